Context: an optimization exercise on an open-source flow, tuned for a short achievable clock period, few clock cycles per item and low power. The choices shown serve that exercise and are no tape-out recipe.
Function was checked by simulation only, so behaviour that the tests miss may differ from the original.
Order is by start time. A run may have started before the one above it ended, and the first run may already hold edits.
The series may have gaps, and a smaller design here may also do less where the tests do not look.

<file path="design/flow/run.sh">
#!/bin/bash
# synth_recipe.tcl (not shown) runs the flow's synth.tcl, then flattens the netlist and writes it again
# the make line also repeats each setting of config.mk as NAME=value (left out here)
make -C /OpenROAD-flow-scripts/flow DESIGN_CONFIG=/design/flow/config.mk WORK_HOME=/design/flow/orfs CLKGATE_MAP_FILE= SYNTH_SCRIPT=/design/flow/synth_recipe.tcl finish
</file>
<file path="design/flow/config.mk">
export PLATFORM = sky130hd
export DESIGN_NAME = backend_top
export DESIGN_NICKNAME = backend_top
export VERILOG_FILES = /design/flow/design.v
export SDC_FILE = /design/flow/constraint.sdc
export NUM_CORES = 4
export LEC_CHECK = 0
export CAP_MARGIN = 20
export CORE_MARGIN = 2
export CORE_UTILIZATION = 40
export SLEW_MARGIN = 20
</file>
<file path="design/flow/constraint.sdc">
create_clock -name core_clock -period 12.0 [get_ports {clk_i}]
set_input_delay 2.4000 -clock core_clock [delete_from_list [all_inputs] [get_ports {clk_i}]]
set_output_delay 2.4000 -clock core_clock [all_outputs]
set_load 0.01 [all_outputs]
</file>
<file path="design/flow/design.v">
`default_nettype none
package backend_pkg;
  typedef enum logic [2:0] {
    OP_ADD,
    OP_SUB,
    OP_AND,
    OP_OR,
    OP_XOR,
    OP_ADDI,
    OP_MUL,
    OP_ILLEGAL
  } op_e;
  typedef enum logic {
    FU_ALU,
    FU_MUL
  } func_unit_e;
  typedef struct packed {
    op_e                        op;
    logic [5-1:0] rd;
    logic [5-1:0] rs1;
    logic [5-1:0] rs2;
    logic                       use_rd;
    logic [32-1:0]   imm;
  } decoded_instr_t;
  typedef struct packed {
    logic                       pending;
    func_unit_e                 select;
    logic                       use_rd;
    logic [5-1:0] rd;
    logic [32-1:0]   alu_data;
  } stage_t;
  typedef struct packed {
    logic [5-1:0] rd;
    logic                       use_rd;
    logic [32-1:0]   data;
  } commit_t;
endpackage
`default_nettype wire
`default_nettype none
module backend_decoder (
  input  logic [31:0]    instr_i,
  output backend_pkg::decoded_instr_t              decoded_o
);
  localparam logic [6:0] OpcodeOp    = 7'b0110011;
  localparam logic [6:0] OpcodeOpImm = 7'b0010011;
  logic [6:0] opcode;
  logic [2:0] funct3;
  logic [6:0] funct7;
  assign opcode = instr_i[6:0];
  assign funct3 = instr_i[14:12];
  assign funct7 = instr_i[31:25];
  always_comb begin
    decoded_o.op     = backend_pkg::OP_ILLEGAL;
    decoded_o.rd     = instr_i[11:7];
    decoded_o.rs1    = instr_i[19:15];
    decoded_o.rs2    = instr_i[24:20];
    decoded_o.use_rd = 1'b0;
    decoded_o.imm    = {{(32 - 12){instr_i[31]}}, instr_i[31:20]};
    case (opcode)
      OpcodeOp: begin
        case ({funct7, funct3})
          {7'b0000000, 3'b000}: decoded_o.op = backend_pkg::OP_ADD;
          {7'b0100000, 3'b000}: decoded_o.op = backend_pkg::OP_SUB;
          {7'b0000000, 3'b111}: decoded_o.op = backend_pkg::OP_AND;
          {7'b0000000, 3'b110}: decoded_o.op = backend_pkg::OP_OR;
          {7'b0000000, 3'b100}: decoded_o.op = backend_pkg::OP_XOR;
          {7'b0000001, 3'b000}: decoded_o.op = backend_pkg::OP_MUL;
          default: ;
        endcase
      end
      OpcodeOpImm: begin
        if (funct3 == 3'b000) begin
          decoded_o.op = backend_pkg::OP_ADDI;
        end
      end
      default: ;
    endcase
    if (decoded_o.op == backend_pkg::OP_ADDI) begin
      decoded_o.rs2 = '0;
    end
    if (decoded_o.op == backend_pkg::OP_ILLEGAL) begin
      decoded_o.rd  = '0;
      decoded_o.rs1 = '0;
      decoded_o.rs2 = '0;
    end else begin
      decoded_o.use_rd = 1'b1;
    end
  end
endmodule
`default_nettype wire
`default_nettype none
module backend_reg_file (
  input  logic                       clk_i,
  input  logic                       rst_ni,
  input  logic [5-1:0] raddr_a_i,
  input  logic [5-1:0] raddr_b_i,
  output logic [32-1:0]   rdata_a_o,
  output logic [32-1:0]   rdata_b_o,
  input  logic                       we_i,
  input  logic [5-1:0] waddr_i,
  input  logic [32-1:0]   wdata_i
);
  logic [32-1:0]   regs_q [32];
  logic [5-1:0] raddr_a_q;
  logic [5-1:0] raddr_b_q;
  always_ff @(posedge clk_i or negedge rst_ni) begin
    if (!rst_ni) begin
      raddr_a_q <= '0;
      raddr_b_q <= '0;
    end else begin
      raddr_a_q <= raddr_a_i;
      raddr_b_q <= raddr_b_i;
    end
  end
  always_ff @(posedge clk_i) begin
    if (we_i && waddr_i != '0) begin
      regs_q[waddr_i] <= wdata_i;
    end
  end
  assign rdata_a_o = (raddr_a_q == '0) ? '0 : regs_q[raddr_a_q];
  assign rdata_b_o = (raddr_b_q == '0) ? '0 : regs_q[raddr_b_q];
endmodule
`default_nettype wire
`default_nettype none
module backend_multiplier (
  input  logic                     clk_i,
  input  logic                     rst_ni,
  input  logic                     req_valid_i,
  output logic                     req_ready_o,
  input  logic [32-1:0] operand_a_i,
  input  logic [32-1:0] operand_b_i,
  output logic                     resp_valid_o,
  output logic [32-1:0] resp_value_o
);
  localparam int unsigned StepBits = 32 / 8;
  localparam int unsigned CntW     = $clog2(8 + 1);
  logic                     busy_q;
  logic [CntW-1:0]          cnt_q;
  logic [32-1:0] mcand_q;
  logic [32-1:0] mplier_q;
  logic [32-1:0] acc_q;
  logic                     req_fire;
  logic [32-1:0] step_a;
  logic [32-1:0] step_b;
  logic [32-1:0] partial;
  assign req_ready_o  = !busy_q;
  assign req_fire     = req_valid_i && req_ready_o;
  assign resp_valid_o = busy_q && cnt_q == CntW'(8);
  assign resp_value_o = acc_q;
  assign step_a = busy_q ? mcand_q : operand_a_i;
  assign step_b = busy_q ? mplier_q : operand_b_i;
  always_comb begin
    partial = '0;
    for (int i = 0; i < StepBits; i++) begin
      if (step_b[i]) begin
        partial = partial + (step_a << i);
      end
    end
  end
  always_ff @(posedge clk_i or negedge rst_ni) begin
    if (!rst_ni) begin
      busy_q <= 1'b0;
      cnt_q  <= '0;
    end else if (req_fire) begin
      busy_q <= 1'b1;
      cnt_q  <= CntW'(1);
    end else if (resp_valid_o) begin
      busy_q <= 1'b0;
      cnt_q  <= '0;
    end else if (busy_q) begin
      cnt_q <= cnt_q + 1'b1;
    end
  end
  always_ff @(posedge clk_i) begin
    if (req_fire) begin
      acc_q    <= partial;
      mcand_q  <= operand_a_i << StepBits;
      mplier_q <= operand_b_i >> StepBits;
    end else if (busy_q && !resp_valid_o) begin
      acc_q    <= acc_q + partial;
      mcand_q  <= mcand_q << StepBits;
      mplier_q <= mplier_q >> StepBits;
    end
  end
endmodule
`default_nettype wire
`default_nettype none
module backend_issue (
  input  logic                       clk_i,
  input  logic                       rst_ni,
  input  logic                       fetch_valid_i,
  output logic                       fetch_ready_o,
  input  backend_pkg::decoded_instr_t                          decoded_i,
  output logic [5-1:0] raddr_a_o,
  output logic [5-1:0] raddr_b_o,
  input  logic [32-1:0]   rdata_a_i,
  input  logic [32-1:0]   rdata_b_i,
  output logic                       mul_req_valid_o,
  input  logic                       mul_req_ready_i,
  output logic [32-1:0]   mul_operand_a_o,
  output logic [32-1:0]   mul_operand_b_o,
  input  logic                       mul_resp_valid_i,
  input  logic [32-1:0]   mul_resp_value_i,
  input  logic                       ex2_ready_i,
  input  backend_pkg::stage_t                                  ex2_i,
  input  logic                       ex2_data_valid_i,
  input  logic [32-1:0]   ex2_data_i,
  output backend_pkg::stage_t                                  ex1_o,
  output logic                       ex1_data_valid_o,
  output logic [32-1:0]   ex1_data_o
);
  logic           de_valid_q;
  backend_pkg::decoded_instr_t de_q;
  logic           de_load;
  logic           issue;
  assign de_load       = fetch_valid_i && fetch_ready_o;
  assign fetch_ready_o = !de_valid_q || issue;
  always_ff @(posedge clk_i or negedge rst_ni) begin
    if (!rst_ni) begin
      de_valid_q <= 1'b0;
      de_q       <= '0;
    end else if (de_load) begin
      de_valid_q <= 1'b1;
      de_q       <= decoded_i;
    end else if (issue) begin
      de_valid_q <= 1'b0;
    end
  end
  assign raddr_a_o = de_load ? decoded_i.rs1 : de_q.rs1;
  assign raddr_b_o = de_load ? decoded_i.rs2 : de_q.rs2;
  backend_pkg::stage_t                     ex1_q;
  logic [5-1:0] src_addr  [2];
  logic [32-1:0]   src_rdata [2];
  logic [32-1:0]   src_fwd   [2];
  logic [1:0]                 src_hazard;
  logic                       data_hazard;
  logic                       struct_hazard;
  assign src_addr[0]  = de_q.rs1;
  assign src_addr[1]  = de_q.rs2;
  assign src_rdata[0] = rdata_a_i;
  assign src_rdata[1] = rdata_b_i;
  always_comb begin
    for (int i = 0; i < 2; i++) begin
      src_fwd[i]    = src_rdata[i];
      src_hazard[i] = 1'b0;
      if (ex2_i.pending && ex2_i.use_rd && ex2_i.rd == src_addr[i] && src_addr[i] != '0) begin
        src_fwd[i]    = ex2_data_i;
        src_hazard[i] = !ex2_data_valid_i;
      end
      if (ex1_q.pending && ex1_q.use_rd && ex1_q.rd == src_addr[i] && src_addr[i] != '0) begin
        src_fwd[i]    = ex1_data_o;
        src_hazard[i] = !ex1_data_valid_o;
      end
    end
  end
  assign data_hazard   = |src_hazard;
  assign struct_hazard = (ex1_q.pending && !ex2_ready_i) ||
                         (de_q.op == backend_pkg::OP_MUL && !mul_req_ready_i);
  assign issue         = de_valid_q && !data_hazard && !struct_hazard;
  assign mul_req_valid_o = issue && de_q.op == backend_pkg::OP_MUL;
  assign mul_operand_a_o = src_fwd[0];
  assign mul_operand_b_o = src_fwd[1];
  logic [32-1:0] alu_result;
  always_comb begin
    case (de_q.op)
      backend_pkg::OP_ADD:  alu_result = src_fwd[0] + src_fwd[1];
      backend_pkg::OP_SUB:  alu_result = src_fwd[0] - src_fwd[1];
      backend_pkg::OP_AND:  alu_result = src_fwd[0] & src_fwd[1];
      backend_pkg::OP_OR:   alu_result = src_fwd[0] | src_fwd[1];
      backend_pkg::OP_XOR:  alu_result = src_fwd[0] ^ src_fwd[1];
      backend_pkg::OP_ADDI: alu_result = src_fwd[0] + de_q.imm;
      default: alu_result = '0;
    endcase
  end
  backend_pkg::stage_t ex1_d;
  always_comb begin
    if (ex1_q.select == backend_pkg::FU_ALU) begin
      ex1_data_valid_o = 1'b1;
      ex1_data_o       = ex1_q.alu_data;
    end else begin
      ex1_data_valid_o = mul_resp_valid_i && !(ex2_i.pending && ex2_i.select == backend_pkg::FU_MUL);
      ex1_data_o       = mul_resp_value_i;
    end
  end
  always_comb begin
    ex1_d = ex1_q;
    if (ex1_data_valid_o) begin
      ex1_d.select   = backend_pkg::FU_ALU;
      ex1_d.alu_data = ex1_data_o;
    end
    if (ex2_ready_i) begin
      ex1_d.pending = 1'b0;
    end
    if (issue) begin
      ex1_d.pending  = 1'b1;
      ex1_d.select   = (de_q.op == backend_pkg::OP_MUL) ? backend_pkg::FU_MUL : backend_pkg::FU_ALU;
      ex1_d.use_rd   = de_q.use_rd;
      ex1_d.rd       = de_q.rd;
      ex1_d.alu_data = alu_result;
    end
  end
  always_ff @(posedge clk_i or negedge rst_ni) begin
    if (!rst_ni) begin
      ex1_q <= '0;
    end else begin
      ex1_q <= ex1_d;
    end
  end
  assign ex1_o = ex1_q;
endmodule
`default_nettype wire
`default_nettype none
module backend_commit (
  input  logic                       clk_i,
  input  logic                       rst_ni,
  input  backend_pkg::stage_t                                  ex1_i,
  input  logic                       ex1_data_valid_i,
  input  logic [32-1:0]   ex1_data_i,
  input  logic                       mul_resp_valid_i,
  input  logic [32-1:0]   mul_resp_value_i,
  output logic                       ex2_ready_o,
  output backend_pkg::stage_t                                  ex2_o,
  output logic                       ex2_data_valid_o,
  output logic [32-1:0]   ex2_data_o,
  output logic                       we_o,
  output logic [5-1:0] waddr_o,
  output logic [32-1:0]   wdata_o,
  output logic                       commit_valid_o,
  output backend_pkg::commit_t                                 commit_o
);
  backend_pkg::stage_t ex2_q;
  backend_pkg::stage_t ex2_d;
  logic   retire;
  assign ex2_data_valid_o = (ex2_q.select == backend_pkg::FU_ALU) || mul_resp_valid_i;
  assign ex2_data_o       = (ex2_q.select == backend_pkg::FU_ALU) ? ex2_q.alu_data : mul_resp_value_i;
  assign retire      = ex2_q.pending && ex2_data_valid_o;
  assign ex2_ready_o = !ex2_q.pending || ex2_data_valid_o;
  always_comb begin
    ex2_d = ex2_q;
    if (retire) begin
      ex2_d.pending = 1'b0;
    end
    if (ex1_i.pending && ex2_ready_o) begin
      ex2_d = ex1_i;
      if (ex1_data_valid_i) begin
        ex2_d.select   = backend_pkg::FU_ALU;
        ex2_d.alu_data = ex1_data_i;
      end
    end
  end
  always_ff @(posedge clk_i or negedge rst_ni) begin
    if (!rst_ni) begin
      ex2_q <= '0;
    end else begin
      ex2_q <= ex2_d;
    end
  end
  assign ex2_o = ex2_q;
  assign we_o    = retire && ex2_q.use_rd;
  assign waddr_o = ex2_q.rd;
  assign wdata_o = ex2_data_o;
  assign commit_valid_o  = retire;
  assign commit_o.rd     = ex2_q.rd;
  assign commit_o.use_rd = ex2_q.use_rd;
  assign commit_o.data   = ex2_data_o;
endmodule
`default_nettype wire
`default_nettype none
module backend_top (
  input  logic        clk_i,
  input  logic        rst_ni,
  input  logic        fetch_valid_i,
  output logic        fetch_ready_o,
  input  logic [31:0] fetch_instr_i,
  output logic        commit_valid_o,
  output logic [37:0] commit_o
);
  backend_pkg::commit_t                    commit_s;
  assign commit_o = commit_s;
  backend_pkg::decoded_instr_t             decoded;
  logic [5-1:0] raddr_a;
  logic [5-1:0] raddr_b;
  logic [32-1:0]   rdata_a;
  logic [32-1:0]   rdata_b;
  logic                       mul_req_valid;
  logic                       mul_req_ready;
  logic [32-1:0]   mul_operand_a;
  logic [32-1:0]   mul_operand_b;
  logic                       mul_resp_valid;
  logic [32-1:0]   mul_resp_value;
  backend_pkg::stage_t                     ex1;
  logic                       ex1_data_valid;
  logic [32-1:0]   ex1_data;
  backend_pkg::stage_t                     ex2;
  logic                       ex2_ready;
  logic                       ex2_data_valid;
  logic [32-1:0]   ex2_data;
  logic                       rf_we;
  logic [5-1:0] rf_waddr;
  logic [32-1:0]   rf_wdata;
  backend_decoder decoder_inst (
    .instr_i   (fetch_instr_i),
    .decoded_o (decoded)
  );
  backend_reg_file reg_file_inst (
    .clk_i     (clk_i),
    .rst_ni    (rst_ni),
    .raddr_a_i (raddr_a),
    .raddr_b_i (raddr_b),
    .rdata_a_o (rdata_a),
    .rdata_b_o (rdata_b),
    .we_i      (rf_we),
    .waddr_i   (rf_waddr),
    .wdata_i   (rf_wdata)
  );
  backend_issue issue_inst (
    .clk_i            (clk_i),
    .rst_ni           (rst_ni),
    .fetch_valid_i    (fetch_valid_i),
    .fetch_ready_o    (fetch_ready_o),
    .decoded_i        (decoded),
    .raddr_a_o        (raddr_a),
    .raddr_b_o        (raddr_b),
    .rdata_a_i        (rdata_a),
    .rdata_b_i        (rdata_b),
    .mul_req_valid_o  (mul_req_valid),
    .mul_req_ready_i  (mul_req_ready),
    .mul_operand_a_o  (mul_operand_a),
    .mul_operand_b_o  (mul_operand_b),
    .mul_resp_valid_i (mul_resp_valid),
    .mul_resp_value_i (mul_resp_value),
    .ex2_ready_i      (ex2_ready),
    .ex2_i            (ex2),
    .ex2_data_valid_i (ex2_data_valid),
    .ex2_data_i       (ex2_data),
    .ex1_o            (ex1),
    .ex1_data_valid_o (ex1_data_valid),
    .ex1_data_o       (ex1_data)
  );
  backend_multiplier multiplier_inst (
    .clk_i        (clk_i),
    .rst_ni       (rst_ni),
    .req_valid_i  (mul_req_valid),
    .req_ready_o  (mul_req_ready),
    .operand_a_i  (mul_operand_a),
    .operand_b_i  (mul_operand_b),
    .resp_valid_o (mul_resp_valid),
    .resp_value_o (mul_resp_value)
  );
  backend_commit commit_inst (
    .clk_i            (clk_i),
    .rst_ni           (rst_ni),
    .ex1_i            (ex1),
    .ex1_data_valid_i (ex1_data_valid),
    .ex1_data_i       (ex1_data),
    .mul_resp_valid_i (mul_resp_valid),
    .mul_resp_value_i (mul_resp_value),
    .ex2_ready_o      (ex2_ready),
    .ex2_o            (ex2),
    .ex2_data_valid_o (ex2_data_valid),
    .ex2_data_o       (ex2_data),
    .we_o             (rf_we),
    .waddr_o          (rf_waddr),
    .wdata_o          (rf_wdata),
    .commit_valid_o   (commit_valid_o),
    .commit_o         (commit_s)
  );
endmodule
`default_nettype wire
</file>
==> impl_metrics.csv, run 1 <==
group,metric,value,unit
outcome,outcome,"no timing/DRC/antenna violations",
setup_path,worst_ep_required_time,12.51,ns
global_route,grt_overflow,0,
setup_path,path_max_fanout,8,
clock_tree,hold_buffers,0,
yosys,yosysUniqueCellTypes,88,
sta,maxSlewHeadroom,15.8,%
setup_path,crit_path_start_kind,"register",
setup_path,end_kind,"register",
yosys,ys_ff_latch,1239,
yosys,synthCells,4860,
finish,final_area,79400,um2
die,coreArea,173000,um2
sta,fmax,87.9,MHz
yosys,synth.top_cell.area_share,48.0,%
sta,hold_viol_final,0,
sta,setup_violations,0,
placement,dpl.hpwl,140,mm
clock_tree,clock_latency,0.79,ns
finish,nets,5335,
yosys,ys_async_sr_fraction,10.3,%
routing,postRouteAntennaNets,0,
yosys,synthTopCellsByArea,"edfxtp_1 48%, mux4_2 17%, dfrtp_1 4.6%",
setup_path,cp.buffers_inverters,5,
sta,slew_violations,0,
yosys,syn_area,69600,um2
global_route,grt_usage,24.3,%
min_path,hold_class,"register to register",
setup_path,r2r_slack,0.62,ns
clock_tree,cts_made_buffers,137,
die,placementRows,153,
clock_tree,clockRootBuffer,"clkbuf_16",
clock_tree,htreeDepth,4,
flow_run,drv_cap,0,
placement,gp_congestion,0.873,
die,ios,75,
routing,vias_per_cell,6.27,
sta,whs,0.469,ns
routing,wl_per_cell,29.3,um
die,die_w,421,um
yosys,yosys.area.top_type,"edfxtp_1",
setup_path,cpPeakStageDelay,0.55,ns
global_route,grt_pass1_wl,319,mm
sta,fin_tns_setup,0,ns
routing,vias,47100,
global_route,grt_max_degree,100,
yosys,synth_flop_cell,"edfxtp_1",
sta,finalCritPeriodShare,94.8,%
setup_path,startpoint,"reg_file_inst.raddr_a_q[0]$_DFF_PN0_",
routing,drc_errors,0,
yosys,synth_edf_count,1112,
routing,firstDrtPassIters,6,
yosys,yosysSeqAreaShare,52.5,%
placement,port_buffers,74,
die,fp.dieArea,177000,um2
clock_tree,cts.sinks,1239,
min_path,min_from,"issue_inst.de_q[32]$_DFFE_PN0P_",
yosys,syn_avg_cell_area,14.3,um2
global_route,grt_pass1_vias,46100,
clock_tree,cts_tree,"built",
finish,area_delta_synth_final,14.1,%
routing,wirelength,220,mm
setup_path,r2r-start,"reg_file_inst.raddr_a_q[0]$_DFF_PN0_",
clock_tree,clk_pin_slew,0.06,ns
setup_path,crit_family,"compound AO/OA/AOI/OAI gates",
sta,clock_skew,0.0308,ns
setup_path,cp.arrival,11.88,ns
setup_path,slowest_stage,"dfrtp_4",
die,start_util,40.1,%
finish,drive_gt1_share,24.8,%
clock_tree,cts_buffer_depth,3,
global_route,grt_antenna_before_repair,4,
yosys,ys_warn_count,8,
sta,fin_crit,11.38,ns
routing,drtIter0Drc,5710,
die,die_y,421,um
setup_path,critPathKind,"register to register",
placement,postPlaceCellArea,74500,um2
sta,tightest_slew,1.25,ns
==> cell type report <==
cell class	instances	area [um2]
Antenna cell	1	2.50
Clock inverter	84	918
Clock buffer	167	3630
Sequential cell	1239	36600
Timing Repair Buffer	371	3220
Inverter	154	581
Fill cell	15200	94000
Tap cell	2325	2910
Multi-Input combinational cell	3172	31500
==> cell usage in the layout, fill, tap and decap left out, drive strengths merged, types with 112 or more instances in the layout <==
cell type,count
mux4,533
ha,220
a21oi,187
buf,294
nor2,212
dfrtp,127
nand2,278
mux2i,227
clkbuf,171
mux2,112
edfxtp,1112
inv,162
o21ai,251
==> cell usage after synthesis (56+ instances only) <==
| cell type | count |
|---|---|
| nand2_1 | 278 |
| o21ai_0 | 246 |
| ha_1 | 220 |
| a211oi_1 | 65 |
| a21o_1 | 91 |
| o22ai_1 | 89 |
| edfxtp_1 | 1112 |
| nor2b_1 | 56 |
| xnor2_1 | 85 |
| dfrtp_1 | 127 |
| buf_2 | 60 |
| nor2_1 | 211 |
| inv_1 | 154 |
| xor2_1 | 59 |
| a21oi_1 | 187 |
| mux2_2 | 112 |
| mux2i_1 | 227 |
| mux4_2 | 533 |
| clkbuf_1 | 183 |
==> worst paths after layout <==
path                                                        to  cells after the start
setup / recovery           multiplier_inst.acc_q[31]$_DFFE_PP_                     51
hold / removal                 issue_inst.de_q[32]$_DFFE_PN0P_                      1
setup reg to reg           multiplier_inst.acc_q[31]$_DFFE_PP_                     51
hold reg to reg                issue_inst.de_q[32]$_DFFE_PN0P_                      1
max in group asynchronous       issue_inst.ex1_q[28]$_DFF_PN0_                      2
min in group asynchronous      issue_inst.de_q[48]$_DFFE_PN0P_                      1
==> sequential cells by signal (all words and copies together) (netlist names) <==
signal and cells:
multiplier_inst.acc_q 32, reg_file_inst.raddr_b_q 5, reg_file_inst.regs_q 1024, multiplier_inst.mcand_q 28, multiplier_inst.mplier_q 28, issue_inst.de_valid_q 1, commit_inst.ex2_q 40, multiplier_inst.cnt_q 4
multiplier_inst.busy_q 1, issue_inst.de_q 31, reg_file_inst.raddr_a_q 5, issue_inst.ex1_q 40
==> metrics by stage <==
stage          cells  setup slack (ns)  utilization [%]
6_report        7513             0.624             45.8
5_1_grt         7512           -0.0744             45.8
4_1_cts         7495             0.360             45.6
3_5_place_dp    7244             0.393             42.9
3_3_place_gp    7242             0.524             42.9
2_1_floorplan   4891             0.792                -
==> metal layers <==
metal  vias up  GRT usage (%)  part of all wire, %
li1      20000              -                    -
met1     24300           33.4                   40
met4         2           8.63                  4.0
met3       421           5.17                  9.5
met2      2350           38.1                   46
met5         -              0               0.0059
==> kinds of logic after synthesis <==
family | count (synthesis) | share of synthesized area (%)
AOI/OAI and AO/OA | 1045 | 10.1
xor gates and xnor gates | 146 | 1.88
adders and majority gates | 225 | 4.10
buffers and inverters | 480 | 3.10
DFF | 1239 | 52.5
muxes | 872 | 22.3
other | 1 | 0.00539
and+or+nand+nor | 852 | 5.95
==> repair_timing <==
action                     in CTS  in global routing
setup buffers                   0                 14
setup endpoints to repair       0                  4
resized for setup               0                 29
Testbench counts, summed over its fixed seeds: cycles 58,554, instructions 24,248.
Power of run 1 is not shown: the default activity estimate is doubtful for this run.
==> inputs of run 2 (changes only) <==
==> design/flow/design.v (replaced) <==
`default_nettype none
package backend_pkg;
  typedef struct packed {
    logic [5-1:0] rd;
    logic                       use_rd;
    logic [32-1:0]   data;
  } commit_t;
  typedef struct packed {
    logic                       legal;     
    logic                       wr;        
    logic                       use_rs1;
    logic                       use_rs2;
    logic                       is_addi;
    logic                       is_mul;
    logic                       sel_sum;   
    logic                       sub;
    logic                       sel_and;
    logic                       sel_or;
    logic                       sel_xor;
    logic [5-1:0] rd;        
    logic [5-1:0] rs1;
    logic [5-1:0] rs2;
    logic [32-1:0]   imm;
  } decoded_instr_t;
endpackage
`default_nettype wire
`default_nettype none
module backend_decoder (
  input  logic [31:0]                 instr_i,
  output backend_pkg::decoded_instr_t decoded_o
);
  logic [6:0] opcode;
  logic [2:0] funct3;
  logic [6:0] funct7;
  logic       is_op;
  logic       f7_zero;
  logic       is_add;
  logic       is_sub;
  logic       is_and;
  logic       is_or;
  logic       is_xor;
  logic       is_mul;
  logic       is_addi;
  logic       legal;
  assign opcode = instr_i[6:0];
  assign funct3 = instr_i[14:12];
  assign funct7 = instr_i[31:25];
  assign is_op   = opcode == 7'b0110011;
  assign f7_zero = funct7 == 7'b0000000;
  assign is_add  = is_op && f7_zero && funct3 == 3'b000;
  assign is_sub  = is_op && funct7 == 7'b0100000 && funct3 == 3'b000;
  assign is_and  = is_op && f7_zero && funct3 == 3'b111;
  assign is_or   = is_op && f7_zero && funct3 == 3'b110;
  assign is_xor  = is_op && f7_zero && funct3 == 3'b100;
  assign is_mul  = is_op && funct7 == 7'b0000001 && funct3 == 3'b000;
  assign is_addi = opcode == 7'b0010011 && funct3 == 3'b000;
  assign legal   = is_add || is_sub || is_and || is_or || is_xor || is_mul || is_addi;
  always_comb begin
    decoded_o.legal   = legal;
    decoded_o.rd      = legal ? instr_i[11:7] : '0;
    decoded_o.wr      = legal && instr_i[11:7] != '0;
    decoded_o.rs1     = instr_i[19:15];
    decoded_o.rs2     = instr_i[24:20];
    decoded_o.use_rs1 = legal;
    decoded_o.use_rs2 = legal && !is_addi;
    decoded_o.is_addi = is_addi;
    decoded_o.is_mul  = is_mul;
    decoded_o.sel_sum = is_add || is_sub || is_addi;
    decoded_o.sub     = is_sub;
    decoded_o.sel_and = is_and;
    decoded_o.sel_or  = is_or;
    decoded_o.sel_xor = is_xor;
    decoded_o.imm     = {{(32 - 12){instr_i[31]}}, instr_i[31:20]};
  end
endmodule
`default_nettype wire
`default_nettype none
module backend_reg_file (
  input  logic                       clk_i,
  input  logic [5-1:0] raddr_a_i,
  input  logic [5-1:0] raddr_b_i,
  output logic [32-1:0]   rdata_a_o,
  output logic [32-1:0]   rdata_b_o,
  input  logic                       we_i,
  input  logic [5-1:0] waddr_i,
  input  logic [32-1:0]   wdata_i
);
  logic [32-1:1][32-1:0] regs_q;
  logic [32-1:0][32-1:0] regs_all;
  for (genvar r = 1; r < 32; r++) begin : g_reg
    always_ff @(posedge clk_i) begin
      if (we_i && waddr_i == r) begin
        regs_q[r] <= wdata_i;
      end
    end
  end
  assign regs_all  = {regs_q, {32{1'b0}}};
  assign rdata_a_o = regs_all[raddr_a_i];
  assign rdata_b_o = regs_all[raddr_b_i];
endmodule
`default_nettype wire
`default_nettype none
module backend_multiplier (
  input  logic [32-1:0] operand_a_i,
  input  logic [32-1:0] operand_b_i,
  output logic [32-1:0] row0_o,
  output logic [32-1:0] row1_o,
  output logic [32-1:0] row2_o
);
  localparam int W = 32;
  function automatic [W-1:0] csa_s(input [W-1:0] x, input [W-1:0] y, input [W-1:0] z);
    csa_s = x ^ y ^ z;
  endfunction
  function automatic [W-1:0] csa_c(input [W-1:0] x, input [W-1:0] y, input [W-1:0] z);
    csa_c = ((x & y) | (x & z) | (y & z)) << 1;
  endfunction
  logic [16:0][W-1:0] pp;
  logic [11:0][W-1:0] l1;
  logic [7:0][W-1:0]  l2;
  logic [5:0][W-1:0]  l3;
  logic [3:0][W-1:0]  l4;
  logic [W:0]         b_ext;
  logic [W-1:0]       negs;
  assign b_ext = {operand_b_i, 1'b0};
  for (genvar j = 0; j < W / 2; j++) begin : g_pp
    logic [2:0]   bits;
    logic         one;
    logic         two;
    logic [W-1:0] m;
    assign bits    = b_ext[2*j+2:2*j];
    assign one     = bits[1] ^ bits[0];
    assign two     = (bits == 3'b100) || (bits == 3'b011);
    assign m       = ({W{one}} & operand_a_i) | ({W{two}} & (operand_a_i << 1));
    assign pp[j]   = (m ^ {W{bits[2]}}) << (2 * j);
    assign negs[2*j]   = bits[2];
    assign negs[2*j+1] = 1'b0;
  end
  assign pp[16] = negs;
  for (genvar g = 0; g < 5; g++) begin : g_l1
    assign l1[2*g]   = csa_s(pp[3*g], pp[3*g+1], pp[3*g+2]);
    assign l1[2*g+1] = csa_c(pp[3*g], pp[3*g+1], pp[3*g+2]);
  end
  assign l1[10] = pp[15];
  assign l1[11] = pp[16];
  for (genvar g = 0; g < 4; g++) begin : g_l2
    assign l2[2*g]   = csa_s(l1[3*g], l1[3*g+1], l1[3*g+2]);
    assign l2[2*g+1] = csa_c(l1[3*g], l1[3*g+1], l1[3*g+2]);
  end
  for (genvar g = 0; g < 2; g++) begin : g_l3
    assign l3[2*g]   = csa_s(l2[3*g], l2[3*g+1], l2[3*g+2]);
    assign l3[2*g+1] = csa_c(l2[3*g], l2[3*g+1], l2[3*g+2]);
  end
  assign l3[4] = l2[6];
  assign l3[5] = l2[7];
  for (genvar g = 0; g < 2; g++) begin : g_l4
    assign l4[2*g]   = csa_s(l3[3*g], l3[3*g+1], l3[3*g+2]);
    assign l4[2*g+1] = csa_c(l3[3*g], l3[3*g+1], l3[3*g+2]);
  end
  assign row0_o = csa_s(l4[0], l4[1], l4[2]);
  assign row1_o = csa_c(l4[0], l4[1], l4[2]);
  assign row2_o = l4[3];
endmodule
`default_nettype wire
`default_nettype none
module backend_issue (
  input  logic        clk_i,
  input  logic        rst_ni,
  input  logic        fetch_valid_i,
  output logic        fetch_ready_o,
  input  logic [31:0] fetch_instr_i,
  input  logic        consume_i,
  output logic        valid_o,
  output logic [31:0] instr_o
);
  logic        hv_q;
  logic [31:0] h_q;
  logic        sv_q;
  logic [31:0] s_q;
  logic        h_load;
  assign fetch_ready_o = !sv_q;
  assign h_load        = !hv_q || consume_i;
  always_ff @(posedge clk_i or negedge rst_ni) begin
    if (!rst_ni) begin
      hv_q <= 1'b0;
      sv_q <= 1'b0;
    end else if (h_load) begin
      hv_q <= sv_q || fetch_valid_i;
      sv_q <= 1'b0;
    end else if (!sv_q) begin
      sv_q <= fetch_valid_i;
    end
  end
  always_ff @(posedge clk_i) begin
    if (h_load) begin
      h_q <= sv_q ? s_q : fetch_instr_i;
    end
    if (!h_load && !sv_q) begin
      s_q <= fetch_instr_i;
    end
  end
  assign valid_o = hv_q;
  assign instr_o = h_q;
endmodule
`default_nettype wire
`default_nettype none
module backend_commit (
  input  logic                       clk_i,
  input  logic                       rst_ni,
  input  logic                       valid_i,
  input  logic [5-1:0] rd_i,
  input  logic                       use_rd_i,
  input  logic                       wr_i,
  input  logic [32-1:0]   row0_i,
  input  logic [32-1:0]   row1_i,
  input  logic [32-1:0]   row2_i,
  output logic                       valid_o,
  output logic                       wr_o,
  output logic [5-1:0] rd_o,
  output logic [32-1:0]   data_o,
  output logic                       commit_valid_o,
  output backend_pkg::commit_t       commit_o
);
  logic [32-1:0] s;
  logic [32-1:0] c;
  logic                     cv_q;
  logic                     wr_q;
  logic                     use_rd_q;
  logic [5-1:0] rd_q;
  logic [32-1:0] data_q;
  assign s = row0_i ^ row1_i ^ row2_i;
  assign c = ((row0_i & row1_i) | (row0_i & row2_i) | (row1_i & row2_i)) << 1;
  always_ff @(posedge clk_i or negedge rst_ni) begin
    if (!rst_ni) begin
      cv_q <= 1'b0;
    end else begin
      cv_q <= valid_i;
    end
  end
  always_ff @(posedge clk_i) begin
    wr_q     <= wr_i;
    use_rd_q <= use_rd_i;
    rd_q     <= rd_i;
    data_q   <= s + c;
  end
  assign valid_o = cv_q;
  assign wr_o    = cv_q && wr_q;
  assign rd_o    = rd_q;
  assign data_o  = data_q;
  assign commit_valid_o  = cv_q;
  assign commit_o.rd     = rd_q;
  assign commit_o.use_rd = use_rd_q;
  assign commit_o.data   = data_q;
endmodule
`default_nettype wire
`default_nettype none
module backend_top (
  input  logic        clk_i,
  input  logic        rst_ni,
  input  logic        fetch_valid_i,
  output logic        fetch_ready_o,
  input  logic [31:0] fetch_instr_i,
  output logic        commit_valid_o,
  output logic [37:0] commit_o
);
  localparam int W  = 32;
  localparam int AW = 5;
  backend_pkg::commit_t commit_s;
  assign commit_o = commit_s;
  logic        id_valid;
  logic [31:0] id_instr;
  logic        id_consume;
  backend_issue fetch_inst (
    .clk_i         (clk_i),
    .rst_ni        (rst_ni),
    .fetch_valid_i (fetch_valid_i),
    .fetch_ready_o (fetch_ready_o),
    .fetch_instr_i (fetch_instr_i),
    .consume_i     (id_consume),
    .valid_o       (id_valid),
    .instr_o       (id_instr)
  );
  backend_pkg::decoded_instr_t dec;
  backend_decoder decoder_inst (
    .instr_i   (id_instr),
    .decoded_o (dec)
  );
  logic [W-1:0]  rdata_a;
  logic [W-1:0]  rdata_b;
  logic          c_valid;
  logic          c_wr;
  logic [AW-1:0] c_rd;
  logic [W-1:0]  c_data;
  backend_reg_file reg_file_inst (
    .clk_i     (clk_i),
    .raddr_a_i (dec.rs1),
    .raddr_b_i (dec.rs2),
    .rdata_a_o (rdata_a),
    .rdata_b_o (rdata_b),
    .we_i      (c_wr),
    .waddr_i   (c_rd),
    .wdata_i   (c_data)
  );
  logic          ex_valid_q;
  logic          ex_wr_q;
  logic          ex_use_rd_q;
  logic [AW-1:0] ex_rd_q;
  logic          ex_is_mul_q;
  logic          ex_sel_sum_q;
  logic          ex_sub_q;
  logic          ex_sel_and_q;
  logic          ex_sel_or_q;
  logic          ex_sel_xor_q;
  logic [W-1:0]  ex_a_q;
  logic [W-1:0]  ex_b_q;
  logic          ex_a_fm_q;    
  logic          ex_a_fc_q;    
  logic          ex_b_fm_q;
  logic          ex_b_fc_q;
  logic          mx_valid_q;
  logic          mx_wr_q;
  logic          mx_use_rd_q;
  logic [AW-1:0] mx_rd_q;
  logic [W-1:0]  mx_row0_q;
  logic [W-1:0]  mx_row1_q;
  logic [W-1:0]  mx_row2_q;
  logic a_in_ex, a_in_mx, a_in_c;
  logic b_in_ex, b_in_mx, b_in_c;
  logic stall;
  logic issue;
  assign a_in_ex = ex_valid_q && ex_wr_q && ex_rd_q == dec.rs1;
  assign a_in_mx = mx_valid_q && mx_wr_q && mx_rd_q == dec.rs1;
  assign a_in_c  = c_valid    && c_wr    && c_rd    == dec.rs1;
  assign b_in_ex = ex_valid_q && ex_wr_q && ex_rd_q == dec.rs2;
  assign b_in_mx = mx_valid_q && mx_wr_q && mx_rd_q == dec.rs2;
  assign b_in_c  = c_valid    && c_wr    && c_rd    == dec.rs2;
  assign stall = ex_is_mul_q && ((dec.use_rs1 && a_in_ex) || (dec.use_rs2 && b_in_ex));
  assign issue      = id_valid && !stall;
  assign id_consume = issue;
  always_ff @(posedge clk_i or negedge rst_ni) begin
    if (!rst_ni) begin
      ex_valid_q <= 1'b0;
    end else begin
      ex_valid_q <= issue;
    end
  end
  always_ff @(posedge clk_i) begin
    ex_wr_q      <= dec.wr;
    ex_use_rd_q  <= dec.legal;
    ex_rd_q      <= dec.rd;
    ex_is_mul_q  <= dec.is_mul;
    ex_sel_sum_q <= dec.sel_sum;
    ex_sub_q     <= dec.sub;
    ex_sel_and_q <= dec.sel_and;
    ex_sel_or_q  <= dec.sel_or;
    ex_sel_xor_q <= dec.sel_xor;
    ex_a_q       <= a_in_c ? c_data : rdata_a;
    ex_a_fm_q    <= a_in_ex;
    ex_a_fc_q    <= !a_in_ex && a_in_mx;
    if (dec.is_addi) begin
      ex_b_q    <= dec.imm;
      ex_b_fm_q <= 1'b0;
      ex_b_fc_q <= 1'b0;
    end else begin
      ex_b_q    <= b_in_c ? c_data : rdata_b;
      ex_b_fm_q <= b_in_ex;
      ex_b_fc_q <= !b_in_ex && b_in_mx;
    end
  end
  logic [W-1:0] op_a;
  logic [W-1:0] op_b;
  logic [W-1:0] sum;
  logic [W-1:0] alu_result;
  logic [W-1:0] mul_row0;
  logic [W-1:0] mul_row1;
  logic [W-1:0] mul_row2;
  assign op_a = ex_a_fm_q ? mx_row0_q : ex_a_fc_q ? c_data : ex_a_q;
  assign op_b = ex_b_fm_q ? mx_row0_q : ex_b_fc_q ? c_data : ex_b_q;
  assign sum = op_a + (ex_sub_q ? ~op_b : op_b) + W'(ex_sub_q);
  assign alu_result = ({W{ex_sel_sum_q}} & sum)
                    | ({W{ex_sel_and_q}} & (op_a & op_b))
                    | ({W{ex_sel_or_q}}  & (op_a | op_b))
                    | ({W{ex_sel_xor_q}} & (op_a ^ op_b));
  backend_multiplier multiplier_inst (
    .operand_a_i (op_a),
    .operand_b_i (op_b),
    .row0_o      (mul_row0),
    .row1_o      (mul_row1),
    .row2_o      (mul_row2)
  );
  always_ff @(posedge clk_i or negedge rst_ni) begin
    if (!rst_ni) begin
      mx_valid_q <= 1'b0;
    end else begin
      mx_valid_q <= ex_valid_q;
    end
  end
  always_ff @(posedge clk_i) begin
    mx_wr_q     <= ex_wr_q;
    mx_use_rd_q <= ex_use_rd_q;
    mx_rd_q     <= ex_rd_q;
    mx_row0_q   <= ex_is_mul_q ? mul_row0 : alu_result;
    mx_row1_q   <= {W{ex_is_mul_q}} & mul_row1;
    mx_row2_q   <= {W{ex_is_mul_q}} & mul_row2;
  end
  backend_commit commit_inst (
    .clk_i          (clk_i),
    .rst_ni         (rst_ni),
    .valid_i        (mx_valid_q),
    .rd_i           (mx_rd_q),
    .use_rd_i       (mx_use_rd_q),
    .wr_i           (mx_wr_q),
    .row0_i         (mx_row0_q),
    .row1_i         (mx_row1_q),
    .row2_i         (mx_row2_q),
    .valid_o        (c_valid),
    .wr_o           (c_wr),
    .rd_o           (c_rd),
    .data_o         (c_data),
    .commit_valid_o (commit_valid_o),
    .commit_o       (commit_s)
  );
endmodule
`default_nettype wire
==> run 2 against run 1 <==
Net effect:
- first-iteration DRC count fell by 8.5%
- setup slack gained 4.3 ns
- global-route usage decreased by 0.22 points
- synthesized cell count down 2.1%
- final cell count down 3.8%
- utilization down 0.97 points
- still clean on timing, DRC and antenna
- worst hold slack got worse by 0.14 ns
- die area up 2.5%
- critical path type unchanged
- area after synthesis is 2.6% higher
- sequential cell count increased by 17
- non-clock buffer count fell by 152
- routed wire length shrank 0.67%
==> impl_metrics.csv, run 2 <==
group,metric,value,unit
routing,wl_per_cell,30.3,um
setup_path,crit_path_end,"mx_row0_q[31]$_DFF_P_",
clock_tree,clockRootBuffer,"clkbuf_16",
routing,postRouteAntennaNets,0,
yosys,synthTopCellsByArea,"edfxtp_1 44%, mux4_2 18%, fa_1 5.6%",
min_path,hold_class,"register to register",
yosys,synth_common_cells,"1,056 x edfxtp_1, 576 x mux4_2, 328 x xnor2_1",
finish,largest_reg_flops,992,
clock_tree,clk_pin_slew,0.06,ns
global_route,grt_pass1_wl,317,mm
setup_path,reg2reg_depth,22,
finish,final_area,79700,um2
setup_path,r2r_end,"mx_row0_q[31]$_DFF_P_",
outcome,outcome,"no timing/DRC/antenna violations",
setup_path,end_kind,"register",
yosys,yosysSeqAreaShare,50.1,%
die,coreArea,178000,um2
sta,hold_viol_final,0,
sta,slew_violations,0,
sta,finalCritPeriodShare,58.6,%
sta,clock_skew,0.0479,ns
finish,nets,5217,
clock_tree,cts_made_buffers,139,
yosys,synthCells,4760,
routing,firstDrtPassIters,6,
yosys,yosysUniqueCellTypes,85,
setup_path,critPathKind,"register to register",
finish,top_register,"reg_file_inst.regs_q",
routing,vias,43800,
global_route,grt_max_degree,131,
setup_path,cp.arrival,7.73,ns
setup_path,r2r-start,"ex_b_fc_q$_SDFF_PP0_",
setup_path,r2r_slack,4.97,ns
finish,mostFrequentLayoutCells,"1,056 x edfxtp_1, 576 x mux4_2, 328 x xnor2_1",
setup_path,worst_ep_required_time,12.69,ns
die,die_w,426,um
die,die_y,426,um
sta,maxSlewHeadroom,19.2,%
sta,tightest_slew,1.21,ns
die,ios,75,
finish,final.fill_count,15600,
clock_tree,cts_buffer_depth,3,
finish,fin_util,44.8,%
routing,drc_errors,0,
clock_tree,cts_tree,"built",
placement,dpl.hpwl,134,mm
yosys,syn_area,71400,um2
routing,drtIter0Drc,5223,
yosys,synth_edf_count,1056,
finish,drive_gt1_share,22.9,%
yosys,ys_warn_count,6,
routing,vias_per_cell,6.06,
yosys,yosys.area.top_type,"edfxtp_1",
clock_tree,cts_repair_resize_count,0,
finish,layout_commonest_cell,"edfxtp_1",
sta,fmax,142,MHz
clock_tree,cts.sinks,1256,
sta,fin_crit,7.03,ns
yosys,synth.most_common_cell,"edfxtp_1",
global_route,grt_pass1_vias,44500,
die,fp.dieArea,182000,um2
placement,port_buffers,74,
finish,n_antenna_cell,0,
yosys,synth_flop_cell,"edfxtp_1",
yosys,syn_avg_cell_area,15.0,um2
global_route,grt_antenna_before_repair,5,
flow_run,drv_cap,0,
sta,whs,0.326,ns
routing,wirelength,219,mm
clock_tree,cts_setup_buffers,0,
global_route,grt_overflow,0,
finish,area_delta_synth_final,11.6,%
yosys,ys_ff_latch,1256,
clock_tree,clock_latency,0.78,ns
clock_tree,hold_buffers,0,
die,start_util,40.1,%
die,placementRows,155,
placement,gp_congestion,0.897,
setup_path,path_max_fanout,32,
sta,fin_tns_setup,0,ns
sta,setup_violations,0,
yosys,synth.top_cell.area_share,44.4,%
sta,grt_setup_unrepaired,"no",
clock_tree,htreeDepth,4,
global_route,grt_usage,24.1,%
placement,postPlaceCellArea,75200,um2
setup_path,startpoint,"ex_b_fc_q$_SDFF_PP0_",
setup_path,crit_path_start_kind,"register",
yosys,ys_async_sr_fraction,0.398,%
[run 2: layer usage]
layer	routed length, um	vias to the layer above	global-route usage [%]
met3	18300	372	4.42
met1	88700	23000	32.9
li1	-	18400	-
met2	105000	2006	39.1
met5	0	-	0
met4	6450	0	7.16
[run 2: cell families after synthesis]
group	Yosys count	synth area share, %
AO/OA/AOI/OAI	786	7.56
XOR/XNOR	372	4.60
adder cells (fa/ha/maj)	424	9.53
buffers and inverters	653	3.56
flip-flops	1256	50.1
multiplexers	826	21.9
AND/OR/NAND/NOR	443	2.79
[run 2: critical path: stages (launching register included)]
cell and delay (ns):
dfxtp_2 0.31, buf_4 0.48, mux2i_1 0.25, nor2_1 0.08
a21oi_4 0.46, inv_1 0.64, ha_1 0.43, mux2_2 0.47
a22oi_1 0.27, xnor2_1 0.12, fa_1 0.52, fa_1 0.51
fa_1 0.51, inv_1 0.05, fa_1 0.37, xnor2_1 0.21
xnor2_1 0.16, xnor2_1 0.18, xnor2_1 0.16, xnor2_1 0.17
xnor2_1 0.15, xnor3_1 0.24, a22oi_2 0.12
[run 2: metrics by stage]
| step | setup slack [ns] | cells |
|---|---|---|
| after floorplan | 5.84 | 4760 |
| after global placement | 5.04 | 6972 |
| after detailed placement | 5.06 | 6972 |
| after CTS | 5.03 | 7225 |
| after global routing | 4.65 | 7225 |
| final | 4.97 | 7225 |
[run 2: worst min-delay path by stage]
stage,start,cells after the start,endpoint
after CTS,mx_use_rd_q$_DFF_P_,0,commit_inst.use_rd_q$_DFF_P_
after floorplan,mx_use_rd_q$_DFF_P_,0,commit_inst.use_rd_q$_DFF_P_
final,ex_use_rd_q$_DFF_P_,0,mx_use_rd_q$_DFF_P_
after global routing,ex_use_rd_q$_DFF_P_,0,mx_use_rd_q$_DFF_P_
after global placement,mx_use_rd_q$_DFF_P_,0,commit_inst.use_rd_q$_DFF_P_
after detailed placement,mx_use_rd_q$_DFF_P_,0,commit_inst.use_rd_q$_DFF_P_
[run 2: cell type report]
| cell class | count | area (um2) | share of cell area (%) |
|---|---|---|---|
| inverter | 291 | 1090 | 1.37 |
| timing repair buffer | 219 | 1920 | 2.41 |
| tap | 2355 | 2950 | 3.70 |
| clock buffer | 180 | 3740 | 4.69 |
| sequential | 1256 | 35800 | 44.9 |
| multi-input combinational | 2851 | 33500 | 42.0 |
| clock inverter | 73 | 781 | 0.980 |
Testbench counts for the RTL of run 2, summed over its fixed seeds: cycles 24,959, instructions 24,248.
Power of run 2 is not shown: the default activity estimate is doubtful for this run.
==> inputs of run 3 (changes only) <==
--- a/design/flow/design.v
+++ b/design/flow/design.v
@@ -105,7 +105,8 @@
   input  logic [32-1:0] operand_b_i,
   output logic [32-1:0] row0_o,
   output logic [32-1:0] row1_o,
-  output logic [32-1:0] row2_o
+  output logic [32-1:0] row2_o,
+  output logic [32-1:0] row3_o
 );
   localparam int W = 32;
   function automatic [W-1:0] csa_s(input [W-1:0] x, input [W-1:0] y, input [W-1:0] z);
@@ -156,9 +157,10 @@
     assign l4[2*g]   = csa_s(l3[3*g], l3[3*g+1], l3[3*g+2]);
     assign l4[2*g+1] = csa_c(l3[3*g], l3[3*g+1], l3[3*g+2]);
   end
-  assign row0_o = csa_s(l4[0], l4[1], l4[2]);
-  assign row1_o = csa_c(l4[0], l4[1], l4[2]);
-  assign row2_o = l4[3];
+  assign row0_o = l4[0];
+  assign row1_o = l4[1];
+  assign row2_o = l4[2];
+  assign row3_o = l4[3];
 endmodule
 `default_nettype wire
 `default_nettype none
@@ -213,6 +215,7 @@
   input  logic [32-1:0]   row0_i,
   input  logic [32-1:0]   row1_i,
   input  logic [32-1:0]   row2_i,
+  input  logic [32-1:0]   row3_i,
   output logic                       valid_o,
   output logic                       wr_o,
   output logic [5-1:0] rd_o,
@@ -220,6 +223,8 @@
   output logic                       commit_valid_o,
   output backend_pkg::commit_t       commit_o
 );
+  logic [32-1:0] s1;
+  logic [32-1:0] c1;
   logic [32-1:0] s;
   logic [32-1:0] c;
   logic                     cv_q;
@@ -227,8 +232,10 @@
   logic                     use_rd_q;
   logic [5-1:0] rd_q;
   logic [32-1:0] data_q;
-  assign s = row0_i ^ row1_i ^ row2_i;
-  assign c = ((row0_i & row1_i) | (row0_i & row2_i) | (row1_i & row2_i)) << 1;
+  assign s1 = row1_i ^ row2_i ^ row3_i;
+  assign c1 = ((row1_i & row2_i) | (row1_i & row3_i) | (row2_i & row3_i)) << 1;
+  assign s  = row0_i ^ s1 ^ c1;
+  assign c  = ((row0_i & s1) | (row0_i & c1) | (s1 & c1)) << 1;
   always_ff @(posedge clk_i or negedge rst_ni) begin
     if (!rst_ni) begin
       cv_q <= 1'b0;
@@ -323,6 +330,7 @@
   logic [W-1:0]  mx_row0_q;
   logic [W-1:0]  mx_row1_q;
   logic [W-1:0]  mx_row2_q;
+  logic [W-1:0]  mx_row3_q;
   logic a_in_ex, a_in_mx, a_in_c;
   logic b_in_ex, b_in_mx, b_in_c;
   logic stall;
@@ -333,7 +341,8 @@
   assign b_in_ex = ex_valid_q && ex_wr_q && ex_rd_q == dec.rs2;
   assign b_in_mx = mx_valid_q && mx_wr_q && mx_rd_q == dec.rs2;
   assign b_in_c  = c_valid    && c_wr    && c_rd    == dec.rs2;
-  assign stall = ex_is_mul_q && ((dec.use_rs1 && a_in_ex) || (dec.use_rs2 && b_in_ex));
+  assign stall = (ex_is_mul_q || dec.is_mul) &&
+                 ((dec.use_rs1 && a_in_ex) || (dec.use_rs2 && b_in_ex));
   assign issue      = id_valid && !stall;
   assign id_consume = issue;
   always_ff @(posedge clk_i or negedge rst_ni) begin
@@ -373,19 +382,25 @@
   logic [W-1:0] mul_row0;
   logic [W-1:0] mul_row1;
   logic [W-1:0] mul_row2;
+  logic [W-1:0] mul_row3;
+  logic [W-1:0] mul_a;
+  logic [W-1:0] mul_b;
   assign op_a = ex_a_fm_q ? mx_row0_q : ex_a_fc_q ? c_data : ex_a_q;
   assign op_b = ex_b_fm_q ? mx_row0_q : ex_b_fc_q ? c_data : ex_b_q;
+  assign mul_a = ex_a_fc_q ? c_data : ex_a_q;
+  assign mul_b = ex_b_fc_q ? c_data : ex_b_q;
   assign sum = op_a + (ex_sub_q ? ~op_b : op_b) + W'(ex_sub_q);
   assign alu_result = ({W{ex_sel_sum_q}} & sum)
                     | ({W{ex_sel_and_q}} & (op_a & op_b))
                     | ({W{ex_sel_or_q}}  & (op_a | op_b))
                     | ({W{ex_sel_xor_q}} & (op_a ^ op_b));
   backend_multiplier multiplier_inst (
-    .operand_a_i (op_a),
-    .operand_b_i (op_b),
+    .operand_a_i (mul_a),
+    .operand_b_i (mul_b),
     .row0_o      (mul_row0),
     .row1_o      (mul_row1),
-    .row2_o      (mul_row2)
+    .row2_o      (mul_row2),
+    .row3_o      (mul_row3)
   );
   always_ff @(posedge clk_i or negedge rst_ni) begin
     if (!rst_ni) begin
@@ -401,6 +416,7 @@
     mx_row0_q   <= ex_is_mul_q ? mul_row0 : alu_result;
     mx_row1_q   <= {W{ex_is_mul_q}} & mul_row1;
     mx_row2_q   <= {W{ex_is_mul_q}} & mul_row2;
+    mx_row3_q   <= {W{ex_is_mul_q}} & mul_row3;
   end
   backend_commit commit_inst (
     .clk_i          (clk_i),
@@ -412,6 +428,7 @@
     .row0_i         (mx_row0_q),
     .row1_i         (mx_row1_q),
     .row2_i         (mx_row2_q),
+    .row3_i         (mx_row3_q),
     .valid_o        (c_valid),
     .wr_o           (c_wr),
     .rd_o           (c_rd),
==> design/flow/flow/run.sh (new file) <==
#!/bin/bash
set -e
export SETUP_SLACK_MARGIN=8.4
bash standard.sh > standard_flow.log 2>&1
==> design/flow/standard.sh (new file) <==
#!/bin/bash
# synth_recipe.tcl (not shown) runs the flow's synth.tcl, then flattens the netlist and writes it again
# the make line also repeats each setting of config.mk as NAME=value (left out here)
make -C /OpenROAD-flow-scripts/flow DESIGN_CONFIG=/design/flow/config.mk WORK_HOME=/design/flow/orfs CLKGATE_MAP_FILE= SYNTH_SCRIPT=/design/flow/synth_recipe.tcl "${@:-finish}"
removed: design/flow/run.sh
==> run 3 against run 2 <==
Net effect:
- synthesized cell count increased by 2.7%
- global-route usage increased by 2.4 points
- first-iteration DRC count is 10% higher
- maximum frequency up 46%
- clock-buffer cell count up 5
==> impl_metrics.csv, run 3 <==
group,metric,value,unit
clock_tree,cts_buffer_depth,3,
clock_tree,clock_latency,0.80,ns
routing,wirelength,247,mm
setup_path,crit_path_start_kind,"register",
setup_path,slowest_stage,"dfxtp_4",
setup_path,worst_ep_required_time,12.70,ns
routing,drc_errors,0,
sta,finalCritPeriodShare,40.3,%
sta,maxSlewHeadroom,25.8,%
sta,setup_violations,0,
finish,drive_gt1_share,38.3,%
routing,drtIter0Drc,5750,
yosys,synth.top_cell.area_share,43.6,%
sta,tightest_slew,1.09,ns
setup_path,cpPeakStageDelay,0.43,ns
clock_tree,htreeDepth,4,
setup_path,path_max_fanout,4,
die,placementRows,156,
clock_tree,clockRootBuffer,"clkbuf_16",
placement,port_buffers,74,
die,fp.dieArea,185000,um2
placement,gp_congestion,0.887,
routing,vias,47300,
yosys,yosys.area.top_type,"edfxtp_1",
yosys,yosysSeqAreaShare,49.7,%
yosys,ys_ff_latch,1277,
clock_tree,hold_buffers,0,
yosys,synthTopCellsByArea,"edfxtp_1 44%, mux4_2 18%, dfxtp_1 5.9%",
yosys,syn_avg_cell_area,14.9,um2
setup_path,path_common_cell,"buf_6",
placement,dpl.hpwl,140,mm
die,die_y,431,um
sta,clock_skew,0.0514,ns
finish,mostFrequentLayoutCells,"1,056 x edfxtp_1, 576 x mux4_2, 300 x xnor2_1",
global_route,grt_max_degree,81,
yosys,synth.most_common_cell,"edfxtp_1",
yosys,syn_area,72800,um2
yosys,synth_edf_count,1056,
sta,fin_crit,4.83,ns
yosys,ys_warn_count,6,
finish,final.fill_count,15000,
sta,fin_tns_setup,0,ns
global_route,grt_antenna_before_repair,10,
sta,fmax,207,MHz
die,coreArea,181000,um2
die,ios,75,
routing,firstDrtPassIters,5,
yosys,synth_common_cells,"1,056 x edfxtp_1, 576 x mux4_2, 373 x inv_1",
yosys,synthCells,4889,
routing,postRouteAntennaNets,0,
finish,fin_util,49.0,%
die,start_util,40.3,%
sta,grt_setup_unrepaired,"yes",
clock_tree,cts.sinks,1277,
finish,layout_commonest_cell,"edfxtp_1",
sta,slew_violations,0,
setup_path,end_kind,"register",
clock_tree,clk_pin_slew,0.06,ns
finish,nets,5642,
yosys,yosysUniqueCellTypes,77,
die,die_w,431,um
finish,largest_reg_flops,992,
min_path,hold_class,"register to register",
sta,hold_viol_final,0,
global_route,grt_pass1_wl,353,mm
clock_tree,cts_tree,"built",
setup_path,critPathKind,"register to register",
global_route,grt_usage,26.5,%
finish,top_register,"reg_file_inst.regs_q",
yosys,synth_compound_area_share,7.09,%
routing,vias_per_cell,6.17,
finish,area_delta_synth_final,21.7,%
setup_path,cp.arrival,5.54,ns
routing,wl_per_cell,32.2,um
yosys,synthAdderAreaFrac,9.22,%
yosys,yosys.area_share.simple,2.71,%
yosys,synth_flop_cell,"edfxtp_1",
clock_tree,cts_made_buffers,143,
yosys,synth-xor-area-share,4.73,%
global_route,grt_pass1_vias,48000,
outcome,outcome,"no timing/DRC/antenna violations",
yosys,synth_comb_area_leader,"multiplexers",
flow_run,drv_cap,0,
yosys,synth_mux_area_share,22.6,%
yosys,ys_async_sr_fraction,0.392,%
global_route,grt_overflow,0,
[run 3: cell count changes in the layout (fill, tap and decap cells not counted), sizes merged, moves of 21 or more]
cell / before / now
o21a: 34 / 5
nor2: 140 / 85
mux2: 116 / 180
inv: 288 / 392
a22o: 72 / 102
buf: 145 / 443
xnor2: 329 / 350
o22ai: 25 / 4
bufbuf: 0 / 26
a21oi: 172 / 131
dfxtp: 195 / 216
clkdlybuf4s50: 74 / 35
[run 3: what timing repair did]
| item | CTS | global route |
|---|---|---|
| setup buffers | 256 | 29 |
| pin swaps | 253 | 104 |
| resized for setup | 929 | 144 |
| endpoints found under the setup margin | 262 | 174 |
| endpoints found under the hold margin | 0 | 0 |
| gates cloned | 49 | 2 |
[run 3: final timing paths]
check / to / startpoint / slack, ns / depth (start not counted)
worst min-delay path: mx_use_rd_q$_DFF_P_ / ex_use_rd_q$_DFF_P_ / 0.33 / 0
worst min register to register: mx_use_rd_q$_DFF_P_ / ex_use_rd_q$_DFF_P_ / 0.33 / 0
min in group asynchronous: fetch_inst.sv_q$_DFF_PN0_ / rst_ni / 1.85 / 1
max in group asynchronous: commit_inst.cv_q$_DFF_PN0_ / rst_ni / 9.95 / 1
worst max register to register: mx_row0_q[30]$_DFF_P_ / ex_b_fc_q$_SDFF_PP0_ / 7.17 / 25
worst max-delay path: mx_row0_q[30]$_DFF_P_ / ex_b_fc_q$_SDFF_PP0_ / 7.17 / 25
[run 3: cells by family after synthesis]
group           Yosys count
flops                  1277
mux                     895
buf+inv                 754
compound gates          743
simple gates            419
fa+ha+maj               417
xor+xnor                384
[run 3: critical path: cells and delay by family (launching register included)]
family	cells	cell delay [ns]
XOR/XNOR	1	0.10
multiplexers	2	0.74
buffers and inverters	9	1.04
flip-flops	1	0.43
adder cells (fa/ha/maj)	1	0.25
AO/OA/AOI/OAI	8	1.83
AND/OR/NAND/NOR	4	0.35
[run 3: routing by layer]
metal	vias to the layer above	global-route usage [%]	routed length [um]
met2	2621	41.5	114000
met3	503	6.40	25300
met1	24800	36.1	98100
met4	6	9.39	9910
met5	-	0	73
li1	19400	-	-
[run 3: cell type report]
type                            instances  area, um2  share of cell area, %
Multi-Input combinational cell       2870      36900                   41.6
Sequential cell                      1277      36300                   41.0
Timing Repair Buffer                  508       6260                   7.06
Clock buffer                          185       3800                   4.29
Tap cell                             2370       2970                   3.35
Inverter                              384       1560                   1.76
Clock inverter                         75        812                  0.916
Timing Repair inverter                  6       42.5                 0.0480
Antenna cell                            3       7.51                0.00847
[run 3: metrics by stage]
step | area [um2] | setup slack [ns] | hold WS, ns | cells
after global routing | 88600 | 7.05 | 0.328 | 7677
after detailed placement | 76700 | 5.48 | 0.318 | 7079
after floorplan | 73400 | 7.20 | 0.310 | 4889
after CTS | 87600 | 7.26 | 0.327 | 7644
after global placement | 76700 | 5.48 | 0.316 | 7079
final | 88600 | 7.17 | 0.326 | 7678
Testbench counts for the RTL of run 3, summed over its fixed seeds: cycles 25,512, instructions 24,248.
Power of run 3 is not shown: the default activity estimate is doubtful for this run.
==> inputs of run 4 (changes only) <==
==> design/flow/run.sh (new file) <==
#!/bin/bash
# synth_recipe.tcl (not shown) runs the flow's synth.tcl, then flattens the netlist and writes it again
# the make line also repeats each setting of config.mk as NAME=value (left out here)
make -C /OpenROAD-flow-scripts/flow DESIGN_CONFIG=/design/flow/config.mk WORK_HOME=/design/flow/orfs CLKGATE_MAP_FILE= SYNTH_SCRIPT=/design/flow/synth_recipe.tcl finish
--- a/design/flow/config.mk
+++ b/design/flow/config.mk
@@ -8,4 +8,5 @@
 export CAP_MARGIN = 20
 export CORE_MARGIN = 2
 export CORE_UTILIZATION = 40
+export SETUP_SLACK_MARGIN = 5
 export SLEW_MARGIN = 20
removed: design/flow/flow/run.sh
removed: design/flow/standard.sh
==> run 4 against run 3 <==
Net effect:
- register-to-register slack worse by 1.3 ns
- design area decreased by 8.1%
- global-route usage decreased by 2.6 points
- sequential cell count stayed put
- final cell count is 4.1% lower
- area after synthesis did not move
- setup slack worse by 1.3 ns
- die area stayed put
- maximum frequency decreased by 21%
==> impl_metrics.csv, run 4 <==
group,metric,value,unit
setup_path,worst_ep_required_time,12.65,ns
yosys,synth.top_cell.area_share,43.6,%
yosys,synth_edf_count,1056,
clock_tree,cts_setup_buffers,0,
global_route,grt_pass1_vias,45300,
die,die_w,431,um
yosys,synthCells,4889,
routing,wl_per_cell,30.2,um
routing,vias_per_cell,6.07,
setup_path,crit_path_start_kind,"register",
clock_tree,cts_repair_resize_count,0,
sta,clock_skew,0.0494,ns
clock_tree,clock_latency,0.80,ns
yosys,syn_area,72800,um2
routing,wirelength,223,mm
finish,area_delta_synth_final,11.8,%
setup_path,critPathKind,"register to register",
die,fp.dieArea,185000,um2
setup_path,path_cells,"buf_4 -> mux2i_2 -> buf_4 -> inv_2 -> ha_1 -> nand2_1 -> nand2_1 -> a22oi_1 -> xnor2_1 -> fa_1 -> fa_1 -> inv_1 -> fa_1 -> xnor2_1 -> xnor2_1 -> xnor2_1 -> xnor2_1 -> xnor2_1 -> xnor2_1 -> xnor2_1 -> a21oi_1",
yosys,synth.most_common_cell,"edfxtp_1",
clock_tree,clk_pin_slew,0.07,ns
clock_tree,clockRootBuffer,"clkbuf_16",
die,start_util,40.3,%
routing,drtIter0Drc,5286,
global_route,grt_antenna_before_repair,6,
setup_path,slowest_stage,"nand2_1",
finish,multiInputGateArea,34100,um2
sta,finalCritPeriodShare,51.0,%
routing,firstDrtPassIters,6,
die,coreArea,181000,um2
finish,mostFrequentLayoutCells,"1,056 x edfxtp_1, 576 x mux4_2, 373 x inv_1",
setup_path,cpPeakStageDelay,0.56,ns
global_route,grt_overflow,0,
setup_path,cp.arrival,6.77,ns
sta,setup_violations,0,
finish,seq_area,36200,um2
placement,port_buffers,74,
sta,fin_tns_setup,0,ns
global_route,grt_pass1_wl,323,mm
global_route,grt_usage,23.9,%
clock_tree,cts_buffer_depth,3,
finish,top_register,"reg_file_inst.regs_q",
setup_path,path_common_cell,"xnor2_1",
yosys,syn_avg_cell_area,14.9,um2
yosys,ys_async_sr_fraction,0.392,%
yosys,ys_ff_latch,1277,
yosys,yosysUniqueCellTypes,77,
yosys,ys_warn_count,6,
setup_path,path_max_fanout,33,
global_route,grt_max_degree,117,
yosys,yosysSeqAreaShare,49.7,%
routing,drc_errors,0,
placement,dpl.hpwl,134,mm
die,die_y,431,um
min_path,hold_class,"register to register",
finish,largest_reg_flops,992,
setup_path,end_kind,"register",
sta,hold_viol_final,0,
routing,vias,44700,
flow_run,drv_cap,0,
finish,drive_gt1_share,23.8,%
sta,grt_setup_unrepaired,"no",
routing,postRouteAntennaNets,0,
clock_tree,cts_made_buffers,142,
die,placementRows,156,
sta,maxSlewHeadroom,29.6,%
die,ios,75,
clock_tree,cts_tree,"built",
finish,nets,5330,
sta,fmax,163,MHz
finish,final.fill_count,15900,
clock_tree,cts.sinks,1277,
sta,tightest_slew,1.05,ns
finish,layout_commonest_cell,"edfxtp_1",
yosys,synth_flop_cell,"edfxtp_1",
yosys,synthTopCellsByArea,"edfxtp_1 44%, mux4_2 18%, dfxtp_1 5.9%",
yosys,yosys.area.top_type,"edfxtp_1",
sta,slew_violations,0,
outcome,outcome,"no timing/DRC/antenna violations",
clock_tree,hold_buffers,0,
clock_tree,htreeDepth,4,
sta,fin_crit,6.12,ns
yosys,synth_common_cells,"1,056 x edfxtp_1, 576 x mux4_2, 373 x inv_1",
placement,gp_congestion,0.871,
run 4: cell counts after synthesis:
Identical to the previous run, type by type.
run 4: metal layers:
metal / track usage (%) / share of wire, % / vias up
met5: 0 / 0.012 / -
met4: 6.86 / 2.9 / 4
met3: 4.41 / 8.4 / 341
met2: 38.5 / 48 / 2086
met1: 33.2 / 41 / 23600
li1: - / - / 18700
run 4: worst max-delay path: cells and delay by family (launching register included):
| family | cells | cell delay [ns] |
|---|---|---|
| fa+ha+maj | 4 | 1.74 |
| buf+inv | 4 | 1.13 |
| flops | 1 | 0.31 |
| simple gates | 2 | 0.61 |
| compound gates | 2 | 0.53 |
| mux | 1 | 0.28 |
| xor+xnor | 8 | 1.32 |
run 4: area by class of cell:
| cell class | instances | share of cell area, % |
|---|---|---|
| diodes | 1 | 0.00307 |
| clock buffers | 175 | 4.62 |
| clock inverters | 87 | 1.29 |
| inverters | 384 | 1.77 |
| multi-input cells | 2858 | 41.9 |
| flip-flops and latches | 1277 | 44.4 |
| well taps | 2370 | 3.64 |
| repair buffers | 215 | 2.35 |
run 4: path summary, 6_finish.rpt:
kind	from	end	slack (ns)	depth (start not counted)
max in group asynchronous	rst_ni	commit_inst.cv_q$_DFF_PN0_	9.94	1
max	ex_b_fc_q$_SDFF_PP0_	mx_row0_q[31]$_DFF_P_	5.88	21
min in group asynchronous	rst_ni	mx_valid_q$_DFF_PN0_	1.84	1
max reg2reg	ex_b_fc_q$_SDFF_PP0_	mx_row0_q[31]$_DFF_P_	5.88	21
min	ex_use_rd_q$_DFF_P_	mx_use_rd_q$_DFF_P_	0.33	0
min reg2reg	ex_use_rd_q$_DFF_P_	mx_use_rd_q$_DFF_P_	0.33	0
run 4: kinds of logic after synthesis:
group	count (synthesis)	synth area share, %
AO/OA/AOI/OAI	743	7.09
XOR/XNOR	384	4.73
adder cells (fa/ha/maj)	417	9.22
buffers and inverters	754	3.94
flip-flops	1277	49.7
multiplexers	895	22.6
AND/OR/NAND/NOR	419	2.71
run 4: per-stage QoR:
step | cell area, um2 | hold slack (ns) | setup slack (ns) | utilization [%] | cells
final | 81400 | 0.327 | 5.88 | 45.0 | 7367
after global routing | 81400 | 0.330 | 5.53 | 45.0 | 7366
after CTS | 81400 | 0.329 | 5.96 | 45.0 | 7366
after detailed placement | 76600 | 0.317 | 5.94 | 42.4 | 7104
after global placement | 76600 | 0.317 | 5.94 | 42.4 | 7104
after floorplan | 72800 | 0.310 | 6.12 | - | 4889
Power of run 4 is not shown: the default activity estimate is doubtful for this run.
==> inputs of run 5 (changes only) <==
--- a/design/flow/design.v
+++ b/design/flow/design.v
@@ -101,6 +101,7 @@
 `default_nettype wire
 `default_nettype none
 module backend_multiplier (
+  input  logic                     enable_i,
   input  logic [32-1:0] operand_a_i,
   input  logic [32-1:0] operand_b_i,
   output logic [32-1:0] row0_o,
@@ -127,13 +128,15 @@
     logic [2:0]   bits;
     logic         one;
     logic         two;
+    logic         neg;
     logic [W-1:0] m;
     assign bits    = b_ext[2*j+2:2*j];
-    assign one     = bits[1] ^ bits[0];
-    assign two     = (bits == 3'b100) || (bits == 3'b011);
+    assign one     = enable_i && (bits[1] ^ bits[0]);
+    assign two     = enable_i && ((bits == 3'b100) || (bits == 3'b011));
+    assign neg     = enable_i && bits[2];
     assign m       = ({W{one}} & operand_a_i) | ({W{two}} & (operand_a_i << 1));
-    assign pp[j]   = (m ^ {W{bits[2]}}) << (2 * j);
-    assign negs[2*j]   = bits[2];
+    assign pp[j]   = (m ^ {W{neg}}) << (2 * j);
+    assign negs[2*j]   = neg;
     assign negs[2*j+1] = 1'b0;
   end
   assign pp[16] = negs;
@@ -216,6 +219,7 @@
   input  logic [32-1:0]   row1_i,
   input  logic [32-1:0]   row2_i,
   input  logic [32-1:0]   row3_i,
+  output logic [32-1:0]   result_o,
   output logic                       valid_o,
   output logic                       wr_o,
   output logic [5-1:0] rd_o,
@@ -247,8 +251,9 @@
     wr_q     <= wr_i;
     use_rd_q <= use_rd_i;
     rd_q     <= rd_i;
-    data_q   <= s + c;
+    data_q   <= result_o;
   end
+  assign result_o = s + c;
   assign valid_o = cv_q;
   assign wr_o    = cv_q && wr_q;
   assign rd_o    = rd_q;
@@ -320,9 +325,7 @@
   logic [W-1:0]  ex_a_q;
   logic [W-1:0]  ex_b_q;
   logic          ex_a_fm_q;    
-  logic          ex_a_fc_q;    
   logic          ex_b_fm_q;
-  logic          ex_b_fc_q;
   logic          mx_valid_q;
   logic          mx_wr_q;
   logic          mx_use_rd_q;
@@ -331,6 +334,7 @@
   logic [W-1:0]  mx_row1_q;
   logic [W-1:0]  mx_row2_q;
   logic [W-1:0]  mx_row3_q;
+  logic [W-1:0]  mx_result;
   logic a_in_ex, a_in_mx, a_in_c;
   logic b_in_ex, b_in_mx, b_in_c;
   logic stall;
@@ -362,41 +366,37 @@
     ex_sel_and_q <= dec.sel_and;
     ex_sel_or_q  <= dec.sel_or;
     ex_sel_xor_q <= dec.sel_xor;
-    ex_a_q       <= a_in_c ? c_data : rdata_a;
+    ex_a_q       <= a_in_mx ? mx_result : a_in_c ? c_data : rdata_a;
     ex_a_fm_q    <= a_in_ex;
-    ex_a_fc_q    <= !a_in_ex && a_in_mx;
     if (dec.is_addi) begin
       ex_b_q    <= dec.imm;
       ex_b_fm_q <= 1'b0;
-      ex_b_fc_q <= 1'b0;
     end else begin
-      ex_b_q    <= b_in_c ? c_data : rdata_b;
+      ex_b_q    <= b_in_mx ? mx_result : b_in_c ? c_data : rdata_b;
       ex_b_fm_q <= b_in_ex;
-      ex_b_fc_q <= !b_in_ex && b_in_mx;
     end
   end
   logic [W-1:0] op_a;
   logic [W-1:0] op_b;
   logic [W-1:0] sum;
+  logic [W:0]   sum_ext;
   logic [W-1:0] alu_result;
   logic [W-1:0] mul_row0;
   logic [W-1:0] mul_row1;
   logic [W-1:0] mul_row2;
   logic [W-1:0] mul_row3;
-  logic [W-1:0] mul_a;
-  logic [W-1:0] mul_b;
-  assign op_a = ex_a_fm_q ? mx_row0_q : ex_a_fc_q ? c_data : ex_a_q;
-  assign op_b = ex_b_fm_q ? mx_row0_q : ex_b_fc_q ? c_data : ex_b_q;
-  assign mul_a = ex_a_fc_q ? c_data : ex_a_q;
-  assign mul_b = ex_b_fc_q ? c_data : ex_b_q;
-  assign sum = op_a + (ex_sub_q ? ~op_b : op_b) + W'(ex_sub_q);
+  assign op_a = ex_a_fm_q ? mx_row0_q : ex_a_q;
+  assign op_b = ex_b_fm_q ? mx_row0_q : ex_b_q;
+  assign sum_ext = {op_a, 1'b1} + {op_b ^ {W{ex_sub_q}}, ex_sub_q};
+  assign sum     = sum_ext[W:1];
   assign alu_result = ({W{ex_sel_sum_q}} & sum)
                     | ({W{ex_sel_and_q}} & (op_a & op_b))
                     | ({W{ex_sel_or_q}}  & (op_a | op_b))
                     | ({W{ex_sel_xor_q}} & (op_a ^ op_b));
   backend_multiplier multiplier_inst (
-    .operand_a_i (mul_a),
-    .operand_b_i (mul_b),
+    .enable_i    (ex_is_mul_q),
+    .operand_a_i (ex_a_q),
+    .operand_b_i (ex_b_q),
     .row0_o      (mul_row0),
     .row1_o      (mul_row1),
     .row2_o      (mul_row2),
@@ -413,10 +413,10 @@
     mx_wr_q     <= ex_wr_q;
     mx_use_rd_q <= ex_use_rd_q;
     mx_rd_q     <= ex_rd_q;
-    mx_row0_q   <= ex_is_mul_q ? mul_row0 : alu_result;
-    mx_row1_q   <= {W{ex_is_mul_q}} & mul_row1;
-    mx_row2_q   <= {W{ex_is_mul_q}} & mul_row2;
-    mx_row3_q   <= {W{ex_is_mul_q}} & mul_row3;
+    mx_row0_q   <= mul_row0 | alu_result;
+    mx_row1_q   <= mul_row1;
+    mx_row2_q   <= mul_row2;
+    mx_row3_q   <= mul_row3;
   end
   backend_commit commit_inst (
     .clk_i          (clk_i),
@@ -429,6 +429,7 @@
     .row1_i         (mx_row1_q),
     .row2_i         (mx_row2_q),
     .row3_i         (mx_row3_q),
+    .result_o       (mx_result),
     .valid_o        (c_valid),
     .wr_o           (c_wr),
     .rd_o           (c_rd),
==> design/flow/flow/run.sh (new file) <==
#!/bin/bash
set -e
export SETUP_SLACK_MARGIN=8.4
export BUFFER_PORTS_ARGS="-buffer_cell sky130_fd_sc_hd__buf_4"
bash standard.sh > standard_flow.log 2>&1
==> design/flow/standard.sh (new file) <==
#!/bin/bash
# synth_recipe.tcl (not shown) runs the flow's synth.tcl, then flattens the netlist and writes it again
# the make line also repeats each setting of config.mk as NAME=value (left out here)
make -C /OpenROAD-flow-scripts/flow DESIGN_CONFIG=/design/flow/config.mk WORK_HOME=/design/flow/orfs CLKGATE_MAP_FILE= SYNTH_SCRIPT=/design/flow/synth_recipe.tcl "${@:-finish}"
--- a/design/flow/config.mk
+++ b/design/flow/config.mk
@@ -8,5 +8,4 @@
 export CAP_MARGIN = 20
 export CORE_MARGIN = 2
 export CORE_UTILIZATION = 40
-export SETUP_SLACK_MARGIN = 5
 export SLEW_MARGIN = 20
removed: design/flow/run.sh
==> run 5 against run 4 <==
Net effect:
- first-iteration DRC count is 20% higher
- worst hold slack hardly changed
- clock-buffer cell count is 7 higher
- critical endpoint is now mx_row0_q[23]$_DFF_P_
- clock skew is 0.012 ns lower
- non-clock buffer count is 261 higher
- area after synthesis is 0.50% lower
- largest cell class unchanged
- synthesized cell count is 1.6% higher
- still clean
==> impl_metrics.csv, run 5 <==
group,metric,value,unit
outcome,outcome,"no timing/DRC/antenna violations",
finish,largest_reg_flops,992,
sta,hold_viol_final,0,
setup_path,reg2reg_depth,21,
yosys,synth_common_cells,"1,056 x edfxtp_1, 576 x mux4_2, 375 x inv_1",
routing,drtIter0Drc,6354,
routing,drc_errors,0,
routing,firstDrtPassIters,6,
setup_path,cpPeakStageDelay,0.58,ns
setup_path,cp.buffers_inverters,9,
die,die_y,430,um
global_route,grt_antenna_before_repair,4,
global_route,grt_pass1_wl,347,mm
min_path,hold_class,"register to register",
global_route,grt_pass1_vias,47700,
finish,area_delta_synth_final,20.5,%
global_route,grt_usage,25.9,%
min_path,min_from,"mx_use_rd_q$_DFF_P_",
finish,drive_gt1_share,36.5,%
yosys,syn_avg_cell_area,14.6,um2
clock_tree,clockRootBuffer,"clkbuf_16",
die,start_util,40.2,%
sta,fin_crit,4.53,ns
die,ios,75,
die,fp.dieArea,185000,um2
clock_tree,cts.sinks,1275,
clock_tree,cts_made_buffers,143,
yosys,syn_area,72400,um2
setup_path,crit_path_start_kind,"register",
setup_path,path_max_fanout,5,
placement,port_buffers,74,
min_path,whs_endpoint,"commit_inst.use_rd_q$_DFF_P_",
setup_path,path_common_cell,"buf_6",
yosys,ys_async_sr_fraction,0.392,%
clock_tree,cts_tree,"built",
yosys,ys_ff_latch,1275,
yosys,yosysUniqueCellTypes,79,
sta,maxSlewHeadroom,19.4,%
sta,slew_violations,0,
yosys,synthCells,4968,
routing,vias,47400,
finish,nets,5655,
yosys,synthTopCellsByArea,"edfxtp_1 44%, mux4_2 18%, dfxtp_1 5.9%",
setup_path,r2r-start,"ex_b_q[11]$_DFF_P_",
die,placementRows,156,
routing,wirelength,241,mm
yosys,synth.most_common_cell,"edfxtp_1",
min_path,hold_path_depth,0,
clock_tree,clk_pin_slew,0.06,ns
yosys,yosys.area.top_type,"edfxtp_1",
yosys,ys_warn_count,6,
setup_path,worst_ep_required_time,12.68,ns
setup_path,r2r_end,"mx_row0_q[23]$_DFF_P_",
finish,n_antenna_cell,0,
routing,postRouteAntennaNets,0,
setup_path,slowest_stage,"fa_1",
routing,wl_per_cell,31.4,um
routing,vias_per_cell,6.17,
placement,gp_congestion,0.896,
placement,dpl.hpwl,135,mm
flow_run,drv_cap,0,
setup_path,path_cells,"buf_6 -> ha_4 -> mux2i_1 -> nor2b_1 -> buf_6 -> buf_4 -> buf_6 -> buf_6 -> buf_8 -> a22oi_2 -> xnor2_2 -> fa_1 -> inv_2 -> fa_1 -> inv_1 -> fa_1 -> inv_1 -> fa_2 -> a21oi_1 -> o211ai_1 -> a31o_2",
die,die_w,430,um
clock_tree,clock_latency,0.79,ns
setup_path,critPathKind,"register to register",
setup_path,cp.arrival,5.22,ns
clock_tree,cts_buffer_depth,3,
finish,layout_commonest_cell,"edfxtp_1",
global_route,grt_max_degree,69,
setup_path,end_kind,"register",
sta,whs,0.327,ns
setup_path,crit_family,"adder cells",
yosys,synth_edf_count,1056,
yosys,synth.top_cell.area_share,43.8,%
yosys,synth_flop_cell,"edfxtp_1",
yosys,yosysSeqAreaShare,49.9,%
global_route,grt_overflow,0,
sta,finalCritPeriodShare,37.8,%
finish,mostFrequentLayoutCells,"1,056 x edfxtp_1, 576 x mux4_2, 319 x inv_1",
sta,tightest_slew,1.21,ns
sta,grt_setup_unrepaired,"yes",
setup_path,r2r_slack,7.47,ns
sta,fin_tns_setup,0,ns
clock_tree,htreeDepth,4,
sta,fmax,221,MHz
finish,top_register,"reg_file_inst.regs_q",
die,coreArea,180000,um2
sta,clock_skew,0.0377,ns
sta,setup_violations,0,
## run 5: cell count changes after synthesis, moves of 30 or more
cell,delta
o21ai_0,+67
nand2_1,+63
mux2_2,-51
xor2_1,+49
clkbuf_1,+37
a22o_1,-36
a32oi_1,+30
## run 5: layout make-up
class | instances | area, um2
Clock buffer | 182 | 3840
Clock inverter | 70 | 837
Fill cell | 15200 | 93100
Inverter | 383 | 1470
Multi-Input combinational cell | 2925 | 35900
Sequential cell | 1275 | 36400
Tap cell | 2370 | 2970
Timing Repair Buffer | 476 | 5970
## run 5: repair_timing
| item | CTS | global route |
|---|---|---|
| gates cloned | 45 | 7 |
| hold buffers | 0 | 0 |
| pin swaps | 202 | 171 |
| setup endpoints to repair | 222 | 184 |
| resized for setup | 684 | 198 |
| setup buffers | 172 | 36 |
## run 5: cells by family after synthesis
| logic type | synth area share [%] |
|---|---|
| and+or+nand+nor | 3.24 |
| adders and majority gates | 9.24 |
| muxes | 21.5 |
| buffers and inverters | 4.05 |
| xor gates and xnor gates | 5.26 |
| AOI/OAI and AO/OA | 6.84 |
| DFF | 49.9 |
## run 5: stage by stage
stage               instance area, um2  setup WS, ns  instances  util, %
CTS                              86000          7.60       7638     47.7
global placement                 76100          6.63       7169     42.2
global route                     87300          7.35       7681     48.4
finish                           87300          7.47       7681     48.4
detailed placement               76100          6.66       7169     42.2
floorplan                        72900          7.70       4968        -
## run 5: layer usage
| metal | vias up | GRT usage [%] | part of all wire [%] |
|---|---|---|---|
| met2 | 2608 | 40.3 | 46 |
| met4 | 4 | 8.91 | 3.7 |
| met3 | 436 | 5.94 | 10 |
| li1 | 19400 | - | - |
| met1 | 25000 | 35.8 | 40 |
| met5 | - | 0 | 0.0066 |
## run 5: worst max path at each step
stage | start | endpoint | depth (start not counted)
after floorplan | ex_b_q[1]$_DFF_P_ | mx_row0_q[31]$_DFF_P_ | 23
after global placement | ex_is_mul_q$_DFF_P_ | mx_row0_q[31]$_DFF_P_ | 16
after detailed placement | ex_is_mul_q$_DFF_P_ | mx_row0_q[31]$_DFF_P_ | 16
after CTS | ex_b_q[11]$_DFF_P_ | mx_row0_q[31]$_DFF_P_ | 20
after global routing | ex_b_q[15]$_DFF_P_ | mx_row0_q[31]$_DFF_P_ | 19
final | ex_b_q[11]$_DFF_P_ | mx_row0_q[23]$_DFF_P_ | 21
## run 5: worst register-to-register path: cells and delay by family (launching register included)
family | cells | cell delay, ns
buffers and inverters | 9 | 1.02
AND/OR/NAND/NOR | 1 | 0.08
adder cells (fa/ha/maj) | 5 | 2.03
AO/OA/AOI/OAI | 4 | 0.70
flip-flops | 1 | 0.39
multiplexers | 1 | 0.14
XOR/XNOR | 1 | 0.10
Testbench counts for the RTL of run 5, summed over its fixed seeds: cycles 25,512, instructions 24,248.
Power of run 5 is not shown: the default activity estimate is doubtful for this run.
==> inputs of run 6 (changes only) <==
--- a/design/flow/config.mk
+++ b/design/flow/config.mk
@@ -8,4 +8,5 @@
 export CAP_MARGIN = 20
 export CORE_MARGIN = 2
 export CORE_UTILIZATION = 40
+export CTS_BUF_LIST = sky130_fd_sc_hd__clkbuf_4 sky130_fd_sc_hd__clkbuf_8
 export SLEW_MARGIN = 20
==> run 6 against run 5 <==
Net effect:
- routed wire length is 0.53% higher
- sequential cell count stayed put
- clock skew is 0.052 ns higher
- sequential share of layout area hardly changed
- clock-buffer cell count is 117 higher
- via count is 0.69% higher
- die area stayed put
- setup slack better by 0.12 ns
- utilization hardly changed
- area after synthesis stayed put
- global-route usage is 0.11 points higher
- critical path type unchanged
- largest cell class unchanged
==> impl_metrics.csv, run 6 <==
group,metric,value,unit
clock_tree,cts_buffer_depth,3,
routing,drtIter0Drc,5804,
setup_path,path_max_fanout,5,
finish,mostFrequentLayoutCells,"1,056 x edfxtp_1, 576 x mux4_2, 324 x inv_1",
yosys,ys_warn_count,6,
sta,tightest_slew,1.29,ns
setup_path,cp.buffers_inverters,3,
yosys,yosysUniqueCellTypes,79,
yosys,yosys.area_share.simple,3.24,%
sta,clock_skew,0.0895,ns
yosys,synth_edf_count,1056,
setup_path,worst_ep_required_time,12.87,ns
sta,setup_violations,0,
die,coreArea,180000,um2
setup_path,crit_path_start_kind,"register",
yosys,synth_mux_area_share,21.5,%
setup_path,r2r_slack,7.59,ns
min_path,min_from,"mx_use_rd_q$_DFF_P_",
placement,port_buffers,74,
yosys,synth_flop_cell,"edfxtp_1",
clock_tree,htreeDepth,4,
die,ios,75,
outcome,outcome,"no timing/DRC/antenna violations",
sta,fmax,227,MHz
clock_tree,cts_made_buffers,211,
setup_path,slowest_stage,"fa_1",
min_path,hold_class,"register to register",
yosys,synthCells,4968,
yosys,ys_async_sr_fraction,0.392,%
finish,layout_commonest_cell,"edfxtp_1",
die,die_w,430,um
routing,vias,47700,
routing,drc_errors,0,
yosys,yosys.area.top_type,"edfxtp_1",
yosys,yosysSeqAreaShare,49.9,%
yosys,syn_area,72400,um2
yosys,synth-xor-area-share,5.26,%
finish,area_delta_synth_final,20.4,%
routing,firstDrtPassIters,8,
yosys,synth_comb_area_leader,"multiplexers",
routing,wirelength,243,mm
routing,wl_per_cell,31.0,um
die,die_y,430,um
yosys,syn_avg_cell_area,14.6,um2
routing,vias_per_cell,6.10,
setup_path,r2r-start,"ex_b_q[5]$_DFF_P_",
global_route,grt_usage,26.0,%
global_route,grt_max_degree,69,
global_route,grt_antenna_before_repair,10,
clock_tree,clk_pin_slew,0.07,ns
yosys,synthTopCellsByArea,"edfxtp_1 44%, mux4_2 18%, dfxtp_1 5.9%",
sta,maxSlewHeadroom,14.2,%
routing,postRouteAntennaNets,0,
yosys,ys_ff_latch,1275,
min_path,hold_path_depth,0,
setup_path,crit_family,"adder cells",
flow_run,drv_cap,0,
clock_tree,clock_latency,0.99,ns
sta,slew_violations,0,
sta,fin_crit,4.41,ns
global_route,grt_overflow,0,
finish,top_register,"reg_file_inst.regs_q",
clock_tree,clockRootBuffer,"clkbuf_8",
placement,gp_congestion,0.896,
setup_path,reg2reg_depth,19,
placement,dpl.hpwl,135,mm
finish,drive_gt1_share,38.3,%
setup_path,path_cells,"clkinvlp_4 -> ha_4 -> and2_4 -> buf_12 -> a22oi_2 -> xnor2_2 -> fa_1 -> inv_1 -> fa_1 -> fa_2 -> xnor2_2 -> xnor2_2 -> xnor2_2 -> xnor2_2 -> xnor2_1 -> xnor2_1 -> xnor2_1 -> nand3_1 -> a21o_1",
min_path,whs_endpoint,"commit_inst.use_rd_q$_DFF_P_",
die,placementRows,156,
die,fp.dieArea,185000,um2
setup_path,path_common_cell,"xnor2_2",
finish,largest_reg_flops,992,
yosys,synth_common_cells,"1,056 x edfxtp_1, 576 x mux4_2, 375 x inv_1",
setup_path,end_kind,"register",
yosys,synthAdderAreaFrac,9.24,%
yosys,synth.top_cell.area_share,43.8,%
global_route,grt_pass1_wl,348,mm
yosys,synth.most_common_cell,"edfxtp_1",
global_route,grt_pass1_vias,48000,
sta,hold_viol_final,0,
sta,fin_tns_setup,0,ns
setup_path,critPathKind,"register to register",
clock_tree,cts_tree,"built",
die,start_util,40.2,%
yosys,synth_compound_area_share,6.84,%
finish,nets,5730,
setup_path,cpPeakStageDelay,0.49,ns
setup_path,cp.arrival,5.28,ns
sta,grt_setup_unrepaired,"yes",
sta,finalCritPeriodShare,36.8,%
setup_path,r2r_end,"mx_row0_q[31]$_DFF_P_",
clock_tree,cts.sinks,1275,
[run 6: repair_timing]
item                                    in CTS  in global routing
gates resized for setup                    665                205
setup buffers                              160                 54
hold buffers                                 0                  0
pin swaps                                  163                159
endpoints found under the setup margin     223                184
gates cloned                                44                  9
[run 6: metrics by stage]
stage / hold WS, ns / util, % / instance area (um2) / instances / setup WS [ns]
after global routing: 0.345 / 48.4 / 87200 / 7828 / 7.34
after detailed placement: 0.319 / 42.2 / 76100 / 7169 / 6.66
after floorplan: 0.310 / - / 72900 / 4968 / 7.70
final: 0.329 / 48.4 / 87200 / 7829 / 7.59
after CTS: 0.335 / 47.5 / 85700 / 7764 / 7.59
after global placement: 0.311 / 42.2 / 76100 / 7169 / 6.63
[run 6: final cells by class]
| cell class | count | area [um2] |
|---|---|---|
| Antenna cell | 2 | 5.00 |
| Clock buffer | 299 | 3690 |
| Clock inverter | 92 | 870 |
| Fill cell | 15400 | 93100 |
| Inverter | 383 | 1490 |
| Multi-Input combinational cell | 2925 | 35800 |
| Sequential cell | 1275 | 36400 |
| Tap cell | 2370 | 2970 |
| Timing Repair Buffer | 483 | 6070 |
[run 6: worst register-to-register path, cell delays in order, from the launching register on]
cell,delay (ns)
dfxtp_4,0.39
clkinvlp_4,0.12
ha_4,0.25
and2_4,0.20
buf_12,0.15
a22oi_2,0.20
xnor2_2,0.10
fa_1,0.49
inv_1,0.06
fa_1,0.47
fa_2,0.37
xnor2_2,0.16
xnor2_2,0.24
xnor2_2,0.12
xnor2_2,0.16
xnor2_1,0.21
xnor2_1,0.12
xnor2_1,0.25
nand3_1,0.11
a21o_1,0.15
[run 6: per-layer routing]
| metal | up-vias | track usage, % | part of all wire, % |
|---|---|---|---|
| met2 | 2741 | 40.5 | 46 |
| met3 | 480 | 6.21 | 10 |
| met1 | 25000 | 35.8 | 40 |
| li1 | 19600 | - | - |
| met5 | - | 0 | 0.012 |
| met4 | 4 | 8.90 | 3.6 |
[run 6: worst max-delay path by stage]
stage                                   start               endpoint  slack (ns)  cells past startpoint
after global routing       ex_b_q[11]$_DFF_P_  mx_row0_q[31]$_DFF_P_        7.34                     20
final                       ex_b_q[5]$_DFF_P_  mx_row0_q[31]$_DFF_P_        7.59                     19
after detailed placement  ex_is_mul_q$_DFF_P_  mx_row0_q[31]$_DFF_P_        6.66                     16
after global placement    ex_is_mul_q$_DFF_P_  mx_row0_q[31]$_DFF_P_        6.63                     16
after floorplan             ex_b_q[1]$_DFF_P_  mx_row0_q[31]$_DFF_P_        7.70                     23
after CTS                  ex_b_q[11]$_DFF_P_  mx_row0_q[31]$_DFF_P_        7.59                     20
[run 6: logic make-up (layout without fill, tap and decap cells)]
| logic type | count (synthesis) | in the layout |
|---|---|---|
| DFF | 1275 | 1275 |
| muxes | 821 | 821 |
| buffers and inverters | 772 | 1257 |
| AOI/OAI and AO/OA | 733 | 733 |
| and+or+nand+nor | 517 | 521 |
| xor gates and xnor gates | 434 | 434 |
| adders and majority gates | 416 | 416 |
| other | 0 | 2 |
Power of run 6 is not shown: the default activity estimate is doubtful for this run.
==> inputs of run 7 (changes only) <==
--- a/design/flow/design.v
+++ b/design/flow/design.v
@@ -168,39 +168,47 @@
 `default_nettype wire
 `default_nettype none
 module backend_issue (
-  input  logic        clk_i,
-  input  logic        rst_ni,
-  input  logic        fetch_valid_i,
-  output logic        fetch_ready_o,
-  input  logic [31:0] fetch_instr_i,
-  input  logic        consume_i,
-  output logic        valid_o,
-  output logic [31:0] instr_o
+  input  logic                       clk_i,
+  input  logic                       rst_ni,
+  input  logic                       fetch_valid_i,
+  output logic                       fetch_ready_o,
+  input  logic [31:0]                fetch_instr_i,
+  input  logic                       issue_i,      
+  input  logic                       id_wr_i,      
+  input  logic [5-1:0] id_rd_i,
+  input  logic                       id_is_mul_i,
+  output logic                       valid_o,
+  output logic [31:0]                instr_o
 );
   logic        hv_q;
   logic [31:0] h_q;
-  logic        sv_q;
-  logic [31:0] s_q;
+  logic        ready_q;
   logic        h_load;
-  assign fetch_ready_o = !sv_q;
-  assign h_load        = !hv_q || consume_i;
+  logic        next_stalls;
+  backend_pkg::decoded_instr_t next;
+  backend_decoder next_decoder_inst (
+    .instr_i   (fetch_instr_i),
+    .decoded_o (next)
+  );
+  assign next_stalls = id_wr_i && (id_is_mul_i || next.is_mul) &&
+                       ((next.use_rs1 && next.rs1 == id_rd_i) ||
+                        (next.use_rs2 && next.rs2 == id_rd_i));
+  assign fetch_ready_o = ready_q;
+  assign h_load        = !hv_q || issue_i;
   always_ff @(posedge clk_i or negedge rst_ni) begin
     if (!rst_ni) begin
-      hv_q <= 1'b0;
-      sv_q <= 1'b0;
-    end else if (h_load) begin
-      hv_q <= sv_q || fetch_valid_i;
-      sv_q <= 1'b0;
-    end else if (!sv_q) begin
-      sv_q <= fetch_valid_i;
+      hv_q    <= 1'b0;
+      ready_q <= 1'b1;
+    end else begin
+      if (h_load) begin
+        hv_q <= fetch_valid_i && ready_q;
+      end
+      ready_q <= !(issue_i && fetch_valid_i && next_stalls);
     end
   end
   always_ff @(posedge clk_i) begin
     if (h_load) begin
-      h_q <= sv_q ? s_q : fetch_instr_i;
-    end
-    if (!h_load && !sv_q) begin
-      s_q <= fetch_instr_i;
+      h_q <= fetch_instr_i;
     end
   end
   assign valid_o = hv_q;
@@ -281,17 +289,20 @@
   logic        id_valid;
   logic [31:0] id_instr;
   logic        id_consume;
+  backend_pkg::decoded_instr_t dec;
   backend_issue fetch_inst (
     .clk_i         (clk_i),
     .rst_ni        (rst_ni),
     .fetch_valid_i (fetch_valid_i),
     .fetch_ready_o (fetch_ready_o),
     .fetch_instr_i (fetch_instr_i),
-    .consume_i     (id_consume),
+    .issue_i       (id_consume),
+    .id_wr_i       (dec.wr),
+    .id_rd_i       (dec.rd),
+    .id_is_mul_i   (dec.is_mul),
     .valid_o       (id_valid),
     .instr_o       (id_instr)
   );
-  backend_pkg::decoded_instr_t dec;
   backend_decoder decoder_inst (
     .instr_i   (id_instr),
     .decoded_o (dec)
--- a/design/flow/config.mk
+++ b/design/flow/config.mk
@@ -8,5 +8,7 @@
 export CAP_MARGIN = 20
 export CORE_MARGIN = 2
 export CORE_UTILIZATION = 40
-export CTS_BUF_LIST = sky130_fd_sc_hd__clkbuf_4 sky130_fd_sc_hd__clkbuf_8
+export CTS_BUF_LIST = sky130_fd_sc_hd__clkbuf_16
+export CTS_CLUSTER_DIAMETER = 100
+export CTS_CLUSTER_SIZE = 25
 export SLEW_MARGIN = 20
==> run 7 against run 6 <==
Net effect:
- area after synthesis fell by 1.8%
- global-route usage increased by 0.71 points
- design area decreased by 3.8%
- worst hold slack gained 0.0017 ns
- routed wire length rose by 1.5%
- via count fell by 1.5%
- first-iteration DRC count grew 12%
- final cell count down 4.2%
- critical endpoint unchanged
==> impl_metrics.csv, run 7 <==
group,metric,value,unit
yosys,ys_warn_count,6,
min_path,min_from,"mx_use_rd_q$_DFF_P_",
clock_tree,clock_latency,0.77,ns
setup_path,r2r_slack,7.80,ns
flow_run,drv_cap,0,
yosys,ys_async_sr_fraction,0.402,%
sta,fmax,238,MHz
routing,wl_per_cell,32.9,um
die,die_w,426,um
clock_tree,cts_tree,"built",
finish,layout_commonest_cell,"edfxtp_1",
routing,wl_met1,94.9,mm
finish,drive_gt1_share,35.0,%
setup_path,worst_ep_required_time,12.60,ns
die,die_y,426,um
yosys,synth_common_cells,"1,024 x edfxtp_1, 576 x mux4_2, 365 x inv_1",
setup_path,path_max_fanout,7,
sta,maxSlewHeadroom,28.1,%
sta,finalCritPeriodShare,35.0,%
yosys,yosys.area.top_type,"edfxtp_1",
clock_tree,hold_buffers,0,
setup_path,critPathKind,"register to register",
sta,fin_tns_setup,0,ns
global_route,grt_antenna_before_repair,11,
sta,clock_skew,0.0763,ns
routing,wirelength,246,mm
yosys,synthTopCellsByArea,"edfxtp_1 43%, mux4_2 18%, dfxtp_1 6.0%",
clock_tree,cts.sinks,1243,
routing,vias_per_cell,6.27,
min_path,hold_class,"register to register",
yosys,yosysUniqueCellTypes,79,
placement,gp_congestion,0.910,
global_route,grt_max_degree,67,
yosys,syn_avg_cell_area,14.5,um2
die,fp.dieArea,181000,um2
yosys,synth_flop_cell,"edfxtp_1",
clock_tree,cts_buffer_depth,3,
routing,drtIter0Drc,6475,
finish,nets,5557,
yosys,synth.top_cell.area_share,43.2,%
yosys,synthCells,4910,
setup_path,r2r-start,"ex_is_mul_q$_DFF_P_",
sta,tightest_slew,1.08,ns
setup_path,end_kind,"register",
global_route,grt_overflow,0,
routing,postRouteAntennaNets,0,
clock_tree,htreeDepth,2,
finish,area_delta_synth_final,17.9,%
min_path,whs_endpoint,"commit_inst.use_rd_q$_DFF_P_",
die,start_util,40.3,%
die,coreArea,176000,um2
sta,setup_violations,0,
die,placementRows,154,
min_path,hold_path_depth,0,
yosys,synth_edf_count,1024,
outcome,outcome,"no timing/DRC/antenna violations",
setup_path,reg2reg_depth,17,
sta,slew_violations,0,
die,ios,75,
setup_path,r2r_end,"mx_row0_q[31]$_DFF_P_",
routing,route.met2.wl,116,mm
finish,final.fill_count,15000,
clock_tree,clk_pin_slew,0.10,ns
sta,fin_crit,4.20,ns
routing,top_layer,"met5",
finish,top_register,"reg_file_inst.regs_q",
setup_path,cp.arrival,4.80,ns
routing,drc_errors,0,
finish,mostFrequentLayoutCells,"1,024 x edfxtp_1, 576 x mux4_2, 337 x inv_1",
sta,grt_setup_unrepaired,"yes",
routing,firstDrtPassIters,7,
routing,wl_met3,25.4,mm
clock_tree,cts_made_buffers,61,
clock_tree,clockRootBuffer,"clkbuf_16",
global_route,grt_usage,26.7,%
yosys,syn_area,71200,um2
global_route,grt_pass1_vias,46900,
yosys,yosysSeqAreaShare,49.4,%
yosys,ys_ff_latch,1243,
setup_path,crit_path_start_kind,"register",
global_route,grt_pass1_wl,349,mm
placement,dpl.hpwl,141,mm
sta,hold_viol_final,0,
finish,largest_reg_flops,992,
yosys,synth.most_common_cell,"edfxtp_1",
placement,port_buffers,74,
routing,vias,47000,
## run 7: cell count changes after synthesis, moves of 14 or more
cell | before | now
nand2_1 | 235 | 279
mux2_2 | 117 | 74
buf_2 | 6 | 56
buf_1 | 86 | 67
clkbuf_1 | 292 | 257
nor2_1 | 110 | 96
edfxtp_1 | 1056 | 1024
o2111ai_1 | 3 | 27
## run 7: stage by stage
| stage | utilization [%] | instances | area, um2 | worst slack, ns | hold WS [ns] |
|---|---|---|---|---|---|
| finish | 47.5 | 7499 | 83900 | 7.80 | 0.330 |
| CTS | 46.7 | 7440 | 82400 | 7.85 | 0.333 |
| global route | 47.5 | 7497 | 83900 | 7.65 | 0.336 |
| detailed placement | 42.4 | 7091 | 74800 | 6.72 | 0.315 |
| global placement | 42.4 | 7091 | 74800 | 6.68 | 0.315 |
| floorplan | - | 4910 | 71600 | 7.82 | 0.310 |
## run 7: how the worst max path moves through the flow
stage,from,endpoint,slack [ns],cells past startpoint
global placement,ex_is_mul_q$_DFF_P_,mx_row0_q[31]$_DFF_P_,6.68,17
detailed placement,ex_is_mul_q$_DFF_P_,mx_row0_q[31]$_DFF_P_,6.72,17
CTS,ex_b_q[1]$_DFF_P_,mx_row0_q[31]$_DFF_P_,7.85,21
floorplan,ex_b_q[1]$_DFF_P_,mx_row0_q[31]$_DFF_P_,7.82,23
global route,ex_b_q[13]$_DFF_P_,mx_row0_q[31]$_DFF_P_,7.65,18
finish,ex_is_mul_q$_DFF_P_,mx_row0_q[31]$_DFF_P_,7.80,17
## run 7: cells by family (layout without fill, tap and decap cells)
group | count (synthesis) | after routing | synth area share, %
DFF | 1243 | 1243 | 49.4
muxes | 785 | 786 | 21.3
buffers and inverters | 755 | 998 | 4.09
AOI/OAI and AO/OA | 729 | 729 | 7.01
and+or+nand+nor | 562 | 565 | 3.63
xor gates and xnor gates | 419 | 419 | 5.16
adders and majority gates | 417 | 417 | 9.42
other | 0 | 2 | 0
## run 7: final cells by class
class	count	area, um2	area share [%]
Clock buffer	62	1550	1.85
Timing Repair Buffer	509	6600	7.87
Tap cell	2340	2930	3.49
Multi-Input combinational cell	2916	35500	42.4
Inverter	374	1480	1.76
Clock inverter	53	403	0.480
Sequential cell	1243	35400	42.2
Antenna cell	2	5.00	0.00596
## run 7: layer usage
metal | global-route usage, % | vias to the layer above
met3 | 5.09 | 495
li1 | - | 19100
met4 | 8.87 | 6
met5 | 0 | -
met1 | 36.7 | 24800
met2 | 42.8 | 2673
## run 7: critical path: stages (launching register included)
cell	delay (ns)
dfxtp_4	0.45
buf_12	0.14
buf_4	0.10
buf_4	0.16
and2_4	0.21
a22oi_2	0.08
xnor2_2	0.19
fa_1	0.59
fa_1	0.48
fa_2	0.40
xor2_1	0.17
xnor2_1	0.18
xnor2_1	0.15
xnor2_1	0.16
xnor2_1	0.16
xnor2_1	0.16
xnor2_1	0.15
nand3_1	0.09
## run 7: timing repair
item / 4_1_cts / 5_1_grt
endpoints found under the setup margin: 177 / 142
gates resized for setup: 677 / 258
pin swaps: 137 / 181
endpoints found under the hold margin: 0 / 0
gates cloned: 57 / 8
setup buffers: 177 / 49
Testbench counts for the RTL of run 7, summed over its fixed seeds: cycles 25,512, instructions 24,248.
Power of run 7 is not shown: the default activity estimate is doubtful for this run.
==> inputs of run 8 (changes only) <==
--- a/design/flow/design.v
+++ b/design/flow/design.v
@@ -88,10 +88,10 @@
   logic [32-1:1][32-1:0] regs_q;
   logic [32-1:0][32-1:0] regs_all;
   for (genvar r = 1; r < 32; r++) begin : g_reg
+    logic sel;
+    assign sel = we_i && waddr_i == r;
     always_ff @(posedge clk_i) begin
-      if (we_i && waddr_i == r) begin
-        regs_q[r] <= wdata_i;
-      end
+      regs_q[r] <= ({32{sel}} & wdata_i) | ({32{!sel}} & regs_q[r]);
     end
   end
   assign regs_all  = {regs_q, {32{1'b0}}};
==> run 8 against run 7 <==
Net effect:
- setup slack got worse by 0.31 ns
- sequential share of layout area rose by 0.17 points
- clock skew rose by 0.0014 ns
- area after synthesis rose by 0.29%
- first-iteration DRC count fell by 13%
- non-clock buffer count fell by 7
- synthesized cell count rose by 0.61%
- sequential cell count did not move
- die area rose by 0.29%
- routed wire length fell by 2.4%
- design area fell by 0.43%
==> impl_metrics.csv, run 8 <==
group,metric,value,unit
die,die_w,426,um
min_path,min_from,"ex_use_rd_q$_DFF_P_",
placement,gp_congestion,0.916,
global_route,grt_antenna_before_repair,8,
yosys,ys_async_sr_fraction,0.402,%
setup_path,r2r-start,"ex_is_mul_q$_DFF_P_",
routing,firstDrtPassIters,5,
finish,nets,5580,
die,placementRows,155,
sta,hold_viol_final,0,
placement,port_buffers,74,
sta,setup_violations,0,
setup_path,cp.arrival,5.07,ns
yosys,yosysUniqueCellTypes,87,
min_path,hold_path_depth,0,
min_path,whs_endpoint,"mx_use_rd_q$_DFF_P_",
sta,fin_crit,4.52,ns
clock_tree,cts_tree,"built",
setup_path,r2r_end,"mx_row0_q[31]$_DFF_P_",
routing,vias,46500,
yosys,synth_common_cells,"1,024 x edfxtp_1, 576 x mux4_2, 353 x xnor2_1",
yosys,synth.most_common_cell,"edfxtp_1",
clock_tree,hold_buffers,0,
die,die_y,426,um
clock_tree,htreeDepth,2,
yosys,synthTopCellsByArea,"edfxtp_1 43%, mux4_2 18%, dfxtp_1 6.0%",
clock_tree,clk_pin_slew,0.11,ns
finish,drive_gt1_share,34.5,%
setup_path,path_max_fanout,23,
sta,fin_tns_setup,0,ns
yosys,ys_warn_count,6,
placement,dpl.hpwl,134,mm
global_route,grt_pass1_vias,46400,
global_route,grt_pass1_wl,341,mm
global_route,grt_max_degree,121,
finish,n_antenna_cell,0,
routing,postRouteAntennaNets,0,
finish,final_area,83600,um2
setup_path,crit_path_start_kind,"register",
global_route,grt_overflow,0,
outcome,outcome,"no timing/DRC/antenna violations",
routing,wl_per_cell,32.0,um
clock_tree,cts_buffer_depth,3,
placement,dp_cells,7131,
yosys,synth.top_cell.area_share,43.1,%
die,fp.dieArea,182000,um2
global_route,grt_usage,26.0,%
sta,tightest_slew,1.14,ns
flow_run,drv_cap,0,
sta,grt_setup_unrepaired,"yes",
yosys,synth_edf_count,1024,
yosys,ys_ff_latch,1243,
finish,area_delta_synth_final,17.1,%
min_path,hold_class,"register to register",
finish,final_cell_count_no_fill,7519,
yosys,synthCells,4940,
sta,slew_violations,0,
yosys,syn_avg_cell_area,14.4,um2
setup_path,critPathKind,"register to register",
setup_path,worst_ep_required_time,12.55,ns
finish,final.fill_count,15100,
clock_tree,clock_latency,0.78,ns
yosys,yosysSeqAreaShare,49.3,%
clock_tree,cts.sinks,1243,
yosys,yosys.area.top_type,"edfxtp_1",
yosys,syn_area,71400,um2
placement,postPlaceCellArea,75000,um2
sta,maxSlewHeadroom,23.9,%
die,coreArea,178000,um2
sta,clock_skew,0.0777,ns
routing,drtIter0Drc,5661,
sta,fmax,221,MHz
finish,layout_commonest_cell,"edfxtp_1",
routing,vias_per_cell,6.19,
routing,wirelength,240,mm
setup_path,r2r_slack,7.48,ns
setup_path,reg2reg_depth,17,
finish,mostFrequentLayoutCells,"1,024 x edfxtp_1, 576 x mux4_2, 307 x inv_1",
clock_tree,clockRootBuffer,"clkbuf_16",
die,start_util,40.1,%
sta,finalCritPeriodShare,37.7,%
clock_tree,cts_made_buffers,60,
yosys,synth_flop_cell,"edfxtp_1",
routing,drc_errors,0,
setup_path,end_kind,"register",
placement,dp_slack,6.54,ns
die,ios,75,
sta,final.setup.worst_slack,7.48,ns
==> run 8: cell count changes in the layout (fill, tap and decap cells not counted), sizes merged, moves of 7 or more <==
cell,change
nor2,+31
o21a,+9
nor3,+10
o2111ai,-24
xor2,-7
a211oi,+13
inv,-30
nand2,-33
o21ai,+10
o211ai,+10
a22oi,+23
a32oi,-35
and2,+7
==> run 8: critical path, stage by stage (launching register included) <==
cell and delay, ns:
dfxtp_4 0.39, buf_12 0.17, nand2_1 0.31, bufinv_16 0.44, xnor2_1 0.13, fa_1 0.54
inv_1 0.06, fa_1 0.39, fa_2 0.39, xnor2_2 0.14, xnor2_1 0.18, xnor2_1 0.16
xnor2_1 0.12, xnor2_1 0.27, xnor2_1 0.19, xnor2_1 0.16, xnor2_1 0.15, o2111ai_1 0.13
==> run 8: logic make-up (layout without fill, tap and decap cells) <==
group	after synthesis	count (layout)	synth area share, %
flops	1243	1243	49.3
buf+inv	737	958	3.99
simple gates	586	588	3.84
xor+xnor	416	416	5.10
compound gates	754	754	7.13
fa+ha+maj	417	417	9.39
mux	787	788	21.3
==> run 8: per-stage QoR <==
step	util, %	hold slack [ns]
floorplan	-	0.310
global placement	42.2	0.317
detailed placement	42.2	0.316
CTS	46.0	0.341
global route	47.0	0.341
finish	47.0	0.337
==> run 8: layout make-up <==
class | instances | area, um2 | area share, %
clock inverters | 38 | 308 | 0.368
multi-input cells | 2963 | 35600 | 42.6
clock buffers | 60 | 1500 | 1.80
well taps | 2355 | 2950 | 3.53
repair buffers | 502 | 6350 | 7.60
flip-flops and latches | 1243 | 35400 | 42.4
inverters | 358 | 1420 | 1.70
==> run 8: routing by layer <==
layer  global-route usage, %  wire, um
met5                       0         0
met4                    9.18     10100
met3                    5.04     23800
met1                    36.2     95400
met2                    40.8    111000
==> run 8: what timing repair did <==
item | 4_1_cts | 5_1_grt
setup endpoints to repair | 170 | 165
setup buffers | 166 | 67
pin swaps | 122 | 203
cloned | 49 | 8
gates resized for setup | 583 | 275
==> run 8: worst max-delay path by stage <==
| stage | slack (ns) | depth (start not counted) | to | start |
|---|---|---|---|---|
| 6_report | 7.48 | 17 | mx_row0_q[31]$_DFF_P_ | ex_is_mul_q$_DFF_P_ |
| 3_5_place_dp | 6.54 | 16 | mx_row0_q[31]$_DFF_P_ | ex_is_mul_q$_DFF_P_ |
| 2_1_floorplan | 7.66 | 24 | mx_row0_q[31]$_DFF_P_ | ex_b_q[1]$_DFF_P_ |
| 5_1_grt | 7.32 | 21 | mx_row0_q[31]$_DFF_P_ | ex_b_q[10]$_DFF_P_ |
| 3_3_place_gp | 6.59 | 16 | mx_row0_q[31]$_DFF_P_ | ex_is_mul_q$_DFF_P_ |
| 4_1_cts | 7.55 | 17 | mx_row0_q[31]$_DFF_P_ | ex_is_mul_q$_DFF_P_ |
Testbench counts for the RTL of run 8, summed over its fixed seeds: cycles 25,512, instructions 24,248.
Power of run 8 is not shown: the default activity estimate is doubtful for this run.
==> inputs of run 9 (changes only) <==
--- a/design/flow/config.mk
+++ b/design/flow/config.mk
@@ -7,8 +7,9 @@
 export LEC_CHECK = 0
 export CAP_MARGIN = 20
 export CORE_MARGIN = 2
-export CORE_UTILIZATION = 40
+export CORE_UTILIZATION = 60
 export CTS_BUF_LIST = sky130_fd_sc_hd__clkbuf_16
 export CTS_CLUSTER_DIAMETER = 100
 export CTS_CLUSTER_SIZE = 25
+export PLACE_DENSITY = 0.72
 export SLEW_MARGIN = 20
==> run 9 against run 8 <==
Net effect:
- routed wire length shrank 4.0%
- largest cell class unchanged
- area after synthesis is the same
- global-route usage grew 12 points
- still clean
- clock-buffer cell count shrank 1
- final cell count shrank 11%
- design area shrank 1.6%
- sequential share of layout area grew 0.69 points
- clock skew shrank 0.022 ns
- die area shrank 33%
==> impl_metrics.csv, run 9 <==
group,metric,value,unit
routing,drc_errors,0,
finish,multiInputGateArea,35600,um2
finish,mostFrequentLayoutCells,"1,024 x edfxtp_1, 576 x mux4_2, 325 x inv_1",
outcome,outcome,"no timing/DRC/antenna violations",
global_route,grt_usage,37.8,%
yosys,yosysUniqueCellTypes,87,
yosys,yosysSeqAreaShare,49.3,%
global_route,grt_pass1_wl,332,mm
die,ios,75,
clock_tree,clock_latency,0.77,ns
routing,firstDrtPassIters,6,
placement,dpl.hpwl,128,mm
sta,finalCritPeriodShare,37.3,%
sta,tightest_slew,1.23,ns
clock_tree,htreeDepth,2,
routing,wl_per_cell,34.5,um
sta,setup_violations,0,
setup_path,cp.arrival,5.05,ns
yosys,syn_avg_cell_area,14.4,um2
placement,port_buffers,74,
routing,wirelength,231,mm
clock_tree,hold_buffers,0,
finish,drive_gt1_share,33.8,%
sta,slew_violations,0,
routing,drtIter0Drc,7631,
sta,grt_setup_unrepaired,"yes",
die,placementRows,126,
clock_tree,clk_pin_slew,0.10,ns
yosys,yosys.area.top_type,"edfxtp_1",
yosys,synth_edf_count,1024,
min_path,hold_class,"register to register",
yosys,ys_ff_latch,1243,
sta,maxSlewHeadroom,17.8,%
sta,hold_viol_final,0,
setup_path,end_kind,"register",
yosys,synth.top_cell.area_share,43.1,%
yosys,synth_flop_cell,"edfxtp_1",
clock_tree,cts_made_buffers,59,
finish,final.fill_count,7646,
clock_tree,clockRootBuffer,"clkbuf_16",
yosys,syn_area,71400,um2
finish,layout_commonest_cell,"edfxtp_1",
routing,postRouteAntennaNets,0,
sta,fin_crit,4.47,ns
finish,nets,5552,
sta,fin_tns_setup,0,ns
global_route,grt_pass1_vias,47800,
finish,area_delta_synth_final,15.1,%
global_route,grt_overflow,0,
yosys,ys_warn_count,6,
routing,vias,48300,
setup_path,path_max_fanout,15,
flow_run,drv_cap,0,
sta,fmax,224,MHz
die,coreArea,118000,um2
yosys,ys_async_sr_fraction,0.402,%
global_route,grt_max_degree,108,
die,die_w,349,um
setup_path,crit_path_start_kind,"register",
clock_tree,cts_tree,"built",
placement,gp_congestion,0.900,
routing,vias_per_cell,7.22,
setup_path,worst_ep_required_time,12.58,ns
yosys,synth_common_cells,"1,024 x edfxtp_1, 576 x mux4_2, 353 x xnor2_1",
yosys,synth.most_common_cell,"edfxtp_1",
die,fp.dieArea,122000,um2
clock_tree,cts_buffer_depth,3,
die,die_y,349,um
sta,clock_skew,0.0560,ns
clock_tree,cts.sinks,1243,
global_route,grt_antenna_before_repair,5,
yosys,synthTopCellsByArea,"edfxtp_1 43%, mux4_2 18%, dfxtp_1 6.0%",
finish,seq_area,35400,um2
yosys,synthCells,4940,
setup_path,critPathKind,"register to register",
die,start_util,60.4,%
-- run 9: final cells by class --
type,count,share of cell area (%)
Inverter,358,1.73
Tap cell,1536,2.34
Sequential cell,1243,43.1
Clock buffer,59,1.80
Antenna cell,2,0.00609
Timing Repair Buffer,475,7.36
Multi-Input combinational cell,2963,43.3
Clock inverter,52,0.429
-- run 9: per-stage QoR --
| stage | std cells | instance area, um2 | hold WS [ns] | util (%) | setup WS, ns |
|---|---|---|---|---|---|
| after floorplan | 4940 | 71900 | 0.310 | - | 7.66 |
| after global placement | 6307 | 73900 | 0.313 | 62.6 | 6.44 |
| after detailed placement | 6307 | 73900 | 0.315 | 62.6 | 6.43 |
| after CTS | 6645 | 81000 | 0.338 | 68.6 | 7.55 |
| after global routing | 6686 | 82200 | 0.351 | 69.6 | 7.30 |
| final | 6688 | 82200 | 0.336 | 69.6 | 7.53 |
-- run 9: kinds of logic after synthesis --
group / count (synthesis) / share of synthesized area, %
AOI/OAI and AO/OA: 754 / 7.13
xor gates and xnor gates: 416 / 5.10
adders and majority gates: 417 / 9.39
buffers and inverters: 737 / 3.99
DFF: 1243 / 49.3
muxes: 787 / 21.3
and+or+nand+nor: 586 / 3.84
-- run 9: metal layers --
| metal | vias to the layer above | GRT usage [%] | wire length (um) |
|---|---|---|---|
| met3 | 742 | 10.2 | 30300 |
| li1 | 19100 | - | - |
| met5 | - | 0 | 24 |
| met1 | 24700 | 50.3 | 80700 |
| met2 | 3728 | 58.4 | 106000 |
| met4 | 4 | 18.2 | 13600 |
-- run 9: path summary, 6_finish.rpt --
path	from	endpoint	slack (ns)	cells past startpoint
min	ex_use_rd_q$_DFF_P_	mx_use_rd_q$_DFF_P_	0.34	0
max	ex_b_q[1]$_DFF_P_	mx_row0_q[31]$_DFF_P_	7.53	20
max reg2reg	ex_b_q[1]$_DFF_P_	mx_row0_q[31]$_DFF_P_	7.53	20
max in group asynchronous	rst_ni	fetch_inst.ready_q$_DFF_PN1_	10.34	1
min reg2reg	ex_use_rd_q$_DFF_P_	mx_use_rd_q$_DFF_P_	0.34	0
min in group asynchronous	rst_ni	ex_valid_q$_DFF_PN0_	1.47	1
-- run 9: worst max-delay path, stage by stage, from the launching register on --
cell and delay [ns]:
dfxtp_4 0.37, buf_12 0.11, buf_4 0.32, xor2_1 0.24, nand2_1 0.09, o21ai_0 0.09
nand2_1 0.10, fa_1 0.55, inv_2 0.05, fa_1 0.53, inv_1 0.05, fa_2 0.35
xnor2_2 0.14, xnor2_1 0.19, xnor2_1 0.15, xnor2_1 0.11, xnor2_1 0.25, xnor2_1 0.18
xnor2_1 0.17, xnor2_1 0.15, o2111ai_1 0.11
-- run 9: repair_timing --
action                     4_1_cts  5_1_grt
setup endpoints to repair      201      149
setup buffers                  178       36
gates resized for setup        645      222
pin swaps                      182      125
gates cloned                    49        5
Power of run 9 is not shown: the default activity estimate is doubtful for this run.
==> inputs of run 10 (changes only) <==
--- a/design/flow/design.v
+++ b/design/flow/design.v
@@ -88,10 +88,10 @@
   logic [32-1:1][32-1:0] regs_q;
   logic [32-1:0][32-1:0] regs_all;
   for (genvar r = 1; r < 32; r++) begin : g_reg
-    logic sel;
-    assign sel = we_i && waddr_i == r;
     always_ff @(posedge clk_i) begin
-      regs_q[r] <= ({32{sel}} & wdata_i) | ({32{!sel}} & regs_q[r]);
+      if (we_i && waddr_i == r) begin
+        regs_q[r] <= wdata_i;
+      end
     end
   end
   assign regs_all  = {regs_q, {32{1'b0}}};
@@ -101,69 +101,84 @@
 `default_nettype wire
 `default_nettype none
 module backend_multiplier (
-  input  logic                     enable_i,
   input  logic [32-1:0] operand_a_i,
   input  logic [32-1:0] operand_b_i,
   output logic [32-1:0] row0_o,
   output logic [32-1:0] row1_o,
   output logic [32-1:0] row2_o,
-  output logic [32-1:0] row3_o
+  output logic [32-1:0] row3_o,
+  output logic [1:0]               top_o
 );
   localparam int W = 32;
-  function automatic [W-1:0] csa_s(input [W-1:0] x, input [W-1:0] y, input [W-1:0] z);
+  localparam int L = W - 1;   
+  function automatic [L-1:0] csa_s(input [L-1:0] x, input [L-1:0] y, input [L-1:0] z);
     csa_s = x ^ y ^ z;
   endfunction
-  function automatic [W-1:0] csa_c(input [W-1:0] x, input [W-1:0] y, input [W-1:0] z);
+  function automatic [L-1:0] csa_c(input [L-1:0] x, input [L-1:0] y, input [L-1:0] z);
     csa_c = ((x & y) | (x & z) | (y & z)) << 1;
   endfunction
+  function automatic csa_o(input [L-1:0] x, input [L-1:0] y, input [L-1:0] z);
+    csa_o = (x[L-1] & y[L-1]) | (x[L-1] & z[L-1]) | (y[L-1] & z[L-1]);
+  endfunction
   logic [16:0][W-1:0] pp;
-  logic [11:0][W-1:0] l1;
-  logic [7:0][W-1:0]  l2;
-  logic [5:0][W-1:0]  l3;
-  logic [3:0][W-1:0]  l4;
+  logic [11:0][L-1:0] l1;
+  logic [7:0][L-1:0]  l2;
+  logic [5:0][L-1:0]  l3;
+  logic [3:0][L-1:0]  l4;
+  logic [4:0]         o1;
+  logic [3:0]         o2;
+  logic [1:0]         o3;
+  logic [1:0]         o4;
   logic [W:0]         b_ext;
   logic [W-1:0]       negs;
+  logic [16:0]        pp_top;
   assign b_ext = {operand_b_i, 1'b0};
   for (genvar j = 0; j < W / 2; j++) begin : g_pp
     logic [2:0]   bits;
     logic         one;
     logic         two;
-    logic         neg;
     logic [W-1:0] m;
     assign bits    = b_ext[2*j+2:2*j];
-    assign one     = enable_i && (bits[1] ^ bits[0]);
-    assign two     = enable_i && ((bits == 3'b100) || (bits == 3'b011));
-    assign neg     = enable_i && bits[2];
+    assign one     = bits[1] ^ bits[0];
+    assign two     = (bits == 3'b100) || (bits == 3'b011);
     assign m       = ({W{one}} & operand_a_i) | ({W{two}} & (operand_a_i << 1));
-    assign pp[j]   = (m ^ {W{neg}}) << (2 * j);
-    assign negs[2*j]   = neg;
+    assign pp[j]   = (m ^ {W{bits[2]}}) << (2 * j);
+    assign negs[2*j]   = bits[2];
     assign negs[2*j+1] = 1'b0;
   end
   assign pp[16] = negs;
+  for (genvar j = 0; j < 17; j++) begin : g_top
+    assign pp_top[j] = pp[j][W-1];
+  end
   for (genvar g = 0; g < 5; g++) begin : g_l1
-    assign l1[2*g]   = csa_s(pp[3*g], pp[3*g+1], pp[3*g+2]);
-    assign l1[2*g+1] = csa_c(pp[3*g], pp[3*g+1], pp[3*g+2]);
+    assign l1[2*g]   = csa_s(pp[3*g][L-1:0], pp[3*g+1][L-1:0], pp[3*g+2][L-1:0]);
+    assign l1[2*g+1] = csa_c(pp[3*g][L-1:0], pp[3*g+1][L-1:0], pp[3*g+2][L-1:0]);
+    assign o1[g]     = csa_o(pp[3*g][L-1:0], pp[3*g+1][L-1:0], pp[3*g+2][L-1:0]);
   end
-  assign l1[10] = pp[15];
-  assign l1[11] = pp[16];
+  assign l1[10] = pp[15][L-1:0];
+  assign l1[11] = pp[16][L-1:0];
   for (genvar g = 0; g < 4; g++) begin : g_l2
     assign l2[2*g]   = csa_s(l1[3*g], l1[3*g+1], l1[3*g+2]);
     assign l2[2*g+1] = csa_c(l1[3*g], l1[3*g+1], l1[3*g+2]);
+    assign o2[g]     = csa_o(l1[3*g], l1[3*g+1], l1[3*g+2]);
   end
   for (genvar g = 0; g < 2; g++) begin : g_l3
     assign l3[2*g]   = csa_s(l2[3*g], l2[3*g+1], l2[3*g+2]);
     assign l3[2*g+1] = csa_c(l2[3*g], l2[3*g+1], l2[3*g+2]);
+    assign o3[g]     = csa_o(l2[3*g], l2[3*g+1], l2[3*g+2]);
   end
   assign l3[4] = l2[6];
   assign l3[5] = l2[7];
   for (genvar g = 0; g < 2; g++) begin : g_l4
     assign l4[2*g]   = csa_s(l3[3*g], l3[3*g+1], l3[3*g+2]);
     assign l4[2*g+1] = csa_c(l3[3*g], l3[3*g+1], l3[3*g+2]);
+    assign o4[g]     = csa_o(l3[3*g], l3[3*g+1], l3[3*g+2]);
   end
-  assign row0_o = l4[0];
-  assign row1_o = l4[1];
-  assign row2_o = l4[2];
-  assign row3_o = l4[3];
+  assign row0_o = {^{pp_top, o1}, l4[0]};
+  assign row1_o = {o4[0], l4[1]};
+  assign row2_o = {o4[1], l4[2]};
+  assign row3_o = {o3[0], l4[3]};
+  assign top_o  = {o3[1], ^o2};
 endmodule
 `default_nettype wire
 `default_nettype none
@@ -227,6 +242,7 @@
   input  logic [32-1:0]   row1_i,
   input  logic [32-1:0]   row2_i,
   input  logic [32-1:0]   row3_i,
+  input  logic [1:0]                 top_i,      
   output logic [32-1:0]   result_o,
   output logic                       valid_o,
   output logic                       wr_o,
@@ -235,6 +251,7 @@
   output logic                       commit_valid_o,
   output backend_pkg::commit_t       commit_o
 );
+  logic [32-1:0] row0;
   logic [32-1:0] s1;
   logic [32-1:0] c1;
   logic [32-1:0] s;
@@ -244,10 +261,11 @@
   logic                     use_rd_q;
   logic [5-1:0] rd_q;
   logic [32-1:0] data_q;
-  assign s1 = row1_i ^ row2_i ^ row3_i;
-  assign c1 = ((row1_i & row2_i) | (row1_i & row3_i) | (row2_i & row3_i)) << 1;
-  assign s  = row0_i ^ s1 ^ c1;
-  assign c  = ((row0_i & s1) | (row0_i & c1) | (s1 & c1)) << 1;
+  assign row0 = {row0_i[32-1] ^ top_i[1] ^ top_i[0], row0_i[32-2:0]};
+  assign s1   = row1_i ^ row2_i ^ row3_i;
+  assign c1   = ((row1_i & row2_i) | (row1_i & row3_i) | (row2_i & row3_i)) << 1;
+  assign s    = row0 ^ s1 ^ c1;
+  assign c    = ((row0 & s1) | (row0 & c1) | (s1 & c1)) << 1;
   always_ff @(posedge clk_i or negedge rst_ni) begin
     if (!rst_ni) begin
       cv_q <= 1'b0;
@@ -335,6 +353,7 @@
   logic          ex_sel_xor_q;
   logic [W-1:0]  ex_a_q;
   logic [W-1:0]  ex_b_q;
+  logic [W-1:0]  ex_mb_q;      
   logic          ex_a_fm_q;    
   logic          ex_b_fm_q;
   logic          mx_valid_q;
@@ -345,11 +364,14 @@
   logic [W-1:0]  mx_row1_q;
   logic [W-1:0]  mx_row2_q;
   logic [W-1:0]  mx_row3_q;
+  logic [1:0]    mx_top_q;
   logic [W-1:0]  mx_result;
   logic a_in_ex, a_in_mx, a_in_c;
   logic b_in_ex, b_in_mx, b_in_c;
   logic stall;
   logic issue;
+  logic [W-1:0] b_val;
+  assign b_val = b_in_mx ? mx_result : b_in_c ? c_data : rdata_b;
   assign a_in_ex = ex_valid_q && ex_wr_q && ex_rd_q == dec.rs1;
   assign a_in_mx = mx_valid_q && mx_wr_q && mx_rd_q == dec.rs1;
   assign a_in_c  = c_valid    && c_wr    && c_rd    == dec.rs1;
@@ -379,11 +401,12 @@
     ex_sel_xor_q <= dec.sel_xor;
     ex_a_q       <= a_in_mx ? mx_result : a_in_c ? c_data : rdata_a;
     ex_a_fm_q    <= a_in_ex;
+    ex_mb_q      <= {W{dec.is_mul}} & b_val;
     if (dec.is_addi) begin
       ex_b_q    <= dec.imm;
       ex_b_fm_q <= 1'b0;
     end else begin
-      ex_b_q    <= b_in_mx ? mx_result : b_in_c ? c_data : rdata_b;
+      ex_b_q    <= b_val;
       ex_b_fm_q <= b_in_ex;
     end
   end
@@ -396,6 +419,7 @@
   logic [W-1:0] mul_row1;
   logic [W-1:0] mul_row2;
   logic [W-1:0] mul_row3;
+  logic [1:0]   mul_top;
   assign op_a = ex_a_fm_q ? mx_row0_q : ex_a_q;
   assign op_b = ex_b_fm_q ? mx_row0_q : ex_b_q;
   assign sum_ext = {op_a, 1'b1} + {op_b ^ {W{ex_sub_q}}, ex_sub_q};
@@ -405,13 +429,13 @@
                     | ({W{ex_sel_or_q}}  & (op_a | op_b))
                     | ({W{ex_sel_xor_q}} & (op_a ^ op_b));
   backend_multiplier multiplier_inst (
-    .enable_i    (ex_is_mul_q),
     .operand_a_i (ex_a_q),
-    .operand_b_i (ex_b_q),
+    .operand_b_i (ex_mb_q),
     .row0_o      (mul_row0),
     .row1_o      (mul_row1),
     .row2_o      (mul_row2),
-    .row3_o      (mul_row3)
+    .row3_o      (mul_row3),
+    .top_o       (mul_top)
   );
   always_ff @(posedge clk_i or negedge rst_ni) begin
     if (!rst_ni) begin
@@ -428,6 +452,7 @@
     mx_row1_q   <= mul_row1;
     mx_row2_q   <= mul_row2;
     mx_row3_q   <= mul_row3;
+    mx_top_q    <= mul_top;
   end
   backend_commit commit_inst (
     .clk_i          (clk_i),
@@ -440,6 +465,7 @@
     .row1_i         (mx_row1_q),
     .row2_i         (mx_row2_q),
     .row3_i         (mx_row3_q),
+    .top_i          (mx_top_q),
     .result_o       (mx_result),
     .valid_o        (c_valid),
     .wr_o           (c_wr),
--- a/design/flow/config.mk
+++ b/design/flow/config.mk
@@ -7,9 +7,8 @@
 export LEC_CHECK = 0
 export CAP_MARGIN = 20
 export CORE_MARGIN = 2
-export CORE_UTILIZATION = 60
+export CORE_UTILIZATION = 40
 export CTS_BUF_LIST = sky130_fd_sc_hd__clkbuf_16
 export CTS_CLUSTER_DIAMETER = 100
 export CTS_CLUSTER_SIZE = 25
-export PLACE_DENSITY = 0.72
 export SLEW_MARGIN = 20
==> run 10 against run 9 <==
Net effect:
- maximum frequency rose by 6.2%
- non-clock buffer count up 8
- register-to-register slack improved by 0.26 ns
- clock skew grew 0.026 ns
- critical path depth decreased by 4
- worst hold slack improved by 0.0020 ns
- routed wire length grew 5.7%
- utilization decreased by 23 points
- synthesized cell count down 1.1%
- setup slack better by 0.26 ns
- die area is 50% higher
- critical path type unchanged
==> impl_metrics.csv, run 10 <==
group,metric,value,unit
clock_tree,clk_pin_slew,0.11,ns
sta,finalCritPeriodShare,35.1,%
setup_path,slowest_stage,"fa_1",
routing,drc_errors,0,
yosys,synthTopCellsByArea,"edfxtp_1 43%, mux4_2 18%, dfxtp_1 6.9%",
routing,vias_per_cell,6.29,
clock_tree,clockRootBuffer,"clkbuf_16",
die,die_y,428,um
die,start_util,40.2,%
yosys,ys_ff_latch,1277,
finish,multiInputGateArea,35600,um2
yosys,yosys.area.top_type,"edfxtp_1",
yosys,synth_flop_cell,"edfxtp_1",
finish,drive_gt1_share,34.4,%
routing,firstDrtPassIters,8,
clock_tree,clock_latency,0.78,ns
die,coreArea,178000,um2
finish,nets,5515,
finish,mostFrequentLayoutCells,"1,024 x edfxtp_1, 575 x mux4_2, 294 x inv_1",
placement,dpl.hpwl,137,mm
flow_run,drv_cap,0,
setup_path,cpPeakStageDelay,0.59,ns
yosys,ys_warn_count,6,
routing,drtIter0Drc,6626,
finish,final.fill_count,15200,
sta,hold_viol_final,0,
setup_path,cp.arrival,4.87,ns
finish,n_antenna_cell,0,
finish,seq_area,36100,um2
global_route,grt_usage,26.2,%
setup_path,crit_path_start_kind,"register",
placement,port_buffers,74,
yosys,syn_avg_cell_area,14.7,um2
die,fp.dieArea,183000,um2
global_route,grt_pass1_vias,46300,
die,placementRows,155,
clock_tree,cts_tree,"built",
sta,grt_setup_unrepaired,"yes",
finish,top_register,"reg_file_inst.regs_q",
setup_path,end_kind,"register",
routing,wirelength,244,mm
finish,layout_commonest_cell,"edfxtp_1",
yosys,synth_edf_count,1024,
routing,postRouteAntennaNets,0,
routing,vias,46800,
setup_path,r2r_slack,7.79,ns
clock_tree,cts_buffer_depth,3,
die,die_w,428,um
yosys,synth.top_cell.area_share,42.9,%
yosys,synth.most_common_cell,"edfxtp_1",
yosys,syn_area,71700,um2
die,ios,75,
sta,fin_tns_setup,0,ns
sta,setup_violations,0,
outcome,outcome,"no timing/DRC/antenna violations",
setup_path,critPathKind,"register to register",
finish,area_delta_synth_final,16.9,%
yosys,ys_async_sr_fraction,0.392,%
sta,fmax,237,MHz
global_route,grt_pass1_wl,344,mm
yosys,yosysSeqAreaShare,50.0,%
clock_tree,cts_made_buffers,61,
min_path,hold_class,"register to register",
sta,tightest_slew,1.07,ns
finish,fin_util,47.0,%
setup_path,path_max_fanout,5,
sta,slew_violations,0,
sta,maxSlewHeadroom,28.6,%
clock_tree,cts.sinks,1277,
clock_tree,hold_buffers,0,
global_route,grt_max_degree,90,
sta,fin_crit,4.21,ns
yosys,synth_common_cells,"1,024 x edfxtp_1, 575 x mux4_2, 333 x xnor2_1",
global_route,grt_overflow,0,
sta,clock_skew,0.0818,ns
finish,largest_reg_flops,992,
yosys,yosysUniqueCellTypes,85,
routing,wl_per_cell,32.8,um
setup_path,worst_ep_required_time,12.66,ns
clock_tree,htreeDepth,2,
setup_path,path_cells,"buf_12 -> clkinv_8 -> ha_4 -> mux2_4 -> buf_6 -> buf_16 -> buf_6 -> a22oi_2 -> xnor2_2 -> fa_1 -> fa_1 -> inv_1 -> fa_2 -> fa_2 -> a211oi_2 -> o21ai_1",
sta,whs,0.338,ns
yosys,synthCells,4884,
setup_path,crit_family,"adder cells",
global_route,grt_antenna_before_repair,6,
setup_path,cp.buffers_inverters,6,
placement,gp_congestion,0.915,
-- run 10: changes by cell type in the layout (fill, tap and decap cells not counted), moves of 14 or more --
cell and change:
a21oi_1 +17, and2_1 -51, buf_4 +21, buf_6 -14
dfxtp_1 +39, inv_1 -31, mux2i_1 -22, nand2_1 -49
o211ai_1 +31, o21ai_0 -83, o21ai_1 +54, o31ai_1 +21
xnor2_1 -26
-- run 10: final cells by class --
cell class	count	share of cell area [%]
clock inverters	28	0.340
clock buffers	61	1.82
multi-input cells	2903	42.5
repair buffers	483	7.21
flip-flops and latches	1277	43.0
inverters	337	1.63
well taps	2355	3.51
-- run 10: repair_timing --
item	CTS	global route
hold endpoints to repair	0	0
setup buffers	190	32
endpoints found under the setup margin	237	171
gates cloned	48	8
resized for setup	629	178
pin swaps	180	132
-- run 10: metal layers --
| layer | vias up | part of all wire (%) | track usage [%] |
|---|---|---|---|
| met5 | - | 0.017 | 0 |
| met4 | 6 | 4.4 | 10.0 |
| met3 | 482 | 9.5 | 4.37 |
| met2 | 2599 | 46 | 41.1 |
| met1 | 24700 | 40 | 36.6 |
| li1 | 19100 | - | - |
-- run 10: cells by family after synthesis --
family / Yosys count / synth area share [%]
buffers and inverters: 711 / 3.89
adder cells (fa/ha/maj): 417 / 9.34
XOR/XNOR: 405 / 4.94
AND/OR/NAND/NOR: 483 / 3.02
multiplexers: 784 / 21.1
flip-flops: 1277 / 50.0
AO/OA/AOI/OAI: 807 / 7.73
-- run 10: per-stage QoR --
step | instance area, um2 | setup slack, ns | std cells
finish | 83800 | 7.79 | 7444
global route | 83800 | 7.65 | 7444
CTS | 82600 | 7.79 | 7404
detailed placement | 75400 | 7.15 | 7077
global placement | 75400 | 7.19 | 7077
floorplan | 72400 | 7.89 | 4884
-- run 10: path summary, 6_finish.rpt --
check / start / to / cells past startpoint
worst max-delay path: ex_mb_q[5]$_DFF_P_ / mx_row0_q[13]$_DFF_P_ / 16
worst min-delay path: mx_use_rd_q$_DFF_P_ / commit_inst.use_rd_q$_DFF_P_ / 0
worst max register to register: ex_mb_q[5]$_DFF_P_ / mx_row0_q[13]$_DFF_P_ / 16
worst min register to register: mx_use_rd_q$_DFF_P_ / commit_inst.use_rd_q$_DFF_P_ / 0
max in group asynchronous: rst_ni / fetch_inst.ready_q$_DFF_PN1_ / 1
min in group asynchronous: rst_ni / fetch_inst.hv_q$_DFFE_PN0P_ / 1
Testbench counts for the RTL of run 10, summed over its fixed seeds: cycles 25,512, instructions 24,248.
Power of run 10 is not shown: the default activity estimate is doubtful for this run.
==> inputs of run 11 (changes only) <==
--- a/design/flow/design.v
+++ b/design/flow/design.v
@@ -102,7 +102,9 @@
 `default_nettype none
 module backend_multiplier (
   input  logic [32-1:0] operand_a_i,
-  input  logic [32-1:0] operand_b_i,
+  input  logic [32/2-1:0] one_i,
+  input  logic [32/2-1:0] two_i,
+  input  logic [32/2-1:0] neg_i,
   output logic [32-1:0] row0_o,
   output logic [32-1:0] row1_o,
   output logic [32-1:0] row2_o,
@@ -129,21 +131,13 @@
   logic [3:0]         o2;
   logic [1:0]         o3;
   logic [1:0]         o4;
-  logic [W:0]         b_ext;
   logic [W-1:0]       negs;
   logic [16:0]        pp_top;
-  assign b_ext = {operand_b_i, 1'b0};
   for (genvar j = 0; j < W / 2; j++) begin : g_pp
-    logic [2:0]   bits;
-    logic         one;
-    logic         two;
     logic [W-1:0] m;
-    assign bits    = b_ext[2*j+2:2*j];
-    assign one     = bits[1] ^ bits[0];
-    assign two     = (bits == 3'b100) || (bits == 3'b011);
-    assign m       = ({W{one}} & operand_a_i) | ({W{two}} & (operand_a_i << 1));
-    assign pp[j]   = (m ^ {W{bits[2]}}) << (2 * j);
-    assign negs[2*j]   = bits[2];
+    assign m       = ({W{one_i[j]}} & operand_a_i) | ({W{two_i[j]}} & (operand_a_i << 1));
+    assign pp[j]   = (m ^ {W{neg_i[j]}}) << (2 * j);
+    assign negs[2*j]   = neg_i[j];
     assign negs[2*j+1] = 1'b0;
   end
   assign pp[16] = negs;
@@ -182,6 +176,25 @@
 endmodule
 `default_nettype wire
 `default_nettype none
+module backend_booth_encoder (
+  input  logic                       enable_i,
+  input  logic [32-1:0]   b_i,
+  output logic [32/2-1:0] one_o,
+  output logic [32/2-1:0] two_o,
+  output logic [32/2-1:0] neg_o
+);
+  logic [32:0] b_ext;
+  assign b_ext = {b_i, 1'b0};
+  for (genvar j = 0; j < 32 / 2; j++) begin : g_digit
+    logic [2:0] bits;
+    assign bits     = b_ext[2*j+2:2*j];
+    assign one_o[j] = enable_i && (bits[1] ^ bits[0]);
+    assign two_o[j] = enable_i && ((bits == 3'b100) || (bits == 3'b011));
+    assign neg_o[j] = enable_i && bits[2];
+  end
+endmodule
+`default_nettype wire
+`default_nettype none
 module backend_issue (
   input  logic                       clk_i,
   input  logic                       rst_ni,
@@ -197,7 +210,7 @@
 );
   logic        hv_q;
   logic [31:0] h_q;
-  logic        ready_q;
+  logic        busy_q;     
   logic        h_load;
   logic        next_stalls;
   backend_pkg::decoded_instr_t next;
@@ -208,17 +221,17 @@
   assign next_stalls = id_wr_i && (id_is_mul_i || next.is_mul) &&
                        ((next.use_rs1 && next.rs1 == id_rd_i) ||
                         (next.use_rs2 && next.rs2 == id_rd_i));
-  assign fetch_ready_o = ready_q;
+  assign fetch_ready_o = !busy_q;
   assign h_load        = !hv_q || issue_i;
   always_ff @(posedge clk_i or negedge rst_ni) begin
     if (!rst_ni) begin
       hv_q    <= 1'b0;
-      ready_q <= 1'b1;
+      busy_q  <= 1'b0;
     end else begin
       if (h_load) begin
-        hv_q <= fetch_valid_i && ready_q;
+        hv_q <= fetch_valid_i && !busy_q;
       end
-      ready_q <= !(issue_i && fetch_valid_i && next_stalls);
+      busy_q  <= issue_i && fetch_valid_i && next_stalls;
     end
   end
   always_ff @(posedge clk_i) begin
@@ -353,7 +366,9 @@
   logic          ex_sel_xor_q;
   logic [W-1:0]  ex_a_q;
   logic [W-1:0]  ex_b_q;
-  logic [W-1:0]  ex_mb_q;      
+  logic [W/2-1:0] ex_one_q;
+  logic [W/2-1:0] ex_two_q;
+  logic [W/2-1:0] ex_neg_q;
   logic          ex_a_fm_q;    
   logic          ex_b_fm_q;
   logic          mx_valid_q;
@@ -371,7 +386,17 @@
   logic stall;
   logic issue;
   logic [W-1:0] b_val;
+  logic [W/2-1:0] id_one;
+  logic [W/2-1:0] id_two;
+  logic [W/2-1:0] id_neg;
   assign b_val = b_in_mx ? mx_result : b_in_c ? c_data : rdata_b;
+  backend_booth_encoder booth_inst (
+    .enable_i (dec.is_mul),
+    .b_i      (b_val),
+    .one_o    (id_one),
+    .two_o    (id_two),
+    .neg_o    (id_neg)
+  );
   assign a_in_ex = ex_valid_q && ex_wr_q && ex_rd_q == dec.rs1;
   assign a_in_mx = mx_valid_q && mx_wr_q && mx_rd_q == dec.rs1;
   assign a_in_c  = c_valid    && c_wr    && c_rd    == dec.rs1;
@@ -401,7 +426,9 @@
     ex_sel_xor_q <= dec.sel_xor;
     ex_a_q       <= a_in_mx ? mx_result : a_in_c ? c_data : rdata_a;
     ex_a_fm_q    <= a_in_ex;
-    ex_mb_q      <= {W{dec.is_mul}} & b_val;
+    ex_one_q     <= id_one;
+    ex_two_q     <= id_two;
+    ex_neg_q     <= id_neg;
     if (dec.is_addi) begin
       ex_b_q    <= dec.imm;
       ex_b_fm_q <= 1'b0;
@@ -430,7 +457,9 @@
                     | ({W{ex_sel_xor_q}} & (op_a ^ op_b));
   backend_multiplier multiplier_inst (
     .operand_a_i (ex_a_q),
-    .operand_b_i (ex_mb_q),
+    .one_i       (ex_one_q),
+    .two_i       (ex_two_q),
+    .neg_i       (ex_neg_q),
     .row0_o      (mul_row0),
     .row1_o      (mul_row1),
     .row2_o      (mul_row2),
==> run 11 against run 10 <==
Net effect:
- still clean on timing, DRC and antenna
- design area up 2.1%
- register-to-register slack improved by 0.43 ns
- sequential share of layout area shrank 0.41 points
- setup slack better by 0.43 ns
- area after synthesis grew 0.26%
- worst hold slack worse by 0.0058 ns
- non-clock buffer count up 80
- via count grew 1.9%
- routed wire length is 4.9% higher
==> impl_metrics.csv, run 11 <==
group,metric,value,unit
clock_tree,cts_made_buffers,67,
sta,slew_violations,0,
global_route,grt_max_degree,100,
finish,area_delta_synth_final,19.0,%
setup_path,path_max_fanout,5,
setup_path,r2r_slack,8.21,ns
routing,postRouteAntennaNets,0,
clock_tree,hold_buffers,0,
clock_tree,clockRootBuffer,"clkbuf_16",
finish,top_register,"reg_file_inst.regs_q",
placement,port_buffers,74,
setup_path,cp.buffers_inverters,4,
yosys,synth_flop_cell,"edfxtp_1",
setup_path,critPathKind,"register to register",
clock_tree,clk_pin_slew,0.11,ns
min_path,hold_path_depth,0,
global_route,grt_pass1_vias,47700,
die,die_y,428,um
setup_path,cpPeakStageDelay,0.57,ns
yosys,synthCells,4883,
finish,final.fill_count,14900,
finish,layout_commonest_cell,"edfxtp_1",
global_route,grt_overflow,0,
yosys,synth_edf_count,1024,
sta,tightest_slew,1.05,ns
setup_path,path_cells,"fa_1 -> inv_1 -> fa_1 -> inv_2 -> ha_4 -> a21o_1 -> nand2_1 -> nand2_1 -> a21oi_2 -> o31ai_4 -> buf_6 -> a31oi_4 -> xnor2_2 -> o21ai_2 -> inv_2 -> ha_4 -> mux2i_1 -> nor2_1",
yosys,synth.top_cell.area_share,42.7,%
placement,gp_congestion,0.950,
setup_path,r2r_end,"ex_two_q[15]$_DFF_P_",
setup_path,cp.arrival,4.39,ns
sta,fin_tns_setup,0,ns
die,ios,75,
sta,fmax,264,MHz
setup_path,end_kind,"register",
routing,vias,47700,
die,placementRows,155,
yosys,syn_avg_cell_area,14.7,um2
die,fp.dieArea,183000,um2
global_route,grt_usage,27.0,%
yosys,synthTopCellsByArea,"edfxtp_1 43%, mux4_2 18%, dfxtp_1 7.3%",
clock_tree,cts.sinks,1293,
routing,wl_per_cell,33.9,um
sta,hold_viol_final,0,
finish,nets,5591,
yosys,ys_ff_latch,1293,
yosys,synth_common_cells,"1,024 x edfxtp_1, 575 x mux4_2, 325 x inv_1",
finish,largest_reg_flops,992,
routing,drc_errors,0,
global_route,grt_pass1_wl,357,mm
die,start_util,40.3,%
routing,vias_per_cell,6.31,
routing,drtIter0Drc,6147,
yosys,syn_area,71900,um2
setup_path,worst_ep_required_time,12.60,ns
sta,maxSlewHeadroom,30.2,%
flow_run,drv_cap,0,
setup_path,slowest_stage,"fa_1",
placement,dpl.hpwl,132,mm
yosys,ys_warn_count,6,
clock_tree,cts_tree,"built",
sta,setup_violations,0,
finish,drive_gt1_share,34.4,%
sta,fin_crit,3.79,ns
setup_path,crit_path_start_kind,"register",
yosys,yosysUniqueCellTypes,75,
sta,finalCritPeriodShare,31.6,%
yosys,synth.most_common_cell,"edfxtp_1",
routing,wirelength,256,mm
outcome,outcome,"no timing/DRC/antenna violations",
routing,firstDrtPassIters,6,
yosys,ys_async_sr_fraction,0.387,%
die,die_w,428,um
finish,mostFrequentLayoutCells,"1,024 x edfxtp_1, 575 x mux4_2, 330 x inv_1",
die,coreArea,179000,um2
setup_path,crit_family,"adder cells",
min_path,hold_class,"register to register",
min_path,min_from,"mx_use_rd_q$_DFF_P_",
yosys,yosys.area.top_type,"edfxtp_1",
clock_tree,clock_latency,0.73,ns
min_path,whs_endpoint,"commit_inst.use_rd_q$_DFF_P_",
clock_tree,cts_buffer_depth,3,
sta,clock_skew,0.0457,ns
yosys,yosysSeqAreaShare,50.3,%
clock_tree,htreeDepth,3,
setup_path,reg2reg_depth,18,
global_route,grt_antenna_before_repair,9,
setup_path,r2r-start,"mx_row1_q[21]$_DFF_P_",
setup_path,cp.depth,18,
sta,grt_setup_unrepaired,"yes",
run 11: cell count changes in the layout (fill, tap and decap cells not counted), moves of 33 or more:
cell / previous run / this run
fa_1: 145 / 178
a22oi_1: 111 / 174
fa_2: 53 / 20
xnor2_1: 286 / 203
buf_12: 51 / 89
inv_1: 294 / 330
xor2_1: 71 / 182
run 11: worst register-to-register path, stage by stage (launching register included):
cell and delay, ns:
dfxtp_2 0.33, fa_1 0.57, inv_1 0.06, fa_1 0.56
inv_2 0.06, ha_4 0.23, a21o_1 0.20, nand2_1 0.10
nand2_1 0.07, a21oi_2 0.19, o31ai_4 0.10, buf_6 0.16
a31oi_4 0.16, xnor2_2 0.12, o21ai_2 0.27, inv_2 0.09
ha_4 0.17, mux2i_1 0.17, nor2_1 0.05
run 11: worst max-delay path by stage:
stage	to	start
2_1_floorplan	fetch_inst.busy_q$_DFF_PN0_	fetch_instr_i[14]
3_3_place_gp	ex_two_q[13]$_DFF_P_	fetch_inst.h_q[20]$_DFFE_PP_
3_5_place_dp	ex_two_q[13]$_DFF_P_	fetch_inst.h_q[20]$_DFFE_PP_
4_1_cts	commit_o[20]	commit_inst.data_q[20]$_DFF_P_
5_1_grt	ex_two_q[15]$_DFF_P_	mx_row1_q[23]$_DFF_P_
6_report	ex_two_q[15]$_DFF_P_	mx_row1_q[21]$_DFF_P_
run 11: timing repair:
item	CTS	global route
pin swaps	117	151
hold endpoints to repair	0	0
gates resized for setup	616	279
setup buffers	194	78
endpoints found under the setup margin	224	147
cloned	60	17
run 11: area by class of cell:
type / count / area [um2] / area share, %
multi-input cells: 2881 / 35100 / 41.1
well taps: 2355 / 2950 / 3.44
repair buffers: 563 / 7650 / 8.94
inverters: 333 / 1260 / 1.47
diodes: 3 / 7.51 / 0.00877
flip-flops and latches: 1293 / 36500 / 42.6
clock buffers: 68 / 1700 / 1.99
clock inverters: 55 / 415 / 0.485
run 11: through the flow:
| step | worst slack, ns | hold slack [ns] | std cells | utilization (%) | instance area, um2 |
|---|---|---|---|---|---|
| 5_1_grt | 8.11 | 0.338 | 7548 | 47.9 | 85600 |
| 4_1_cts | 8.20 | 0.336 | 7452 | 46.6 | 83200 |
| 3_5_place_dp | 7.07 | 0.315 | 7075 | 42.2 | 75300 |
| 6_report | 8.21 | 0.332 | 7551 | 47.9 | 85600 |
| 3_3_place_gp | 7.09 | 0.310 | 7075 | 42.2 | 75300 |
| 2_1_floorplan | 8.17 | 0.310 | 4883 | - | 72000 |
run 11: cells by family (layout without fill, tap and decap cells):
| family | Yosys count | count (layout) | synth area share, % |
|---|---|---|---|
| buffers and inverters | 712 | 1019 | 3.94 |
| other | 0 | 3 | 0 |
| flip-flops | 1293 | 1293 | 50.3 |
| adder cells (fa/ha/maj) | 417 | 417 | 9.32 |
| AO/OA/AOI/OAI | 786 | 787 | 7.34 |
| XOR/XNOR | 420 | 420 | 5.12 |
| multiplexers | 782 | 782 | 21.0 |
| AND/OR/NAND/NOR | 473 | 475 | 2.96 |
run 11: layer usage:
metal	track usage, %	part of all wire (%)	up-vias
met4	10.9	4.9	10
met2	43.3	47	2850
met1	35.8	38	25100
li1	-	-	19100
met3	5.64	10	581
met5	0	0.027	-
Testbench counts for the RTL of run 11, summed over its fixed seeds: cycles 25,512, instructions 24,248.
Power of run 11 is not shown: the default activity estimate is doubtful for this run.
==> inputs of run 12 (changes only) <==
--- a/design/flow/config.mk
+++ b/design/flow/config.mk
@@ -7,8 +7,9 @@
 export LEC_CHECK = 0
 export CAP_MARGIN = 20
 export CORE_MARGIN = 2
-export CORE_UTILIZATION = 40
+export CORE_UTILIZATION = 55
 export CTS_BUF_LIST = sky130_fd_sc_hd__clkbuf_16
 export CTS_CLUSTER_DIAMETER = 100
 export CTS_CLUSTER_SIZE = 25
+export PLACE_DENSITY = 0.7
 export SLEW_MARGIN = 20
==> run 12 against run 11 <==
Net effect:
- synthesized cell count unchanged
- sequential share of layout area rose by 1.2 points
- clock-buffer cell count shrank 6
- setup slack improved by 0.0074 ns
- critical path type is now register to output pin
- highest routed layer unchanged
==> impl_metrics.csv, run 12 <==
group,metric,value,unit
outcome,outcome,"no timing/DRC/antenna violations",
sta,setup_violations,0,
clock_tree,htreeDepth,2,
finish,seq_area,36500,um2
placement,port_buffers,74,
clock_tree,clockRootBuffer,"clkbuf_16",
sta,fin_tns_setup,0,ns
setup_path,r2r_end,"mx_row0_q[14]$_DFF_P_",
finish,layout_commonest_cell,"edfxtp_1",
setup_path,reg2reg_depth,11,
sta,finalCritPeriodShare,31.5,%
finish,mostFrequentLayoutCells,"1,024 x edfxtp_1, 575 x mux4_2, 343 x inv_1",
setup_path,critPathKind,"register to output pin",
die,coreArea,130000,um2
routing,vias,48000,
setup_path,cp.arrival,1.38,ns
yosys,syn_avg_cell_area,14.7,um2
yosys,ys_async_sr_fraction,0.387,%
placement,dpl.hpwl,126,mm
yosys,synth.top_cell.area_share,42.7,%
yosys,ys_warn_count,6,
clock_tree,cts_tree,"built",
sta,grt_setup_unrepaired,"yes",
setup_path,end_kind,"output pin",
finish,final.fill_count,9014,
global_route,grt_usage,35.3,%
routing,wirelength,240,mm
min_path,hold_path_depth,0,
sta,fin_crit,3.78,ns
global_route,grt_antenna_before_repair,5,
flow_run,drv_cap,0,
clock_tree,cts.sinks,1293,
yosys,ys_ff_latch,1293,
finish,nets,5498,
sta,tightest_slew,1.10,ns
die,fp.dieArea,134000,um2
yosys,yosysSeqAreaShare,50.3,%
sta,hold_viol_final,0,
routing,vias_per_cell,7.01,
sta,maxSlewHeadroom,26.8,%
sta,fmax,265,MHz
yosys,synth_edf_count,1024,
clock_tree,cts_made_buffers,61,
finish,area_delta_synth_final,15.6,%
routing,wl_per_cell,35.1,um
global_route,grt_pass1_wl,336,mm
global_route,grt_overflow,0,
finish,final_area,83200,um2
min_path,min_from,"ex_use_rd_q$_DFF_P_",
routing,postRouteAntennaNets,0,
finish,top_register,"reg_file_inst.regs_q",
sta,slew_violations,0,
die,die_y,366,um
routing,drc_errors,0,
die,die_w,366,um
clock_tree,cts_buffer_depth,3,
sta,final.setup.worst_slack,8.22,ns
setup_path,crit_path_end,"commit_o[16]",
setup_path,crit_path_start_kind,"register",
yosys,synthCells,4883,
die,ios,75,
die,placementRows,132,
min_path,hold_class,"register to register",
setup_path,path_max_fanout,2,
finish,multiInputGateArea,34800,um2
routing,drtIter0Drc,7694,
routing,firstDrtPassIters,7,
yosys,syn_area,71900,um2
placement,dp_slack,6.84,ns
placement,postPlaceCellArea,74500,um2
sta,clock_skew,0.0698,ns
global_route,grt_max_degree,128,
finish,largest_reg_flops,992,
yosys,synthTopCellsByArea,"edfxtp_1 43%, mux4_2 18%, dfxtp_1 7.3%",
yosys,synth_common_cells,"1,024 x edfxtp_1, 575 x mux4_2, 325 x inv_1",
yosys,yosysUniqueCellTypes,75,
setup_path,worst_ep_required_time,9.60,ns
die,start_util,55.5,%
clock_tree,hold_buffers,0,
clock_tree,clock_latency,0.75,ns
global_route,grt_pass1_vias,46700,
setup_path,r2r_slack,8.28,ns
setup_path,r2r-start,"ex_a_q[4]$_DFF_P_",
placement,gp_congestion,0.928,
yosys,yosys.area.top_type,"edfxtp_1",
yosys,synth.most_common_cell,"edfxtp_1",
yosys,synth_flop_cell,"edfxtp_1",
setup_path,startpoint,"commit_inst.data_q[16]$_DFF_P_",
clock_tree,clk_pin_slew,0.10,ns
finish,drive_gt1_share,32.0,%
run 12: worst min-delay path by stage:
| stage | end | slack [ns] |
|---|---|---|
| 2_1_floorplan | commit_inst.use_rd_q$_DFF_P_ | 0.31 |
| 3_3_place_gp | mx_use_rd_q$_DFF_P_ | 0.31 |
| 3_5_place_dp | mx_use_rd_q$_DFF_P_ | 0.31 |
| 4_1_cts | mx_use_rd_q$_DFF_P_ | 0.34 |
| 5_1_grt | mx_use_rd_q$_DFF_P_ | 0.36 |
| 6_report | mx_use_rd_q$_DFF_P_ | 0.34 |
run 12: final cells by class:
cell class                 count  area share [%]
sequential                  1293            43.8
multi-input combinational   2878            41.8
timing repair buffer         479            8.01
tap                         1742            2.62
clock buffer                  62            1.87
inverter                     333            1.50
clock inverter                53           0.369
antenna                        2         0.00602
run 12: repair_timing:
item                       in CTS  in global routing
setup endpoints to repair     216                113
pin swaps                      51                139
resized for setup             500                289
setup buffers                 139                 61
gates cloned                   54                 13
run 12: through the flow:
step                hold slack, ns  instances  util [%]
floorplan                    0.310       4883         -
global placement             0.312       6457      57.5
detailed placement           0.312       6457      57.5
CTS                          0.335       6765      62.5
global route                 0.358       6840      64.1
finish                       0.336       6842      64.2
run 12: worst max-delay path, stage by stage (launching register included):
cell and delay (ns):
dfxtp_4 0.37, buf_12 0.14, buf_6 0.12
run 12: per-layer routing:
layer  global-route usage (%)  vias up  routed length (um)
met5                        0        -                  41
met4                     15.6        6               14300
met3                     8.15      744               31700
met2                     54.7     3680              110000
met1                     48.2    24600               84800
li1                         -    18900                   -
run 12: logic make-up after synthesis:
kind of cell             Yosys count  synth area share (%)
multiplexers                     782                  21.0
XOR/XNOR                         420                  5.12
buffers and inverters            712                  3.94
adder cells (fa/ha/maj)          417                  9.32
flip-flops                      1293                  50.3
AND/OR/NAND/NOR                  473                  2.96
AO/OA/AOI/OAI                    786                  7.34
Power of run 12 is not shown: the default activity estimate is doubtful for this run.
==> inputs of run 13 (changes only) <==
--- a/design/flow/config.mk
+++ b/design/flow/config.mk
@@ -7,9 +7,9 @@
 export LEC_CHECK = 0
 export CAP_MARGIN = 20
 export CORE_MARGIN = 2
-export CORE_UTILIZATION = 55
+export CORE_UTILIZATION = 65
 export CTS_BUF_LIST = sky130_fd_sc_hd__clkbuf_16
 export CTS_CLUSTER_DIAMETER = 100
 export CTS_CLUSTER_SIZE = 25
-export PLACE_DENSITY = 0.7
+export PLACE_DENSITY = 0.8
 export SLEW_MARGIN = 20
==> run 13 against run 12 <==
Net effect:
- die area fell by 15%
- setup slack got worse by 0.098 ns
- still clean
- synthesized cell count unchanged
==> impl_metrics.csv, run 13 <==
group,metric,value,unit
outcome,outcome,"no timing/DRC/antenna violations",
yosys,synth.most_common_cell,"edfxtp_1",
global_route,grt_max_degree,100,
placement,gp_congestion,0.962,
die,die_y,337,um
sta,grt_setup_unrepaired,"yes",
global_route,grt_pass1_vias,50900,
yosys,syn_area,71900,um2
finish,mostFrequentLayoutCells,"1,024 x edfxtp_1, 575 x mux4_2, 338 x inv_1",
setup_path,cpPeakStageDelay,0.70,ns
clock_tree,clockRootBuffer,"clkbuf_16",
sta,setup_violations,0,
yosys,synthCells,4883,
setup_path,crit_path_start_kind,"register",
yosys,yosysSeqAreaShare,50.3,%
sta,maxSlewHeadroom,19.8,%
routing,vias_per_cell,7.98,
sta,finalCritPeriodShare,32.3,%
finish,layout_commonest_cell,"edfxtp_1",
die,fp.dieArea,113000,um2
finish,largest_reg_flops,992,
setup_path,slowest_stage,"mux4_2",
setup_path,cp.arrival,4.51,ns
clock_tree,htreeDepth,2,
routing,wirelength,277,mm
routing,firstDrtPassIters,8,
global_route,grt_pass1_wl,362,mm
setup_path,critPathKind,"register to register",
die,placementRows,122,
finish,nets,5551,
yosys,synth_flop_cell,"edfxtp_1",
yosys,ys_ff_latch,1293,
sta,slew_violations,0,
sta,hold_viol_final,0,
flow_run,drv_cap,0,
yosys,ys_warn_count,6,
sta,fmax,258,MHz
routing,vias,53000,
finish,area_delta_synth_final,15.9,%
finish,top_register,"reg_file_inst.regs_q",
yosys,synth_common_cells,"1,024 x edfxtp_1, 575 x mux4_2, 325 x inv_1",
setup_path,path_cells,"buf_4 -> buf_4 -> buf_16 -> mux4_2 -> mux4_2 -> mux2i_1 -> nand2_1 -> o21ai_0 -> nand2_1 -> o21ai_2 -> inv_1 -> ha_2 -> mux2i_1 -> nor2_1",
die,ios,75,
yosys,synthTopCellsByArea,"edfxtp_1 43%, mux4_2 18%, dfxtp_1 7.3%",
setup_path,cp.buffers_inverters,4,
sta,clock_skew,0.0528,ns
yosys,synth_edf_count,1024,
finish,drive_gt1_share,33.2,%
yosys,yosysUniqueCellTypes,75,
setup_path,crit_family,"multiplexers",
global_route,grt_overflow,0,
setup_path,end_kind,"register",
placement,dpl.hpwl,128,mm
min_path,hold_class,"register to register",
routing,drc_errors,0,
clock_tree,clk_pin_slew,0.10,ns
clock_tree,cts_made_buffers,59,
global_route,grt_antenna_before_repair,14,
yosys,yosys.area.top_type,"edfxtp_1",
clock_tree,cts.sinks,1293,
sta,fin_tns_setup,0,ns
finish,final.fill_count,5845,
routing,postRouteAntennaNets,0,
clock_tree,cts_buffer_depth,3,
clock_tree,clock_latency,0.78,ns
yosys,synth.top_cell.area_share,42.7,%
setup_path,path_max_fanout,12,
sta,fin_crit,3.88,ns
placement,port_buffers,74,
yosys,ys_async_sr_fraction,0.387,%
clock_tree,cts_tree,"built",
global_route,grt_usage,45.3,%
routing,wl_per_cell,41.7,um
die,start_util,65.3,%
die,die_w,337,um
setup_path,worst_ep_required_time,12.63,ns
routing,drtIter0Drc,10700,
yosys,syn_avg_cell_area,14.7,um2
sta,tightest_slew,1.20,ns
die,coreArea,110000,um2
run 13: cell type report:
cell class / count / area [um2] / area share, %
Inverter: 333 / 1250 / 1.50
Tap cell: 1488 / 1860 / 2.23
Clock buffer: 60 / 1500 / 1.80
Clock inverter: 52 / 254 / 0.305
Multi-Input combinational cell: 2878 / 34900 / 41.8
Timing Repair Buffer: 534 / 7150 / 8.58
Sequential cell: 1293 / 36400 / 43.7
Antenna cell: 5 / 12.5 / 0.0150
run 13: path summary, 6_finish.rpt:
kind,slack (ns),start,end,depth (start not counted)
max,8.12,fetch_inst.h_q[20]$_DFFE_PP_,ex_two_q[15]$_DFF_P_,14
min,0.33,mx_use_rd_q$_DFF_P_,commit_inst.use_rd_q$_DFF_P_,0
max reg2reg,8.12,fetch_inst.h_q[20]$_DFFE_PP_,ex_two_q[15]$_DFF_P_,14
min reg2reg,0.33,mx_use_rd_q$_DFF_P_,commit_inst.use_rd_q$_DFF_P_,0
max in group asynchronous,10.45,rst_ni,mx_valid_q$_DFF_PN0_,1
min in group asynchronous,1.44,rst_ni,ex_valid_q$_DFF_PN0_,1
run 13: timing repair:
item	4_1_cts	5_1_grt
cloned	57	18
setup endpoints to repair	232	130
setup buffers	160	86
gates resized for setup	537	299
pin swaps	99	136
hold buffers	0	0
run 13: metrics by stage:
| step | hold slack [ns] | util (%) | cells | setup slack [ns] | instance area, um2 |
|---|---|---|---|---|---|
| 6_report | 0.334 | 75.6 | 6643 | 8.12 | 83400 |
| 4_1_cts | 0.339 | 73.5 | 6532 | 8.22 | 81000 |
| 3_3_place_gp | 0.311 | 67.3 | 6203 | 7.08 | 74200 |
| 5_1_grt | 0.338 | 75.6 | 6639 | 8.09 | 83300 |
| 3_5_place_dp | 0.315 | 67.3 | 6203 | 7.09 | 74200 |
| 2_1_floorplan | 0.310 | - | 4883 | 8.17 | 72000 |
run 13: cells by family (layout without fill, tap and decap cells):
family	after synthesis	count (layout)	synth area share [%]
DFF	1293	1293	50.3
muxes	782	782	21.0
AOI/OAI and AO/OA	786	786	7.34
buffers and inverters	712	979	3.94
and+or+nand+nor	473	473	2.96
other	0	5	0
xor gates and xnor gates	420	420	5.12
adders and majority gates	417	417	9.32
run 13: per-layer routing:
metal	global-route usage (%)	vias up	wire, um
li1	-	19000	-
met1	55.0	25600	80100
met2	66.1	6278	116000
met3	18.2	2046	50200
met4	32.7	20	29900
met5	0.766	-	289
Power of run 13 is not shown: the default activity estimate is doubtful for this run.
==> inputs of run 14 (changes only) <==
==> design/flow/flow/run.sh (replaced) <==
#!/bin/bash
set -e
export SETUP_SLACK_MARGIN=9.0
export BUFFER_PORTS_ARGS="-buffer_cell sky130_fd_sc_hd__buf_4"
bash standard.sh > standard_flow.log 2>&1
--- a/design/flow/config.mk
+++ b/design/flow/config.mk
@@ -7,9 +7,9 @@
 export LEC_CHECK = 0
 export CAP_MARGIN = 20
 export CORE_MARGIN = 2
-export CORE_UTILIZATION = 65
+export CORE_UTILIZATION = 55
 export CTS_BUF_LIST = sky130_fd_sc_hd__clkbuf_16
 export CTS_CLUSTER_DIAMETER = 100
 export CTS_CLUSTER_SIZE = 25
-export PLACE_DENSITY = 0.8
+export PLACE_DENSITY = 0.7
 export SLEW_MARGIN = 20
==> run 14 against run 13 <==
Net effect:
- still clean on timing, DRC and antenna
- first-iteration DRC count down 27%
- setup slack better by 0.083 ns
- maximum frequency up 2.2%
- clock skew down 0.0066 ns
- design area up 5.9%
- highest routed layer unchanged
==> impl_metrics.csv, run 14 <==
group,metric,value,unit
yosys,synth.most_common_cell,"edfxtp_1",
yosys,synthTopCellsByArea,"edfxtp_1 43%, mux4_2 18%, dfxtp_1 7.3%",
yosys,synth.top_cell.area_share,42.7,%
setup_path,reg2reg_depth,18,
routing,wl_met1,88.5,mm
sta,grt_setup_unrepaired,"yes",
sta,clock_skew,0.0463,ns
flow_run,drv_cap,0,
routing,wl_met3,39.1,mm
outcome,outcome,"no timing/DRC/antenna violations",
die,die_y,366,um
min_path,hold_path_depth,0,
finish,final.fill_count,8210,
global_route,grt_antenna_before_repair,10,
routing,wl_per_cell,37.6,um
sta,tightest_slew,1.13,ns
yosys,synthCells,4883,
finish,largest_reg_flops,992,
setup_path,r2r_end,"ex_two_q[13]$_DFF_P_",
global_route,grt_usage,39.1,%
routing,firstDrtPassIters,6,
setup_path,startpoint,"mx_row1_q[6]$_DFF_P_",
die,start_util,55.5,%
placement,dpl.hpwl,128,mm
routing,route.met2.wl,118,mm
setup_path,crit_path_start_kind,"register",
setup_path,cp.arrival,4.36,ns
setup_path,r2r-start,"mx_row1_q[6]$_DFF_P_",
finish,nets,5758,
routing,drtIter0Drc,7780,
clock_tree,cts_buffer_depth,3,
setup_path,r2r_slack,8.20,ns
setup_path,worst_ep_required_time,12.56,ns
setup_path,path_max_fanout,4,
yosys,yosys.area.top_type,"edfxtp_1",
sta,maxSlewHeadroom,24.4,%
routing,vias_per_cell,7.11,
routing,postRouteAntennaNets,0,
min_path,hold_class,"register to register",
min_path,min_from,"mx_use_rd_q$_DFF_P_",
global_route,grt_pass1_vias,49200,
yosys,synth_common_cells,"1,024 x edfxtp_1, 575 x mux4_2, 325 x inv_1",
finish,top_register,"reg_file_inst.regs_q",
yosys,ys_async_sr_fraction,0.387,%
setup_path,critPathKind,"register to register",
finish,seq_area,36500,um2
clock_tree,cts.sinks,1293,
yosys,yosysSeqAreaShare,50.3,%
yosys,ys_ff_latch,1293,
die,die_w,366,um
global_route,grt_pass1_wl,366,mm
setup_path,slowest_stage,"fa_2",
yosys,synth_edf_count,1024,
sta,fin_crit,3.80,ns
yosys,ys_warn_count,6,
sta,hold_viol_final,0,
yosys,synth_flop_cell,"edfxtp_1",
setup_path,cpPeakStageDelay,0.52,ns
clock_tree,cts_tree,"built",
clock_tree,clk_pin_slew,0.10,ns
finish,mostFrequentLayoutCells,"1,024 x edfxtp_1, 575 x mux4_2, 355 x buf_4",
finish,area_delta_synth_final,22.8,%
placement,dp_slack,7.23,ns
sta,fin_tns_setup,0,ns
yosys,yosysUniqueCellTypes,75,
placement,gp_congestion,0.982,
clock_tree,cts_made_buffers,66,
die,placementRows,132,
finish,layout_commonest_cell,"edfxtp_1",
setup_path,path_common_cell,"inv_2",
global_route,grt_max_degree,68,
finish,final_cell_count_no_fill,7100,
min_path,whs_endpoint,"commit_inst.use_rd_q$_DFF_P_",
die,fp.dieArea,134000,um2
yosys,syn_area,71900,um2
clock_tree,htreeDepth,3,
routing,wirelength,267,mm
yosys,syn_avg_cell_area,14.7,um2
routing,drc_errors,0,
placement,dp_cells,6452,
global_route,grt_overflow,0,
sta,setup_violations,0,
sta,final.setup.worst_slack,8.20,ns
sta,slew_violations,0,
sta,fmax,263,MHz
clock_tree,clockRootBuffer,"clkbuf_16",
finish,multiInputGateArea,36500,um2
finish,fin_util,68.1,%
finish,drive_gt1_share,41.3,%
clock_tree,clock_latency,0.70,ns
die,ios,75,
sta,finalCritPeriodShare,31.6,%
routing,vias,50500,
placement,port_buffers,74,
die,coreArea,130000,um2
routing,top_layer,"met5",
setup_path,path_cells,"ha_4 -> inv_2 -> fa_2 -> inv_2 -> ha_4 -> nand3_4 -> o211ai_1 -> buf_4 -> nand4b_1 -> and2_4 -> a221o_1 -> and2_4 -> o311ai_4 -> buf_6 -> inv_2 -> ha_2 -> mux2i_1 -> nor2_1",
setup_path,end_kind,"register",
## run 14: cell counts after synthesis
No cell type changed its count.
## run 14: worst max path at each step
stage | to | slack, ns | depth (start not counted)
3_3_place_gp | fetch_inst.busy_q$_DFF_PN0_ | 6.39 | 6
2_1_floorplan | fetch_inst.busy_q$_DFF_PN0_ | 8.17 | 7
5_1_grt | ex_two_q[13]$_DFF_P_ | 8.14 | 18
4_1_cts | commit_o[16] | 8.27 | 2
3_5_place_dp | ex_two_q[9]$_DFF_P_ | 7.23 | 15
6_report | ex_two_q[13]$_DFF_P_ | 8.20 | 18
## run 14: metal layers
metal	GRT usage, %	vias to the layer above
met5	0	-
met4	24.9	6
met3	13.0	1044
met2	58.3	4293
met1	49.3	25700
li1	-	19500
## run 14: logic make-up after synthesis
| kind of cell | share of synthesized area (%) |
|---|---|
| AOI/OAI and AO/OA | 7.34 |
| xor gates and xnor gates | 5.12 |
| adders and majority gates | 9.32 |
| buffers and inverters | 3.94 |
| DFF | 50.3 |
| muxes | 21.0 |
| and+or+nand+nor | 2.96 |
## run 14: per-stage QoR
| stage | hold slack, ns | instance area [um2] |
|---|---|---|
| 2_1_floorplan | 0.310 | 73600 |
| 3_3_place_gp | 0.318 | 75200 |
| 3_5_place_dp | 0.318 | 75200 |
| 4_1_cts | 0.338 | 85800 |
| 5_1_grt | 0.341 | 88300 |
| 6_report | 0.334 | 88300 |
## run 14: layout make-up
type	instances	area share, %
antenna	3	0.00850
clock buffer	69	1.96
clock inverter	48	0.354
inverter	333	1.43
multi-input combinational	2878	41.3
sequential	1293	41.3
tap	1742	2.47
timing repair buffer	733	11.2
timing repair inverter	1	0.00992
## run 14: repair_timing
action	in CTS	in global routing
setup buffers	293	133
endpoints found under the hold margin	0	0
endpoints found under the setup margin	329	271
gates cloned	87	15
resized for setup	901	277
hold buffers	0	0
pin swaps	262	177
## run 14: critical path: cells and delay by family, from the launching register on
family | cells | cell delay [ns]
buffers and inverters | 5 | 0.49
AO/OA/AOI/OAI | 3 | 0.87
multiplexers | 1 | 0.12
adder cells (fa/ha/maj) | 4 | 1.07
AND/OR/NAND/NOR | 5 | 0.76
flip-flops | 1 | 0.38
Power of run 14 is not shown: the default activity estimate is doubtful for this run.
==> inputs of run 15 (changes only) <==
--- a/design/flow/design.v
+++ b/design/flow/design.v
@@ -368,7 +368,6 @@
   logic [W-1:0]  ex_b_q;
   logic [W/2-1:0] ex_one_q;
   logic [W/2-1:0] ex_two_q;
-  logic [W/2-1:0] ex_neg_q;
   logic          ex_a_fm_q;    
   logic          ex_b_fm_q;
   logic          mx_valid_q;
@@ -388,7 +387,8 @@
   logic [W-1:0] b_val;
   logic [W/2-1:0] id_one;
   logic [W/2-1:0] id_two;
-  logic [W/2-1:0] id_neg;
+  logic [W/2-1:0] id_neg;       
+  logic [W/2-1:0] ex_neg;
   assign b_val = b_in_mx ? mx_result : b_in_c ? c_data : rdata_b;
   backend_booth_encoder booth_inst (
     .enable_i (dec.is_mul),
@@ -428,7 +428,6 @@
     ex_a_fm_q    <= a_in_ex;
     ex_one_q     <= id_one;
     ex_two_q     <= id_two;
-    ex_neg_q     <= id_neg;
     if (dec.is_addi) begin
       ex_b_q    <= dec.imm;
       ex_b_fm_q <= 1'b0;
@@ -455,11 +454,14 @@
                     | ({W{ex_sel_and_q}} & (op_a & op_b))
                     | ({W{ex_sel_or_q}}  & (op_a | op_b))
                     | ({W{ex_sel_xor_q}} & (op_a ^ op_b));
+  for (genvar j = 0; j < W / 2; j++) begin : g_neg
+    assign ex_neg[j] = ex_is_mul_q && ex_b_q[2*j+1];
+  end
   backend_multiplier multiplier_inst (
     .operand_a_i (ex_a_q),
     .one_i       (ex_one_q),
     .two_i       (ex_two_q),
-    .neg_i       (ex_neg_q),
+    .neg_i       (ex_neg),
     .row0_o      (mul_row0),
     .row1_o      (mul_row1),
     .row2_o      (mul_row2),
==> design/flow/flow/run.sh (replaced) <==
#!/bin/bash
set -e
export SETUP_SLACK_MARGIN=8.4
export BUFFER_PORTS_ARGS="-buffer_cell sky130_fd_sc_hd__buf_4"
bash standard.sh > standard_flow.log 2>&1
==> run 15 against run 14 <==
Net effect:
- still clean
- clock skew up 0.054 ns
- final cell count down 3.8%
- non-clock buffer count down 232
- utilization down 3.6 points
- via count down 5.5%
- die area down 0.70%
- global-route usage down 3.5 points
- maximum frequency down 1.6%
- area after synthesis down 0.70%
- critical path type unchanged
==> impl_metrics.csv, run 15 <==
group,metric,value,unit
placement,gp_congestion,0.930,
routing,wirelength,237,mm
finish,layout_commonest_cell,"edfxtp_1",
sta,fmax,259,MHz
sta,hold_viol_final,0,
finish,area_delta_synth_final,16.7,%
global_route,grt_antenna_before_repair,7,
yosys,synth_flop_cell,"edfxtp_1",
die,ios,75,
yosys,ys_async_sr_fraction,0.392,%
global_route,grt_pass1_wl,337,mm
yosys,ys_warn_count,6,
finish,top_register,"reg_file_inst.regs_q",
clock_tree,cts_made_buffers,60,
setup_path,critPathKind,"register to register",
clock_tree,clock_latency,0.77,ns
yosys,synth.top_cell.area_share,43.0,%
routing,firstDrtPassIters,8,
finish,largest_reg_flops,992,
sta,slew_violations,0,
clock_tree,htreeDepth,2,
setup_path,end_kind,"register",
yosys,syn_avg_cell_area,14.8,um2
yosys,synthCells,4836,
die,coreArea,129000,um2
clock_tree,clk_pin_slew,0.11,ns
routing,drtIter0Drc,6991,
setup_path,cp.arrival,4.50,ns
finish,final.fill_count,8990,
routing,vias,47700,
routing,drc_errors,0,
flow_run,drv_cap,0,
finish,seq_area,36000,um2
finish,nets,5487,
global_route,grt_usage,35.6,%
routing,postRouteAntennaNets,0,
yosys,synth_edf_count,1024,
yosys,synth.most_common_cell,"edfxtp_1",
setup_path,worst_ep_required_time,12.64,ns
routing,wl_per_cell,34.7,um
sta,clock_skew,0.101,ns
die,die_y,364,um
sta,setup_violations,0,
setup_path,crit_path_start_kind,"register",
yosys,ys_ff_latch,1277,
die,start_util,55.3,%
global_route,grt_pass1_vias,47500,
finish,multiInputGateArea,35200,um2
finish,mostFrequentLayoutCells,"1,024 x edfxtp_1, 573 x mux4_2, 368 x inv_1",
sta,fin_crit,3.86,ns
global_route,grt_max_degree,75,
die,die_w,364,um
global_route,grt_overflow,0,
clock_tree,cts_buffer_depth,3,
sta,finalCritPeriodShare,32.2,%
yosys,synth_common_cells,"1,024 x edfxtp_1, 573 x mux4_2, 348 x inv_1",
yosys,synthTopCellsByArea,"edfxtp_1 43%, mux4_2 18%, dfxtp_1 7.0%",
sta,maxSlewHeadroom,28.1,%
clock_tree,clockRootBuffer,"clkbuf_16",
sta,tightest_slew,1.08,ns
outcome,outcome,"no timing/DRC/antenna violations",
sta,grt_setup_unrepaired,"yes",
yosys,yosysUniqueCellTypes,76,
yosys,yosysSeqAreaShare,50.2,%
placement,dpl.hpwl,129,mm
yosys,syn_area,71400,um2
min_path,hold_class,"register to register",
die,placementRows,132,
clock_tree,cts.sinks,1277,
finish,drive_gt1_share,31.7,%
placement,port_buffers,74,
die,fp.dieArea,133000,um2
routing,vias_per_cell,6.98,
clock_tree,cts_tree,"built",
yosys,yosys.area.top_type,"edfxtp_1",
sta,fin_tns_setup,0,ns
setup_path,path_max_fanout,3,
## run 15: changes by cell type after synthesis, sizes merged, moves of 7 or more
| cell | delta |
|---|---|
| inv | +15 |
| a21o | +9 |
| o21ai | -17 |
| xor2 | -47 |
| dfxtp | -16 |
| nand2 | -30 |
| a21oi | -31 |
| xnor2 | +51 |
| o211ai | +32 |
| buf | -44 |
| nor3 | +8 |
| nand3 | -7 |
| clkbuf | +34 |
## run 15: final timing paths
| check | from | endpoint | slack (ns) | depth (start not counted) |
|---|---|---|---|---|
| hold reg to reg | ex_use_rd_q$_DFF_P_ | mx_use_rd_q$_DFF_P_ | 0.33 | 0 |
| setup reg to reg | mx_row3_q[21]$_DFF_P_ | ex_two_q[14]$_DFF_P_ | 8.14 | 19 |
| min in group asynchronous | rst_ni | commit_inst.cv_q$_DFF_PN0_ | 1.42 | 1 |
| hold / removal | ex_use_rd_q$_DFF_P_ | mx_use_rd_q$_DFF_P_ | 0.33 | 0 |
| setup / recovery | mx_row3_q[21]$_DFF_P_ | ex_two_q[14]$_DFF_P_ | 8.14 | 19 |
| max in group asynchronous | rst_ni | fetch_inst.busy_q$_DFF_PN0_ | 10.46 | 1 |
## run 15: final cells by class
class | instances | share of cell area [%]
flip-flops and latches | 1277 | 43.2
multi-input cells | 2846 | 42.3
repair buffers | 501 | 8.10
well taps | 1742 | 2.61
clock buffers | 60 | 1.80
inverters | 349 | 1.57
clock inverters | 53 | 0.410
diodes | 2 | 0.00600
## run 15: stage by stage
step	std cells	setup slack [ns]	util, %	instance area [um2]	hold WS, ns
3_3_place_gp	6437	6.89	57.5	74300	0.313
4_1_cts	6780	8.18	63.6	82100	0.332
5_1_grt	6828	8.01	64.5	83400	0.339
2_1_floorplan	4836	8.10	-	71500	0.310
6_report	6830	8.14	64.6	83400	0.333
3_5_place_dp	6437	6.86	57.5	74300	0.317
## run 15: what timing repair did
action | 4_1_cts | 5_1_grt
gates resized for setup | 645 | 181
cloned | 56 | 7
pin swaps | 126 | 95
setup endpoints to repair | 230 | 145
setup buffers | 174 | 41
hold buffers | 0 | 0
## run 15: cell families after synthesis
logic type	synth area share, %
adders and majority gates	9.39
AOI/OAI and AO/OA	7.46
buffers and inverters	3.83
muxes	21.1
xor gates and xnor gates	5.20
DFF	50.2
and+or+nand+nor	2.81
## run 15: layer usage
metal / track usage, % / vias up / wire length (um)
li1: - / 18900 / -
met1: 47.9 / 24500 / 84700
met2: 54.2 / 3534 / 107000
met3: 8.45 / 751 / 29400
met4: 18.6 / 4 / 15400
met5: 0 / - / 29
## run 15: worst max-delay path, stage by stage, from the launching register on
cell	delay, ns
dfxtp_2	0.34
fa_2	0.57
inv_2	0.04
fa_2	0.54
inv_2	0.05
ha_4	0.21
a21o_1	0.16
a21o_1	0.21
a21o_1	0.22
a21o_1	0.17
a21oi_2	0.16
o311a_1	0.19
nor3_2	0.05
xor2_1	0.14
buf_4	0.17
o21ai_4	0.17
inv_2	0.05
ha_2	0.16
mux2i_1	0.13
nor2_1	0.05
Testbench counts for the RTL of run 15, summed over its fixed seeds: cycles 25,512, instructions 24,248.
Power of run 15 is not shown: the default activity estimate is doubtful for this run.
==> inputs of run 16 (changes only) <==
--- a/design/flow/design.v
+++ b/design/flow/design.v
@@ -368,6 +368,7 @@
   logic [W-1:0]  ex_b_q;
   logic [W/2-1:0] ex_one_q;
   logic [W/2-1:0] ex_two_q;
+  logic [W/2-1:0] ex_neg_q;
   logic          ex_a_fm_q;    
   logic          ex_b_fm_q;
   logic          mx_valid_q;
@@ -387,8 +388,7 @@
   logic [W-1:0] b_val;
   logic [W/2-1:0] id_one;
   logic [W/2-1:0] id_two;
-  logic [W/2-1:0] id_neg;       
-  logic [W/2-1:0] ex_neg;
+  logic [W/2-1:0] id_neg;
   assign b_val = b_in_mx ? mx_result : b_in_c ? c_data : rdata_b;
   backend_booth_encoder booth_inst (
     .enable_i (dec.is_mul),
@@ -428,6 +428,7 @@
     ex_a_fm_q    <= a_in_ex;
     ex_one_q     <= id_one;
     ex_two_q     <= id_two;
+    ex_neg_q     <= id_neg;
     if (dec.is_addi) begin
       ex_b_q    <= dec.imm;
       ex_b_fm_q <= 1'b0;
@@ -454,14 +455,11 @@
                     | ({W{ex_sel_and_q}} & (op_a & op_b))
                     | ({W{ex_sel_or_q}}  & (op_a | op_b))
                     | ({W{ex_sel_xor_q}} & (op_a ^ op_b));
-  for (genvar j = 0; j < W / 2; j++) begin : g_neg
-    assign ex_neg[j] = ex_is_mul_q && ex_b_q[2*j+1];
-  end
   backend_multiplier multiplier_inst (
     .operand_a_i (ex_a_q),
     .one_i       (ex_one_q),
     .two_i       (ex_two_q),
-    .neg_i       (ex_neg),
+    .neg_i       (ex_neg_q),
     .row0_o      (mul_row0),
     .row1_o      (mul_row1),
     .row2_o      (mul_row2),
==> design/flow/run.sh (new file) <==
#!/bin/bash
# synth_recipe.tcl (not shown) runs the flow's synth.tcl, then flattens the netlist and writes it again
# the make line also repeats each setting of config.mk as NAME=value (left out here)
make -C /OpenROAD-flow-scripts/flow DESIGN_CONFIG=/design/flow/config.mk WORK_HOME=/design/flow/orfs CLKGATE_MAP_FILE= SYNTH_SCRIPT=/design/flow/synth_recipe.tcl finish
--- a/design/flow/config.mk
+++ b/design/flow/config.mk
@@ -12,4 +12,5 @@
 export CTS_CLUSTER_DIAMETER = 100
 export CTS_CLUSTER_SIZE = 25
 export PLACE_DENSITY = 0.7
+export SETUP_SLACK_MARGIN = 5
 export SLEW_MARGIN = 20
removed: design/flow/flow/run.sh
removed: design/flow/standard.sh
==> run 16 against run 15 <==
Net effect:
- critical path depth is 4 lower
- clock skew decreased by 0.065 ns
- non-clock buffer count is 287 lower
- sequential cell count rose by 16
- area after synthesis increased by 0.71%
- setup slack worse by 1.0 ns
- design area shrank 8.3%
- maximum frequency shrank 21%
==> impl_metrics.csv, run 16 <==
group,metric,value,unit
outcome,outcome,"no timing/DRC/antenna violations",
setup_path,crit_family,"buffers and inverters",
global_route,grt_usage,31.4,%
finish,mostFrequentLayoutCells,"1,024 x edfxtp_1, 575 x mux4_2, 370 x inv_1",
finish,final_area,76500,um2
clock_tree,cts_made_buffers,59,
clock_tree,cts_repair_resize_count,0,
die,coreArea,130000,um2
clock_tree,cts_setup_buffers,0,
sta,hold_viol_final,0,
die,die_y,366,um
clock_tree,cts.sinks,1293,
sta,fmax,205,MHz
routing,wirelength,207,mm
clock_tree,hold_buffers,0,
yosys,synth_flop_cell,"edfxtp_1",
yosys,syn_area,71900,um2
setup_path,end_kind,"register",
routing,wl_per_cell,31.5,um
setup_path,path_cells,"buf_4 -> buf_12 -> buf_4 -> mux2_2 -> a22o_1 -> mux4_2 -> mux2i_1 -> nand2_1 -> o21ai_1 -> nand2_1 -> o21ai_1 -> inv_1 -> ha_1 -> mux2i_1 -> nor2_1",
sta,maxSlewHeadroom,26.6,%
yosys,synth.most_common_cell,"edfxtp_1",
die,placementRows,132,
sta,grt_setup_unrepaired,"no",
global_route,grt_antenna_before_repair,3,
yosys,synth_edf_count,1024,
setup_path,cp.buffers_inverters,4,
clock_tree,htreeDepth,2,
placement,postPlaceCellArea,74700,um2
routing,drc_errors,0,
yosys,synthCells,4883,
clock_tree,cts_tree,"built",
min_path,hold_class,"register to register",
routing,postRouteAntennaNets,0,
placement,port_buffers,74,
clock_tree,clk_pin_slew,0.10,ns
yosys,synth.top_cell.area_share,42.7,%
yosys,ys_async_sr_fraction,0.387,%
yosys,synthTopCellsByArea,"edfxtp_1 43%, mux4_2 18%, dfxtp_1 7.3%",
clock_tree,clock_latency,0.71,ns
die,die_w,366,um
flow_run,drv_cap,0,
sta,clock_skew,0.0355,ns
yosys,yosys.area.top_type,"edfxtp_1",
finish,layout_commonest_cell,"edfxtp_1",
routing,vias_per_cell,6.77,
sta,finalCritPeriodShare,40.6,%
routing,firstDrtPassIters,6,
placement,dpl.hpwl,128,mm
setup_path,crit_path_start_kind,"register",
global_route,grt_pass1_wl,305,mm
setup_path,worst_ep_required_time,12.58,ns
global_route,grt_max_degree,139,
sta,setup_violations,0,
finish,fin_util,59.0,%
setup_path,slowest_stage,"buf_4",
global_route,grt_pass1_vias,44500,
placement,gp_congestion,0.941,
finish,area_delta_synth_final,6.29,%
clock_tree,clockRootBuffer,"clkbuf_16",
die,start_util,55.5,%
yosys,ys_warn_count,6,
routing,drtIter0Drc,5876,
sta,fin_crit,4.88,ns
yosys,syn_avg_cell_area,14.7,um2
die,ios,75,
setup_path,critPathKind,"register to register",
setup_path,path_max_fanout,87,
finish,nets,5231,
finish,drive_gt1_share,19.4,%
routing,vias,44500,
sta,slew_violations,0,
finish,largest_reg_flops,992,
setup_path,cpPeakStageDelay,0.87,ns
sta,fin_tns_setup,0,ns
sta,tightest_slew,1.10,ns
yosys,synth_common_cells,"1,024 x edfxtp_1, 575 x mux4_2, 325 x inv_1",
setup_path,cp.arrival,5.46,ns
clock_tree,cts_buffer_depth,3,
yosys,yosysSeqAreaShare,50.3,%
global_route,grt_overflow,0,
yosys,yosysUniqueCellTypes,75,
finish,top_register,"reg_file_inst.regs_q",
die,fp.dieArea,134000,um2
yosys,ys_ff_latch,1293,
run 16: cell count changes after synthesis, moves of 40 or more:
cell,change
o21ai_1,+47
xnor2_1,-52
o21ai_0,-40
xor2_1,+47
buf_2,+41
run 16: through the flow:
stage               setup WS (ns)  hold WS (ns)  cells
finish                       7.12         0.343   6571
global route                 6.92         0.353   6570
CTS                          6.84         0.344   6569
detailed placement           7.24         0.321   6459
global placement             7.30         0.312   6458
floorplan                    8.02         0.310   4883
run 16: cell type report:
cell class                 count  area [um2]
clock inverter                51         265
timing repair buffer         214        1890
inverter                     333        1250
tap                         1742        2180
antenna                        1        2.50
multi-input combinational   2878       33200
sequential                  1293       36200
clock buffer                  59        1480
fill                        9816       53200
run 16: per-layer routing:
metal / wire length (um) / global-route usage, % / share of wire, % / up-vias
met5: 0 / 0 / 0 / -
met4: 9180 / 12.1 / 4.4 / 0
met3: 21000 / 5.53 / 10 / 449
met2: 96100 / 49.1 / 46 / 2678
met1: 80600 / 44.4 / 39 / 23000
li1: - / - / - / 18400
run 16: logic make-up (layout without fill, tap and decap cells):
family | count (synthesis) | in the layout | synth area share [%]
compound gates | 786 | 786 | 7.34
xor+xnor | 420 | 420 | 5.12
fa+ha+maj | 417 | 417 | 9.32
buf+inv | 712 | 657 | 3.94
flops | 1293 | 1293 | 50.3
mux | 782 | 782 | 21.0
other cells | 0 | 1 | 0
simple gates | 473 | 473 | 2.96
run 16: worst register-to-register path, stage by stage, from the launching register on:
cell      delay (ns)
edfxtp_1        0.33
buf_4           0.39
buf_12          0.51
buf_4           1.04
mux2_2          0.45
a22o_1          0.22
mux4_2          0.49
mux2i_1         0.24
nand2_1         0.09
o21ai_1         0.26
nand2_1         0.12
o21ai_1         0.19
inv_1           0.07
ha_1            0.18
mux2i_1         0.13
nor2_1          0.05
run 16: worst paths after layout:
kind	endpoint	slack, ns	start	cells after the start
min	commit_inst.use_rd_q$_DFF_P_	0.34	mx_use_rd_q$_DFF_P_	0
max reg2reg	ex_two_q[4]$_DFF_P_	7.12	fetch_inst.h_q[21]$_DFFE_PP_	15
min in group asynchronous	ex_valid_q$_DFF_PN0_	1.90	rst_ni	1
min reg2reg	commit_inst.use_rd_q$_DFF_P_	0.34	mx_use_rd_q$_DFF_P_	0
max in group asynchronous	fetch_inst.busy_q$_DFF_PN0_	9.89	rst_ni	1
max	ex_two_q[4]$_DFF_P_	7.12	fetch_inst.h_q[21]$_DFFE_PP_	15
Testbench counts for the RTL of run 16, summed over its fixed seeds: cycles 25,512, instructions 24,248.
Power of run 16 is not shown: the default activity estimate is doubtful for this run.

-- static timing again, ports no longer ideal --
Ports are ideal in the flow. The routed layouts listed here were re-timed in OpenROAD. Step 1: set_driving_cell puts a clkbuf_16 on clk_i and a buf_2 on each other input, an assumption about the parent block. Step 2 moves the port delays by t, midway between the first and last clock arrival at a register: inputs arrive t later, outputs are due t later. That takes back most of the time a late clock gives input paths. a / b / c = no drivers / after step 1 / after step 2; a / b = the first two.
run | t, ns | slack for setup (ns) | worst setup path after step 2
run 1 | 0.855 | 0.624 / 0.624 / 0.624 | register to register
run 2 | 0.841 | 4.968 / 4.968 / 4.968 | register to register
run 3 | 0.859 | 7.168 / 7.168 / 7.168 | register to register
run 4 | 0.856 | 5.880 / 5.880 / 5.880 | register to register
run 5 | 0.857 | 7.468 / 7.468 / 7.468 | register to register
run 6 | 1.020 | 7.590 / 7.590 / 7.590 | register to register
run 7 | 0.826 | 7.795 / 7.795 / 7.781 | input to register
run 8 | 0.823 | 7.482 / 7.482 / 7.482 | register to register
run 9 | 0.819 | 7.526 / 7.526 / 7.526 | register to register
run 10 | 0.823 | 7.787 / 7.787 / 7.787 | register to register
run 11 | 0.790 | 8.212 / 8.157 / 7.843 | input to register
run 12 | 0.797 | 8.220 / 8.138 / 7.811 | input to register
run 13 | 0.831 | 8.121 / 8.078 / 7.724 | input to register
run 14 | 0.750 | 8.204 / 8.198 / 7.842 | input to register
run 15 | 0.798 | 8.141 / 8.123 / 7.811 | input to register
run 16 | 0.780 | 7.123 / 7.123 / 7.123 | register to register
After both steps setup and hold are still met in every run listed. For run 12, which loses most, drivers alone change the setup slack by -0.082 ns; drivers and shift together by -0.409 ns.
